From an optimization exercise on the open Yosys and OpenROAD flow, aimed at small area; shortcuts taken in it are not production practice.
At most, simulation tests tie the RTL to the original design; equivalence was not proved.
Order is by start time. A run may have started before the one above it ended, and the first run may already hold edits.
Not every run is shown, and edits may drop behaviour that the tests do not exercise.
For runs 1 and 2, only the layout was checked, not whether the RTL still works.
Power and IR drop assume default switching activity.

<file path="flow/config.mk">
export PLATFORM = sky130hd
export DESIGN_NAME = ex_stage_top
export DESIGN_NICKNAME = ex_stage_top
export VERILOG_FILES = /design/flow/design.v
export SDC_FILE = /design/flow/constraint.sdc
export NUM_CORES = 4
export LEC_CHECK = 0
export CAP_MARGIN = 20
export CORE_MARGIN = 2
export CORE_UTILIZATION = 40
export SETUP_SLACK_MARGIN = 0.2
export SLEW_MARGIN = 20
</file>
<file path="flow/constraint.sdc">
create_clock -name core_clock -period 7.0 [get_ports {clk}]
set_input_delay 1.4000 -clock core_clock [delete_from_list [all_inputs] [get_ports {clk}]]
set_output_delay 1.4000 -clock core_clock [all_outputs]
set_load 0.01 [all_outputs]
</file>
<file path="flow/design.v">
`timescale 1ns/10ps
package rv_ex_pkg;
    localparam logic [5-1:0] ALU_ADD    = 5'd0;
    localparam logic [5-1:0] ALU_SUB    = 5'd1;
    localparam logic [5-1:0] ALU_SLL    = 5'd2;
    localparam logic [5-1:0] ALU_SLT    = 5'd3;
    localparam logic [5-1:0] ALU_SLTU   = 5'd4;
    localparam logic [5-1:0] ALU_XOR    = 5'd5;
    localparam logic [5-1:0] ALU_SRL    = 5'd6;
    localparam logic [5-1:0] ALU_SRA    = 5'd7;
    localparam logic [5-1:0] ALU_OR     = 5'd8;
    localparam logic [5-1:0] ALU_AND    = 5'd9;
    localparam logic [5-1:0] ALU_PASS_B = 5'd10;
    localparam logic [1:0] FWD_REG = 2'b00;
    localparam logic [1:0] FWD_WB  = 2'b01;
    localparam logic [1:0] FWD_MEM = 2'b10;
    localparam int ALU_SRC_PC  = 0;
    localparam int ALU_SRC_IMM = 1;
    localparam logic [2:0] BR_BEQ  = 3'b000;
    localparam logic [2:0] BR_BNE  = 3'b001;
    localparam logic [2:0] BR_JAL  = 3'b010;
    localparam logic [2:0] BR_JALR = 3'b011;
    localparam logic [2:0] BR_BLT  = 3'b100;
    localparam logic [2:0] BR_BGE  = 3'b101;
    localparam logic [2:0] BR_BLTU = 3'b110;
    localparam logic [2:0] BR_BGEU = 3'b111;
    localparam logic [1:0] RES_ALU  = 2'b00;
    localparam logic [1:0] RES_LOAD = 2'b01;
    localparam logic [1:0] RES_PC4  = 2'b10;
endpackage
`timescale 1ns/10ps
module alu (
    input  logic [5-1:0] alu_ctrl,
    input  logic [32-1:0]   alu_in_1,
    input  logic [32-1:0]   alu_in_2,
    output logic [32-1:0]   alu_result
);
    logic                sub;
    logic [32-1:0] b;
    logic [32:0]   sum;
    logic                lt_unsigned;
    logic                lt_signed;
    logic                left;
    logic [32-1:0] sh_in;
    logic [32-1:0] sh_out;
    logic [32-1:0] sh_rev;
    logic                fill;
    assign sub = (alu_ctrl == rv_ex_pkg::ALU_SUB) || (alu_ctrl == rv_ex_pkg::ALU_SLT) ||
                 (alu_ctrl == rv_ex_pkg::ALU_SLTU);
    assign b   = alu_in_2 ^ {32{sub}};
    assign sum = {1'b0, alu_in_1} + {1'b0, b} + {{32{1'b0}}, sub};
    assign lt_unsigned = ~sum[32];
    assign lt_signed   = lt_unsigned ^ alu_in_1[32-1] ^ alu_in_2[32-1];
    assign left = (alu_ctrl == rv_ex_pkg::ALU_SLL);
    assign fill = (alu_ctrl == rv_ex_pkg::ALU_SRA) & alu_in_1[32-1];
    always_comb begin
        for (int i = 0; i < 32; i++)
            sh_in[i] = left ? alu_in_1[32-1-i] : alu_in_1[i];
    end
    assign sh_out = $signed({fill, sh_in}) >>> alu_in_2[4:0];
    always_comb begin
        for (int i = 0; i < 32; i++)
            sh_rev[i] = sh_out[32-1-i];
    end
    always_comb begin
        case (alu_ctrl)
            rv_ex_pkg::ALU_ADD,
            rv_ex_pkg::ALU_SUB:    alu_result = sum[32-1:0];
            rv_ex_pkg::ALU_SLL:    alu_result = sh_rev;
            rv_ex_pkg::ALU_SLT:    alu_result = {{(32-1){1'b0}}, lt_signed};
            rv_ex_pkg::ALU_SLTU:   alu_result = {{(32-1){1'b0}}, lt_unsigned};
            rv_ex_pkg::ALU_XOR:    alu_result = alu_in_1 ^ alu_in_2;
            rv_ex_pkg::ALU_SRL,
            rv_ex_pkg::ALU_SRA:    alu_result = sh_out;
            rv_ex_pkg::ALU_OR:     alu_result = alu_in_1 | alu_in_2;
            rv_ex_pkg::ALU_AND:    alu_result = alu_in_1 & alu_in_2;
            rv_ex_pkg::ALU_PASS_B: alu_result = alu_in_2;
            default:               alu_result = '0;
        endcase
    end
endmodule
`timescale 1ns/10ps
module ex_stage_top (
    input  logic                  clk,
    input  logic                  rst_n,
    input  logic                  id_valid,
    input  logic [32-1:0]   id_rs1_data,
    input  logic [32-1:0]   id_rs2_data,
    input  logic [32-1:0]   id_imm,
    input  logic [32-1:0]   id_pc,
    input  logic [5-1:0] id_rs1,
    input  logic [5-1:0] id_rs2,
    input  logic [5-1:0] id_rd,
    input  logic [5-1:0] id_alu_ctrl,
    input  logic [1:0]            id_alu_src,
    input  logic [2:0]            id_branch_cond,
    input  logic                  id_branch_valid,
    input  logic [1:0]            id_result_src,
    input  logic                  id_mem_write,
    input  logic                  id_reg_write,
    input  logic [32-1:0]   mem_load_data,
    output logic                  pc_src,
    output logic [32-1:0]   branch_target,
    output logic [32-1:0]   mem_alu_result,
    output logic [32-1:0]   mem_store_data,
    output logic [5-1:0] mem_rd,
    output logic                  mem_write,
    output logic                  mem_reg_write,
    output logic [32-1:0]   wb_result,
    output logic [5-1:0] wb_rd,
    output logic                  wb_reg_write
);
    logic [32-1:0]   ex_alu_result;
    logic [32-1:0]   ex_store_data;
    logic [32-1:0]   ex_pc;
    logic [5-1:0] ex_rd;
    logic [1:0]            ex_result_src;
    logic                  ex_mem_write;
    logic                  ex_reg_write;
    logic [1:0]            mem_result_src;
    logic [32-1:0]   mem_pc_plus4;
    logic                  bubble;
    logic [32-1:0]   wb_next;
    logic                  fwd_mem_a, fwd_wb_a, fwd_mem_b, fwd_wb_b;
    logic [32-1:0]   op_a;
    logic [32-1:0]   op_b;
    logic [32-1:0]   alu_in_1;
    logic [32-1:0]   alu_in_2;
    logic [32-1:0]   alu_result;
    logic [32:0]     diff;
    logic                  eq, lt_u, lt_s, taken;
    logic                  is_jalr;
    logic [32-1:0]   target_sum;
    assign bubble = pc_src || !id_valid;
    always_comb begin
        case (mem_result_src)
            rv_ex_pkg::RES_LOAD: wb_next = mem_load_data;
            rv_ex_pkg::RES_PC4:  wb_next = mem_pc_plus4;
            default:             wb_next = mem_alu_result;
        endcase
    end
    assign fwd_mem_a = ex_reg_write && (ex_rd != '0) && (ex_rd == id_rs1);
    assign fwd_mem_b = ex_reg_write && (ex_rd != '0) && (ex_rd == id_rs2);
    assign fwd_wb_a  = mem_reg_write && (mem_rd != '0) && (mem_rd == id_rs1);
    assign fwd_wb_b  = mem_reg_write && (mem_rd != '0) && (mem_rd == id_rs2);
    assign op_a = fwd_mem_a ? ex_alu_result : (fwd_wb_a ? wb_next : id_rs1_data);
    assign op_b = fwd_mem_b ? ex_alu_result : (fwd_wb_b ? wb_next : id_rs2_data);
    assign alu_in_1 = id_alu_src[rv_ex_pkg::ALU_SRC_PC]  ? id_pc  : op_a;
    assign alu_in_2 = id_alu_src[rv_ex_pkg::ALU_SRC_IMM] ? id_imm : op_b;
    alu i_alu (
        .alu_ctrl   (id_alu_ctrl),
        .alu_in_1   (alu_in_1),
        .alu_in_2   (alu_in_2),
        .alu_result (alu_result)
    );
    assign diff = {1'b0, op_a} + {1'b0, ~op_b} + {{32{1'b0}}, 1'b1};
    assign eq   = (op_a == op_b);
    assign lt_u = ~diff[32];
    assign lt_s = lt_u ^ op_a[32-1] ^ op_b[32-1];
    always_comb begin
        case (id_branch_cond)
            rv_ex_pkg::BR_BEQ:  taken = eq;
            rv_ex_pkg::BR_BNE:  taken = ~eq;
            rv_ex_pkg::BR_BLT:  taken = lt_s;
            rv_ex_pkg::BR_BGE:  taken = ~lt_s;
            rv_ex_pkg::BR_BLTU: taken = lt_u;
            rv_ex_pkg::BR_BGEU: taken = ~lt_u;
            default:            taken = 1'b1;
        endcase
    end
    assign is_jalr    = (id_branch_cond == rv_ex_pkg::BR_JALR);
    assign target_sum = (is_jalr ? op_a : id_pc) + id_imm;
    always_ff @(posedge clk or negedge rst_n) begin
        if (!rst_n) begin
            pc_src        <= 1'b0;
            ex_mem_write  <= 1'b0;
            ex_reg_write  <= 1'b0;
            mem_write     <= 1'b0;
            mem_reg_write <= 1'b0;
            wb_reg_write  <= 1'b0;
        end else begin
            pc_src        <= id_branch_valid && !bubble && taken;
            ex_mem_write  <= id_mem_write && !bubble;
            ex_reg_write  <= id_reg_write && !bubble;
            mem_write     <= ex_mem_write;
            mem_reg_write <= ex_reg_write;
            wb_reg_write  <= mem_reg_write;
        end
    end
    always_ff @(posedge clk) begin
        ex_alu_result  <= alu_result;
        ex_store_data  <= op_b;
        branch_target  <= {target_sum[32-1:1], target_sum[0] & ~is_jalr};
        ex_pc          <= id_pc;
        ex_rd          <= id_rd;
        ex_result_src  <= id_result_src;
        mem_alu_result <= ex_alu_result;
        mem_store_data <= ex_store_data;
        mem_rd         <= ex_rd;
        mem_result_src <= ex_result_src;
        mem_pc_plus4   <= ex_pc + 32'd4;
        wb_result      <= wb_next;
        wb_rd          <= mem_rd;
    end
endmodule
</file>
<file path="flow/run.sh">
#!/bin/bash
# synth_recipe.tcl (not shown) runs the flow's synth.tcl, then flattens the netlist and writes it again
# the make line also repeats each setting of config.mk as NAME=value (left out here)
make -C /OpenROAD-flow-scripts/flow DESIGN_CONFIG=/design/flow/config.mk WORK_HOME=/design/flow/orfs CLKGATE_MAP_FILE= SYNTH_SCRIPT=/design/flow/synth_recipe.tcl finish
</file>
==> results.cfg, run 1 <==
[outcome]
status = complete, no violations

[pwr]
max-vdd-ir-drop_mv = 0.1481
leakage_nw = 10.93
power_mw = 5.789
powerDensity_nw_per_um2 = 222.9

[sta]
finalWorstSetupSlack_ps = 542.4
setup_viol = 0
maxSlewHeadroom_pct = 23.27
fin_crit_ps = 6458
holdWs_ps = 326.2
rsz0062_at_grt = false
fin_setup_tns_ps = 0
timing.clock.skew_ps = 34.19
fmax_ghz = 0.1549
drv_slew = 0
period_share_pct = 92.25
worst_pin_slew_ps = 1139
hold_viol = 0

[worst_setup_path]
path_max_fanout = 6
end_kind = flip-flop
crit_path_start_kind = input port
slowest_stage = o21ai_0
path_buf_inv = 2
crit_chain = clkdlybuf4s50_1, xnor2_1, o211ai_1, nor2_4, buf_4, mux2i_1, o21ai_0, mux2i_1, xnor2_1, ha_1, o21ai_0, nand2b_1, and2_1, a32o_1, a211oi_1, o21ai_0, a41oi_1, o21ba_2, nor2_1, o31ai_1, mux2_2, nand2_1
cpPeakStageDelay_ps = 550
cpLargestDelayFamily = compound AO/OA/AOI/OAI gates
arrival_ps = 7010
crit_type = in -> reg
path_common_cell = o21ai_0
required_ps = 7550

[floorplanning]
die_x_um = 226.3
core_area_um2 = 48850
io_pins = 335
initial_core_util_pct = 40.46
die_h_um = 226.3
rows = 81
dieArea_um2 = 51210

[placed_design]
placedInstanceArea_um2 = 24770
place_congestion = 1.019
dp_hpwl_um = 81960
place_ws_ps = 131.1
dp.cells = 3465
port_buffers = 334

[layout]
fill_cells = 4711
final_core_utilization_pct = 53.16
syn_to_final_growth_pct = 31.38
multi_input_area_um2 = 13060
seq_area_um2 = 5655
final_area_um2 = 25970
fin_nets = 3190
drive_gt1_share_pct = 11.86
instances_no_fill = 3524

[route]
wl_per_cell_um = 28.52
drt_pre_antenna_iters = 6
routed_wl_um = 100500
ant_nets = 0
vias_per_cell = 6.073
route.detailed.drc = 0
drt_iter0_drc = 2666
vias = 21400

[clocking]
htree_num_levels = 1
cts_made_buffers = 31
cts.clk_slew.worst_paths_ps = 70
clock_latency_ps = 600
cts_buffer_depth = 3
cts_tree = done
clock-sinks = 281
cts_root_buf = clkbuf_16

[yosys]
synthDominantCellAreaShare_pct = 27.85
yosysWarnings = 2
synth_area_leaders = dfxtp_1, ha_1, mux2i_1, nand2_1, o21ai_0
yosys.area.top_type = dfxtp_1
ys_ff_latch = 281
synth_cell_types = 96
ys_async_sr_fraction_pct = 2.135
synth-edff-count = 0
ys_seq_area_share_pct = 28.61
synth_ff_type = dfxtp_1
synth_most_common_cell = nand2_1
synth_top_cells_by_count = nand2_1, dfxtp_1, o21ai_0
synth_nets = 2787
netlist_instances = 2431
synth_area_um2 = 19770
synth.avg_cell_area_um2 = 8.130

[job]
drv_cap = 0

[global_routing]
grt_max_degree = 54
antenna_found_initial = 8
gr-max-usage-layer = met2
grt.overflow.total = 0
grt_usage_pct = 38.18
grt_pass1_vias = 19980
grt_pass1_wl_um = 141200
met2_usage_pct = 60.77
grt.met1_usage_pct = 51.54
gr-usage-met3_pct = 6.920

[hold_path]
hp-class = reg -> reg
## state kept, by name, indices dropped and copies added (netlist names), 2 cells and up
register,cells
branch_target,32
ex_alu_result,32
ex_pc,32
ex_store_data,32
mem_alu_result,32
mem_pc_plus4,32
mem_store_data,32
wb_result,32
ex_rd,5
mem_rd,5
wb_rd,5
ex_result_src,2
mem_result_src,2
## worst paths after layout
| kind | end | slack (ps) | from | depth (start not counted) |
|---|---|---|---|---|
| worst max-delay path | ex_alu_result[30]$_DFF_P_ | 540 | id_rs2[2] | 22 |
| worst min-delay path | mem_store_data[16]$_DFF_P_ | 330 | ex_store_data[16]$_DFF_P_ | 0 |
| worst max register to register | ex_alu_result[30]$_DFF_P_ | 1090 | mem_rd[2]$_DFF_P_ | 21 |
| worst min register to register | mem_store_data[16]$_DFF_P_ | 330 | ex_store_data[16]$_DFF_P_ | 0 |
| max in group asynchronous | mem_reg_write$_DFF_PN0_ | 5730 | rst_n | 1 |
| min in group asynchronous | mem_write$_DFF_PN0_ | 1060 | rst_n | 1 |
## final cells by class
type                    instances  area share [%]
multi-input cells            1863           50.28
flip-flops and latches        281           21.78
repair buffers                512           18.05
clock buffers                  37           3.228
well taps                     664           3.199
inverters                     145           2.106
clock inverters                20           1.340
diodes                          2         0.01927
## logic make-up after synthesis
family,synth area share (%)
AO/OA/AOI/OAI,23.58
XOR/XNOR,5.894
adder cells (fa/ha/maj),10.39
buffers and inverters,5.685
flip-flops,28.61
multiplexers,9.831
AND/OR/NAND/NOR,16.00
## power by group
| group | switching [mW] | internal, mW | leakage [nW] |
|---|---|---|---|
| combinational | 1.13 | 0.846 | 7.97 |
| sequential | 0.127 | 1.76 | 2.38 |
| clock | 0.757 | 1.16 | 0.582 |
## placed cells by master (no fill, tap or decap), drive strengths merged, types with 11 or more instances in the layout
master and n:
mux2i 112, a21o 43, xor2 26, a221oi 25, o21a 15, o21bai 12
inv 147, nand2 292, nand3 108, nor2 158, nand4 24, ha 161
o221ai 45, o22ai 13, xnor2 107, mux2 50, nor4 18, or3 11
dfxtp 275, a31o 12, o211ai 23, clkdlybuf4s50 333, and2 19, buf 179
mux4 11, o21ai 198, a22oi 47, a211oi 27, nor3 23, a31oi 29
and3 15, clkbuf 37, a21oi 112
## timing repair
item	CTS	global route
resized for setup	0	3
hold buffers	0	0
setup endpoints to repair	0	3
setup buffers	0	0
## routing by layer
| layer | wire [µm] | part of all wire, % |
|---|---|---|
| met5 | 29 | 0.029 |
| met4 | 3956 | 3.9 |
| met3 | 9326 | 9.3 |
| met2 | 44370 | 44 |
| met1 | 42810 | 43 |
## worst register-to-register path: stages (launching register included)
cell and delay [ps]:
dfxtp_1 400, or4_4 590, o211ai_1 430, nor2_4 90, buf_4 190, mux2i_1 120, o21ai_0 550, mux2i_1 240
xnor2_1 180, ha_1 310, o21ai_0 290, nand2b_1 130, and2_1 190, a32o_1 330, a211oi_1 300, o21ai_0 210
a41oi_1 390, o21ba_2 220, nor2_1 50, o31ai_1 260, mux2_2 370, nand2_1 50
==> inputs of run 2 (changes only) <==
--- a/flow/config.mk
+++ b/flow/config.mk
@@ -7,6 +7,7 @@
 export LEC_CHECK = 0
 export CAP_MARGIN = 20
 export CORE_MARGIN = 2
-export CORE_UTILIZATION = 40
-export SETUP_SLACK_MARGIN = 0.2
+export CORE_UTILIZATION = 55
+export CTS_BUF_LIST = sky130_fd_sc_hd__clkbuf_4
+export SETUP_SLACK_MARGIN = 0
 export SLEW_MARGIN = 20
==> results.cfg, run 2 <==
[outcome]
status = complete, no violations

[clocking]
cts_setup_buffers = 0
cts.clk_slew.worst_paths_ps = 70
cts_hold_buf = 0
clock-sinks = 281
cts_made_buffers = 76
htree_num_levels = 3
clock_latency_ps = 790
cts_root_buf = clkbuf_4
cts.repair.resized = 0
cts_buffer_depth = 3
cts_tree = done

[sta]
maxSlewHeadroom_pct = 23.89
holdWs_ps = 296.7
rsz0062_at_grt = false
timing.clock.skew_ps = 49.45
worst_pin_slew_ps = 1130
drv_slew = 0
fmax_ghz = 0.1550
period_share_pct = 92.19
setup_viol = 0
fin_crit_ps = 6453
hold_viol = 0
finalWorstSetupSlack_ps = 547.0
fin_setup_tns_ps = 0

[hold_path]
hp-class = reg -> reg
min-delay-start = ex_store_data[27]$_DFF_P_

[global_routing]
grt_pass1_vias = 21770
antenna_found_initial = 6
grt_usage_pct = 48.99
grt_pass1_wl_um = 139300
grt.overflow.total = 0
grt_max_degree = 54

[worst_setup_path]
path_common_cell = buf_4
path_max_fanout = 22
slowest_stage = clkdlybuf4s50_1
crit_chain = clkdlybuf4s50_1, xnor2_1, o2111ai_2, buf_4, o21ai_0, a31o_2, inv_1, a21boi_0, buf_4, inv_1, ha_1, a21oi_1, o211ai_1, buf_4, a32o_1, a211oi_1, o21ai_0, a41oi_1, buf_4, o21ba_2, nor2_1, o31ai_1, mux2_2, nand2_1
crit_path_start_kind = input port
cp-startpoint = id_rs1[4]
crit_type = in -> reg
arrival_ps = 7170
r2r_slack_ps = 800
required_ps = 7710
path_buf_inv = 7
cpLargestDelayFamily = compound AO/OA/AOI/OAI gates
cpPeakStageDelay_ps = 530
end_kind = flip-flop
rr_startpoint = ex_rd[0]$_DFF_P_

[yosys]
synth_comb_area_leader = compound AO/OA/AOI/OAI gates
yosys.area_share.simple_pct = 16.00
synth-compound-area-share_pct = 23.58
synth.avg_cell_area_um2 = 8.130
ys_ff_latch = 281
synth_most_common_cell = nand2_1
muxShareOfSynthArea_pct = 9.831
yosysWarnings = 2
synth_cell_types = 96
synth_nets = 2787
ys_async_sr_fraction_pct = 2.135
synthDominantCellAreaShare_pct = 27.85
synth_fa_ha_area_share_pct = 10.39
yosys.area.top_type = dfxtp_1
ys_seq_area_share_pct = 28.61
netlist_instances = 2431
synth_top_cells_by_count = nand2_1, dfxtp_1, o21ai_0
synth_area_leaders = dfxtp_1, ha_1, mux2i_1, nand2_1, o21ai_0
synth_ff_type = dfxtp_1
synth_area_um2 = 19770
synth_xor_area_share_pct = 5.894
synth-edff-count = 0

[pwr]
max-vdd-ir-drop_mv = 0.1806
leakage_nw = 10.71
powerDensity_nw_per_um2 = 212.2

[route]
topRoutingLayerUsed = met5
ant_nets = 0
route.detailed.drc = 0
vias = 22740
vias_per_cell = 6.780
drt_pre_antenna_iters = 19
drt_iter0_drc = 3806
wl_per_cell_um = 28.42
wl_met1_um = 33870
routed_wl_um = 95320
dr_wl_met2_um = 40600
met3_length_um = 13050

[job]
drv_cap = 0

[placed_design]
port_buffers = 334
place_ws_ps = 42.24
place_congestion = 1.109
dp_hpwl_um = 72470
placedInstanceArea_um2 = 24190

[layout]
final_cell_mix = clkdlybuf4s50_1, nand2_1, dfxtp_1, o21ai_0, ha_1
final_common_cell = clkdlybuf4s50_1
final_area_um2 = 25160
fin_nets = 3188
drive_gt1_share_pct = 12.28
syn_to_final_growth_pct = 27.30

[floorplanning]
core_area_um2 = 35480
die_h_um = 193.6
dieArea_um2 = 37470
rows = 69
initial_core_util_pct = 55.70
io_pins = 335
die_x_um = 193.6
==> run 2: cell counts after synthesis <==
Identical to the previous run, type by type.
==> run 2: through the flow <==
| stage | total power, mW | util (%) | cells |
|---|---|---|---|
| after CTS | 5.245 | 70.89 | 3351 |
| final | 5.339 | 70.91 | 3354 |
| after global placement | 3.700 | 68.17 | 3215 |
| after global routing | 5.510 | 70.90 | 3353 |
| after detailed placement | 3.743 | 68.17 | 3215 |
| after floorplan | 2.871 | - | 2431 |
==> run 2: final timing paths <==
check                                              to  cells after the start
min in group asynchronous         mem_write$_DFF_PN0_                      1
max in group asynchronous      ex_mem_write$_DFF_PN0_                      1
min reg2reg                mem_store_data[27]$_DFF_P_                      0
min                        mem_store_data[27]$_DFF_P_                      0
max                         ex_alu_result[30]$_DFF_P_                     24
max reg2reg                 ex_alu_result[30]$_DFF_P_                     23
==> run 2: power breakdown <==
group	total, mW	internal (mW)	leakage [nW]	switching, mW
combinational	1.92	0.815	7.75	1.11
sequential	1.90	1.76	2.38	0.134
clock	1.52	0.754	0.576	0.762
total	5.34	3.33	10.7	2.01
==> run 2: logic make-up after synthesis <==
kind of cell / after synthesis
AOI/OAI and AO/OA: 690
xor gates and xnor gates: 133
adders and majority gates: 163
buffers and inverters: 287
DFF: 281
muxes: 173
and+or+nand+nor: 704
==> run 2: final cells by class <==
| type | instances | area, µm² |
|---|---|---|
| Fill cell | 2638 | 10320 |
| Clock inverter | 28 | 153.9 |
| Timing Repair Buffer | 465 | 4359 |
| Clock buffer | 108 | 810.8 |
| Inverter | 145 | 546.8 |
| Antenna cell | 3 | 7.507 |
| Tap cell | 461 | 576.8 |
| Sequential cell | 281 | 5655 |
| Multi-Input combinational cell | 1863 | 13050 |
==> run 2: layer usage <==
layer,vias up,GRT usage [%]
met5,-,0
met2,1997,74.93
li1,9666,-
met3,486,13.65
met4,4,33.14
met1,10590,60.03
==> inputs of run 3 (changes only) <==
--- a/flow/design.v
+++ b/flow/design.v
@@ -35,48 +35,118 @@
     input  logic [32-1:0]   alu_in_2,
     output logic [32-1:0]   alu_result
 );
-    logic                sub;
-    logic [32-1:0] b;
-    logic [32:0]   sum;
-    logic                lt_unsigned;
-    logic                lt_signed;
-    logic                left;
-    logic [32-1:0] sh_in;
-    logic [32-1:0] sh_out;
-    logic [32-1:0] sh_rev;
-    logic                fill;
-    assign sub = (alu_ctrl == rv_ex_pkg::ALU_SUB) || (alu_ctrl == rv_ex_pkg::ALU_SLT) ||
-                 (alu_ctrl == rv_ex_pkg::ALU_SLTU);
-    assign b   = alu_in_2 ^ {32{sub}};
-    assign sum = {1'b0, alu_in_1} + {1'b0, b} + {{32{1'b0}}, sub};
-    assign lt_unsigned = ~sum[32];
-    assign lt_signed   = lt_unsigned ^ alu_in_1[32-1] ^ alu_in_2[32-1];
-    assign left = (alu_ctrl == rv_ex_pkg::ALU_SLL);
-    assign fill = (alu_ctrl == rv_ex_pkg::ALU_SRA) & alu_in_1[32-1];
+    localparam int W = 32;
+    logic         s_add, s_sub, s_sll, s_slt, s_sltu, s_xor, s_srl, s_sra;
+    logic         s_or, s_and, s_pass;
+    logic         sub;
+    logic [W-1:0] b;
+    logic [W-1:0] g;
+    logic [W-1:0] p;
+    logic [W:0]   c;
+    logic         p_all;
+    logic [W-1:0] sum;
+    logic         lt_unsigned;
+    logic         lt_signed;
+    logic [W-1:0] sh_in;
+    logic [W-1:0] sh_out;
+    logic         fill;
+    assign s_add  = (alu_ctrl == rv_ex_pkg::ALU_ADD);
+    assign s_sub  = (alu_ctrl == rv_ex_pkg::ALU_SUB);
+    assign s_sll  = (alu_ctrl == rv_ex_pkg::ALU_SLL);
+    assign s_slt  = (alu_ctrl == rv_ex_pkg::ALU_SLT);
+    assign s_sltu = (alu_ctrl == rv_ex_pkg::ALU_SLTU);
+    assign s_xor  = (alu_ctrl == rv_ex_pkg::ALU_XOR);
+    assign s_srl  = (alu_ctrl == rv_ex_pkg::ALU_SRL);
+    assign s_sra  = (alu_ctrl == rv_ex_pkg::ALU_SRA);
+    assign s_or   = (alu_ctrl == rv_ex_pkg::ALU_OR);
+    assign s_and  = (alu_ctrl == rv_ex_pkg::ALU_AND);
+    assign s_pass = (alu_ctrl == rv_ex_pkg::ALU_PASS_B);
+    assign sub = s_sub | s_slt | s_sltu;
+    assign b   = alu_in_2 ^ {W{sub}};
+    assign g   = alu_in_1 & b;
+    assign p   = alu_in_1 ^ b;
+    rv_carry_bk #(.W(W)) i_carry (
+        .g     (g),
+        .p     (p),
+        .cin   (sub),
+        .c     (c),
+        .p_all (p_all)
+    );
+    assign sum = p ^ c[W-1:0];
+    assign lt_unsigned = ~c[W];
+    assign lt_signed   = lt_unsigned ^ alu_in_1[W-1] ^ alu_in_2[W-1];
+    assign fill = s_sra & alu_in_1[W-1];
     always_comb begin
-        for (int i = 0; i < 32; i++)
-            sh_in[i] = left ? alu_in_1[32-1-i] : alu_in_1[i];
+        for (int i = 0; i < W; i++)
+            sh_in[i] = s_sll ? alu_in_1[W-1-i] : alu_in_1[i];
     end
     assign sh_out = $signed({fill, sh_in}) >>> alu_in_2[4:0];
     always_comb begin
-        for (int i = 0; i < 32; i++)
-            sh_rev[i] = sh_out[32-1-i];
-    end
-    always_comb begin
-        case (alu_ctrl)
-            rv_ex_pkg::ALU_ADD,
-            rv_ex_pkg::ALU_SUB:    alu_result = sum[32-1:0];
-            rv_ex_pkg::ALU_SLL:    alu_result = sh_rev;
-            rv_ex_pkg::ALU_SLT:    alu_result = {{(32-1){1'b0}}, lt_signed};
-            rv_ex_pkg::ALU_SLTU:   alu_result = {{(32-1){1'b0}}, lt_unsigned};
-            rv_ex_pkg::ALU_XOR:    alu_result = alu_in_1 ^ alu_in_2;
-            rv_ex_pkg::ALU_SRL,
-            rv_ex_pkg::ALU_SRA:    alu_result = sh_out;
-            rv_ex_pkg::ALU_OR:     alu_result = alu_in_1 | alu_in_2;
-            rv_ex_pkg::ALU_AND:    alu_result = alu_in_1 & alu_in_2;
-            rv_ex_pkg::ALU_PASS_B: alu_result = alu_in_2;
-            default:               alu_result = '0;
-        endcase
+        for (int i = 0; i < W; i++) begin
+            alu_result[i] = ((s_add | s_sub) & sum[i])
+                          | (s_sll & sh_out[W-1-i])
+                          | ((s_srl | s_sra) & sh_out[i])
+                          | (s_xor & p[i])
+                          | (s_and & g[i])
+                          | (s_or & (p[i] | g[i]))
+                          | (s_pass & alu_in_2[i])
+                          | ((i == 0) & ((s_slt & lt_signed) | (s_sltu & lt_unsigned)));
+        end
+    end
+endmodule
+`timescale 1ns/10ps
+module rv_carry_bk #(
+    parameter int W = 32
+) (
+    input  logic [W-1:0] g,
+    input  logic [W-1:0] p,
+    input  logic         cin,
+    output logic [W:0]   c,
+    output logic         p_all
+);
+    function automatic logic [W:0] carries(input logic [W-1:0] gi, input logic [W-1:0] pi,
+                                           input logic ci);
+        logic [W-1:0] gg;
+        logic [W-1:0] pp;
+        logic [W:0]   cc;
+        gg    = gi;
+        pp    = pi;
+        gg[0] = gi[0] | (pi[0] & ci);
+        for (int d = 1; d < W; d = d * 2) begin
+            for (int i = 2 * d - 1; i < W; i = i + 2 * d) begin
+                gg[i] = gg[i] | (pp[i] & gg[i-d]);
+                pp[i] = pp[i] & pp[i-d];
+            end
+        end
+        for (int d = W / 4; d >= 1; d = d / 2) begin
+            for (int i = 3 * d - 1; i < W; i = i + 2 * d) begin
+                gg[i] = gg[i] | (pp[i] & gg[i-d]);
+            end
+        end
+        cc[0] = ci;
+        for (int i = 0; i < W; i++)
+            cc[i+1] = gg[i];
+        carries = cc;
+    endfunction
+    assign c     = carries(g, p, cin);
+    assign p_all = &p;
+endmodule
+module rv_inc #(
+    parameter int W   = 32,
+    parameter int LSB = 2
+) (
+    input  logic [W-1:0] a,
+    output logic [W-1:0] y
+);
+    logic [W:0] c;
+    assign c[LSB:0] = {1'b1, {LSB{1'b0}}};
+    for (genvar i = 0; i < W; i++) begin : g_bit
+        if (i >= LSB) begin : g_inc
+            assign y[i]   = a[i] ^ c[i];
+            assign c[i+1] = a[i] & c[i];
+        end else begin : g_pass
+            assign y[i] = a[i];
+        end
     end
 endmodule
 `timescale 1ns/10ps
@@ -127,7 +197,6 @@
     logic [32-1:0]   alu_in_1;
     logic [32-1:0]   alu_in_2;
     logic [32-1:0]   alu_result;
-    logic [32:0]     diff;
     logic                  eq, lt_u, lt_s, taken;
     logic                  is_jalr;
     logic [32-1:0]   target_sum;
@@ -153,9 +222,23 @@
         .alu_in_2   (alu_in_2),
         .alu_result (alu_result)
     );
-    assign diff = {1'b0, op_a} + {1'b0, ~op_b} + {{32{1'b0}}, 1'b1};
-    assign eq   = (op_a == op_b);
-    assign lt_u = ~diff[32];
+    logic [32-1:0]   cmp_g, cmp_p;
+    logic [32:0]     cmp_c;
+    logic [32-1:0]   base;
+    logic [32-1:0]   tgt_g, tgt_p;
+    logic [32:0]     tgt_c;
+    logic                  unused_tgt_p_all;
+    logic [32-1:0]   ex_pc_plus4;
+    assign cmp_g = op_a & ~op_b;
+    assign cmp_p = ~(op_a ^ op_b);
+    rv_carry_bk #(.W(32)) i_cmp (
+        .g     (cmp_g),
+        .p     (cmp_p),
+        .cin   (1'b1),
+        .c     (cmp_c),
+        .p_all (eq)
+    );
+    assign lt_u = ~cmp_c[32];
     assign lt_s = lt_u ^ op_a[32-1] ^ op_b[32-1];
     always_comb begin
         case (id_branch_cond)
@@ -168,8 +251,22 @@
             default:            taken = 1'b1;
         endcase
     end
-    assign is_jalr    = (id_branch_cond == rv_ex_pkg::BR_JALR);
-    assign target_sum = (is_jalr ? op_a : id_pc) + id_imm;
+    assign is_jalr = (id_branch_cond == rv_ex_pkg::BR_JALR);
+    assign base    = is_jalr ? op_a : id_pc;
+    assign tgt_g   = base & id_imm;
+    assign tgt_p   = base ^ id_imm;
+    rv_carry_bk #(.W(32)) i_tgt (
+        .g     (tgt_g),
+        .p     (tgt_p),
+        .cin   (1'b0),
+        .c     (tgt_c),
+        .p_all (unused_tgt_p_all)
+    );
+    assign target_sum = tgt_p ^ tgt_c[32-1:0];
+    rv_inc #(.W(32), .LSB(2)) i_pc4 (
+        .a (ex_pc),
+        .y (ex_pc_plus4)
+    );
     always_ff @(posedge clk or negedge rst_n) begin
         if (!rst_n) begin
             pc_src        <= 1'b0;
@@ -198,7 +295,7 @@
         mem_store_data <= ex_store_data;
         mem_rd         <= ex_rd;
         mem_result_src <= ex_result_src;
-        mem_pc_plus4   <= ex_pc + 32'd4;
+        mem_pc_plus4   <= ex_pc_plus4;
         wb_result      <= wb_next;
         wb_rd          <= mem_rd;
     end
--- a/flow/config.mk
+++ b/flow/config.mk
@@ -7,7 +7,6 @@
 export LEC_CHECK = 0
 export CAP_MARGIN = 20
 export CORE_MARGIN = 2
-export CORE_UTILIZATION = 55
-export CTS_BUF_LIST = sky130_fd_sc_hd__clkbuf_4
-export SETUP_SLACK_MARGIN = 0
+export CORE_UTILIZATION = 40
+export SETUP_SLACK_MARGIN = 0.2
 export SLEW_MARGIN = 20
==> results.cfg, run 3 <==
[global_routing]
grt.overflow.total = 0
antenna_found_initial = 4
grt_pass1_vias = 19820
grt_usage_pct = 38.31
grt_pass1_wl_um = 139200
grt_max_degree = 64

[sta]
fmax_ghz = 0.1509
timing.clock.skew_ps = 14.74
rsz0062_at_grt = false
setup_viol = 0
fin_setup_tns_ps = 0
worst_pin_slew_ps = 1076
fin_crit_ps = 6626
finalWorstSetupSlack_ps = 373.9
drv_slew = 0
maxSlewHeadroom_pct = 27.51
period_share_pct = 94.66
hold_viol = 0
holdWs_ps = 321.3

[job]
drv_cap = 0

[floorplanning]
rows = 79
die_h_um = 221.0
initial_core_util_pct = 40.47
core_area_um2 = 46560
dieArea_um2 = 48860
io_pins = 335
die_x_um = 221.0

[layout]
instances_no_fill = 3466
drive_gt1_share_pct = 17.72
fin_nets = 3212
final_cell_mix = buf_4, clkdlybuf4s50_1, nand2_1, dfxtp_1, o21ai_0
fill_cells = 4305
final_common_cell = buf_4
syn_to_final_growth_pct = 39.34
seq_area_um2 = 5655
final_core_utilization_pct = 56.40
multi_input_area_um2 = 12210

[yosys]
synth_xor_area_share_pct = 3.486
ys_seq_area_share_pct = 30.01
synth-edff-count = 0
synth_fa_ha_area_share_pct = 13.69
yosys.area_share.simple_pct = 14.87
yosys.area.top_type = dfxtp_1
yosysWarnings = 3
synth_nets = 2631
synth_top_cells_by_count = nand2_1, dfxtp_1, o21ai_0
synth_comb_area_leader = compound AO/OA/AOI/OAI gates
netlist_instances = 2251
synth.avg_cell_area_um2 = 8.371
muxShareOfSynthArea_pct = 9.011
ys_async_sr_fraction_pct = 2.135
synth-compound-area-share_pct = 22.74
synth_most_common_cell = nand2_1
synth_area_um2 = 18840
synth_area_leaders = dfxtp_1, ha_1, mux2i_1, nand2_1, o21ai_0
synth_cell_types = 100
ys_ff_latch = 281
synth_ff_type = dfxtp_1
synthDominantCellAreaShare_pct = 29.22

[route]
routed_wl_um = 97190
route.detailed.drc = 0
vias = 20480
vias_per_cell = 5.910
drt_pre_antenna_iters = 8
wl_per_cell_um = 28.04
ant_nets = 0
drt_iter0_drc = 2593

[hold_path]
hp-class = reg -> reg
hold_path_depth = 0

[worst_setup_path]
crit_type = in -> reg
reg2reg_depth = 22
required_ps = 7480
crit_chain = clkdlybuf4s50_1, xnor2_1, nand4_1, or2_2, buf_4, buf_12, a31o_2, buf_4, o21ai_0, ha_1, nand2_1, o31ai_2, o2111ai_1, o211a_1, o2bb2ai_1, o21ai_0, a41o_1, o41ai_2, buf_4, o21a_2, o21a_1, fa_1, xnor2_1, xnor2_1
path_max_fanout = 56
cpLargestDelayFamily = compound AO/OA/AOI/OAI gates
end_kind = flip-flop
arrival_ps = 7110
path_buf_inv = 5
crit_path_start_kind = input port
critical_path_depth = 24
slowest_stage = clkdlybuf4s50_1
cpPeakStageDelay_ps = 560

[clocking]
clock-sinks = 281
cts.clk_slew.worst_paths_ps = 60
cts_buffer_depth = 3
cts_tree = done
cts_root_buf = clkbuf_16
cts_hold_buf = 0
cts_made_buffers = 31
htree_num_levels = 1
clock_latency_ps = 600

[pwr]
powerDensity_nw_per_um2 = 208.7
max-vdd-ir-drop_mv = 0.2249
leakage_nw = 11.59

[placed_design]
place_ws_ps = -497.7
port_buffers = 334
dp_hpwl_um = 79450
place_congestion = 0.9750
dp.cells = 3401

[outcome]
status = complete, no violations
run 3: cell types whose count changed in the layout (fill, tap and decap cells not counted), sizes merged, moves of 13 or more:
cell | previous run | this run
buf | 132 | 342
clkbuf | 108 | 39
xnor2 | 107 | 45
nand3 | 108 | 53
nor3 | 23 | 56
fa | 2 | 32
o221ai | 45 | 19
inv | 141 | 163
o21ai | 198 | 176
clkinv | 30 | 10
a21o | 43 | 24
nor2 | 158 | 145
run 3: path summary, 6_finish.rpt:
kind,start,to,slack [ps]
max in group asynchronous,rst_n,ex_reg_write$_DFF_PN0_,5750
min,ex_store_data[18]$_DFF_P_,mem_store_data[18]$_DFF_P_,320
max,id_rs1[3],branch_target[31]$_DFF_P_,370
max reg2reg,mem_rd[1]$_DFF_P_,branch_target[31]$_DFF_P_,810
min in group asynchronous,rst_n,mem_write$_DFF_PN0_,1040
min reg2reg,ex_store_data[18]$_DFF_P_,mem_store_data[18]$_DFF_P_,320
run 3: routing by layer:
layer / global-route usage (%) / wire [µm] / share of wire, % / up-vias
li1: - / - / - / 9222
met5: 0 / 0 / 0 / -
met2: 60.60 / 42960 / 44 / 1217
met4: 12.32 / 3578 / 3.7 / 0
met3: 6.321 / 9145 / 9.4 / 179
met1: 53.15 / 41510 / 43 / 9866
run 3: report_power, final:
group,total (mW),switching (mW),internal (mW)
Sequential,1.89,0.120,1.77
Clock,1.71,0.724,0.981
Combinational,1.88,1.04,0.844
run 3: metrics by stage:
stage | instance area (µm²) | total power [mW]
2_1_floorplan | 18850 | 2.712
3_3_place_gp | 25010 | 3.716
3_5_place_dp | 25010 | 3.735
4_1_cts | 26080 | 5.428
5_1_grt | 26250 | 5.678
6_report | 26260 | 5.478
run 3: kinds of logic (layout without fill, tap and decap cells):
family	count (synthesis)	in the layout
compound gates	630	630
xor+xnor	75	75
fa+ha+maj	187	187
buf+inv	286	891
flops	281	281
mux	160	160
other cells	0	3
simple gates	632	632
run 3: final cells by class:
cell class | instances | share of cell area (%)
multi-input cells | 1684 | 46.49
clock buffers | 39 | 3.259
inverters | 159 | 2.273
flip-flops and latches | 281 | 21.54
repair buffers | 675 | 22.77
diodes | 3 | 0.02859
well taps | 607 | 2.893
clock inverters | 18 | 0.7529
run 3: what timing repair did:
action	in CTS	in global routing
endpoints found under the setup margin	3	15
resized for setup	3	31
pin swaps	0	6
setup buffers	0	5
cloned	0	0
==> inputs of run 4 (changes only) <==
==> flow/flow/run.sh (new file) <==
#!/bin/bash
# Standard synthesis, then an area-oriented re-map of its combinational
# logic, then the standard layout with single-size port buffers and no CTS
# dummy loads. Each tool's output goes to a log file in this folder.
set -euo pipefail
W=$(pwd)
R=$W/orfs/results/$FLOW_PLATFORM/ex_stage_top/base
export BUFFER_PORTS_ARGS="-buffer_cell sky130_fd_sc_hd__buf_1"
export CTS_ARGS="-sink_clustering_enable -repair_clock_nets -dont_use_dummy_load"

bash standard.sh synth > synth.log 2>&1
cp "$R/1_2_yosys.v" "$W/1_2_yosys.standard.v"

TOP=$FLOW_TOP IN_V="$W/1_2_yosys.standard.v" OUT_V="$W/1_2_yosys.remap.v" \
    ABCS="$W/flow/remap.abc" REMAP_RPT="$W/remap_stat" \
    REMAP_PLATFORM_CFG="$FLOW_HOME/platforms/sky130hd/config.mk" \
    REMAP_LIB="$FLOW_HOME/platforms/sky130hd/lib/sky130_fd_sc_hd__tt_025C_1v80.lib" \
    yosys -c "$W/flow/remap.tcl" > remap.log 2>&1

cp "$W/1_2_yosys.remap.v" "$R/1_2_yosys.v"
rm -f "$R/1_synth.odb" "$R/1_synth.sdc"
bash standard.sh > layout.log 2>&1
==> flow/flow/remap.abc (new file) <==
strash
dc2
balance
rewrite
refactor
balance
rewrite
rewrite -z
balance
refactor -z
rewrite -z
balance
dch -f
map -D 5000
topo
buffer -c
upsize -D 5000
dnsize -D 5000
==> flow/flow/remap.tcl (new file) <==
# Re-map the combinational logic of the standard synthesis netlist for area.
# The flip-flops and tie cells stay as they are, with their names.
set lib $::env(REMAP_LIB)
yosys read_liberty -ignore_miss_func $lib
yosys read_verilog $::env(IN_V)
yosys hierarchy -top $::env(TOP)
foreach c {dfxtp_1 dfrtp_1 dfstp_1 dfxtp_2 dfrtp_2 dfxtp_4 dfrtp_4 conb_1} {
    if {![catch {yosys select -module sky130_fd_sc_hd__$c}]} {
        yosys select -clear
        yosys blackbox sky130_fd_sc_hd__$c
    }
}
yosys flatten
yosys opt_clean -purge
yosys tee -o $::env(REMAP_RPT).before stat -liberty $lib
# The platform's don't-use cells, from its config.mk
set fh [open $::env(REMAP_PLATFORM_CFG) r]
set cfg [read $fh]
close $fh
set dont_use {}
foreach w [regexp -all -inline {sky130_fd_sc_hd__\S+} [lindex [regexp -inline {DONT_USE_CELLS \+=[^#]*} $cfg] 0]] {
    lappend dont_use -dont_use $w
}
puts "remap: [expr {[llength $dont_use] / 2}] dont_use cells"
yosys abc -liberty $lib -script $::env(ABCS) {*}$dont_use
yosys opt_clean -purge
yosys tee -o $::env(REMAP_RPT).after stat -liberty $lib
yosys write_verilog -noattr -nohex -nodec $::env(OUT_V)
==> flow/standard.sh (new file) <==
#!/bin/bash
# synth_recipe.tcl (not shown) runs the flow's synth.tcl, then flattens the netlist and writes it again
# the make line also repeats each setting of config.mk as NAME=value (left out here)
make -C /OpenROAD-flow-scripts/flow DESIGN_CONFIG=/design/flow/config.mk WORK_HOME=/design/flow/orfs CLKGATE_MAP_FILE= SYNTH_SCRIPT=/design/flow/synth_recipe.tcl "${@:-finish}"
--- a/flow/config.mk
+++ b/flow/config.mk
@@ -8,5 +8,5 @@
 export CAP_MARGIN = 20
 export CORE_MARGIN = 2
 export CORE_UTILIZATION = 40
-export SETUP_SLACK_MARGIN = 0.2
+export SETUP_SLACK_MARGIN = 0.1
 export SLEW_MARGIN = 20
removed: flow/run.sh
==> results.cfg, run 4 <==
[outcome]
status = complete, no violations

[worst_setup_path]
end_kind = flip-flop
cpPeakStageDelay_ps = 320
arrival_ps = 7060
slowest_stage = a2111oi_4
path_max_fanout = 6
rr_endpoint = branch_target[31]$_DFF_P_
crit_type = in -> reg
rr_startpoint = mem_rd[4]$_DFF_P_
path_common_cell = nand2_2
reg2reg_depth = 49
crit_path_start_kind = input port
required_ps = 7480
r2r_slack_ps = 790

[placed_design]
place_ws_ps = -470.0
place_congestion = 1.100
dp_hpwl_um = 62660
port_buffers = 334
placedInstanceArea_um2 = 19350

[floorplanning]
core_area_um2 = 40010
die_x_um = 205.8
dieArea_um2 = 42350
io_pins = 335
die_h_um = 205.8
rows = 73
initial_core_util_pct = 40.71

[sta]
maxSlewHeadroom_pct = 24.62
drv_slew = 0
finalWorstSetupSlack_ps = 422.7
fin_setup_tns_ps = 0
period_share_pct = 93.96
rsz0062_at_grt = true
holdWs_ps = 299.7
worst_pin_slew_ps = 1119
hold_viol = 0
setup_viol = 0
timing.clock.skew_ps = 70.09
fin_crit_ps = 6577
fmax_ghz = 0.1520

[route]
vias = 19560
drt_pre_antenna_iters = 6
drt_iter0_drc = 1990
ant_nets = 0
vias_per_cell = 5.605
route.detailed.drc = 0
wl_per_cell_um = 22.78
routed_wl_um = 79460

[clocking]
cts_buffer_depth = 3
clock_latency_ps = 600
clock-sinks = 281
cts.clk_slew.worst_paths_ps = 60
cts_tree = done
cts_root_buf = clkbuf_16
cts_made_buffers = 30
cts_hold_buf = 0
htree_num_levels = 1

[global_routing]
grt_pass1_wl_um = 112500
grt_pass1_vias = 17980
antenna_found_initial = 1
grt_usage_pct = 35.98
grt.overflow.total = 0
grt_max_degree = 41

[hold_path]
hold_path_end = mem_store_data[6]$_DFF_P_
hp-class = reg -> reg
hold_path_depth = 0
min-delay-start = ex_store_data[6]$_DFF_P_

[yosys]
yosysWarnings = 3
synth_nets = 2672
synth.avg_cell_area_um2 = 6.570
synth_area_um2 = 16290
netlist_instances = 2479

[job]
drv_cap = 0

[layout]
final_cell_mix = nand2_1, inv_1, buf_1, nor2_1, dfxtp_1
final_area_um2 = 20630
fill_cells = 4121
syn_to_final_growth_pct = 26.64
final_common_cell = nand2_1
drive_gt1_share_pct = 12.25
fin_nets = 3158

[pwr]
leakage_nw = 9.541
power_mw = 4.589
powerDensity_nw_per_um2 = 222.5
max-vdd-ir-drop_mv = 0.2443
## run 4: changes by cell type in the layout (fill, tap and decap cells not counted), sizes merged, moves of 50 or more
cell / before / now
buf: 342 / 540
o22ai: 7 / 57
clkdlybuf4s50: 332 / 0
mux2i: 116 / 6
nand2: 292 / 535
ha: 155 / 0
o21ai: 176 / 289
nor2: 145 / 315
inv: 163 / 350
## run 4: per-stage QoR
stage          std cells  utilization (%)
2_1_floorplan       2479                -
3_3_place_gp        3440            48.37
3_5_place_dp        3440            48.37
4_1_cts             3470            50.28
5_1_grt             3488            51.55
6_report            3489            51.56
## run 4: timing repair
action | in CTS | in global routing
pin swaps | 1 | 60
resized for setup | 2 | 112
cloned | 0 | 0
setup buffers | 0 | 18
endpoints found under the setup margin | 1 | 17
## run 4: how the worst max path moves through the flow
stage / to / startpoint / cells past startpoint / slack, ps
4_1_cts: ex_alu_result[30]$_DFF_P_ / id_rs1[2] / 46 / 150
3_3_place_gp: branch_target[31]$_DFF_P_ / id_rs1[4] / 51 / -370
3_5_place_dp: branch_target[31]$_DFF_P_ / id_rs1[4] / 50 / -470
2_1_floorplan: ex_alu_result[31]$_DFF_P_ / id_rs2[0] / 40 / 470
6_report: branch_target[31]$_DFF_P_ / id_rs1[4] / 51 / 420
5_1_grt: branch_target[31]$_DFF_P_ / id_rs1[4] / 50 / -90
## run 4: worst max-delay path, delay by kind of cell
family | cells | cell delay, ps
buffers and inverters | 5 | 560
xor gates and xnor gates | 1 | 130
and+or+nand+nor | 32 | 3080
AOI/OAI and AO/OA | 13 | 1870
## run 4: layout make-up
type                    count  area, µm²  area share [%]
diodes                      1      2.502         0.01213
flip-flops and latches    281       5655           27.42
multi-input cells        1751       9356           45.36
clock buffers              30      750.7           3.639
repair buffers            545       2859           13.86
inverters                 356       1346           6.527
well taps                 525      656.9           3.185
## run 4: where the power goes
group	switching [mW]	leakage, nW	internal [mW]
clock network	0.603	0.370	0.742
logic	0.922	6.79	0.482
registers	0.0746	2.38	1.76
total	1.60	9.54	2.99
## run 4: routing by layer
metal | share of wire (%) | GRT usage [%] | wire length (µm) | vias up
met5 | 0 | 0 | 0 | -
met4 | 4.9 | 14.80 | 3902 | 0
met3 | 8.0 | 4.260 | 6380 | 201
met2 | 44 | 56.19 | 34630 | 969
met1 | 43 | 50.22 | 34550 | 9184
li1 | - | - | - | 9202
==> inputs of run 5 (changes only) <==
--- a/flow/config.mk
+++ b/flow/config.mk
@@ -8,5 +8,6 @@
 export CAP_MARGIN = 20
 export CORE_MARGIN = 2
 export CORE_UTILIZATION = 40
+export GPL_TIMING_DRIVEN = 0
 export SETUP_SLACK_MARGIN = 0.1
 export SLEW_MARGIN = 20
==> results.cfg, run 5 <==
[sta]
maxSlewHeadroom_pct = 21.81
worst_pin_slew_ps = 1161
finalWorstSetupSlack_ps = -171.1
rsz0062_at_grt = true
drv_slew = 0
hold_viol = 0
setup_viol = 4
timing.clock.skew_ps = 45.19
fmax_ghz = 0.1394
period_share_pct = 102.4
holdWs_ps = 322.7
fin_crit_ps = 7171

[layout]
syn_to_final_growth_pct = 24.07
multi_input_area_um2 = 9594
fill_cells = 4151
final_common_cell = nand2_1
seq_area_um2 = 5655
final_area_um2 = 20210
instances_no_fill = 3434
fin_nets = 3103
final_cell_mix = nand2_1, inv_1, buf_1, nor2_1, dfxtp_1
drive_gt1_share_pct = 8.941

[clocking]
cts_made_buffers = 30
cts_hold_buf = 0
clock-sinks = 281
cts_buffer_depth = 3
clock_latency_ps = 590
cts_tree = done
htree_num_levels = 1
cts.clk_slew.worst_paths_ps = 60
cts_root_buf = clkbuf_16

[floorplanning]
dieArea_um2 = 42350
die_h_um = 205.8
core_area_um2 = 40010
rows = 73
initial_core_util_pct = 40.71
io_pins = 335
die_x_um = 205.8

[yosys]
synth.avg_cell_area_um2 = 6.570
synth_area_um2 = 16290
yosysWarnings = 3
netlist_instances = 2479
synth_nets = 2672

[pwr]
powerDensity_nw_per_um2 = 227.2
p_sw_share_pct = 35.97
p_clk_share_pct = 29.7
leakage_nw = 9.075
p_seq_share_pct = 40.0
p_switching_mw = 1.652
power_frac_comb_pct = 30.3
power_mw = 4.592
p_int_mw = 2.940
max-vdd-ir-drop_mv = 0.2265

[placed_design]
place_congestion = 1.149
dp.cells = 3339
placedInstanceArea_um2 = 18230
port_buffers = 334
dp_hpwl_um = 64820

[outcome]
violations = negative setup slack
status = complete, but fails checks

[worst_setup_path]
crit_chain = clkdlybuf4s15_2, nor2_1, inv_1, nor2_1, clkinv_1, clkbuf_1, nor2_1, inv_1, nor2_1, inv_1, clkbuf_1, o21ai_0, nor4_1, o311ai_1
path_buf_inv = 7
path_common_cell = nor2_1
required_ps = 7400
cpPeakStageDelay_ps = 840
reg2reg_depth = 26
crit_type = in -> reg
rr_endpoint = ex_alu_result[29]$_DFF_P_
crit_path_start_kind = input port
rr_startpoint = ex_rd[0]$_DFF_P_
path_max_fanout = 11
end_kind = flip-flop
slowest_stage = nor2_1
cpLargestDelayFamily = buffers and inverters
arrival_ps = 7570
r2r_slack_ps = 420

[hold_path]
min-delay-start = ex_store_data[3]$_DFF_P_
hp-class = reg -> reg
hold_path_depth = 0
hold_path_end = mem_store_data[3]$_DFF_P_

[global_routing]
grt_max_degree = 29
grt_usage_pct = 37.15
grt.overflow.total = 0
grt_pass1_vias = 17980
antenna_found_initial = 2
grt_pass1_wl_um = 115200

[job]
drv_cap = 0

[route]
routed_wl_um = 82200
vias = 19520
vias_per_cell = 5.684
drt_iter0_drc = 2130
ant_nets = 0
drt_pre_antenna_iters = 6
route.detailed.drc = 0
wl_per_cell_um = 23.94
==> run 5: cell types whose count changed in the layout (fill, tap and decap cells not counted), moves of 6 or more <==
cell and change:
buf_4 -149, o21ai_2 +7, clkbuf_2 +10, o21ai_1 +12, o21ai_4 +6, clkbuf_1 +64, o21ai_0 -25, buf_1 +7
==> run 5: worst reg2reg max path: cells and delay by family (launching register included) <==
kind	cells	cell delay (ps)
AO/OA/AOI/OAI	8	2300
flip-flops	1	470
buffers and inverters	10	2060
AND/OR/NAND/NOR	8	1520
==> run 5: power groups by stage <==
stage,logic [mW],clock network [mW],registers [mW]
6_report,1.39,1.36,1.84
5_1_grt,1.49,1.43,1.85
4_1_cts,1.26,1.37,1.84
3_5_place_dp,1.19,0,1.87
2_1_floorplan,0.658,0,1.90
3_3_place_gp,1.19,0,1.86
==> run 5: final cells by class <==
class,instances,share of cell area (%)
antenna,1,0.01238
multi-input combinational,1752,47.48
timing repair buffer,398,8.947
tap,525,3.251
inverter,356,6.650
buffer,91,1.963
sequential,281,27.99
clock buffer,30,3.715
==> run 5: how the worst max path moves through the flow <==
| stage | start | to | slack (ps) | cells after the start |
|---|---|---|---|---|
| 6_report | id_alu_ctrl[2] | ex_alu_result[29]$_DFF_P_ | -170 | 14 |
| 5_1_grt | id_rs2[2] | ex_alu_result[30]$_DFF_P_ | 20 | 43 |
| 4_1_cts | id_rs1[0] | ex_alu_result[19]$_DFF_P_ | 40 | 25 |
| 3_5_place_dp | id_rs1[1] | ex_alu_result[19]$_DFF_P_ | -2250 | 28 |
| 3_3_place_gp | id_rs1[1] | ex_alu_result[20]$_DFF_P_ | -2370 | 28 |
| 2_1_floorplan | id_rs2[0] | ex_alu_result[31]$_DFF_P_ | 470 | 40 |
==> run 5: per-layer routing <==
layer	part of all wire (%)	vias to the layer above	track usage [%]	wire length, µm
met5	0	-	0	0
li1	-	9098	-	-
met4	5.3	0	17.37	4330
met1	42	9202	50.62	34540
met3	9.5	204	5.844	7808
met2	43	1015	57.43	35520
==> run 5: metrics by stage <==
stage	setup TNS, ps	setup WS, ps	utilization (%)
3_5_place_dp	-67590	-2249	45.56
4_1_cts	0	41.10	48.78
3_3_place_gp	-71080	-2366	45.49
6_report	-245.1	-171.1	50.51
5_1_grt	0	15.11	50.51
2_1_floorplan	0	466.2	-
==> run 5: repair_timing <==
item	in CTS	in global routing
gates resized for setup	87	130
setup endpoints to repair	43	37
pin swaps	23	52
setup buffers	28	33
cloned	1	2
==> inputs of run 6 (changes only) <==
==> flow/flow/remap.abc (replaced) <==
strash
dc2
balance
rewrite
refactor
balance
rewrite
rewrite -z
balance
refactor -z
rewrite -z
balance
dch -f
map -D 4500
topo
buffer -c
upsize -D 4500
dnsize -D 4500
strash
dch -f
map -D 4500
topo
buffer -c
upsize -D 4500
dnsize -D 4500
--- a/flow/config.mk
+++ b/flow/config.mk
@@ -8,6 +8,5 @@
 export CAP_MARGIN = 20
 export CORE_MARGIN = 2
 export CORE_UTILIZATION = 40
-export GPL_TIMING_DRIVEN = 0
 export SETUP_SLACK_MARGIN = 0.1
 export SLEW_MARGIN = 20
==> results.cfg, run 6 <==
[outcome]
status = complete, no violations

[global_routing]
grt_max_degree = 48
antenna_found_initial = 1
grt_pass1_wl_um = 114800
grt_pass1_vias = 17890
grt_usage_pct = 36.94
grt.overflow.total = 0

[route]
route.detailed.drc = 0
vias = 19300
vias_per_cell = 5.626
ant_nets = 0
wl_per_cell_um = 23.47
drt_pre_antenna_iters = 6
drt_iter0_drc = 2247
routed_wl_um = 80520

[clocking]
clock-sinks = 281
cts_buffer_depth = 3
htree_num_levels = 1
cts.clk_slew.worst_paths_ps = 60
cts_made_buffers = 31
clock_latency_ps = 580
cts_root_buf = clkbuf_16
cts_tree = done

[worst_setup_path]
crit_path_start_kind = input port
path_max_fanout = 13
cpPeakStageDelay_ps = 230
required_ps = 7410
slowest_stage = a221oi_1
cpLargestDelayFamily = compound AO/OA/AOI/OAI gates
path_buf_inv = 3
path_common_cell = nand2_1
crit_type = in -> reg
end_kind = flip-flop
arrival_ps = 6880

[sta]
setup_viol = 0
fin_crit_ps = 6466
drv_slew = 0
hold_viol = 0
worst_pin_slew_ps = 1113
holdWs_ps = 295.5
fin_setup_tns_ps = 0
maxSlewHeadroom_pct = 25.03
period_share_pct = 92.37
timing.clock.skew_ps = 33.44
fmax_ghz = 0.1547

[placed_design]
place_congestion = 1.111
dp_hpwl_um = 63700
port_buffers = 334

[hold_path]
hp-class = reg -> reg

[floorplanning]
rows = 73
die_x_um = 205.6
core_area_um2 = 39910
io_pins = 335
die_h_um = 205.6
dieArea_um2 = 42290
initial_core_util_pct = 40.75

[pwr]
powerDensity_nw_per_um2 = 228.7
max-vdd-ir-drop_mv = 0.2064
power_mw = 4.568
leakage_nw = 9.178

[layout]
seq_area_um2 = 5655
final_common_cell = nand2_1
final_cell_mix = nand2_1, buf_1, inv_1, nor2_1, o21ai_0
fin_nets = 3100
fill_cells = 4194
syn_to_final_growth_pct = 22.82
drive_gt1_share_pct = 9.329
multi_input_area_um2 = 9139

[yosys]
synth_area_um2 = 16260
yosysWarnings = 3
netlist_instances = 2469
synth.avg_cell_area_um2 = 6.587
synth_nets = 2662

[job]
drv_cap = 0
==> run 6: changes by cell type in the layout (fill, tap and decap cells not counted), sizes merged, moves of 11 or more <==
cell,before,now
a221oi,10,21
a22oi,23,35
a31oi,16,31
buf,408,499
clkbuf,110,31
inv,349,313
nand2,535,567
o211ai,44,30
==> run 6: worst paths after layout <==
path | slack (ps) | endpoint | start | cells after the start
setup / recovery | 530 | ex_alu_result[31]$_DFF_P_ | id_rs2[2] | 45
hold / removal | 300 | mem_store_data[25]$_DFF_P_ | ex_store_data[25]$_DFF_P_ | 0
setup reg to reg | 910 | ex_alu_result[31]$_DFF_P_ | mem_result_src[0]$_DFF_P_ | 44
hold reg to reg | 300 | mem_store_data[25]$_DFF_P_ | ex_store_data[25]$_DFF_P_ | 0
max in group asynchronous | 6040 | wb_reg_write$_DFF_PN0_ | rst_n | 1
min in group asynchronous | 690 | pc_src$_DFF_PN0_ | rst_n | 1
==> run 6: metrics by stage <==
stage          setup slack (ps)  cell area [µm²]  std cells  util, %
6_report                  533.9            19980       3431    50.05
5_1_grt                  -1.482            19970       3430    50.04
4_1_cts                   547.0            19870       3428    49.78
3_5_place_dp             -12.53            19090       3397    47.83
3_3_place_gp              170.8            19090       3397    47.83
2_1_floorplan             924.5            16260       2469        -
==> run 6: per-layer routing <==
metal	vias up	GRT usage, %	part of all wire (%)
li1	9087	-	-
met1	8937	51.77	44
met2	1106	55.62	42
met3	172	5.607	9.3
met4	0	16.88	5.3
met5	-	0	0
==> run 6: area by class of cell <==
type	instances	share of cell area, %
Timing Repair Buffer	499	12.68
Antenna cell	1	0.01253
Clock buffer	31	3.883
Sequential cell	281	28.31
Tap cell	525	3.288
Multi-Input combinational cell	1771	45.75
Inverter	323	6.070
==> run 6: worst register-to-register path: cells and delay by family (launching register included) <==
family	cells	cell delay (ps)
DFF	1	300
buffers and inverters	3	560
and+or+nand+nor	23	2440
AOI/OAI and AO/OA	18	2610
==> run 6: timing repair <==
item,4_1_cts,5_1_grt
endpoints found under the setup margin,0,13
resized for setup,0,25
setup buffers,0,2
hold buffers,0,0
==> run 6: power by group <==
part           switching (mW)  internal (mW)
Clock                   0.620          0.768
Sequential             0.0798           1.76
Combinational           0.898          0.440
Total                    1.60           2.97
==> inputs of run 7 (changes only) <==
--- a/flow/flow/run.sh
+++ b/flow/flow/run.sh
@@ -6,7 +6,7 @@
 W=$(pwd)
 R=$W/orfs/results/$FLOW_PLATFORM/ex_stage_top/base
 export BUFFER_PORTS_ARGS="-buffer_cell sky130_fd_sc_hd__buf_1"
-export CTS_ARGS="-sink_clustering_enable -repair_clock_nets -dont_use_dummy_load"
+export CTS_ARGS="-sink_clustering_enable -repair_clock_nets -dont_use_dummy_load -buf_list sky130_fd_sc_hd__clkbuf_8 -root_buf sky130_fd_sc_hd__clkbuf_8 -sink_clustering_size 12 -sink_clustering_max_diameter 60"
 
 bash standard.sh synth > synth.log 2>&1
 cp "$R/1_2_yosys.v" "$W/1_2_yosys.standard.v"
==> flow/flow/remap.abc (replaced) <==
strash
dc2
balance
rewrite
refactor
balance
rewrite
rewrite -z
balance
refactor -z
rewrite -z
balance
dch -f
map -D 5000
topo
buffer -c
upsize -D 5000
dnsize -D 5000
==> results.cfg, run 7 <==
[clocking]
clock-sinks = 281
cts_hold_buf = 0
htree_num_levels = 1
cts_made_buffers = 30
cts_buffer_depth = 3
clock_latency_ps = 630
cts_tree = done
cts_root_buf = clkbuf_8
cts.clk_slew.worst_paths_ps = 80

[route]
routed_wl_um = 79080
drt_pre_antenna_iters = 5
route.detailed.drc = 0
vias_per_cell = 5.571
drt_iter0_drc = 1905
wl_per_cell_um = 22.68
vias = 19420
ant_nets = 0

[floorplanning]
rows = 73
dieArea_um2 = 42350
core_area_um2 = 40010
die_h_um = 205.8
io_pins = 335
die_x_um = 205.8
initial_core_util_pct = 40.71

[global_routing]
grt.overflow.total = 0
grt_pass1_wl_um = 112100
grt_usage_pct = 35.79
grt_pass1_vias = 17930
antenna_found_initial = 0
grt_max_degree = 41

[worst_setup_path]
arrival_ps = 7230
crit_path_start_kind = input port
cpPeakStageDelay_ps = 320
required_ps = 7500
path_common_cell = nand2_2
slowest_stage = a2111oi_4
end_kind = flip-flop
path_max_fanout = 6
crit_type = in -> reg

[pwr]
power_frac_comb_pct = 33.8
p_clk_share_pct = 22.0
p_int_mw = 2.620
p_seq_share_pct = 44.3
p_switching_mw = 1.526
powerDensity_nw_per_um2 = 204.8
power_mw = 4.146
max-vdd-ir-drop_mv = 0.1951
leakage_nw = 9.363
p_sw_share_pct = 36.81

[layout]
final_common_cell = nand2_1
syn_to_final_growth_pct = 24.29
fill_cells = 4195
final_cell_mix = nand2_1, inv_1, buf_1, nor2_1, dfxtp_1
diodes = 0
drive_gt1_share_pct = 12.02
fin_nets = 3156

[sta]
worst_pin_slew_ps = 1110
timing.clock.skew_ps = 72.12
hold_viol = 0
fin_crit_ps = 6728
rsz0062_at_grt = true
setup_viol = 0
drv_slew = 0
fmax_ghz = 0.1486
maxSlewHeadroom_pct = 25.23
period_share_pct = 96.11
holdWs_ps = 282.9

[yosys]
yosysWarnings = 3
synth.avg_cell_area_um2 = 6.570
synth_nets = 2672
synth_area_um2 = 16290
netlist_instances = 2479

[placed_design]
place_congestion = 1.100
dp_hpwl_um = 62660
port_buffers = 334

[job]
drv_cap = 0

[hold_path]
hp-class = reg -> reg

[outcome]
status = complete, no violations
==> run 7: cell count changes in the layout (fill, tap and decap cells not counted), moves of 16 or more <==
cell | previous run | this run
buf_4 | 161 | 205
clkbuf_16 | 31 | 0
clkbuf_8 | 0 | 30
inv_1 | 309 | 340
nand2_1 | 564 | 517
o21ai_0 | 284 | 268
==> run 7: repair_timing <==
item,in CTS,in global routing
resized for setup,0,108
setup buffers,0,16
endpoints found under the setup margin,0,17
==> run 7: metal layers <==
layer | vias to the layer above | track usage, % | part of all wire [%]
met4 | 0 | 14.72 | 4.7
li1 | 9188 | - | -
met3 | 184 | 3.738 | 7.8
met1 | 9144 | 50.16 | 44
met2 | 905 | 56.01 | 44
met5 | - | 0 | 0
==> run 7: area by class of cell <==
class	instances	area [µm²]	area share (%)
Tap cell	525	656.9	3.245
Timing Repair Buffer	543	2854	14.10
Multi-Input combinational cell	1751	9324	46.06
Clock buffer	30	412.9	2.040
Sequential cell	281	5655	27.94
Inverter	356	1341	6.625
==> run 7: worst max-delay path, delay by kind of cell <==
family	cells	cell delay [ps]
AO/OA/AOI/OAI	13	1870
buffers and inverters	5	550
XOR/XNOR	1	130
AND/OR/NAND/NOR	32	3240
==> run 7: worst paths after layout <==
path,start,end,slack (ps),depth (start not counted)
max,id_rs1[4],branch_target[31]$_DFF_P_,270,51
min,ex_store_data[9]$_DFF_P_,mem_store_data[9]$_DFF_P_,280,0
max reg2reg,mem_rd[4]$_DFF_P_,branch_target[31]$_DFF_P_,700,50
min reg2reg,ex_store_data[9]$_DFF_P_,mem_store_data[9]$_DFF_P_,280,0
max in group asynchronous,rst_n,wb_reg_write$_DFF_PN0_,6090,1
min in group asynchronous,rst_n,mem_reg_write$_DFF_PN0_,640,1
==> run 7: power by group through the flow <==
stage | Sequential (mW) | Clock [mW] | Combinational (mW)
2_1_floorplan | 1.90 | 0 | 0.658
3_3_place_gp | 1.87 | 0 | 1.29
3_5_place_dp | 1.87 | 0 | 1.29
4_1_cts | 1.84 | 0.939 | 1.30
5_1_grt | 1.85 | 0.984 | 1.51
6_report | 1.84 | 0.910 | 1.40
==> run 7: stage by stage <==
| step | setup slack, ps | setup TNS [ps] | util, % | cells | cell area [µm²] |
|---|---|---|---|---|---|
| 2_1_floorplan | 466.2 | 0 | - | 2479 | 16290 |
| 3_3_place_gp | -366.5 | -2233 | 48.37 | 3440 | 19350 |
| 3_5_place_dp | -470.0 | -3201 | 48.37 | 3440 | 19350 |
| 4_1_cts | 104.1 | 0 | 49.41 | 3470 | 19770 |
| 5_1_grt | -150.2 | -172.8 | 50.60 | 3486 | 20240 |
| 6_report | 272.3 | 0 | 50.60 | 3486 | 20240 |
==> inputs of run 8 (changes only) <==
--- a/flow/flow/run.sh
+++ b/flow/flow/run.sh
@@ -6,6 +6,7 @@
 W=$(pwd)
 R=$W/orfs/results/$FLOW_PLATFORM/ex_stage_top/base
 export BUFFER_PORTS_ARGS="-buffer_cell sky130_fd_sc_hd__buf_1"
+export RECOVER_POWER=100
 export CTS_ARGS="-sink_clustering_enable -repair_clock_nets -dont_use_dummy_load -buf_list sky130_fd_sc_hd__clkbuf_8 -root_buf sky130_fd_sc_hd__clkbuf_8 -sink_clustering_size 12 -sink_clustering_max_diameter 60"
 
 bash standard.sh synth > synth.log 2>&1
==> flow/flow/remap.abc (replaced) <==
strash
dc2
balance
rewrite
refactor
balance
rewrite
rewrite -z
balance
refactor -z
rewrite -z
balance
dch -f
map -D 4500
topo
buffer -c
upsize -D 4500
dnsize -D 4500
strash
dch -f
map -D 4500
topo
buffer -c
upsize -D 4500
dnsize -D 4500
==> results.cfg, run 8 <==
[floorplanning]
core_area_um2 = 39910
die_h_um = 205.6
initial_core_util_pct = 40.75
dieArea_um2 = 42290
rows = 73
die_x_um = 205.6
io_pins = 335

[pwr]
powerDensity_nw_per_um2 = 212.1
leakage_nw = 8.973
max-vdd-ir-drop_mv = 0.2054
power_mw = 4.153

[sta]
setup_viol = 0
holdWs_ps = 313.3
drv_slew = 0
fmax_ghz = 0.1534
hold_viol = 0
maxSlewHeadroom_pct = 23.68
worst_pin_slew_ps = 1145
period_share_pct = 93.12
timing.clock.skew_ps = 78.43
fin_setup_tns_ps = 0
fin_crit_ps = 6519
rsz0062_at_grt = true
finalWorstSetupSlack_ps = 481.4

[route]
routed_wl_um = 80220
wl_per_cell_um = 23.38
route.detailed.drc = 0
drt_iter0_drc = 2240
drt_pre_antenna_iters = 6
vias_per_cell = 5.606
vias = 19230
ant_nets = 0

[layout]
final_cell_mix = nand2_1, buf_1, inv_1, nor2_1, o21ai_0
final_common_cell = nand2_1
final_core_utilization_pct = 49.06
diodes = 0
syn_to_final_growth_pct = 20.40
fin_nets = 3101
drive_gt1_share_pct = 8.706
instances_no_fill = 3431
final_area_um2 = 19580

[clocking]
cts.clk_slew.worst_paths_ps = 80
cts_tree = done
cts_made_buffers = 34
clock-sinks = 281
cts_hold_buf = 0
cts_root_buf = clkbuf_8
htree_num_levels = 2
clock_latency_ps = 600
cts_buffer_depth = 3

[worst_setup_path]
arrival_ps = 6940
path_max_fanout = 13
slowest_stage = clkbuf_1
required_ps = 7420
cpPeakStageDelay_ps = 840
crit_path_start_kind = input port
end_kind = flip-flop
path_common_cell = nand2_1
crit_type = in -> reg

[yosys]
synth_area_um2 = 16260
yosysWarnings = 3
synth.avg_cell_area_um2 = 6.587
synth_nets = 2662
netlist_instances = 2469

[outcome]
status = complete, no violations

[job]
drv_cap = 0

[placed_design]
port_buffers = 334
dp_hpwl_um = 63700
place_ws_ps = -12.53
placedInstanceArea_um2 = 19090
place_congestion = 1.111
dp.cells = 3397

[hold_path]
hp-class = reg -> reg

[global_routing]
grt_usage_pct = 37.02
grt_pass1_vias = 17940
grt.overflow.total = 0
antenna_found_initial = 1
grt_max_degree = 48
grt_pass1_wl_um = 114600
[run 8: cell types whose count changed in the layout (fill, tap and decap cells not counted), moves of 14 or more]
cell      delta
buf_4       -66
nand2_1     +49
inv_1       -30
clkbuf_1    +23
nand2_2     -17
o21ai_0     +17
o211ai_1    -15
a22oi_1     +14
[run 8: final cells by class]
cell class                 instances  area, µm²
clock buffer                      34      467.9
timing repair buffer             497       2466
sequential                       281       5655
multi-input combinational       1771       9124
inverter                         323       1212
fill                            4253      20330
tap                              525      656.9
[run 8: worst paths after layout]
| kind | end | slack, ps | start | depth (start not counted) |
|---|---|---|---|---|
| min in group asynchronous | mem_reg_write$_DFF_PN0_ | 660 | rst_n | 1 |
| max | ex_alu_result[31]$_DFF_P_ | 480 | id_rs2[2] | 37 |
| min reg2reg | mem_store_data[25]$_DFF_P_ | 310 | ex_store_data[25]$_DFF_P_ | 0 |
| max reg2reg | ex_alu_result[31]$_DFF_P_ | 870 | mem_result_src[0]$_DFF_P_ | 45 |
| max in group asynchronous | pc_src$_DFF_PN0_ | 6080 | rst_n | 1 |
| min | mem_store_data[25]$_DFF_P_ | 310 | ex_store_data[25]$_DFF_P_ | 0 |
[run 8: power by group]
group | switching, mW | internal, mW
combinational | 0.895 | 0.427
sequential | 0.0795 | 1.76
clock | 0.559 | 0.432
total | 1.53 | 2.62
[run 8: per-layer routing]
layer / track usage [%] / part of all wire, % / vias up
met5: 0 / 0.016 / -
met1: 51.37 / 44 / 9011
met4: 16.78 / 4.7 / 2
li1: - / - / 9076
met2: 55.92 / 43 / 981
met3: 6.319 / 8.9 / 163
[run 8: critical path: cells and delay by family]
kind / cells / cell delay, ps
compound gates: 16 / 2540
xor+xnor: 1 / 170
buf+inv: 5 / 1280
simple gates: 15 / 1520
[run 8: repair_timing]
item | in CTS | in global routing
setup buffers | 0 | 0
setup endpoints to repair | 0 | 13
gates resized for setup | 0 | 21
==> inputs of run 9 (changes only) <==
--- a/flow/flow/run.sh
+++ b/flow/flow/run.sh
@@ -6,7 +6,6 @@
 W=$(pwd)
 R=$W/orfs/results/$FLOW_PLATFORM/ex_stage_top/base
 export BUFFER_PORTS_ARGS="-buffer_cell sky130_fd_sc_hd__buf_1"
-export RECOVER_POWER=100
 export CTS_ARGS="-sink_clustering_enable -repair_clock_nets -dont_use_dummy_load -buf_list sky130_fd_sc_hd__clkbuf_8 -root_buf sky130_fd_sc_hd__clkbuf_8 -sink_clustering_size 12 -sink_clustering_max_diameter 60"
 
 bash standard.sh synth > synth.log 2>&1
==> flow/flow/remap.abc (replaced) <==
strash
dc2
balance
rewrite
refactor
balance
rewrite
rewrite -z
balance
refactor -z
rewrite -z
balance
dch -f
map -D 4000
topo
buffer -c
upsize -D 4000
dnsize -D 4000
strash
dch -f
map -D 4000
topo
buffer -c
upsize -D 4000
dnsize -D 4000
==> results.cfg, run 9 <==
[sta]
setup_viol = 0
worst_pin_slew_ps = 1185
fin_crit_ps = 6236
maxSlewHeadroom_pct = 20.97
finalWorstSetupSlack_ps = 764.0
fin_setup_tns_ps = 0
rsz0062_at_grt = false
hold_viol = 0
holdWs_ps = 300.6
period_share_pct = 89.09
fmax_ghz = 0.1604
drv_slew = 0
timing.clock.skew_ps = 62.09

[layout]
fill_cells = 4234
diodes = 0
instances_no_fill = 3388
fin_nets = 3058
drive_gt1_share_pct = 7.335
final_area_um2 = 19120
final_cell_mix = nand2_1, buf_1, nor2_1, inv_1, o21ai_0
final_common_cell = nand2_1
syn_to_final_growth_pct = 17.78
final_core_utilization_pct = 47.91

[worst_setup_path]
cp-startpoint = id_rs1[4]
reg2reg_depth = 38
path_max_fanout = 8
r2r_slack_ps = 1250
path_common_cell = nand2_1
path_buf_inv = 2
crit_type = in -> reg
rr_endpoint = branch_target[31]$_DFF_P_
cpLargestDelayFamily = simple AND/OR/NAND/NOR gates
arrival_ps = 6750
cpPeakStageDelay_ps = 400
rr_startpoint = mem_rd[3]$_DFF_P_
slowest_stage = or2_2
end_kind = flip-flop
required_ps = 7520
crit_path_start_kind = input port
critical_path_depth = 39

[placed_design]
placedInstanceArea_um2 = 18690
dp_hpwl_um = 61690
dp.cells = 3357
port_buffers = 334
place_congestion = 1.083
place_ws_ps = 63.65

[route]
ant_nets = 0
drt_pre_antenna_iters = 8
wl_per_cell_um = 22.72
routed_wl_um = 76990
vias_per_cell = 5.551
drt_iter0_drc = 1998
route.detailed.drc = 0
vias = 18810

[hold_path]
hp-class = reg -> reg
hold_path_depth = 0
hold_path_end = mem_store_data[14]$_DFF_P_
min-delay-start = ex_store_data[14]$_DFF_P_

[floorplanning]
rows = 73
io_pins = 335
core_area_um2 = 39910
initial_core_util_pct = 40.68
die_h_um = 205.5
dieArea_um2 = 42220
die_x_um = 205.5

[outcome]
status = complete, no violations

[yosys]
yosysWarnings = 3
netlist_instances = 2474
synth_area_um2 = 16240
synth.avg_cell_area_um2 = 6.562
synth_nets = 2667

[clocking]
cts_hold_buf = 0
cts_made_buffers = 31
cts_buffer_depth = 3
cts_setup_buffers = 0
cts_root_buf = clkbuf_8
cts.repair.resized = 0
cts.clk_slew.worst_paths_ps = 80
clock_latency_ps = 620
cts_tree = done
htree_num_levels = 1
clock-sinks = 281

[global_routing]
grt_pass1_vias = 17630
grt.overflow.total = 0
grt_usage_pct = 35.27
antenna_found_initial = 1
grt_pass1_wl_um = 110300
grt_max_degree = 47

[pwr]
power_mw = 4.002
powerDensity_nw_per_um2 = 209.3
max-vdd-ir-drop_mv = 0.1851
leakage_nw = 8.748

[job]
drv_cap = 0
-- run 9: cell count changes in the layout (fill, tap and decap cells not counted), sizes merged, moves of 5 or more --
cell	before	now
a211oi	5	14
nor2	305	311
o21a	5	0
clkbuf	63	31
o211ai	30	35
o221ai	30	25
o22ai	51	46
nand3	28	47
o2111ai	13	18
buf	468	450
inv	313	298
nand2	567	583
a21oi	134	129
a31oi	31	18
-- run 9: power breakdown --
part	switching, mW	total (mW)	internal, mW
Clock	0.543	0.932	0.389
Combinational	0.853	1.23	0.381
Sequential	0.0764	1.84	1.76
Total	1.47	4.00	2.53
-- run 9: per-layer routing --
metal	track usage, %	share of wire, %	vias to the layer above
met2	53.96	43	908
met4	12.82	3.7	4
met5	2.024	0.17	-
met1	49.50	45	8741
met3	5.939	8.6	155
li1	-	-	8998
-- run 9: worst max path at each step --
stage | endpoint | slack, ps
after floorplan | ex_alu_result[27]$_DFF_P_ | 1320
after global placement | branch_target[31]$_DFF_P_ | 160
after detailed placement | branch_target[31]$_DFF_P_ | 60
after CTS | branch_target[31]$_DFF_P_ | 730
after global routing | branch_target[31]$_DFF_P_ | 200
final | branch_target[31]$_DFF_P_ | 760
-- run 9: area by class of cell --
cell class / count / area [µm²] / share of cell area (%)
Timing Repair Buffer: 450 / 2125 / 11.11
Clock buffer: 31 / 426.7 / 2.231
Tap cell: 525 / 656.9 / 3.435
Inverter: 307 / 1152 / 6.026
Multi-Input combinational cell: 1794 / 9106 / 47.62
Sequential cell: 281 / 5655 / 29.58
==> inputs of run 10 (changes only) <==
--- a/flow/config.mk
+++ b/flow/config.mk
@@ -5,8 +5,8 @@
 export SDC_FILE = /design/flow/constraint.sdc
 export NUM_CORES = 4
 export LEC_CHECK = 0
-export CAP_MARGIN = 20
+export CAP_MARGIN = 0
 export CORE_MARGIN = 2
 export CORE_UTILIZATION = 40
 export SETUP_SLACK_MARGIN = 0.1
-export SLEW_MARGIN = 20
+export SLEW_MARGIN = 0
==> results.cfg, run 10 <==
[route]
routed_wl_um = 76990
drt_iter0_drc = 1998
vias_per_cell = 5.551
route.detailed.drc = 0
ant_nets = 0
drt_pre_antenna_iters = 8
wl_per_cell_um = 22.72
vias = 18810

[pwr]
power_frac_comb_pct = 30.8
powerDensity_nw_per_um2 = 209.3
power_mw = 4.002
p_clk_share_pct = 23.3
p_seq_share_pct = 45.9
p_int_mw = 2.530
p_switching_mw = 1.472
max-vdd-ir-drop_mv = 0.1851
leakage_nw = 8.748
p_sw_share_pct = 36.78

[worst_setup_path]
slowest_stage = or2_2
path_buf_inv = 2
required_ps = 7520
arrival_ps = 6750
crit_path_start_kind = input port
reg2reg_depth = 38
rr_startpoint = mem_rd[3]$_DFF_P_
cpPeakStageDelay_ps = 400
cp-startpoint = id_rs1[4]
endpoint = branch_target[31]$_DFF_P_
r2r_slack_ps = 1250
path_common_cell = nand2_1
cpLargestDelayFamily = simple AND/OR/NAND/NOR gates
end_kind = flip-flop
critical_path_depth = 39
rr_endpoint = branch_target[31]$_DFF_P_
path_max_fanout = 8
crit_type = in -> reg

[placed_design]
place_congestion = 1.083
dp.cells = 3357
port_buffers = 334
dp_hpwl_um = 61690

[global_routing]
antenna_found_initial = 1
grt_pass1_wl_um = 110300
grt_usage_pct = 35.27
grt_max_degree = 47
grt.overflow.total = 0
grt_pass1_vias = 17630

[layout]
drive_gt1_share_pct = 7.335
final_cell_mix = nand2_1, buf_1, nor2_1, inv_1, o21ai_0
fin_nets = 3058
fill_cells = 4234
syn_to_final_growth_pct = 17.78
final_common_cell = nand2_1
instances_no_fill = 3388
diodes = 0

[floorplanning]
rows = 73
io_pins = 335
core_area_um2 = 39910
initial_core_util_pct = 40.68
die_x_um = 205.5
dieArea_um2 = 42220
die_h_um = 205.5

[outcome]
status = complete, no violations

[sta]
fmax_ghz = 0.1604
setup_viol = 0
maxSlewHeadroom_pct = 20.97
timing.clock.skew_ps = 62.09
rsz0062_at_grt = false
fin_crit_ps = 6236
hold_viol = 0
worst_pin_slew_ps = 1185
period_share_pct = 89.09
fin_setup_tns_ps = 0
drv_slew = 0

[clocking]
htree_num_levels = 1
clock-sinks = 281
cts_hold_buf = 0
cts_buffer_depth = 3
cts_root_buf = clkbuf_8
cts.clk_slew.worst_paths_ps = 80
clock_latency_ps = 620
cts_tree = done
cts_made_buffers = 31

[yosys]
yosysWarnings = 3
synth_area_um2 = 16240
netlist_instances = 2474
synth_nets = 2667
synth.avg_cell_area_um2 = 6.562

[job]
drv_cap = 0

[hold_path]
hp-class = reg -> reg
run 10: how the worst min path moves through the flow:
| stage | from | end | slack (ps) | depth (start not counted) |
|---|---|---|---|---|
| 2_1_floorplan | ex_pc[0]$_DFF_P_ | mem_pc_plus4[0]$_DFF_P_ | 310 | 0 |
| 4_1_cts | ex_store_data[14]$_DFF_P_ | mem_store_data[14]$_DFF_P_ | 300 | 0 |
| 3_3_place_gp | ex_pc[0]$_DFF_P_ | mem_pc_plus4[0]$_DFF_P_ | 310 | 0 |
| 6_report | ex_store_data[14]$_DFF_P_ | mem_store_data[14]$_DFF_P_ | 300 | 0 |
| 5_1_grt | ex_store_data[14]$_DFF_P_ | mem_store_data[14]$_DFF_P_ | 300 | 0 |
| 3_5_place_dp | ex_result_src[0]$_DFF_P_ | mem_result_src[0]$_DFF_P_ | 310 | 0 |
run 10: routing by layer:
layer	global-route usage [%]	vias to the layer above	routed length, µm
met3	5.939	155	6646
met2	53.96	908	32910
met5	2.024	-	133
met1	49.50	8741	34420
met4	12.82	4	2875
li1	-	8998	-
run 10: through the flow:
step	setup WS, ps	utilization (%)	hold WS [ps]	cell area (µm²)
floorplan	1319	-	309.6	16240
detailed placement	63.65	46.82	312.1	18690
CTS	730.0	47.89	299.2	19120
global placement	157.0	46.82	311.4	18690
finish	764.0	47.91	300.6	19120
global route	201.6	47.91	296.8	19120
run 10: power by group through the flow:
stage               combinational [mW]  sequential, mW  clock (mW)
detailed placement                1.20            1.87           0
CTS                               1.21            1.84       0.950
global placement                  1.20            1.87           0
floorplan                        0.653            1.90           0
finish                            1.23            1.84       0.932
global route                      1.34            1.85        1.01
run 10: timing repair:
action | CTS | global route
endpoints found under the setup margin | 0 | 1
resized for setup | 0 | 1
setup buffers | 0 | 0
endpoints found under the hold margin | 0 | 0
run 10: layout make-up:
type                            count  area, µm²  area share, %
Clock buffer                       31      426.7          2.231
Inverter                          307       1152          6.026
Multi-Input combinational cell   1794       9106          47.62
Sequential cell                   281       5655          29.58
Tap cell                          525      656.9          3.435
Timing Repair Buffer              450       2125          11.11
==> inputs of run 11 (changes only) <==
--- a/flow/design.v
+++ b/flow/design.v
@@ -201,19 +201,28 @@
     logic                  is_jalr;
     logic [32-1:0]   target_sum;
     assign bubble = pc_src || !id_valid;
-    always_comb begin
-        case (mem_result_src)
-            rv_ex_pkg::RES_LOAD: wb_next = mem_load_data;
-            rv_ex_pkg::RES_PC4:  wb_next = mem_pc_plus4;
-            default:             wb_next = mem_alu_result;
-        endcase
-    end
+    logic wb_sel_load, wb_sel_pc4, wb_sel_alu;
+    assign wb_sel_load = (mem_result_src == rv_ex_pkg::RES_LOAD);
+    assign wb_sel_pc4  = (mem_result_src == rv_ex_pkg::RES_PC4);
+    assign wb_sel_alu  = !wb_sel_load && !wb_sel_pc4;
+    assign wb_next     = ({32{wb_sel_load}} & mem_load_data) |
+                         ({32{wb_sel_pc4}} & mem_pc_plus4) |
+                         ({32{wb_sel_alu}} & mem_alu_result);
     assign fwd_mem_a = ex_reg_write && (ex_rd != '0) && (ex_rd == id_rs1);
     assign fwd_mem_b = ex_reg_write && (ex_rd != '0) && (ex_rd == id_rs2);
     assign fwd_wb_a  = mem_reg_write && (mem_rd != '0) && (mem_rd == id_rs1);
     assign fwd_wb_b  = mem_reg_write && (mem_rd != '0) && (mem_rd == id_rs2);
-    assign op_a = fwd_mem_a ? ex_alu_result : (fwd_wb_a ? wb_next : id_rs1_data);
-    assign op_b = fwd_mem_b ? ex_alu_result : (fwd_wb_b ? wb_next : id_rs2_data);
+    logic sel_mem_a, sel_wb_a, sel_reg_a, sel_mem_b, sel_wb_b, sel_reg_b;
+    assign sel_mem_a = fwd_mem_a;
+    assign sel_wb_a  = !fwd_mem_a && fwd_wb_a;
+    assign sel_reg_a = !fwd_mem_a && !fwd_wb_a;
+    assign sel_mem_b = fwd_mem_b;
+    assign sel_wb_b  = !fwd_mem_b && fwd_wb_b;
+    assign sel_reg_b = !fwd_mem_b && !fwd_wb_b;
+    assign op_a = ({32{sel_mem_a}} & ex_alu_result) | ({32{sel_wb_a}} & wb_next) |
+                  ({32{sel_reg_a}} & id_rs1_data);
+    assign op_b = ({32{sel_mem_b}} & ex_alu_result) | ({32{sel_wb_b}} & wb_next) |
+                  ({32{sel_reg_b}} & id_rs2_data);
     assign alu_in_1 = id_alu_src[rv_ex_pkg::ALU_SRC_PC]  ? id_pc  : op_a;
     assign alu_in_2 = id_alu_src[rv_ex_pkg::ALU_SRC_IMM] ? id_imm : op_b;
     alu i_alu (
==> flow/flow/remap.abc (replaced) <==
strash
dc2
balance
rewrite
refactor
balance
rewrite
rewrite -z
balance
refactor -z
rewrite -z
balance
dch -f
map -D 3500
topo
buffer -c
upsize -D 3500
dnsize -D 3500
strash
dch -f
map -D 3500
topo
buffer -c
upsize -D 3500
dnsize -D 3500
==> flow/config.mk (replaced) <==
export PLATFORM = sky130hd
export DESIGN_NAME = ex_stage_top
export DESIGN_NICKNAME = ex_stage_top
export VERILOG_FILES = /design/flow/design.v
export SDC_FILE = /design/flow/constraint.sdc
export NUM_CORES = 4
export LEC_CHECK = 0
export CAP_MARGIN = 20
export CORE_MARGIN = 2
export CORE_UTILIZATION = 40
export GPL_TIMING_DRIVEN = 0
export SETUP_SLACK_MARGIN = 0.3
export SLEW_MARGIN = 20
==> results.cfg, run 11 <==
[sta]
drv_slew = 0
maxSlewHeadroom_pct = 20.82
fin_crit_ps = 6549
hold_viol = 0
setup_viol = 0
worst_pin_slew_ps = 1188
period_share_pct = 93.56
finalWorstSetupSlack_ps = 450.6
rsz0062_at_grt = false
timing.clock.skew_ps = 39.63
fmax_ghz = 0.1527

[placed_design]
dp.cells = 3278
place_congestion = 1.051
dp_hpwl_um = 61390
place_ws_ps = -887.3
port_buffers = 334

[route]
routed_wl_um = 74510
drt_iter0_drc = 1835
dr_wl_met2_um = 31780
met3_length_um = 5629
topRoutingLayerUsed = met4
vias = 18470
drt_pre_antenna_iters = 5
wl_met1_um = 34100
ant_nets = 0
wl_per_cell_um = 22.54
vias_per_cell = 5.588
route.detailed.drc = 0

[layout]
drive_gt1_share_pct = 5.394
final_core_utilization_pct = 46.69
fin_nets = 2976
syn_to_final_growth_pct = 14.87
instances_no_fill = 3306
fill_cells = 4172
final_cell_mix = nand2_1, buf_1, inv_1, nor2_1, dfxtp_1
diodes = 0
final_common_cell = nand2_1

[clocking]
cts_tree = done
cts.clk_slew.worst_paths_ps = 70
clock_latency_ps = 620
cts_buffer_depth = 3
clock-sinks = 281
htree_num_levels = 1
cts_root_buf = clkbuf_8
cts_made_buffers = 29

[yosys]
synth_area_um2 = 16230
synth_nets = 2606
netlist_instances = 2413
synth.avg_cell_area_um2 = 6.724
yosysWarnings = 3

[pwr]
max-vdd-ir-drop_mv = 0.1589
powerDensity_nw_per_um2 = 212.1
leakage_nw = 8.360

[global_routing]
grt_pass1_vias = 17160
grt_max_degree = 29
grt_usage_pct = 34.41
grt_pass1_wl_um = 107900
antenna_found_initial = 0
grt.overflow.total = 0

[hold_path]
hp-class = reg -> reg
min-delay-start = ex_store_data[7]$_DFF_P_
hold_path_end = mem_store_data[7]$_DFF_P_
hold_path_depth = 0

[floorplanning]
die_x_um = 205.4
io_pins = 335
dieArea_um2 = 42190
initial_core_util_pct = 40.65
die_h_um = 205.4
rows = 73
core_area_um2 = 39910

[worst_setup_path]
required_ps = 7460
cpLargestDelayFamily = compound AO/OA/AOI/OAI gates
rr_endpoint = ex_alu_result[17]$_DFF_P_
crit_path_start_kind = input port
slowest_stage = o21ai_0
crit_type = in -> reg
end_kind = flip-flop
path_buf_inv = 6
arrival_ps = 7010
crit_chain = buf_1, a21oi_1, nand4_1, nor3_4, nor2_4, buf_6, buf_2, buf_1, nand2_1, nand3_1, o21ai_1, nor3_2, inv_1, o21ai_0, inv_1, a21oi_1, o21ai_0, o22ai_1, a2111oi_0, nand3_1
rr_startpoint = mem_result_src[0]$_DFF_P_
reg2reg_depth = 21
r2r_slack_ps = 600
cpPeakStageDelay_ps = 870
path_max_fanout = 10

[outcome]
status = complete, no violations

[job]
drv_cap = 0
run 11: power breakdown:
group | leakage, nW | internal, mW | switching, mW
registers | 2.38 | 1.76 | 0.0765
clock network | 0.209 | 0.366 | 0.542
logic | 5.77 | 0.350 | 0.858
run 11: repair_timing:
item / in CTS / in global routing
gates resized for setup: 3 / 10
setup buffers: 0 / 1
pin swaps: 0 / 0
hold buffers: 0 / 0
setup endpoints to repair: 11 / 21
run 11: worst register-to-register path, delay by kind of cell, from the launching register on:
family | cells | cell delay (ps)
buffers and inverters | 6 | 2440
AND/OR/NAND/NOR | 7 | 2220
AO/OA/AOI/OAI | 8 | 1300
flip-flops | 1 | 330
run 11: layout make-up:
cell class	instances	area, µm²	share of cell area [%]
Buffer	79	379.1	2.034
Timing Repair Buffer	341	1310	7.029
Clock buffer	29	399.1	2.142
Tap cell	525	656.9	3.524
Sequential cell	281	5655	30.34
Inverter	307	1152	6.183
Multi-Input combinational cell	1744	9085	48.74
run 11: worst max path at each step:
stage | start | end | slack [ps] | cells past startpoint
after floorplan | id_rs1[1] | ex_alu_result[31]$_DFF_P_ | 1960 | 33
after global placement | id_rs1[4] | pc_src$_DFF_PN0_ | -1560 | 19
after detailed placement | id_rs1[4] | pc_src$_DFF_PN0_ | -890 | 19
after CTS | id_rs2[2] | pc_src$_DFF_PN0_ | 190 | 22
after global routing | id_rs1[0] | pc_src$_DFF_PN0_ | 310 | 22
final | id_rs1[4] | ex_alu_result[24]$_DFF_P_ | 450 | 20
run 11: metal layers:
layer / up-vias / GRT usage (%)
met3: 129 / 4.625
met1: 8757 / 48.76
met2: 829 / 52.99
met5: - / 0
met4: 0 / 12.95
li1: 8759 / -
run 11: metrics by stage:
stage                     instance area, µm²  hold slack, ps  total power, mW  TNS (ps)
after floorplan                        16230           309.6            2.572         0
after global placement                 18140           310.2            3.036    -29310
after detailed placement               18220           312.1            3.045     -7695
after CTS                              18620           318.7            3.936         0
after global routing                   18640           332.2            4.146         0
final                                  18640           325.1            3.952         0
==> inputs of run 12 (changes only) <==
==> flow/flow/remap.abc (replaced) <==
strash
dc2
balance
rewrite
refactor
balance
rewrite
rewrite -z
balance
refactor -z
rewrite -z
balance
dch -f
map -D 4000
topo
buffer -c
upsize -D 4000
dnsize -D 4000
strash
dch -f
map -D 4000
topo
buffer -c
upsize -D 4000
dnsize -D 4000
--- a/flow/config.mk
+++ b/flow/config.mk
@@ -8,6 +8,5 @@
 export CAP_MARGIN = 20
 export CORE_MARGIN = 2
 export CORE_UTILIZATION = 40
-export GPL_TIMING_DRIVEN = 0
-export SETUP_SLACK_MARGIN = 0.3
+export SETUP_SLACK_MARGIN = 0.1
 export SLEW_MARGIN = 20
==> results.cfg, run 12 <==
[worst_setup_path]
path_max_fanout = 24
crit_path_start_kind = input port
end_kind = flip-flop
cpPeakStageDelay_ps = 500
reg2reg_depth = 42
arrival_ps = 6620
path_buf_inv = 6
critical_path_depth = 40
required_ps = 7470
slowest_stage = a2111oi_2
cpLargestDelayFamily = simple AND/OR/NAND/NOR gates
path_common_cell = nand2_1
crit_type = in -> reg

[sta]
holdWs_ps = 306.2
maxSlewHeadroom_pct = 23.47
hold_viol = 0
rsz0062_at_grt = false
fmax_ghz = 0.1625
drv_slew = 0
finalWorstSetupSlack_ps = 847.6
fin_setup_tns_ps = 0
worst_pin_slew_ps = 1136
period_share_pct = 87.89
setup_viol = 0
fin_crit_ps = 6152
timing.clock.skew_ps = 66.15

[route]
route.detailed.drc = 0
drt_iter0_drc = 1477
drt_pre_antenna_iters = 6
routed_wl_um = 68440
ant_nets = 0
vias = 17640
wl_per_cell_um = 21.14
vias_per_cell = 5.448

[placed_design]
port_buffers = 334
place_congestion = 1.041
dp_hpwl_um = 54450
place_ws_ps = 299.8

[layout]
final_cell_mix = nand2_1, buf_1, nor2_1, inv_1, dfxtp_1
fin_nets = 2914
drive_gt1_share_pct = 6.547
final_common_cell = nand2_1
syn_to_final_growth_pct = 16.48
fill_cells = 4206
final_core_utilization_pct = 47.42

[global_routing]
grt_pass1_wl_um = 100800
grt_max_degree = 33
grt_usage_pct = 32.18
antenna_found_initial = 0
grt.overflow.total = 0
grt_pass1_vias = 16890

[yosys]
synth_nets = 2556
netlist_instances = 2363
yosysWarnings = 3
synth_area_um2 = 15850
synth.avg_cell_area_um2 = 6.706

[clocking]
cts_setup_buffers = 0
cts_buffer_depth = 3
clock-sinks = 281
cts.clk_slew.worst_paths_ps = 80
cts_made_buffers = 29
cts.repair.resized = 0
clock_latency_ps = 620
htree_num_levels = 1
cts_root_buf = clkbuf_8
cts_tree = done
cts_hold_buf = 0

[pwr]
powerDensity_nw_per_um2 = 211.7
leakage_nw = 8.323
max-vdd-ir-drop_mv = 0.1886
power_mw = 3.906

[floorplanning]
rows = 72
io_pins = 335
die_x_um = 203.0
initial_core_util_pct = 40.72
core_area_um2 = 38920
die_h_um = 203.0
dieArea_um2 = 41220

[job]
drv_cap = 0

[hold_path]
hp-class = reg -> reg
hold_path_depth = 0

[outcome]
status = complete, no violations
## run 12: worst reg2reg max path, delay by kind of cell (launching register included)
| family | cells | cell delay [ps] |
|---|---|---|
| AND/OR/NAND/NOR | 31 | 3680 |
| flip-flops | 1 | 450 |
| buffers and inverters | 1 | 100 |
| AO/OA/AOI/OAI | 10 | 1350 |
## run 12: worst paths after layout
check | slack (ps) | from | endpoint
min | 310 | ex_store_data[15]$_DFF_P_ | mem_store_data[15]$_DFF_P_
min in group asynchronous | 640 | rst_n | wb_reg_write$_DFF_PN0_
min reg2reg | 310 | ex_store_data[15]$_DFF_P_ | mem_store_data[15]$_DFF_P_
max reg2reg | 1250 | mem_rd[0]$_DFF_P_ | ex_alu_result[31]$_DFF_P_
max | 850 | id_rs1[0] | branch_target[31]$_DFF_P_
max in group asynchronous | 6120 | rst_n | mem_reg_write$_DFF_PN0_
## run 12: area by class of cell
| type | count | area (µm²) | share of cell area (%) |
|---|---|---|---|
| diodes | 1 | 2.502 | 0.01356 |
| repair buffers | 408 | 1809 | 9.803 |
| flip-flops and latches | 281 | 5655 | 30.64 |
| inverters | 295 | 1107 | 6.000 |
| well taps | 518 | 648.1 | 3.512 |
| multi-input cells | 1706 | 8835 | 47.87 |
| clock buffers | 29 | 399.1 | 2.163 |
## run 12: per-layer routing
metal	GRT usage, %	vias up	share of wire (%)
met5	0	-	0
met4	12.10	0	3.9
met3	4.543	126	6.6
met2	53.94	693	46
met1	42.00	8232	43
li1	-	8591	-
## run 12: power by group
| part | internal [mW] | leakage, nW | switching [mW] |
|---|---|---|---|
| logic | 0.359 | 5.73 | 0.815 |
| clock network | 0.366 | 0.209 | 0.536 |
| registers | 1.76 | 2.38 | 0.0714 |
| total | 2.48 | 8.32 | 1.42 |
## run 12: per-stage QoR
step           std cells  instance area (µm²)
2_1_floorplan       2363                15850
6_report            3238                18460
4_1_cts             3237                18450
5_1_grt             3237                18450
3_5_place_dp        3208                18050
3_3_place_gp        3208                18050
==> inputs of run 13 (changes only) <==
--- a/flow/config.mk
+++ b/flow/config.mk
@@ -8,5 +8,6 @@
 export CAP_MARGIN = 20
 export CORE_MARGIN = 2
 export CORE_UTILIZATION = 40
+export PLACE_DENSITY = 0.75
 export SETUP_SLACK_MARGIN = 0.1
 export SLEW_MARGIN = 20
==> results.cfg, run 13 <==
[sta]
maxSlewHeadroom_pct = 25.16
fmax_ghz = 0.1588
finalWorstSetupSlack_ps = 701.6
drv_slew = 0
setup_viol = 0
hold_viol = 0
rsz0062_at_grt = false
fin_crit_ps = 6298
fin_setup_tns_ps = 0
worst_pin_slew_ps = 1121
timing.clock.skew_ps = 81.68
period_share_pct = 89.98

[layout]
diodes = 0
final_cell_mix = nand2_1, buf_1, nor2_1, inv_1, dfxtp_1
fin_nets = 2920
final_common_cell = nand2_1
syn_to_final_growth_pct = 17.14
drive_gt1_share_pct = 6.752

[clocking]
cts_tree = done
cts.clk_slew.worst_paths_ps = 70
clock_latency_ps = 600
htree_num_levels = 2
clock-sinks = 281
cts.repair.resized = 0
cts_root_buf = clkbuf_8
cts_hold_buf = 0
cts_made_buffers = 34
cts_setup_buffers = 0
cts_buffer_depth = 3

[worst_setup_path]
crit_path_start_kind = input port
cpPeakStageDelay_ps = 520
crit_type = in -> reg
reg2reg_depth = 38
end_kind = flip-flop
path_max_fanout = 28
arrival_ps = 6710
required_ps = 7410
path_common_cell = nand2_1
slowest_stage = a221oi_1

[pwr]
p_int_mw = 2.569
p_sw_share_pct = 36.34
leakage_nw = 8.373
p_seq_share_pct = 45.4
powerDensity_nw_per_um2 = 217.4
p_clk_share_pct = 24.4
p_switching_mw = 1.466
max-vdd-ir-drop_mv = 0.1051
power_frac_comb_pct = 30.2

[route]
drt_iter0_drc = 1784
vias_per_cell = 5.638
drt_pre_antenna_iters = 5
routed_wl_um = 68370
vias = 18280
ant_nets = 0
wl_per_cell_um = 21.08
route.detailed.drc = 0

[global_routing]
antenna_found_initial = 0
grt.overflow.total = 0
grt_pass1_wl_um = 100700
grt_usage_pct = 32.10
grt_max_degree = 41
grt_pass1_vias = 17320

[floorplanning]
io_pins = 335
initial_core_util_pct = 40.72
die_h_um = 203.0
dieArea_um2 = 41220
rows = 72
core_area_um2 = 38920
die_x_um = 203.0

[placed_design]
dp_hpwl_um = 53680
place_congestion = 1.047
port_buffers = 334
place_ws_ps = 286.1

[yosys]
synth_area_um2 = 15850
yosysWarnings = 3
synth.avg_cell_area_um2 = 6.706
netlist_instances = 2363
synth_nets = 2556

[outcome]
status = complete, no violations

[hold_path]
hp-class = reg -> reg
hold_path_depth = 0

[job]
drv_cap = 0
==> run 13: power by group through the flow <==
stage / sequential, mW / combinational [mW] / clock [mW]
finish: 1.83 / 1.22 / 0.984
global route: 1.85 / 1.31 / 1.06
CTS: 1.83 / 1.19 / 1.01
detailed placement: 1.87 / 1.18 / 0
global placement: 1.87 / 1.17 / 0
floorplan: 1.90 / 0.654 / 0
==> run 13: worst paths after layout <==
kind	startpoint	endpoint	slack [ps]
max	id_rs2[3]	ex_alu_result[30]$_DFF_P_	700
min	ex_store_data[15]$_DFF_P_	mem_store_data[15]$_DFF_P_	300
max reg2reg	mem_rd[0]$_DFF_P_	ex_alu_result[30]$_DFF_P_	1150
min reg2reg	ex_store_data[15]$_DFF_P_	mem_store_data[15]$_DFF_P_	300
max in group asynchronous	rst_n	pc_src$_DFF_PN0_	6110
min in group asynchronous	rst_n	ex_mem_write$_DFF_PN0_	660
==> run 13: stage by stage <==
step | power [mW] | utilization (%) | hold WS [ps] | area (µm²) | instances
3_5_place_dp | 3.052 | 46.49 | 312.1 | 18090 | 3209
2_1_floorplan | 2.554 | - | 309.6 | 15850 | 2363
3_3_place_gp | 3.040 | 46.48 | 311.1 | 18090 | 3209
4_1_cts | 4.028 | 47.69 | 305.7 | 18560 | 3243
5_1_grt | 4.226 | 47.69 | 310.0 | 18560 | 3243
6_report | 4.035 | 47.69 | 302.3 | 18560 | 3243
==> run 13: routing by layer <==
| layer | up-vias | track usage (%) | share of wire (%) | wire, µm |
|---|---|---|---|---|
| li1 | 8605 | - | - | - |
| met1 | 8541 | 41.09 | 42 | 28440 |
| met2 | 956 | 53.30 | 46 | 31500 |
| met3 | 181 | 4.912 | 7.7 | 5288 |
| met4 | 0 | 14.57 | 4.6 | 3143 |
| met5 | - | 0 | 0 | 0 |
==> run 13: layout make-up <==
type	count	area (µm²)
clock buffer	34	467.9
fill	4032	20360
multi-input combinational	1706	8840
inverter	295	1107
timing repair buffer	409	1842
sequential	281	5655
tap	518	648.1
==> run 13: critical path: cells and delay by family <==
family,cells,cell delay (ps)
and+or+nand+nor,24,2760
AOI/OAI and AO/OA,8,1540
buffers and inverters,4,770
xor gates and xnor gates,1,200
==> inputs of run 14 (changes only) <==
--- a/flow/flow/run.sh
+++ b/flow/flow/run.sh
@@ -6,7 +6,7 @@
 W=$(pwd)
 R=$W/orfs/results/$FLOW_PLATFORM/ex_stage_top/base
 export BUFFER_PORTS_ARGS="-buffer_cell sky130_fd_sc_hd__buf_1"
-export CTS_ARGS="-sink_clustering_enable -repair_clock_nets -dont_use_dummy_load -buf_list sky130_fd_sc_hd__clkbuf_8 -root_buf sky130_fd_sc_hd__clkbuf_8 -sink_clustering_size 12 -sink_clustering_max_diameter 60"
+export CTS_ARGS="-sink_clustering_enable -repair_clock_nets -dont_use_dummy_load -buf_list sky130_fd_sc_hd__clkbuf_8 -root_buf sky130_fd_sc_hd__clkbuf_8 -sink_clustering_size 16 -sink_clustering_max_diameter 70"
 
 bash standard.sh synth > synth.log 2>&1
 cp "$R/1_2_yosys.v" "$W/1_2_yosys.standard.v"
--- a/flow/config.mk
+++ b/flow/config.mk
@@ -8,6 +8,5 @@
 export CAP_MARGIN = 20
 export CORE_MARGIN = 2
 export CORE_UTILIZATION = 40
-export PLACE_DENSITY = 0.75
 export SETUP_SLACK_MARGIN = 0.1
 export SLEW_MARGIN = 20
==> results.cfg, run 14 <==
[worst_setup_path]
slowest_stage = a2111oi_2
path_common_cell = nand2_1
rr_startpoint = mem_rd[0]$_DFF_P_
cpPeakStageDelay_ps = 500
r2r_slack_ps = 1290
arrival_ps = 6630
endpoint = branch_target[31]$_DFF_P_
rr_endpoint = ex_alu_result[31]$_DFF_P_
cp-startpoint = id_rs1[0]
path_max_fanout = 24
reg2reg_depth = 42
crit_path_start_kind = input port
required_ps = 7470
crit_type = in -> reg
end_kind = flip-flop

[placed_design]
place_congestion = 1.041
port_buffers = 334
place_ws_ps = 299.8
placedInstanceArea_um2 = 18050
dp.cells = 3208
dp_hpwl_um = 54450

[pwr]
power_mw = 3.804
powerDensity_nw_per_um2 = 207.2
leakage_nw = 8.272
max-vdd-ir-drop_mv = 0.1537

[sta]
drv_slew = 0
timing.clock.skew_ps = 29.70
worst_pin_slew_ps = 1170
finalWorstSetupSlack_ps = 834.3
fin_crit_ps = 6166
hold_viol = 0
holdWs_ps = 318.9
maxSlewHeadroom_pct = 21.18
setup_viol = 0
fin_setup_tns_ps = 0
rsz0062_at_grt = false
period_share_pct = 88.08
fmax_ghz = 0.1622

[layout]
final_core_utilization_pct = 47.18
final_common_cell = nand2_1
final_area_um2 = 18360
fill_cells = 4221
instances_no_fill = 3231
final_cell_mix = nand2_1, buf_1, nor2_1, inv_1, dfxtp_1
drive_gt1_share_pct = 6.305
fin_nets = 2907
syn_to_final_growth_pct = 15.87

[floorplanning]
dieArea_um2 = 41220
die_x_um = 203.0
die_h_um = 203.0
rows = 72
io_pins = 335
core_area_um2 = 38920
initial_core_util_pct = 40.72

[clocking]
cts_buffer_depth = 3
cts_tree = done
cts.repair.resized = 0
clock_latency_ps = 580
cts_made_buffers = 22
htree_num_levels = 1
cts_setup_buffers = 0
clock-sinks = 281
cts_hold_buf = 0
cts.clk_slew.worst_paths_ps = 100
cts_root_buf = clkbuf_8

[yosys]
synth_nets = 2556
netlist_instances = 2363
yosysWarnings = 3
synth.avg_cell_area_um2 = 6.706
synth_area_um2 = 15850

[route]
routed_wl_um = 68440
ant_nets = 0
drt_pre_antenna_iters = 6
wl_per_cell_um = 21.18
drt_iter0_drc = 1435
route.detailed.drc = 0
vias = 17640
vias_per_cell = 5.460

[global_routing]
grt_max_degree = 33
grt_pass1_vias = 16900
grt_usage_pct = 32.14
grt.overflow.total = 0
grt_pass1_wl_um = 100700
antenna_found_initial = 0

[hold_path]
hp-class = reg -> reg

[outcome]
status = complete, no violations

[job]
drv_cap = 0
[run 14: where the power goes]
group | leakage, nW | switching [mW] | internal (mW)
sequential | 2.38 | 0.0713 | 1.76
combinational | 5.73 | 0.817 | 0.359
clock | 0.158 | 0.517 | 0.283
[run 14: critical path, delay by kind of cell]
family          cells  cell delay (ps)
simple gates       24             2610
compound gates     10             1680
buf+inv             6              930
[run 14: metal layers]
metal | up-vias | routed length, µm | GRT usage (%)
li1 | 8575 | - | -
met1 | 8245 | 29740 | 41.84
met2 | 696 | 31700 | 54.28
met5 | - | 0 | 0
met3 | 124 | 4506 | 4.334
met4 | 0 | 2490 | 11.76
[run 14: final cells by class]
cell class / count / area [µm²] / area share [%]
well taps: 518 / 648.1 / 3.530
clock buffers: 22 / 302.8 / 1.649
repair buffers: 408 / 1809 / 9.854
diodes: 1 / 2.502 / 0.01363
inverters: 295 / 1107 / 6.031
flip-flops and latches: 281 / 5655 / 30.80
multi-input cells: 1706 / 8835 / 48.12
[run 14: worst min-delay path by stage]
stage	start	end	depth (start not counted)
after floorplan	ex_pc[0]$_DFF_P_	mem_pc_plus4[0]$_DFF_P_	0
after global placement	ex_result_src[0]$_DFF_P_	mem_result_src[0]$_DFF_P_	0
after detailed placement	ex_pc[1]$_DFF_P_	mem_pc_plus4[1]$_DFF_P_	0
after CTS	ex_store_data[15]$_DFF_P_	mem_store_data[15]$_DFF_P_	0
after global routing	ex_store_data[19]$_DFF_P_	mem_store_data[19]$_DFF_P_	0
final	ex_store_data[5]$_DFF_P_	mem_store_data[5]$_DFF_P_	0
==> inputs of run 15 (changes only) <==
--- a/flow/flow/run.sh
+++ b/flow/flow/run.sh
@@ -6,7 +6,7 @@
 W=$(pwd)
 R=$W/orfs/results/$FLOW_PLATFORM/ex_stage_top/base
 export BUFFER_PORTS_ARGS="-buffer_cell sky130_fd_sc_hd__buf_1"
-export CTS_ARGS="-sink_clustering_enable -repair_clock_nets -dont_use_dummy_load -buf_list sky130_fd_sc_hd__clkbuf_8 -root_buf sky130_fd_sc_hd__clkbuf_8 -sink_clustering_size 16 -sink_clustering_max_diameter 70"
+export CTS_ARGS="-sink_clustering_enable -repair_clock_nets -dont_use_dummy_load -buf_list sky130_fd_sc_hd__clkbuf_8 -root_buf sky130_fd_sc_hd__clkbuf_8 -sink_clustering_size 12 -sink_clustering_max_diameter 60"
 
 bash standard.sh synth > synth.log 2>&1
 cp "$R/1_2_yosys.v" "$W/1_2_yosys.standard.v"
--- a/flow/flow/remap.abc
+++ b/flow/flow/remap.abc
@@ -10,6 +10,7 @@
 refactor -z
 rewrite -z
 balance
+strash
 dch -f
 map -D 4000
 topo
@@ -23,3 +24,10 @@
 buffer -c
 upsize -D 4000
 dnsize -D 4000
+strash
+dch -f
+amap
+topo
+buffer -c
+upsize -D 4000
+dnsize -D 4000
==> results.cfg, run 15 <==
[outcome]
status = complete, but fails checks
violations = negative setup slack

[job]
drv_cap = 0

[worst_setup_path]
cpLargestDelayFamily = compound AO/OA/AOI/OAI gates
crit_type = in -> reg
slowest_stage = buf_4
rr_endpoint = ex_alu_result[24]$_DFF_P_
end_kind = flip-flop
r2r_slack_ps = -1300
path_common_cell = buf_4
path_max_fanout = 25
required_ps = 7410
crit_path_start_kind = input port
reg2reg_depth = 59
arrival_ps = 9290
cpPeakStageDelay_ps = 330
rr_startpoint = ex_rd[0]$_DFF_P_
path_buf_inv = 30
cp-startpoint = id_rs2[0]

[sta]
fin_crit_ps = 8877
holdWs_ps = 318.8
hold_viol = 0
timing.clock.skew_ps = 64.45
rsz0062_at_grt = true
fmax_ghz = 0.1126
drv_slew = 0
period_share_pct = 126.8
maxSlewHeadroom_pct = 14.48
finalWorstSetupSlack_ps = -1877
setup_viol = 23
worst_pin_slew_ps = 1281

[global_routing]
grt_pass1_wl_um = 111000
grt_pass1_vias = 18450
grt_usage_pct = 37.83
grt_max_degree = 39
grt.overflow.total = 0
antenna_found_initial = 4

[floorplanning]
io_pins = 335
initial_core_util_pct = 40.49
dieArea_um2 = 38430
die_x_um = 196.0
die_h_um = 196.0
rows = 70
core_area_um2 = 36430

[hold_path]
hp-class = reg -> reg
hold_path_end = mem_store_data[29]$_DFF_P_
hold_path_depth = 0
min-delay-start = ex_store_data[29]$_DFF_P_

[layout]
drive_gt1_share_pct = 25.81
fin_nets = 2973
final_cell_mix = buf_4, nor2_1, buf_1, dfxtp_1, o22ai_1
syn_to_final_growth_pct = 44.37
final_common_cell = buf_4

[route]
ant_nets = 0
vias_per_cell = 5.981
drt_pre_antenna_iters = 9
route.detailed.drc = 0
drt_iter0_drc = 2625
routed_wl_um = 76160
wl_per_cell_um = 23.45
vias = 19430

[placed_design]
place_congestion = 1.033
port_buffers = 334
dp_hpwl_um = 58130

[pwr]
p_switching_mw = 1.541
power_frac_comb_pct = 37.7
p_int_mw = 2.808
p_clk_share_pct = 20.3
leakage_nw = 9.388
p_seq_share_pct = 41.9
p_sw_share_pct = 35.43
powerDensity_nw_per_um2 = 204.2
max-vdd-ir-drop_mv = 0.1578
power_mw = 4.349

[clocking]
cts.clk_slew.worst_paths_ps = 90
cts_hold_buf = 0
htree_num_levels = 1
clock_latency_ps = 600
cts_tree = done
cts_made_buffers = 28
cts_root_buf = clkbuf_8
cts_buffer_depth = 3
clock-sinks = 281

[yosys]
synth_nets = 2189
synth_area_um2 = 14750
netlist_instances = 1996
yosysWarnings = 3
synth.avg_cell_area_um2 = 7.391
[run 15: layout make-up]
| type | instances | area [µm²] |
|---|---|---|
| tap | 468 | 585.6 |
| clock buffer | 28 | 385.4 |
| inverter | 210 | 815.8 |
| multi-input combinational | 1408 | 8613 |
| fill | 3434 | 15140 |
| sequential | 281 | 5655 |
| timing repair buffer | 851 | 5236 |
| antenna | 2 | 5.005 |
[run 15: power by group through the flow]
stage,Combinational [mW],Clock [mW],Sequential (mW)
2_1_floorplan,0.630,0,1.88
6_report,1.64,0.884,1.82
5_1_grt,1.74,0.951,1.83
4_1_cts,1.53,0.896,1.82
3_3_place_gp,1.34,0,1.85
3_5_place_dp,1.34,0,1.86
[run 15: per-stage QoR]
| stage | utilization (%) | worst slack, ps | std cells | area (µm²) | setup TNS (ps) |
|---|---|---|---|---|---|
| floorplan | - | -1403 | 1996 | 14910 | -7641 |
| global placement | 53.26 | -2300 | 3098 | 19400 | -27610 |
| detailed placement | 53.26 | -2431 | 3098 | 19400 | -31090 |
| CTS | 57.42 | -1516 | 3239 | 20920 | -15110 |
| global route | 58.44 | -2249 | 3247 | 21290 | -27140 |
| finish | 58.45 | -1877 | 3248 | 21300 | -17910 |
[run 15: worst max-delay path by stage]
stage	depth (start not counted)	end	slack, ps
6_report	62	ex_alu_result[24]$_DFF_P_	-1880
5_1_grt	55	ex_alu_result[30]$_DFF_P_	-2250
4_1_cts	55	ex_alu_result[30]$_DFF_P_	-1520
3_5_place_dp	54	ex_alu_result[30]$_DFF_P_	-2430
3_3_place_gp	54	ex_alu_result[30]$_DFF_P_	-2300
2_1_floorplan	52	ex_alu_result[30]$_DFF_P_	-1400
[run 15: per-layer routing]
metal / vias to the layer above / share of wire [%] / track usage (%)
li1: 8877 / - / -
met1: 9071 / 42 / 53.25
met2: 1279 / 43 / 58.44
met3: 196 / 11 / 6.223
met4: 2 / 3.9 / 13.58
met5: - / 0.014 / 0
[run 15: timing repair]
action / 4_1_cts / 5_1_grt
pin swaps: 65 / 88
setup buffers: 117 / 27
setup endpoints to repair: 22 / 31
gates resized for setup: 81 / 72
==> inputs of run 16 (changes only) <==
--- a/flow/flow/run.sh
+++ b/flow/flow/run.sh
@@ -6,7 +6,7 @@
 W=$(pwd)
 R=$W/orfs/results/$FLOW_PLATFORM/ex_stage_top/base
 export BUFFER_PORTS_ARGS="-buffer_cell sky130_fd_sc_hd__buf_1"
-export CTS_ARGS="-sink_clustering_enable -repair_clock_nets -dont_use_dummy_load -buf_list sky130_fd_sc_hd__clkbuf_8 -root_buf sky130_fd_sc_hd__clkbuf_8 -sink_clustering_size 12 -sink_clustering_max_diameter 60"
+export CTS_ARGS="-sink_clustering_enable -repair_clock_nets -dont_use_dummy_load -buf_list sky130_fd_sc_hd__clkbuf_8 -root_buf sky130_fd_sc_hd__clkbuf_8 -sink_clustering_size 16 -sink_clustering_max_diameter 70"
 
 bash standard.sh synth > synth.log 2>&1
 cp "$R/1_2_yosys.v" "$W/1_2_yosys.standard.v"
==> flow/flow/remap.abc (replaced) <==
strash
dc2
balance
rewrite
refactor
balance
rewrite
rewrite -z
balance
refactor -z
rewrite -z
balance
dch -f
map -D 4000
topo
buffer -c
upsize -D 4000
dnsize -D 4000
strash
dch -f
map -D 4000
topo
buffer -c
upsize -D 4000
dnsize -D 4000
--- a/flow/config.mk
+++ b/flow/config.mk
@@ -8,5 +8,6 @@
 export CAP_MARGIN = 20
 export CORE_MARGIN = 2
 export CORE_UTILIZATION = 40
+export GPL_ROUTABILITY_DRIVEN = 0
 export SETUP_SLACK_MARGIN = 0.1
 export SLEW_MARGIN = 20
==> results.cfg, run 16 <==
[layout]
final_common_cell = nand2_1
multi_input_area_um2 = 8832
drive_gt1_share_pct = 5.467
fill_cells = 4145
final_cell_mix = nand2_1, buf_1, nor2_1, inv_1, dfxtp_1
diodes = 0
fin_nets = 2884
seq_area_um2 = 5655
syn_to_final_growth_pct = 14.89
final_core_utilization_pct = 46.78

[worst_setup_path]
slowest_stage = buf_4
crit_type = in -> reg
required_ps = 7430
cp-startpoint = id_rs1[0]
end_kind = flip-flop
arrival_ps = 6510
rr_startpoint = mem_rd[0]$_DFF_P_
cpPeakStageDelay_ps = 400
crit_path_start_kind = input port
path_max_fanout = 29

[global_routing]
grt_max_degree = 37
grt_pass1_vias = 16480
grt_pass1_wl_um = 91470
met2_usage_pct = 46.84
grt.overflow.total = 0
grt.met1_usage_pct = 35.33
gr-max-usage-layer = met2
grt_usage_pct = 28.31
antenna_found_initial = 3
gr-usage-met3_pct = 6.244

[sta]
period_share_pct = 86.83
fmax_ghz = 0.1645
maxSlewHeadroom_pct = 33.94
worst_pin_slew_ps = 980.5
timing.clock.skew_ps = 57.01
hold_viol = 0
drv_slew = 0
setup_viol = 0
fin_crit_ps = 6078
rsz0062_at_grt = false
fin_setup_tns_ps = 0

[pwr]
power_mw = 3.817
p_clk_share_pct = 22.7
p_switching_mw = 1.382
p_int_mw = 2.435
max-vdd-ir-drop_mv = 0.1559
leakage_nw = 8.171
p_seq_share_pct = 48.0
power_frac_comb_pct = 29.2
powerDensity_nw_per_um2 = 209.7
p_sw_share_pct = 36.21

[yosys]
synth_area_um2 = 15850
netlist_instances = 2363
synth_nets = 2556
synth.avg_cell_area_um2 = 6.706
yosysWarnings = 3

[clocking]
htree_num_levels = 1
clock_latency_ps = 620
cts_hold_buf = 0
clock-sinks = 281
cts.repair.resized = 0
cts.clk_slew.worst_paths_ps = 100
cts_setup_buffers = 0
cts_buffer_depth = 3
cts_root_buf = clkbuf_8
cts_tree = done
cts_made_buffers = 26

[hold_path]
hp-class = reg -> reg
min-delay-start = ex_store_data[5]$_DFF_P_

[placed_design]
dp_hpwl_um = 47500
port_buffers = 334

[job]
drv_cap = 0

[route]
route.detailed.drc = 0
routed_wl_um = 60570
wl_per_cell_um = 18.89
drt_iter0_drc = 1436
drt_pre_antenna_iters = 8
ant_nets = 0
vias_per_cell = 5.422
vias = 17390

[floorplanning]
die_x_um = 203.0
die_h_um = 203.0
io_pins = 335
initial_core_util_pct = 40.72
rows = 72
dieArea_um2 = 41220
core_area_um2 = 38920

[outcome]
status = complete, no violations
run 16: worst paths after layout:
path / to / slack (ps) / cells after the start
worst min register to register: mem_store_data[5]$_DFF_P_ / 320 / 0
min in group asynchronous: ex_mem_write$_DFF_PN0_ / 640 / 1
worst max-delay path: ex_alu_result[31]$_DFF_P_ / 920 / 37
max in group asynchronous: wb_reg_write$_DFF_PN0_ / 6120 / 1
worst max register to register: ex_alu_result[31]$_DFF_P_ / 1320 / 42
worst min-delay path: mem_store_data[5]$_DFF_P_ / 320 / 0
run 16: metrics by stage:
stage | hold slack, ps | instance area [µm²] | std cells | setup WS, ps
final | 322.5 | 18210 | 3207 | 921.7
after global routing | 331.0 | 18210 | 3207 | 312.0
after CTS | 318.8 | 18200 | 3206 | 1050
after detailed placement | 312.1 | 17840 | 3180 | 447.5
after global placement | 311.8 | 17840 | 3180 | 599.8
after floorplan | 309.6 | 15850 | 2363 | 1465
run 16: area by class of cell:
| type | count | area share, % |
|---|---|---|
| Clock buffer | 26 | 1.966 |
| Tap cell | 518 | 3.560 |
| Multi-Input combinational cell | 1706 | 48.52 |
| Inverter | 295 | 6.082 |
| Timing Repair Buffer | 381 | 8.811 |
| Sequential cell | 281 | 31.07 |
run 16: critical path: cells and delay by family:
kind / cells / cell delay [ps]
simple gates: 22 / 2820
compound gates: 10 / 1490
buf+inv: 5 / 800
run 16: power groups by stage:
| stage | Combinational (mW) | Clock (mW) | Sequential (mW) |
|---|---|---|---|
| after global placement | 1.07 | 0 | 1.87 |
| after detailed placement | 1.09 | 0 | 1.87 |
| after global routing | 1.22 | 0.958 | 1.85 |
| final | 1.12 | 0.868 | 1.83 |
| after floorplan | 0.654 | 0 | 1.90 |
| after CTS | 1.09 | 0.893 | 1.84 |
run 16: layer usage:
layer | up-vias | wire length [µm]
met1 | 7879 | 25010
met4 | 8 | 2781
li1 | 8514 | -
met3 | 204 | 5242
met5 | - | 55
met2 | 784 | 27480
==> inputs of run 17 (changes only) <==
--- a/flow/config.mk
+++ b/flow/config.mk
@@ -7,7 +7,6 @@
 export LEC_CHECK = 0
 export CAP_MARGIN = 20
 export CORE_MARGIN = 2
-export CORE_UTILIZATION = 40
-export GPL_ROUTABILITY_DRIVEN = 0
+export CORE_UTILIZATION = 55
 export SETUP_SLACK_MARGIN = 0.1
 export SLEW_MARGIN = 20
==> results.cfg, run 17 <==
[sta]
fin_setup_tns_ps = 0
fmax_ghz = 0.1609
hold_viol = 0
worst_pin_slew_ps = 961.9
timing.clock.skew_ps = 93.99
setup_viol = 0
fin_crit_ps = 6216
period_share_pct = 88.79
maxSlewHeadroom_pct = 35.80
rsz0062_at_grt = false
drv_slew = 0
holdWs_ps = 286.3

[worst_setup_path]
r2r_slack_ps = 1180
arrival_ps = 6660
path_common_cell = nand3_2
cp-startpoint = id_rs2[1]
rr_endpoint = ex_alu_result[31]$_DFF_P_
crit_type = in -> reg
cpPeakStageDelay_ps = 500
slowest_stage = nor2_2
crit_path_start_kind = input port
path_max_fanout = 27
reg2reg_depth = 37
end_kind = flip-flop
required_ps = 7450
rr_startpoint = ex_rd[1]$_DFF_P_

[yosys]
yosysWarnings = 3
synth_area_um2 = 15850
netlist_instances = 2363
synth.avg_cell_area_um2 = 6.706
synth_nets = 2556

[route]
wl_per_cell_um = 20.39
drt_iter0_drc = 2056
drt_pre_antenna_iters = 6
routed_wl_um = 62900
ant_nets = 0
vias_per_cell = 5.974
vias = 18430
route.detailed.drc = 0

[pwr]
p_sw_share_pct = 36.63
p_switching_mw = 1.392
max-vdd-ir-drop_mv = 0.2078
power_mw = 3.799
p_int_mw = 2.408
leakage_nw = 8.214
p_clk_share_pct = 21.2
powerDensity_nw_per_um2 = 210.1
p_seq_share_pct = 48.2
power_frac_comb_pct = 30.6

[floorplanning]
core_area_um2 = 28550
die_h_um = 173.7
initial_core_util_pct = 55.50
dieArea_um2 = 30180
io_pins = 335
rows = 62
die_x_um = 173.7

[global_routing]
grt.overflow.total = 0
grt_usage_pct = 39.83
antenna_found_initial = 0
grt_pass1_vias = 16900
grt_pass1_wl_um = 94230
grt_max_degree = 45

[layout]
final_core_utilization_pct = 63.34
diodes = 0
instances_no_fill = 3084
final_cell_mix = nand2_1, buf_1, nor2_1, inv_1, dfxtp_1
drive_gt1_share_pct = 5.815
syn_to_final_growth_pct = 14.12
fin_nets = 2895
final_common_cell = nand2_1

[clocking]
cts_root_buf = clkbuf_8
cts_buffer_depth = 3
cts.clk_slew.worst_paths_ps = 110
cts_hold_buf = 0
cts_made_buffers = 23
clock-sinks = 281
cts_tree = done
cts_setup_buffers = 0
htree_num_levels = 1
cts.repair.resized = 0
clock_latency_ps = 590

[placed_design]
dp.cells = 3061
dp_hpwl_um = 48800
place_congestion = 1.093
port_buffers = 334

[hold_path]
hp-class = reg -> reg
hold_path_end = mem_store_data[24]$_DFF_P_
min-delay-start = ex_store_data[24]$_DFF_P_
hold_path_depth = 0

[outcome]
status = complete, no violations

[job]
drv_cap = 0
run 17: worst max path at each step:
stage          cells after the start  slack, ps                        end
6_report                          37        780  ex_alu_result[30]$_DFF_P_
5_1_grt                           41        280  branch_target[31]$_DFF_P_
2_1_floorplan                     42       1470  ex_alu_result[31]$_DFF_P_
3_5_place_dp                      40        360  branch_target[31]$_DFF_P_
3_3_place_gp                      40        480  branch_target[31]$_DFF_P_
4_1_cts                           41        940  branch_target[31]$_DFF_P_
run 17: stage by stage:
step / area [µm²] / setup slack (ps)
floorplan: 15850 / 1465
global placement: 17770 / 475.9
detailed placement: 17770 / 356.5
CTS: 18080 / 942.9
global route: 18080 / 279.2
finish: 18080 / 784.4
run 17: critical path, delay by kind of cell:
kind                      cells  cell delay [ps]
buffers and inverters         4              570
and+or+nand+nor              22             2900
AOI/OAI and AO/OA            10             1580
xor gates and xnor gates      1              220
run 17: layout make-up:
| type | instances | area (µm²) |
|---|---|---|
| clock buffer | 23 | 316.6 |
| multi-input combinational | 1706 | 8811 |
| sequential | 281 | 5655 |
| tap | 384 | 480.5 |
| timing repair buffer | 395 | 1712 |
| inverter | 295 | 1107 |
| fill | 2599 | 10470 |
run 17: power groups by stage:
stage / Sequential, mW / Clock [mW] / Combinational, mW
5_1_grt: 1.85 / 0.865 / 1.25
2_1_floorplan: 1.90 / 0 / 0.654
3_5_place_dp: 1.87 / 0 / 1.12
3_3_place_gp: 1.86 / 0 / 1.10
6_report: 1.83 / 0.806 / 1.16
4_1_cts: 1.83 / 0.807 / 1.13
run 17: metal layers:
metal	global-route usage (%)	vias to the layer above	routed length [µm]
met5	0	-	0
met4	18.49	0	3341
met3	7.434	215	6952
met2	63.45	1225	27730
met1	52.37	8451	24880
li1	-	8534	-
==> inputs of run 18 (changes only) <==
--- a/flow/flow/run.sh
+++ b/flow/flow/run.sh
@@ -6,6 +6,7 @@
 W=$(pwd)
 R=$W/orfs/results/$FLOW_PLATFORM/ex_stage_top/base
 export BUFFER_PORTS_ARGS="-buffer_cell sky130_fd_sc_hd__buf_1"
+export GPL_KEEP_OVERFLOW=0
 export CTS_ARGS="-sink_clustering_enable -repair_clock_nets -dont_use_dummy_load -buf_list sky130_fd_sc_hd__clkbuf_8 -root_buf sky130_fd_sc_hd__clkbuf_8 -sink_clustering_size 16 -sink_clustering_max_diameter 70"
 
 bash standard.sh synth > synth.log 2>&1
--- a/flow/config.mk
+++ b/flow/config.mk
@@ -7,6 +7,6 @@
 export LEC_CHECK = 0
 export CAP_MARGIN = 20
 export CORE_MARGIN = 2
-export CORE_UTILIZATION = 55
+export CORE_UTILIZATION = 40
 export SETUP_SLACK_MARGIN = 0.1
 export SLEW_MARGIN = 20
==> results.cfg, run 18 <==
[worst_setup_path]
crit_type = in -> reg
critical_path_depth = 40
reg2reg_depth = 24
rr_endpoint = ex_alu_result[20]$_DFF_P_
required_ps = 7470
cpPeakStageDelay_ps = 370
crit_path_start_kind = input port
cpLargestDelayFamily = simple AND/OR/NAND/NOR gates
arrival_ps = 6900
path_max_fanout = 23
path_buf_inv = 5
slowest_stage = or2_2
rr_startpoint = mem_result_src[1]$_DFF_P_
end_kind = flip-flop
r2r_slack_ps = 930

[sta]
rsz0062_at_grt = false
holdWs_ps = 330.5
hold_viol = 0
fmax_ghz = 0.1554
timing.clock.skew_ps = 53.51
setup_viol = 0
fin_crit_ps = 6434
period_share_pct = 91.92
worst_pin_slew_ps = 1159
drv_slew = 0
maxSlewHeadroom_pct = 22.14
finalWorstSetupSlack_ps = 565.9

[pwr]
max-vdd-ir-drop_mv = 0.1570
power_mw = 3.810
powerDensity_nw_per_um2 = 207.6
leakage_nw = 8.170

[yosys]
synth_nets = 2556
synth.avg_cell_area_um2 = 6.706
synth_area_um2 = 15850
yosysWarnings = 3
netlist_instances = 2363

[clocking]
cts_made_buffers = 22
clock-sinks = 281
cts.clk_slew.worst_paths_ps = 100
cts_tree = done
cts_hold_buf = 0
cts_buffer_depth = 3
clock_latency_ps = 610
htree_num_levels = 1
cts_root_buf = clkbuf_8

[global_routing]
grt.overflow.total = 0
grt_pass1_vias = 16640
grt_pass1_wl_um = 101700
antenna_found_initial = 0
grt_max_degree = 45
grt_usage_pct = 32.69

[hold_path]
hold_path_depth = 0
hp-class = reg -> reg
min-delay-start = ex_store_data[1]$_DFF_P_
hold_path_end = mem_store_data[1]$_DFF_P_

[floorplanning]
initial_core_util_pct = 40.72
dieArea_um2 = 41220
io_pins = 335
rows = 72
core_area_um2 = 38920
die_x_um = 203.0
die_h_um = 203.0

[layout]
fin_nets = 2870
diodes = 0
drive_gt1_share_pct = 5.421
syn_to_final_growth_pct = 15.83
final_cell_mix = nand2_1, buf_1, nor2_1, inv_1, dfxtp_1
instances_no_fill = 3193
final_common_cell = nand2_1
fill_cells = 4165

[placed_design]
place_ws_ps = -733.9
dp_hpwl_um = 55650
port_buffers = 334
dp.cells = 3159
place_congestion = 1.023

[route]
drt_pre_antenna_iters = 6
drt_iter0_drc = 1610
route.detailed.drc = 0
vias = 17620
routed_wl_um = 69320
ant_nets = 0
vias_per_cell = 5.519
wl_per_cell_um = 21.71

[job]
drv_cap = 0

[outcome]
status = complete, no violations
[run 18: routing by layer]
metal  part of all wire, %  wire length, µm  vias to the layer above  track usage, %
met3                   7.2             4993                      106           5.265
met5                     0                0                        -               0
met1                    43            29950                     8267           43.15
li1                      -                -                     8490               -
met2                    46            31770                      758           53.88
met4                   3.8             2607                        0           11.86
[run 18: worst max path at each step]
stage / slack [ps] / end / from
3_3_place_gp: -4340 / branch_target[31]$_DFF_P_ / id_branch_cond[0]
2_1_floorplan: 1470 / ex_alu_result[31]$_DFF_P_ / id_rs2[1]
6_report: 570 / ex_alu_result[31]$_DFF_P_ / id_rs2[1]
5_1_grt: 120 / ex_alu_result[29]$_DFF_P_ / id_rs2[1]
3_5_place_dp: -730 / ex_alu_result[20]$_DFF_P_ / id_rs2[1]
4_1_cts: 150 / ex_alu_result[31]$_DFF_P_ / id_rs2[4]
[run 18: layout make-up]
| cell class | instances | area (µm²) | area share (%) |
|---|---|---|---|
| clock buffers | 22 | 302.8 | 1.650 |
| inverters | 295 | 1114 | 6.067 |
| multi-input cells | 1706 | 8897 | 48.48 |
| flip-flops and latches | 281 | 5655 | 30.81 |
| well taps | 518 | 648.1 | 3.531 |
| repair buffers | 370 | 1732 | 9.435 |
| repair inverters | 1 | 5.005 | 0.02727 |
[run 18: repair_timing]
action	in CTS	in global routing
setup buffers	2	9
pin swaps	0	4
endpoints found under the setup margin	4	13
gates resized for setup	1	2
gates cloned	1	0
[run 18: worst register-to-register path, cell delays in order, from the launching register on]
cell,delay [ps]
dfxtp_1,310
inv_1,90
nand2_1,70
inv_2,590
nor2_4,270
nand2_1,130
nand2_1,110
nand2_1,90
and3_1,170
nand2_1,90
o21ai_4,330
clkinvlp_4,190
buf_4,190
nor2_1,480
clkinv_1,640
o22ai_1,300
a21oi_1,60
o21ai_0,250
nand2_1,100
o21ai_1,550
inv_1,110
a21oi_1,140
o21ai_0,90
a221oi_1,290
o21ai_0,240
[run 18: where the power goes]
part | internal (mW) | switching [mW] | leakage (nW)
combinational | 0.348 | 0.835 | 5.63
clock | 0.282 | 0.517 | 0.158
sequential | 1.76 | 0.0701 | 2.38
[run 18: through the flow]
stage	setup TNS, ps	utilization [%]	cell area, µm²
6_report	0	47.16	18350
5_1_grt	0	47.16	18350
4_1_cts	0	46.88	18250
3_5_place_dp	-11870	46.05	17920
3_3_place_gp	-189630	44.81	17440
2_1_floorplan	0	-	15850
==> inputs of run 19 (changes only) <==
--- a/flow/flow/run.sh
+++ b/flow/flow/run.sh
@@ -6,7 +6,6 @@
 W=$(pwd)
 R=$W/orfs/results/$FLOW_PLATFORM/ex_stage_top/base
 export BUFFER_PORTS_ARGS="-buffer_cell sky130_fd_sc_hd__buf_1"
-export GPL_KEEP_OVERFLOW=0
 export CTS_ARGS="-sink_clustering_enable -repair_clock_nets -dont_use_dummy_load -buf_list sky130_fd_sc_hd__clkbuf_8 -root_buf sky130_fd_sc_hd__clkbuf_8 -sink_clustering_size 16 -sink_clustering_max_diameter 70"
 
 bash standard.sh synth > synth.log 2>&1
--- a/flow/config.mk
+++ b/flow/config.mk
@@ -7,6 +7,6 @@
 export LEC_CHECK = 0
 export CAP_MARGIN = 20
 export CORE_MARGIN = 2
-export CORE_UTILIZATION = 40
+export CORE_UTILIZATION = 62
 export SETUP_SLACK_MARGIN = 0.1
 export SLEW_MARGIN = 20
==> results.cfg, run 19 <==
[worst_setup_path]
cp-startpoint = id_rs1[0]
path_common_cell = nand2_1
slowest_stage = a2111oi_2
crit_type = in -> reg
cpLargestDelayFamily = simple AND/OR/NAND/NOR gates
arrival_ps = 6810
critical_path_depth = 40
path_max_fanout = 4
required_ps = 7440
cpPeakStageDelay_ps = 440
reg2reg_depth = 40
path_buf_inv = 3
end_kind = flip-flop
crit_path_start_kind = input port
rr_startpoint = mem_rd[0]$_DFF_P_
r2r_slack_ps = 1090

[clocking]
cts_made_buffers = 22
htree_num_levels = 1
cts_tree = done
cts_setup_buffers = 0
clock_latency_ps = 600
cts.clk_slew.worst_paths_ps = 100
cts_root_buf = clkbuf_8
cts_buffer_depth = 3
clock-sinks = 281

[layout]
seq_area_um2 = 5655
fin_nets = 2883
syn_to_final_growth_pct = 13.08
fill_cells = 2053
final_common_cell = nand2_1
diodes = 0
multi_input_area_um2 = 8806
final_cell_mix = nand2_1, buf_1, nor2_1, inv_1, dfxtp_1
instances_no_fill = 3018
drive_gt1_share_pct = 5.432

[placed_design]
place_congestion = 1.141
port_buffers = 334
dp.cells = 2996
dp_hpwl_um = 48480

[sta]
fin_crit_ps = 6362
fmax_ghz = 0.1572
fin_setup_tns_ps = 0
hold_viol = 0
timing.clock.skew_ps = 89.45
rsz0062_at_grt = false
period_share_pct = 90.89
holdWs_ps = 289.5
drv_slew = 0
maxSlewHeadroom_pct = 28.46
setup_viol = 0
worst_pin_slew_ps = 1062

[global_routing]
grt_pass1_vias = 17970
grt.overflow.total = 0
antenna_found_initial = 0
grt_pass1_wl_um = 95540
grt_max_degree = 48
grt_usage_pct = 45.89

[route]
route.detailed.drc = 0
vias = 18840
wl_per_cell_um = 21.08
routed_wl_um = 63630
drt_pre_antenna_iters = 7
vias_per_cell = 6.242
ant_nets = 0
drt_iter0_drc = 2510

[hold_path]
min-delay-start = ex_alu_result[24]$_DFF_P_
hold_path_depth = 0
hp-class = reg -> reg

[yosys]
yosysWarnings = 3
synth_area_um2 = 15850
synth.avg_cell_area_um2 = 6.706
netlist_instances = 2363
synth_nets = 2556

[pwr]
powerDensity_nw_per_um2 = 211.1
leakage_nw = 8.151
power_mw = 3.783
max-vdd-ir-drop_mv = 0.1842

[floorplanning]
initial_core_util_pct = 63.11
core_area_um2 = 25110
dieArea_um2 = 26850
io_pins = 335
die_x_um = 163.9
rows = 58
die_h_um = 163.9

[outcome]
status = complete, no violations

[job]
drv_cap = 0
==> run 19: area by class of cell <==
type                       count  share of cell area, %
timing repair buffer         384                  9.113
clock buffer                  22                  1.690
inverter                     295                  6.180
tap                          330                  2.304
multi-input combinational   1706                  49.15
sequential                   281                  31.56
==> run 19: per-layer routing <==
metal | vias to the layer above | wire length, µm | global-route usage (%)
met4 | 0 | 4285 | 27.55
met2 | 1404 | 28350 | 73.59
met5 | - | 0 | 0
li1 | 8523 | - | -
met3 | 307 | 8117 | 10.28
met1 | 8605 | 22870 | 56.39
==> run 19: path summary, 6_finish.rpt <==
path	to
worst max-delay path	branch_target[31]$_DFF_P_
worst min-delay path	mem_alu_result[24]$_DFF_P_
worst max register to register	branch_target[31]$_DFF_P_
worst min register to register	mem_alu_result[24]$_DFF_P_
max in group asynchronous	mem_reg_write$_DFF_PN0_
min in group asynchronous	ex_mem_write$_DFF_PN0_
==> run 19: power breakdown <==
group / switching (mW) / total, mW / internal [mW] / leakage [nW]
sequential: 0.0758 / 1.83 / 1.76 / 2.38
combinational: 0.805 / 1.15 / 0.347 / 5.61
clock: 0.514 / 0.795 / 0.282 / 0.158
==> run 19: repair_timing <==
action                                  in CTS  in global routing
resized for setup                            0                  1
endpoints found under the setup margin       0                  2
hold buffers                                 0                  0
==> run 19: per-stage QoR <==
step	utilization, %	area (µm²)	setup WS (ps)
2_1_floorplan	-	15850	1465
3_3_place_gp	70.14	17610	464.6
3_5_place_dp	70.14	17610	145.2
4_1_cts	71.34	17910	737.5
5_1_grt	71.36	17920	149.7
6_report	71.36	17920	637.9
==> inputs of run 20 (changes only) <==
--- a/flow/flow/run.sh
+++ b/flow/flow/run.sh
@@ -6,6 +6,7 @@
 W=$(pwd)
 R=$W/orfs/results/$FLOW_PLATFORM/ex_stage_top/base
 export BUFFER_PORTS_ARGS="-buffer_cell sky130_fd_sc_hd__buf_1"
+export GPL_KEEP_OVERFLOW=0
 export CTS_ARGS="-sink_clustering_enable -repair_clock_nets -dont_use_dummy_load -buf_list sky130_fd_sc_hd__clkbuf_8 -root_buf sky130_fd_sc_hd__clkbuf_8 -sink_clustering_size 16 -sink_clustering_max_diameter 70"
 
 bash standard.sh synth > synth.log 2>&1
--- a/flow/config.mk
+++ b/flow/config.mk
@@ -7,6 +7,6 @@
 export LEC_CHECK = 0
 export CAP_MARGIN = 20
 export CORE_MARGIN = 2
-export CORE_UTILIZATION = 62
+export CORE_UTILIZATION = 55
 export SETUP_SLACK_MARGIN = 0.1
 export SLEW_MARGIN = 20
==> results.cfg, run 20 <==
[worst_setup_path]
crit_path_start_kind = input port
slowest_stage = a2111oi_2
arrival_ps = 6990
cpPeakStageDelay_ps = 510
path_common_cell = nand2_1
end_kind = flip-flop
required_ps = 7500
crit_type = in -> reg
path_max_fanout = 11

[sta]
fin_crit_ps = 6493
drv_slew = 0
setup_viol = 0
period_share_pct = 92.76
timing.clock.skew_ps = 109.6
worst_pin_slew_ps = 1259
finalWorstSetupSlack_ps = 506.9
rsz0062_at_grt = false
maxSlewHeadroom_pct = 15.45
fmax_ghz = 0.1540
hold_viol = 0

[floorplanning]
io_pins = 335
dieArea_um2 = 30180
die_x_um = 173.7
core_area_um2 = 28550
rows = 62
initial_core_util_pct = 55.50
die_h_um = 173.7

[route]
ant_nets = 0
wl_per_cell_um = 20.41
drt_pre_antenna_iters = 8
vias_per_cell = 5.968
vias = 18220
drt_iter0_drc = 1898
routed_wl_um = 62310
route.detailed.drc = 0

[placed_design]
place_ws_ps = -378.5
dp.cells = 3023
dp_hpwl_um = 49270
port_buffers = 334
place_congestion = 1.076

[outcome]
status = complete, no violations

[layout]
multi_input_area_um2 = 8912
instances_no_fill = 3053
drive_gt1_share_pct = 5.135
syn_to_final_growth_pct = 14.51
fill_cells = 2563
final_cell_mix = nand2_1, buf_1, nor2_1, inv_1, dfxtp_1
seq_area_um2 = 5655
final_common_cell = nand2_1
fin_nets = 2863
final_core_utilization_pct = 63.56

[global_routing]
grt.overflow.total = 0
grt_max_degree = 45
antenna_found_initial = 0
grt_pass1_wl_um = 93500
grt_pass1_vias = 17130
grt_usage_pct = 39.39

[clocking]
cts_hold_buf = 0
cts.clk_slew.worst_paths_ps = 120
cts_root_buf = clkbuf_8
htree_num_levels = 1
cts_made_buffers = 22
cts_tree = done
clock-sinks = 281
cts_buffer_depth = 3
clock_latency_ps = 610

[yosys]
synth_area_um2 = 15850
synth.avg_cell_area_um2 = 6.706
netlist_instances = 2363
synth_nets = 2556
yosysWarnings = 3

[pwr]
leakage_nw = 8.149
max-vdd-ir-drop_mv = 0.2821
powerDensity_nw_per_um2 = 208.1

[hold_path]
hp-class = reg -> reg

[job]
drv_cap = 0
## run 20: layer usage
metal / GRT usage, % / up-vias / wire, µm
li1: - / 8479 / -
met1: 50.36 / 8397 / 24420
met2: 65.44 / 1169 / 28340
met3: 6.250 / 174 / 6431
met4: 18.10 / 0 / 3115
met5: 0 / - / 0
## run 20: worst paths after layout
kind | cells past startpoint | endpoint | slack [ps] | startpoint
max | 38 | branch_target[31]$_DFF_P_ | 510 | id_rs1[2]
min | 0 | mem_store_data[24]$_DFF_P_ | 310 | ex_store_data[24]$_DFF_P_
max reg2reg | 39 | branch_target[31]$_DFF_P_ | 880 | mem_rd[0]$_DFF_P_
min reg2reg | 0 | mem_store_data[24]$_DFF_P_ | 310 | ex_store_data[24]$_DFF_P_
max in group asynchronous | 1 | pc_src$_DFF_PN0_ | 5980 | rst_n
min in group asynchronous | 1 | ex_reg_write$_DFF_PN0_ | 680 | rst_n
## run 20: worst max-delay path, delay by kind of cell
| family | cells | cell delay [ps] |
|---|---|---|
| compound gates | 14 | 2620 |
| buf+inv | 1 | 170 |
| simple gates | 23 | 2790 |
## run 20: metrics by stage
step | hold WS [ps] | setup TNS, ps | power [mW] | instance area [µm²]
2_1_floorplan | 309.6 | 0 | 2.554 | 15850
3_3_place_gp | 310.8 | -140120 | 2.933 | 17270
3_5_place_dp | 312.1 | -2193 | 2.974 | 17750
4_1_cts | 291.2 | 0 | 3.743 | 18050
5_1_grt | 322.9 | 0 | 3.937 | 18140
6_report | 307.6 | 0 | 3.776 | 18140
## run 20: power breakdown
| part | switching [mW] | internal (mW) | leakage [nW] |
|---|---|---|---|
| Clock | 0.514 | 0.281 | 0.158 |
| Sequential | 0.0721 | 1.76 | 2.38 |
| Combinational | 0.804 | 0.346 | 5.61 |
| Total | 1.39 | 2.39 | 8.15 |
## run 20: area by class of cell
| class | count | area share (%) |
|---|---|---|
| multi-input cells | 1706 | 49.12 |
| flip-flops and latches | 281 | 31.17 |
| repair buffers | 364 | 9.268 |
| inverters | 295 | 6.116 |
| well taps | 384 | 2.648 |
| clock buffers | 22 | 1.669 |
| diodes | 1 | 0.01379 |
## run 20: repair_timing
item	4_1_cts	5_1_grt
setup buffers	0	7
gates resized for setup	0	4
endpoints found under the setup margin	0	10
==> inputs of run 21 (changes only) <==
--- a/flow/flow/run.sh
+++ b/flow/flow/run.sh
@@ -6,7 +6,6 @@
 W=$(pwd)
 R=$W/orfs/results/$FLOW_PLATFORM/ex_stage_top/base
 export BUFFER_PORTS_ARGS="-buffer_cell sky130_fd_sc_hd__buf_1"
-export GPL_KEEP_OVERFLOW=0
 export CTS_ARGS="-sink_clustering_enable -repair_clock_nets -dont_use_dummy_load -buf_list sky130_fd_sc_hd__clkbuf_8 -root_buf sky130_fd_sc_hd__clkbuf_8 -sink_clustering_size 16 -sink_clustering_max_diameter 70"
 
 bash standard.sh synth > synth.log 2>&1
--- a/flow/config.mk
+++ b/flow/config.mk
@@ -8,5 +8,6 @@
 export CAP_MARGIN = 20
 export CORE_MARGIN = 2
 export CORE_UTILIZATION = 55
+export GPL_ROUTABILITY_DRIVEN = 0
 export SETUP_SLACK_MARGIN = 0.1
 export SLEW_MARGIN = 20
==> results.cfg, run 21 <==
[outcome]
status = complete, no violations

[clocking]
cts.repair.resized = 0
cts_setup_buffers = 0
clock-sinks = 281
cts.clk_slew.worst_paths_ps = 100
cts_hold_buf = 0
clock_latency_ps = 600
cts_root_buf = clkbuf_8
htree_num_levels = 1
cts_buffer_depth = 3
cts_tree = done
cts_made_buffers = 22

[worst_setup_path]
reg2reg_depth = 40
rr_endpoint = branch_target[31]$_DFF_P_
arrival_ps = 6630
crit_type = in -> reg
end_kind = flip-flop
slowest_stage = nor2_2
cpPeakStageDelay_ps = 500
cpLargestDelayFamily = simple AND/OR/NAND/NOR gates
crit_path_start_kind = input port
rr_startpoint = mem_rd[1]$_DFF_P_
required_ps = 7430
path_max_fanout = 8
path_common_cell = nand2_1
r2r_slack_ps = 1290
path_buf_inv = 2

[floorplanning]
dieArea_um2 = 30180
core_area_um2 = 28550
die_h_um = 173.7
rows = 62
io_pins = 335
die_x_um = 173.7
initial_core_util_pct = 55.50

[sta]
fin_crit_ps = 6199
finalWorstSetupSlack_ps = 801.2
setup_viol = 0
holdWs_ps = 329.6
rsz0062_at_grt = false
hold_viol = 0
worst_pin_slew_ps = 960.6
fin_setup_tns_ps = 0
maxSlewHeadroom_pct = 35.89
timing.clock.skew_ps = 79.00
drv_slew = 0
period_share_pct = 88.55
fmax_ghz = 0.1613

[pwr]
leakage_nw = 8.148
max-vdd-ir-drop_mv = 0.2120
power_mw = 3.739
powerDensity_nw_per_um2 = 207.9

[job]
drv_cap = 0

[yosys]
synth_area_um2 = 15850
synth.avg_cell_area_um2 = 6.706
synth_nets = 2556
yosysWarnings = 3
netlist_instances = 2363

[route]
drt_pre_antenna_iters = 9
drt_iter0_drc = 1957
vias = 17770
ant_nets = 0
vias_per_cell = 5.787
route.detailed.drc = 0
routed_wl_um = 57200
wl_per_cell_um = 18.63

[placed_design]
dp_hpwl_um = 44280
placedInstanceArea_um2 = 17670
port_buffers = 334
place_ws_ps = 376.8

[global_routing]
grt_max_degree = 40
grt_pass1_vias = 16510
grt_usage_pct = 36.64
grt_pass1_wl_um = 88240
grt.overflow.total = 0
antenna_found_initial = 0

[layout]
fin_nets = 2882
syn_to_final_growth_pct = 13.48
final_area_um2 = 17980
final_common_cell = nand2_1
drive_gt1_share_pct = 5.359
diodes = 0
final_cell_mix = nand2_1, buf_1, nor2_1, inv_1, dfxtp_1

[hold_path]
hp-class = reg -> reg
min-delay-start = ex_store_data[4]$_DFF_P_
hold_path_end = mem_store_data[4]$_DFF_P_
hold_path_depth = 0
-- run 21: worst max-delay path by stage --
stage              start                        end  slack, ps  cells past startpoint
2_1_floorplan  id_rs2[1]  ex_alu_result[31]$_DFF_P_       1470                     42
3_3_place_gp   id_rs1[0]  branch_target[31]$_DFF_P_        500                     40
3_5_place_dp   id_rs1[0]  branch_target[31]$_DFF_P_        380                     40
4_1_cts        id_rs1[0]  branch_target[31]$_DFF_P_        970                     40
5_1_grt        id_rs1[0]  branch_target[31]$_DFF_P_        240                     41
6_report       id_rs2[1]  ex_alu_result[31]$_DFF_P_        800                     43
-- run 21: area by class of cell --
class                           count  area [µm²]
Clock buffer                       22       302.8
Tap cell                          384       480.5
Inverter                          295        1107
Sequential cell                   281        5655
Multi-Input combinational cell   1706        8813
Fill cell                        2753       10570
Timing Repair Buffer              383        1622
-- run 21: worst register-to-register path: cells and delay by family (launching register included) --
family          cells  cell delay (ps)
compound gates     12             1900
buf+inv             1               50
simple gates       27             3100
flops               1              490
-- run 21: metrics by stage --
stage                     utilization (%)  instances
after detailed placement            61.91       3049
after global routing                62.99       3071
after CTS                           62.97       3071
after floorplan                         -       2363
after global placement              61.91       3049
final                               62.99       3071
-- run 21: power by group --
| group | switching [mW] | internal, mW | total [mW] |
|---|---|---|---|
| clock | 0.516 | 0.282 | 0.798 |
| sequential | 0.0714 | 1.76 | 1.83 |
| combinational | 0.763 | 0.348 | 1.11 |
| total | 1.35 | 2.39 | 3.74 |
-- run 21: per-layer routing --
metal / track usage, % / wire (µm) / up-vias
met2: 57.35 / 24230 / 1017
met1: 48.47 / 23980 / 8014
li1: - / - / 8527
met5: 0 / 0 / -
met4: 17.16 / 3019 / 0
met3: 7.632 / 5972 / 213
==> inputs of run 22 (changes only) <==
--- a/flow/flow/remap.abc
+++ b/flow/flow/remap.abc
@@ -23,3 +23,5 @@
 buffer -c
 upsize -D 4000
 dnsize -D 4000
+topo
+dnsize -D 4500
==> results.cfg, run 22 <==
[worst_setup_path]
path_common_cell = nand2_1
end_kind = flip-flop
slowest_stage = a221oi_1
cpPeakStageDelay_ps = 360
arrival_ps = 6840
crit_type = in -> reg
crit_path_start_kind = input port
path_max_fanout = 29
required_ps = 7490

[route]
ant_nets = 0
wl_per_cell_um = 18.43
vias_per_cell = 5.855
vias = 17990
drt_iter0_drc = 2322
routed_wl_um = 56650
drt_pre_antenna_iters = 12
route.detailed.drc = 0

[floorplanning]
initial_core_util_pct = 56.02
core_area_um2 = 27930
dieArea_um2 = 29820
die_h_um = 172.7
io_pins = 335
rows = 61
die_x_um = 172.7

[layout]
final_area_um2 = 17910
seq_area_um2 = 5655
diodes = 0
final_cell_mix = nand2_1, buf_1, nor2_1, inv_1, dfxtp_1
fin_nets = 2890
drive_gt1_share_pct = 4.527
multi_input_area_um2 = 8683
fill_cells = 2724
final_common_cell = nand2_1
syn_to_final_growth_pct = 14.46
instances_no_fill = 3073

[global_routing]
grt_pass1_wl_um = 87300
grt.overflow.total = 0
grt_usage_pct = 36.22
grt_pass1_vias = 16440
grt_max_degree = 45
antenna_found_initial = 0

[sta]
drv_slew = 0
maxSlewHeadroom_pct = 35.86
holdWs_ps = 321.4
setup_viol = 0
fmax_ghz = 0.1574
hold_viol = 0
period_share_pct = 90.77
fin_setup_tns_ps = 0
worst_pin_slew_ps = 952.1
rsz0062_at_grt = false
finalWorstSetupSlack_ps = 645.8
timing.clock.skew_ps = 52.76
fin_crit_ps = 6354

[clocking]
cts_made_buffers = 22
htree_num_levels = 1
cts_buffer_depth = 3
cts_hold_buf = 0
cts_root_buf = clkbuf_8
cts.clk_slew.worst_paths_ps = 100
clock_latency_ps = 580
clock-sinks = 281
cts_tree = done

[job]
drv_cap = 0

[placed_design]
dp.cells = 3051
dp_hpwl_um = 43760
placedInstanceArea_um2 = 17550
place_ws_ps = -81.84
port_buffers = 334

[yosys]
synth_area_um2 = 15650
synth.avg_cell_area_um2 = 6.622
yosysWarnings = 3
netlist_instances = 2363
synth_nets = 2556

[pwr]
max-vdd-ir-drop_mv = 0.2046
powerDensity_nw_per_um2 = 207.3
leakage_nw = 8.128

[hold_path]
hp-class = reg -> reg

[outcome]
status = complete, no violations
run 22: timing repair:
item / CTS / global route
resized for setup: 0 / 13
endpoints found under the hold margin: 0 / 0
setup endpoints to repair: 0 / 12
setup buffers: 0 / 0
run 22: layer usage:
| metal | GRT usage [%] | share of wire (%) |
|---|---|---|
| met1 | 49.69 | 41 |
| met2 | 56.33 | 43 |
| met3 | 6.091 | 11 |
| met4 | 15.40 | 5.1 |
| met5 | 1.923 | 0.11 |
run 22: path summary, 6_finish.rpt:
| kind | from | endpoint | slack (ps) | cells after the start |
|---|---|---|---|---|
| setup / recovery | id_rs2[3] | ex_alu_result[0]$_DFF_P_ | 650 | 36 |
| hold / removal | ex_store_data[9]$_DFF_P_ | mem_store_data[9]$_DFF_P_ | 320 | 0 |
| setup reg to reg | mem_rd[2]$_DFF_P_ | ex_alu_result[31]$_DFF_P_ | 1090 | 39 |
| hold reg to reg | ex_store_data[9]$_DFF_P_ | mem_store_data[9]$_DFF_P_ | 320 | 0 |
| max in group asynchronous | rst_n | pc_src$_DFF_PN0_ | 5990 | 1 |
| min in group asynchronous | rst_n | ex_mem_write$_DFF_PN0_ | 700 | 1 |
run 22: critical path, delay by kind of cell:
family	cells	cell delay (ps)
simple gates	21	2840
xor+xnor	1	150
compound gates	10	1880
buf+inv	4	560
run 22: layout make-up:
type / count / share of cell area (%)
clock buffers: 22 / 1.691
inverters: 295 / 6.182
multi-input cells: 1706 / 48.48
flip-flops and latches: 281 / 31.58
well taps: 378 / 2.641
repair buffers: 391 / 9.431
run 22: power by group:
| part | switching, mW | leakage [nW] | internal (mW) |
|---|---|---|---|
| clock | 0.505 | 0.158 | 0.282 |
| combinational | 0.752 | 5.59 | 0.342 |
| sequential | 0.0722 | 2.38 | 1.76 |
run 22: stage by stage:
stage / utilization (%) / power [mW]
floorplan: - / 2.531
global placement: 62.82 / 2.897
detailed placement: 62.82 / 2.915
CTS: 63.90 / 3.687
global route: 64.12 / 3.897
finish: 64.12 / 3.712

-- static timing again, ports no longer ideal --
Ports are ideal in the flow. The routed layouts listed here were re-timed in OpenROAD. Step 1, drivers: a clkbuf_16 drives clk and a buf_2 each remaining input, both assumed. Step 2 times the ports against the registers' clock, not the clock port: input delays grow and output delays shrink by t, the midpoint of the rising clock arrivals with the driver on. Slacks: ideal ports / drivers / drivers and shift; pairs: ideal ports / drivers.
run	shift t [ns]	slack for setup (ns)	worst hold slack (ns)	slew at the worst register clock pin (ns)	pins driven straight from the clock port
run 1	0.647	0.542 / 0.583 / -0.064	0.326 / 0.326 / 0.326	0.07 / 0.07	1
run 2	0.814	0.547 / 0.571 / -0.243	0.297 / 0.297 / 0.297	0.08 / 0.08	1
run 3	0.651	0.374 / 0.400 / -0.251	0.321 / 0.321 / 0.321	0.07 / 0.07	1
run 4	0.620	0.423 / 0.453 / -0.167	0.300 / 0.300 / 0.300	0.06 / 0.06	1
run 5	0.625	-0.171 / -0.155 / -0.780	0.323 / 0.323 / 0.323	0.06 / 0.06	1
run 6	0.623	0.534 / 0.568 / -0.056	0.295 / 0.295 / 0.295	0.06 / 0.06	1
run 7	0.641	0.272 / 0.278 / -0.364	0.283 / 0.283 / 0.283	0.08 / 0.08	1
run 8	0.614	0.481 / 0.510 / -0.104	0.313 / 0.313 / 0.313	0.08 / 0.08	1
run 9	0.641	0.764 / 0.785 / 0.144	0.301 / 0.301 / 0.301	0.09 / 0.09	1
run 10	0.641	0.764 / 0.785 / 0.144	0.301 / 0.301 / 0.301	0.09 / 0.09	1
run 11	0.649	0.451 / 0.469 / -0.180	0.325 / 0.325 / 0.325	0.09 / 0.09	1
run 12	0.638	0.848 / 0.881 / 0.243	0.306 / 0.306 / 0.306	0.08 / 0.08	1
run 13	0.611	0.702 / 0.727 / 0.116	0.302 / 0.302 / 0.302	0.08 / 0.08	1
run 14	0.622	0.834 / 0.869 / 0.247	0.319 / 0.319 / 0.319	0.11 / 0.11	1
run 15	0.625	-1.877 / -1.864 / -2.490	0.319 / 0.319 / 0.319	0.09 / 0.09	1
run 16	0.649	0.922 / 0.952 / 0.304	0.322 / 0.322 / 0.322	0.10 / 0.10	1
run 17	0.594	0.784 / 0.811 / 0.217	0.286 / 0.286 / 0.286	0.11 / 0.11	1
run 18	0.635	0.566 / 0.603 / -0.033	0.330 / 0.330 / 0.330	0.10 / 0.10	1
run 19	0.601	0.638 / 0.667 / 0.066	0.289 / 0.289 / 0.289	0.10 / 0.10	1
run 20	0.600	0.507 / 0.533 / -0.067	0.308 / 0.308 / 0.308	0.12 / 0.12	1
run 21	0.609	0.801 / 0.827 / 0.219	0.330 / 0.330 / 0.330	0.11 / 0.11	1
run 22	0.608	0.646 / 0.671 / 0.063	0.321 / 0.321 / 0.321	0.11 / 0.11	1
With both steps, setup timing fails in 10 of these runs, where it was met with ideal ports. The setup slack of run 2, which loses most, moves by +0.024 ns with the drivers and by -0.790 ns with both steps.
